What follows belongs to an exercise in optimizing a design on an open flow for small area; a production flow would make more cautious choices.
RTL that was checked went through simulation tests only; none was proved equivalent to the original.
Runs are listed by start time; runs that overlapped did not see each other's results, and the first one shown may already differ from the original design.
Not every run is shown, and edits may drop behaviour that the tests do not exercise.
No functional check of the RTL was part of runs 1, 5 to 8, 16 and 17.
Power and IR drop assume default switching activity.

`flow/design.v`:
```
`timescale 1ns/10ps
`default_nettype none
package sm_data_pkg;
    typedef logic [32-1:0] word_t;
    typedef logic [$clog2(32+1)-1:0] shcnt_t;
    typedef logic [5-1:0] pc_t;
endpackage
`default_nettype wire
`timescale 1ns/10ps
`default_nettype none
package sm_isa_pkg;
    typedef enum logic [15-13:0] {
        OP_JMP       = 3'd0,
        OP_WAIT      = 3'd1,
        OP_IN        = 3'd2,
        OP_OUT       = 3'd3,
        OP_PUSH_PULL = 3'd4,
        OP_MOV       = 3'd5,
        OP_IRQ       = 3'd6,
        OP_SET       = 3'd7
    } opcode_e;
    typedef enum logic [7-5:0] {
        COND_ALWAYS        = 3'd0,
        COND_X_ZERO        = 3'd1,
        COND_X_DEC         = 3'd2,
        COND_Y_ZERO        = 3'd3,
        COND_Y_DEC         = 3'd4,
        COND_X_NE_Y        = 3'd5,
        COND_PIN           = 3'd6,
        COND_OSR_NOT_EMPTY = 3'd7
    } jmp_cond_e;
    typedef enum logic [7-5:0] {
        MOV_PINS = 3'd0,
        MOV_X    = 3'd1,
        MOV_Y    = 3'd2,
        MOV_NULL = 3'd3,
        MOV_EXEC = 3'd4,
        MOV_PC   = 3'd5,
        MOV_ISR  = 3'd6,
        MOV_OSR  = 3'd7
    } mov_opnd_e;
    typedef enum logic [7-5:0] {
        OUT_X    = 3'd1,
        OUT_Y    = 3'd2,
        OUT_NULL = 3'd3
    } out_dest_e;
    typedef struct packed {
        opcode_e                             op;
        logic [13-7-2:0]   delay;
        logic [7-5:0]    dst;
        logic [4-0:0]  operand;
    } instr_t;
endpackage
`default_nettype wire
`timescale 1ns/10ps
`default_nettype none
module sm_top (
    input  logic               clk,
    input  logic               rst,
    input  sm_isa_pkg::instr_t instruction,
    output sm_data_pkg::pc_t   pc,
    input  logic               shift_dir,
    input  sm_data_pkg::word_t tx_data,
    input  logic               tx_valid,
    output logic               tx_ready,
    output sm_data_pkg::word_t rx_data,
    output logic               rx_valid,
    input  logic               rx_ready
);
    logic [2:0]  op;
    logic [2:0]  dst;
    logic [4:0]  opnd;
    assign op   = instruction[15:13];
    assign dst  = instruction[7:5];
    assign opnd = instruction[4:0];
    logic [31:0] x, y, osr;
    logic [5:0]  cnt;
    logic [31:0] mem [4];
    logic [1:0]  wr_ptr, rd_ptr;
    logic [2:0]  count;
    assign rx_data  = x;
    assign tx_ready = !count[2];
    assign rx_valid = (op == 3'd4) && !dst[2];
    logic fifo_empty;
    assign fifo_empty = (count == 3'd0);
    logic is_jmp, is_out, is_pull, is_mov, is_set;
    assign is_jmp  = (op == 3'd0);
    assign is_out  = (op == 3'd3) && !dst[2] && (dst[1:0] != 2'd0);
    assign is_pull = (op == 3'd4) && dst[2];
    assign is_mov  = (op == 3'd5);
    assign is_set  = (op == 3'd7);
    logic src_ok;
    assign src_ok = (opnd[2:0] == 3'd1) || (opnd[2:0] == 3'd2) ||
                    (opnd[2:0] == 3'd3) || (opnd[2:0] == 3'd7);
    logic bx, by, bo;
    always_comb begin
        bx = 1'b0;
        by = 1'b0;
        bo = 1'b0;
        if (is_jmp) begin
            bx = (dst == 3'd1) || (dst == 3'd2);
            by = (dst == 3'd3) || (dst == 3'd4);
        end else if (is_mov) begin
            bx = (opnd[2:0] == 3'd1);
            by = (opnd[2:0] == 3'd2);
            bo = (opnd[2:0] == 3'd7);
        end else if (is_pull) begin
            bx = 1'b1;
        end else if (is_out) begin
            bo = shift_dir;
        end
    end
    logic pop, stall, push;
    assign pop   = is_pull && !fifo_empty;
    assign stall = (op == 3'd4) && dst[0] && (dst[2] ? fifo_empty : !rx_ready);
    assign push  = tx_valid && !count[2];
    logic o_b;
    assign o_b = (is_pull && fifo_empty && !dst[0]) || (is_mov && src_ok && dst == 3'd7);
    logic load;
    assign load = pop || o_b;
    logic [4:0] ramt;
    logic [5:0] nfield;
    assign ramt   = is_out ? (shift_dir ? (5'd0 - opnd) : opnd) : 5'd0;
    assign nfield = is_out ? {(opnd == 5'd0), opnd} : {load, 5'd0};
    logic [31:0] b, zlow, nrot, lowmask, keep;
    logic        b_zero;
    sm_zpre u_zpre (.b(b), .zlow(zlow), .zero(b_zero));
    logic [31:0] r1, r2, r3, r4;
    sm_rstage #(.K(1))  u_r0 (.a(osr), .s(ramt[0]), .y(r1));
    sm_rstage #(.K(2))  u_r1 (.a(r1),  .s(ramt[1]), .y(r2));
    sm_rstage #(.K(4))  u_r2 (.a(r2),  .s(ramt[2]), .y(r3));
    sm_rstage #(.K(8))  u_r3 (.a(r3),  .s(ramt[3]), .y(r4));
    sm_rstage #(.K(16)) u_r4 (.a(r4),  .s(ramt[4]), .y(nrot));
    sm_therm u_therm (.n(nfield), .lt(lowmask));
    sm_keep  u_keep  (.lowmask(lowmask), .dir(shift_dir), .keep(keep));
    logic x_ne_y;
    sm_neq u_neq (.a(x), .b(y), .ne(x_ne_y));
    logic [6:0] cnt_sum;
    logic [5:0] cnt_sat;
    assign cnt_sum = {1'b0, cnt} + {1'b0, (opnd == 5'd0), opnd};
    assign cnt_sat = (cnt_sum >= 7'd32) ? 6'd32 : cnt_sum[5:0];
    logic take_jump;
    always_comb begin
        case (dst)
            3'd0: take_jump = 1'b1;
            3'd1: take_jump = b_zero;
            3'd2: take_jump = !b_zero;
            3'd3: take_jump = b_zero;
            3'd4: take_jump = !b_zero;
            3'd5: take_jump = x_ne_y;
            3'd6: take_jump = 1'b0;
            default: take_jump = !cnt[5];
        endcase
    end
    logic [4:0] pc_next;
    assign pc_next = stall ? pc : ((is_jmp && take_jump) ? opnd : pc + 5'd1);
    logic w_b, w_dec, w_outl, w_outr, w_set;
    assign w_b    = is_mov && src_ok;
    assign w_dec  = is_jmp;
    assign w_outl = is_out && !shift_dir;
    assign w_outr = is_out && shift_dir;
    assign w_set  = is_set;
    logic wx, wy;
    assign wx = (is_jmp && dst == 3'd2) || ((is_out || is_set) && dst == 3'd1) ||
                (is_mov && src_ok && dst == 3'd1);
    assign wy = (is_jmp && dst == 3'd4) || ((is_out || is_set) && dst == 3'd2) ||
                (is_mov && src_ok && dst == 3'd2);
    logic [3:0] rsel;
    always_comb begin
        for (int k = 0; k < 4; k++) rsel[k] = pop && (rd_ptr == 2'(k));
    end
    logic [31:0] w, x_next, y_next, osr_next;
    for (genvar i = 0; i < 32; i++) begin : g_bit
        sm_bsel u_bsel (
            .x(x[i]), .y(y[i]), .osr(osr[i]), .bx(bx), .by(by), .bo(bo), .b(b[i])
        );
        if (i < 5) begin : g_low
            sm_wsel_imm u_wsel (
                .b(b[i]), .zlow(zlow[i]), .nrot(nrot[i]), .lm(lowmask[i]), .imm(opnd[i]),
                .w_b(w_b), .w_dec(w_dec), .w_outl(w_outl), .w_outr(w_outr), .w_set(w_set),
                .w(w[i])
            );
        end else begin : g_high
            sm_wsel u_wsel (
                .b(b[i]), .zlow(zlow[i]), .nrot(nrot[i]), .lm(lowmask[i]),
                .w_b(w_b), .w_dec(w_dec), .w_outl(w_outl), .w_outr(w_outr),
                .w(w[i])
            );
        end
        sm_hmux u_xmux (.s(wx), .a(w[i]), .h(x[i]), .y(x_next[i]));
        sm_hmux u_ymux (.s(wy), .a(w[i]), .h(y[i]), .y(y_next[i]));
        sm_omux u_omux (
            .e0(mem[0][i]), .e1(mem[1][i]), .e2(mem[2][i]), .e3(mem[3][i]), .rsel(rsel),
            .b(b[i]), .o_b(o_b), .nrot(nrot[i]), .keep(keep[i]), .y(osr_next[i])
        );
    end
    always_ff @(posedge clk or posedge rst) begin
        if (rst) begin
            pc  <= '0;
            x   <= '0;
            y   <= '0;
            osr <= '0;
            cnt <= 6'd32;
        end else begin
            pc  <= pc_next;
            x   <= x_next;
            y   <= y_next;
            osr <= osr_next;
            if (load)        cnt <= 6'd0;
            else if (is_out) cnt <= cnt_sat;
        end
    end
    always_ff @(posedge clk) begin
        if (push) begin
            mem[wr_ptr] <= tx_data;
        end
    end
    always_ff @(posedge clk or posedge rst) begin
        if (rst) begin
            wr_ptr <= '0;
            rd_ptr <= '0;
            count  <= '0;
        end else begin
            if (push) wr_ptr <= wr_ptr + 2'd1;
            if (pop)  rd_ptr <= rd_ptr + 2'd1;
            case ({push, pop})
                2'b10:   count <= count + 3'd1;
                2'b01:   count <= count - 3'd1;
                default: count <= count;
            endcase
        end
    end
endmodule
module sm_bsel (
    input  logic x,
    input  logic y,
    input  logic osr,
    input  logic bx,
    input  logic by,
    input  logic bo,
    output logic b
);
    assign b = (bx & x) | (by & y) | (bo & osr);
endmodule
module sm_zpre (
    input  logic [31:0] b,
    output logic [31:0] zlow,
    output logic        zero
);
    logic [8:0] gz;
    assign gz[0] = 1'b1;
    for (genvar g = 0; g < 8; g++) begin : g_grp
        assign gz[g+1]      = gz[g] & ~|b[4*g+3:4*g];
        assign zlow[4*g]    = gz[g];
        assign zlow[4*g+1]  = gz[g] & ~b[4*g];
        assign zlow[4*g+2]  = gz[g] & ~|b[4*g+1:4*g];
        assign zlow[4*g+3]  = gz[g] & ~|b[4*g+2:4*g];
    end
    assign zero = gz[8];
endmodule
module sm_rstage #(
    parameter int K = 1
) (
    input  logic [31:0] a,
    input  logic        s,
    output logic [31:0] y
);
    logic [31:0] r;
    assign r = {a[31-K:0], a[31:32-K]};
    for (genvar i = 0; i < 32; i++) begin : g_bit
        assign y[i] = ~(s ? r[i] : a[i]);
    end
endmodule
module sm_therm (
    input  logic [5:0]  n,
    output logic [31:0] lt
);
    logic [1:0]  l1;
    logic [3:0]  l2;
    logic [7:0]  l3;
    logic [15:0] l4;
    logic        n54;
    assign l1  = {1'b0, n[0]};
    assign n54 = n[5] | n[4];
    for (genvar j = 0; j < 2; j++) begin : g_l2
        assign l2[j]   = n[1] | l1[j];
        assign l2[j+2] = n[1] & l1[j];
    end
    for (genvar j = 0; j < 4; j++) begin : g_l3
        assign l3[j]   = n[2] | l2[j];
        assign l3[j+4] = n[2] & l2[j];
    end
    for (genvar j = 0; j < 8; j++) begin : g_l4
        assign l4[j]   = n[3] | l3[j];
        assign l4[j+8] = n[3] & l3[j];
    end
    for (genvar j = 0; j < 16; j++) begin : g_l5
        assign lt[j]    = n54 | l4[j];
        assign lt[j+16] = n[5] | (n[4] & l4[j]);
    end
endmodule
module sm_keep (
    input  logic [31:0] lowmask,
    input  logic        dir,
    output logic [31:0] keep
);
    for (genvar i = 0; i < 32; i++) begin : g_bit
        assign keep[i] = ~(dir ? lowmask[31-i] : lowmask[i]);
    end
endmodule
module sm_neq (
    input  logic [31:0] a,
    input  logic [31:0] b,
    output logic        ne
);
    assign ne = (a != b);
endmodule
module sm_wsel (
    input  logic b,
    input  logic zlow,
    input  logic nrot,
    input  logic lm,
    input  logic w_b,
    input  logic w_dec,
    input  logic w_outl,
    input  logic w_outr,
    output logic w
);
    assign w = (w_b & b) | (w_dec & (b ^ zlow)) | (w_outr & b & lm) | (w_outl & ~nrot & lm);
endmodule
module sm_wsel_imm (
    input  logic b,
    input  logic zlow,
    input  logic nrot,
    input  logic lm,
    input  logic imm,
    input  logic w_b,
    input  logic w_dec,
    input  logic w_outl,
    input  logic w_outr,
    input  logic w_set,
    output logic w
);
    assign w = (w_b & b) | (w_dec & (b ^ zlow)) | (w_outr & b & lm) | (w_outl & ~nrot & lm) |
               (w_set & imm);
endmodule
module sm_hmux (
    input  logic s,
    input  logic a,
    input  logic h,
    output logic y
);
    assign y = s ? a : h;
endmodule
module sm_omux (
    input  logic       e0,
    input  logic       e1,
    input  logic       e2,
    input  logic       e3,
    input  logic [3:0] rsel,
    input  logic       b,
    input  logic       o_b,
    input  logic       nrot,
    input  logic       keep,
    output logic       y
);
    assign y = (rsel[0] & e0) | (rsel[1] & e1) | (rsel[2] & e2) | (rsel[3] & e3) |
               (o_b & b) | (~nrot & keep);
endmodule
`default_nettype wire
```
`flow/run.sh`:
```
#!/bin/bash
# synth_recipe.tcl (not shown) runs the flow's synth.tcl, then flattens the netlist and writes it again
# the make line also repeats each setting of config.mk as NAME=value (left out here)
make -C /OpenROAD-flow-scripts/flow DESIGN_CONFIG=/design/flow/config.mk WORK_HOME=/design/flow/orfs CLKGATE_MAP_FILE= SYNTH_SCRIPT=/design/flow/synth_recipe.tcl finish
```
`flow/config.mk`:
```
export PLATFORM = sky130hd
export DESIGN_NAME = sm_top
export DESIGN_NICKNAME = sm_top
export VERILOG_FILES = /design/flow/design.v
export SDC_FILE = /design/flow/constraint.sdc
export NUM_CORES = 4
export LEC_CHECK = 0
export CAP_MARGIN = 20
export CORE_MARGIN = 2
export CORE_UTILIZATION = 50
export SLEW_MARGIN = 20
export SYNTH_HIERARCHICAL = 1
```
`flow/constraint.sdc`:
```
create_clock -name core_clock -period 5.0 [get_ports {clk}]
set_input_delay 1.0000 -clock core_clock [delete_from_list [all_inputs] [get_ports {clk}]]
set_output_delay 1.0000 -clock core_clock [all_outputs]
set_load 0.01 [all_outputs]
```
==> results of run 1 <==
==> worst reg2reg max path: stages, from the launching register on <==
cell and delay, ns:
dfrtp_1 0.41, nor3_1 0.66, a21o_1 0.21, o21ai_1 0.10, nor2_1 0.14, nor2_1 0.07
buf_4 0.21, nor3_2 0.36, nand2_1 0.17, a21o_1 0.20, a221o_1 0.40, mux2_4 0.29
==> synth_stat cells, drive strengths merged, types with 2 or more instances <==
cell / instances / area [sq um]
o21ai: 25 / 144
and3b: 27 / 236
mux2: 64 / 961
fa: 2 / 40.0
a222oi: 32 / 320
or3: 7 / 45.1
dfrtp: 113 / 2830
a21boi: 3 / 22.5
edfxtp: 128 / 3840
a221o: 27 / 270
o21bai: 5 / 37.5
xnor2: 39 / 342
o211ai: 2 / 15.0
o2111ai: 5 / 43.8
and3: 2 / 12.5
nand2: 70 / 263
nor3: 19 / 115
nor4: 14 / 115
o2bb2a: 3 / 60.1
a21oi: 8 / 40.0
a22oi: 65 / 488
ha: 21 / 263
nand4: 43 / 275
a21o: 34 / 255
nand3: 13 / 70.1
a41o: 2 / 20.0
nand2b: 39 / 254
o221ai: 2 / 35.0
nor2: 34 / 138
a22o: 3 / 26.3
o31ai: 2 / 15.0
buf: 42 / 458
mux2i: 199 / 1990
nand3b: 4 / 30.0
xor2: 31 / 272
and2: 17 / 106
nor2b: 15 / 106
or4: 3 / 26.3
inv: 57 / 214
==> area by class of cell <==
cell class	instances	area share
Tap cell	390	0.0273
Clock buffer	38	0.0422
Multi-Input combinational cell	897	0.433
Timing Repair Buffer	197	0.101
Inverter	57	0.0121
Clock inverter	10	0.0101
Sequential cell	242	0.374
==> Yosys stat by module, one instance, submodules excluded, excerpt <==
module / copies in the design / flops+latches / cell area (sq um) / cells inside
sm_top: 1 / 242 / 8050 / 421
sm_keep: 1 / 0 / 377 / 36
sm_therm: 1 / 0 / 370 / 64
sm_zpre: 1 / 0 / 353 / 59
sm_neq: 1 / 0 / 347 / 43
sm_wsel_imm: 5 / 0 / 51.3 / 8
sm_wsel: 27 / 0 / 35.0 / 4
sm_omux: 32 / 0 / 31.3 / 5
sm_hmux: 64 / 0 / 15.0 / 1
sm_bsel: 32 / 0 / 13.8 / 2
==> cells by family after synthesis <==
family / synth area share
AO/OA/AOI/OAI: 0.126
multiplexers: 0.197
adder cells (fa/ha/maj): 0.0209
AND/OR/NAND/NOR: 0.123
buffers and inverters: 0.0451
other: 0.000250
flip-flops: 0.447
XOR/XNOR: 0.0409
==> power groups by stage <==
stage | registers [W] | logic, W | clock network [W]
global placement | 0.00303 | 0.00262 | 0
detailed placement | 0.00303 | 0.00265 | 0
CTS | 0.00300 | 0.00267 | 0.00210
finish | 0.00303 | 0.00269 | 0.00207
floorplan | 0.00283 | 0.00169 | 0
global route | 0.00305 | 0.00291 | 0.00219
==> final timing paths <==
path                                      from  endpoint  depth (start not counted)
worst max register to register        count[0]      x[6]                         11
max in group asynchronous                  rst   osr[23]                          3
worst max-delay path            instruction[0]     pc[4]                         16
worst min register to register      mem[0][20]   osr[20]                          2
worst min-delay path                mem[0][20]   osr[20]                          2
min in group asynchronous                  rst      y[8]                          2
==> flip-flops by register name, indices dropped and copies added (netlist names) <==
signal	cells
y	32
osr	32
x	32
pc	5
cnt	6
mem	128
wr_ptr	2
count	3
rd_ptr	2
==> metal layers <==
layer | vias up | GRT usage | routed length, um
li1 | 5139 | - | -
met1 | 5594 | 0.450 | 21000
met2 | 479 | 0.417 | 19000
met3 | 57 | 0.0569 | 4050
met4 | 0 | 0.0723 | 1080
met5 | - | 0 | 0
==> placed cells by master, fill, tap and decap left out, types with 15 or more instances in the layout <==
cell type / count
dfrtp_1: 113
inv_1: 55
and2_1: 17
buf_4: 101
clkbuf_16: 26
mux2i_1: 199
nand4_1: 42
a222oi_1: 32
a22oi_1: 65
a221o_1: 27
nand2_1: 70
xor2_1: 31
edfxtp_1: 128
clkdlybuf4s50_1: 85
xnor2_1: 39
a21o_1: 34
mux2_4: 64
ha_1: 21
and3b_1: 27
nor3_1: 15
nand2b_1: 37
nor2_1: 27
==> per-stage QoR <==
stage | instances | setup TNS [ns] | hold WS [ns]
after global placement | 1783 | 0 | 0.450
after global routing | 1831 | 0 | 0.492
final | 1831 | 0 | 0.463
after floorplan | 1239 | -7.68 | 0.441
after CTS | 1831 | 0 | 0.465
after detailed placement | 1783 | -0.238 | 0.451
==> results by group, run 1 <==
STA
  • Final max-slew violation count: 0
  • F_max: 219 MHz
  • Worst-case clock skew: 0.0160 ns
  • Slew @ Worst Pin: 0.967 ns
  • Fin crit share: 0.913
  • Final setup fails: 0
  • Setup WS post-layout: 0.436 ns
  • Tmin final: 4.56 ns
  • RSZ-0062 raised after global routing: no
  • Slew headroom: 0.354
  • Hold Fails Final Rpt: 0

Power and ir drop
  • P_sw: 0.00276 W
  • Pwr per Cell Area: 435 mW/mm^2
  • P_int: 0.00502 W
  • Sw Share: 0.355
  • Maximum VDD drop: 0.318 mV
  • Tot Pwr: 0.00778 W
  • Share of total power in sequential cells: 0.389
  • Static Leak: 7.36 nW
  • Combinational share of power: 0.345
  • Clock power frac: 0.266

Critical path
  • CP peak stage delay: 0.55 ns
  • Crit path launch type: input pin
  • Critical-path cell list: clkdlybuf4s50_1 -> inv_1 -> ha_1 -> nor2b_1 -> a32o_1 -> buf_12 -> a222oi_1 -> inv_1 -> or3_4 -> nand2b_4 -> nor4_4 -> maj3_2 -> nor2_4 -> o221ai_4 -> mux2i_1 -> o2bb2a_4
  • Crit path max fanout: 32
  • Crit path arrival time: 5.00 ns
  • CP endpoint kind: flop
  • Top delay family on crit path: compound AO/OA/AOI/OAI gates
  • Critical Path RT: 5.44 ns
  • Worst path most repeated cell: inv_1
  • Worst reg2reg setup slack: 1.65 ns
  • Setup CP Type: in2reg
  • Slowest library cell on the worst path: clkdlybuf4s50_1
  • CP bufs+invs: 4

Placed design
  • Detailed Place HPWL: 33.0 mm
  • GP Congestion: 0.943
  • IO Port Bufs: 86
  • Dpl ws: -0.0734 ns
  • Placed inst area: 0.0170 sq mm

Layout
  • Register area: 0.00670 sq mm
  • Number of inserted diodes: 0
  • Final design utilization: 0.606
  • Multi-input logic area: 0.00775 sq mm
  • Area Growth Syn to Fin: 19.5%
  • Share of cells above drive strength 1: 0.184
  • Layout fillers: 2439
  • Fin area: 0.0179 sq mm
  • Layout Nets: 1497

Clock network
  • Hold_buf cts: 0
  • CTS clk-pin slew, worst paths: 0.06 ns
  • CTS tree: done
  • Postcts setup bufs: 0
  • Clk sinks: 242
  • Clk Latency, worst-skew pair: 0.56 ns
  • CTS H-tree depth: 1
  • TritonCTS buffer count: 26
  • PostCTS Resize Cnt: 0
  • Root buffer cell: clkbuf_16
  • CTS Buffer Depth: 3

Die
  • Core area: 0.0296 sq mm
  • Number of I/O pins: 92
  • Die height: 177 um
  • Die area: 0.0314 sq mm
  • Initial Utilization: 0.507
  • Num rows: 63
  • Die X-Extent: 177 um

Synth
  • Synth Area per Inst: 12.1 sq um
  • Predominant post-synthesis flop cell: edfxtp_1
  • Distinct cell type count after synthesis: 76
  • Sequential area share after synthesis: 0.447
  • Post-synth net total: 1315
  • Number of synthesized flops with an enable pin: 128
  • Ys async rst share: 0.471
  • Synth warn: 7
  • Synthesized cell area: 0.0150 sq mm
  • FF+latch count, synth: 242
  • Mapped Cells: 1239

GRT
  • Grt total ovfl: 0
  • First-pass GRT wire length: 68.0 mm
  • GRT Util Overall: 0.291
  • Initial antenna violation count: 0
  • Vias in the first global route: 10707
  • Largest net degree at the start of global routing: 64

Route
  • Mean routed wirelength per cell: 24.6 um
  • Post-route ant nets: 0
  • Initial DRC count: 1266
  • Vias: 11269
  • # DRC: 0
  • TritonRoute pass-1 iters: 7
  • DR vias/cell: 6.15
  • Final WL: 45.1 mm

Outcome
  • Status: finished clean

Flow run
  • Max Cap Viol: 0

Hold path
  • Class of the tightest hold or removal check: reg2reg
==> run 2: changes to the inputs <==
--- a/flow/design.v
+++ b/flow/design.v
@@ -75,7 +75,8 @@
     assign opnd = instruction[4:0];
     logic [31:0] x, y, osr;
+    logic        y_valid, osr_valid;
     logic [5:0]  cnt;
     logic [31:0] mem [4];
-    logic [1:0]  wr_ptr, rd_ptr;
+    logic [1:0]  rd_ptr, wr_ptr;
     logic [2:0]  count;
     assign rx_data  = x;
@@ -99,14 +100,14 @@
         bo = 1'b0;
         if (is_jmp) begin
-            bx = (dst == 3'd1) || (dst == 3'd2);
-            by = (dst == 3'd3) || (dst == 3'd4);
+            bx = (dst == 3'd1) || (dst == 3'd2) || (dst == 3'd5);
+            by = ((dst == 3'd3) || (dst == 3'd4)) && y_valid;
         end else if (is_mov) begin
             bx = (opnd[2:0] == 3'd1);
-            by = (opnd[2:0] == 3'd2);
-            bo = (opnd[2:0] == 3'd7);
+            by = (opnd[2:0] == 3'd2) && y_valid;
+            bo = (opnd[2:0] == 3'd7) && osr_valid;
         end else if (is_pull) begin
             bx = 1'b1;
         end else if (is_out) begin
-            bo = shift_dir;
+            bo = shift_dir && osr_valid;
         end
     end
@@ -122,5 +123,5 @@
     logic [5:0] nfield;
     assign ramt   = is_out ? (shift_dir ? (5'd0 - opnd) : opnd) : 5'd0;
-    assign nfield = is_out ? {(opnd == 5'd0), opnd} : {load, 5'd0};
+    assign nfield = is_out ? {(opnd == 5'd0) || !osr_valid, opnd} : {load || !osr_valid, 5'd0};
     logic [31:0] b, zlow, nrot, lowmask, keep;
     logic        b_zero;
@@ -148,5 +149,5 @@
             3'd3: take_jump = b_zero;
             3'd4: take_jump = !b_zero;
-            3'd5: take_jump = x_ne_y;
+            3'd5: take_jump = y_valid ? x_ne_y : !b_zero;
             3'd6: take_jump = 1'b0;
             default: take_jump = !cnt[5];
@@ -158,5 +159,5 @@
     assign w_b    = is_mov && src_ok;
     assign w_dec  = is_jmp;
-    assign w_outl = is_out && !shift_dir;
+    assign w_outl = is_out && !shift_dir && osr_valid;
     assign w_outr = is_out && shift_dir;
     assign w_set  = is_set;
@@ -170,5 +171,5 @@
         for (int k = 0; k < 4; k++) rsel[k] = pop && (rd_ptr == 2'(k));
     end
-    logic [31:0] w, x_next, y_next, osr_next;
+    logic [31:0] w, x_next, osr_next;
     for (genvar i = 0; i < 32; i++) begin : g_bit
         sm_bsel u_bsel (
@@ -189,5 +190,4 @@
         end
         sm_hmux u_xmux (.s(wx), .a(w[i]), .h(x[i]), .y(x_next[i]));
-        sm_hmux u_ymux (.s(wy), .a(w[i]), .h(y[i]), .y(y_next[i]));
         sm_omux u_omux (
             .e0(mem[0][i]), .e1(mem[1][i]), .e2(mem[2][i]), .e3(mem[3][i]), .rsel(rsel),
@@ -199,12 +199,12 @@
             pc  <= '0;
             x   <= '0;
-            y   <= '0;
-            osr <= '0;
+            y_valid   <= 1'b0;
+            osr_valid <= 1'b0;
             cnt <= 6'd32;
         end else begin
             pc  <= pc_next;
             x   <= x_next;
-            y   <= y_next;
-            osr <= osr_next;
+            if (wy) y_valid <= 1'b1;
+            osr_valid <= 1'b1;
             if (load)        cnt <= 6'd0;
             else if (is_out) cnt <= cnt_sat;
@@ -212,4 +212,9 @@
     end
     always_ff @(posedge clk) begin
+        osr <= osr_next;
+        if (wy) y <= w;
+    end
+    assign wr_ptr = rd_ptr + count[1:0];
+    always_ff @(posedge clk) begin
         if (push) begin
             mem[wr_ptr] <= tx_data;
@@ -218,9 +223,7 @@
     always_ff @(posedge clk or posedge rst) begin
         if (rst) begin
-            wr_ptr <= '0;
             rd_ptr <= '0;
             count  <= '0;
         end else begin
-            if (push) wr_ptr <= wr_ptr + 2'd1;
             if (pop)  rd_ptr <= rd_ptr + 2'd1;
             case ({push, pop})
==> flow/flow/run.sh (new file) <==
#!/bin/bash
# The standard layout, with these changes: the port buffers are the
# smallest buffer cell; clock tree synthesis uses small clock buffers and adds
# no dummy loads; after global routing, gates off the critical paths are
# downsized (ORFS power recovery).
set -euo pipefail
export BUFFER_PORTS_ARGS="-buffer_cell sky130_fd_sc_hd__buf_1"
export CTS_ARGS="-sink_clustering_enable -repair_clock_nets -dont_use_dummy_load -buf_list {sky130_fd_sc_hd__clkbuf_4 sky130_fd_sc_hd__clkbuf_8}"
export RECOVER_POWER=100
bash standard.sh > standard.log 2>&1
==> flow/standard.sh (new file) <==
#!/bin/bash
# synth_recipe.tcl (not shown) runs the flow's synth.tcl, then flattens the netlist and writes it again
# the make line also repeats each setting of config.mk as NAME=value (left out here)
make -C /OpenROAD-flow-scripts/flow DESIGN_CONFIG=/design/flow/config.mk WORK_HOME=/design/flow/orfs CLKGATE_MAP_FILE= SYNTH_SCRIPT=/design/flow/synth_recipe.tcl "${@:-finish}"
removed: flow/run.sh
==> run 2 against run 1 <==
The layout now fails its checks (max-capacitance violations, max-slew violations). Synthesized cell count decreased by 2.3%. Register-to-register slack got worse by 0.29 ns. Utilization decreased by 5.0 points. Die area decreased by 3.2%. Flip-flop and latch count unchanged. Critical path type unchanged. Critical endpoint unchanged.
==> results by group, run 2 <==
Outcome
  • Status: complete, but fails checks
  • Layout check failures: max-capacitance violations, max-slew violations

STA
  • Final setup fails: 0 (unchanged)
  • Fin crit share: 0.912 (about the same)
  • Hold Fails Final Rpt: 0 (unchanged)
  • Setup TNS: 0 ns (unchanged)
  • Slew headroom: -1.24 (-1.59)
  • Tmin final: 4.56 ns (-0.00423 ns)
  • RSZ-0062 raised after global routing: no
  • Final max-slew violation count: 217 (+217)
  • Setup WS post-layout: 0.441 ns (+0.00423 ns)
  • F_max: 219 MHz (about the same)
  • Slew @ Worst Pin: 3.35 ns (+2.39 ns)
  • Worst-case clock skew: 0.0606 ns (+0.0446 ns)

Placed design
  • Dpl ws: 0.00171 ns (+0.0751 ns)
  • Detailed Place HPWL: 31.1 mm (-5.8%)
  • Placed inst area: 0.0155 sq mm (-8.5%)
  • DP Cell Count: 1712 (-4.0%)
  • IO Port Bufs: 86 (unchanged)
  • GP Congestion: 0.941 (-0.14%)

Layout
  • Top reg by flops: mem
  • Layout Nets: 1445 (-3.5%)
  • Number of inserted diodes: 0 (unchanged)
  • Area Growth Syn to Fin: 9.73%
  • Commonest non-fill, non-tap cell in the layout: mux2i_1
  • Most frequent cells in the layout: mux2i_1, edfxtp_1, buf_1, nand2_1, a22oi_1
  • Fin cells: 1754 (-4.2%)
  • Share of cells above drive strength 1: 0.107 (-0.0766)
  • Fin area: 0.0159 sq mm (-11%)
  • Number of flip-flops in the largest register: 128 (unchanged)

Synth
  • Ys async rst share: 0.207 (-0.264)
  • Simple-Gate Fraction of Synth Area: 0.129 (+0.00681)
  • Leading cell type by number of instances after synthesis: mux2i_1
  • Post-synthesis mux area share: 0.171 (-0.0263)
  • Most frequent cells after synthesis: mux2i_1, edfxtp_1, nand2_1, a22oi_1, inv_1
  • Xor/xnor share of the synthesized area: 0.0429 (+0.00201)
  • Synth warn: 7 (unchanged)
  • Predominant post-synthesis flop cell: edfxtp_1
  • Area leader, netlist: edfxtp_1
  • Post-synth net total: 1284 (-2.4%)
  • Compound-cell area share of the yosys netlist: 0.130 (+0.00382)
  • Mapped Cells: 1211 (-2.3%)
  • Distinct cell type count after synthesis: 81 (+6.6%)
  • Number of synthesized flops with an enable pin: 160 (+25%)
  • Sequential area share after synthesis: 0.462 (+0.0154)
  • Synthesized cell area: 0.0145 sq mm (-3.3%)
  • Ranking of synthesized cells by area: edfxtp_1, mux2i_1, dfrtp_1, dfxtp_1, a22oi_1
  • Synth Area per Inst: 12.0 sq um (-1.1%)
  • Post-synthesis adder-cell area fraction: 0.0183 (-0.00256)
  • Synth top area share: 0.332 (+0.0752)
  • Largest family of logic cells by synthesized area: multiplexers
  • FF+latch count, synth: 242 (unchanged)

Critical path
  • Reg2reg path depth: 12 (+1)
  • Crit path launch type: input pin
  • Reg2reg start: osr_valid
  • Worst reg2reg setup slack: 1.36 ns (-0.29 ns)
  • Critical Path RT: 5.38 ns (-0.06 ns)
  • Crit path max fanout: 14 (-56%)
  • Setup CP Type: in2reg
  • End of the worst register-to-register path: pc[4]
  • CP endpoint kind: flop
  • Crit path arrival time: 4.94 ns (-0.06 ns)
  • CP startpoint: instruction[5]

Route
  • Final WL: 44.0 mm (-2.4%)
  • Mean routed wirelength per cell: 25.1 um (+1.9%)
  • Post-route ant nets: 0 (unchanged)
  • Initial DRC count: 1128 (-11%)
  • # DRC: 0 (unchanged)
  • DR vias/cell: 6.23 (+1.3%)
  • Vias: 10933 (-3.0%)
  • TritonRoute pass-1 iters: 6 (-1)

GRT
  • Vias in the first global route: 10754 (+0.44%)
  • First-pass GRT wire length: 66.1 mm (-2.8%)
  • Initial antenna violation count: 0 (unchanged)
  • GRT Util Overall: 0.287 (-0.00438)
  • Grt total ovfl: 0 (unchanged)
  • Largest net degree at the start of global routing: 51 (-20%)

Power and ir drop
  • Maximum VDD drop: 0.236 mV (-26%)
  • Static Leak: 6.11 nW (-17%)
  • Pwr per Cell Area: 366 mW/mm^2 (-16%)

Clock network
  • Clk Latency, worst-skew pair: 0.57 ns (about the same)
  • CTS Buffer Depth: 3 (unchanged)
  • Root buffer cell: clkbuf_8
  • TritonCTS buffer count: 42 (+62%)
  • CTS tree: done
  • Clk sinks: 242 (unchanged)
  • Hold_buf cts: 0 (unchanged)
  • PostCTS Resize Cnt: 0 (unchanged)
  • Postcts setup bufs: 0 (unchanged)
  • CTS clk-pin slew, worst paths: 0.06 ns (about the same)
  • CTS H-tree depth: 2 (+1)

Die
  • Number of I/O pins: 92 (unchanged)
  • Die area: 0.0303 sq mm (-3.2%)
  • Die X-Extent: 174 um (-1.6%)
  • Initial Utilization: 0.506 (-0.000846)
  • Die height: 174 um (-1.6%)
  • Num rows: 62 (-1.6%)
  • Core area: 0.0286 sq mm (-3.2%)

Hold path
  • Worst Hold End: osr[28]
  • Class of the tightest hold or removal check: reg2reg
  • Hold Startpoint: mem[0][28]
  • Hold path depth: 2 (unchanged)

Flow run
  • Max Cap Viol: 6 (+6)
## run 2: worst max-delay path by stage
stage	to	slack (ns)	cells after the start
5_1_grt	pc[3]	0.1	16
4_1_cts	pc[4]	0.56	17
3_5_place_dp	pc[4]	0.002	17
3_3_place_gp	pc[3]	0.09	17
2_1_floorplan	x[18]	0.08	13
6_report	pc[4]	0.44	17
## run 2: report_power, final
part / switching (W) / internal, W / total, W
sequential: 0.000241 / 0.00259 / 0.00283
clock: 0.000721 / 0.000738 / 0.00146
combinational: 0.000979 / 0.000553 / 0.00153
total: 0.00194 / 0.00388 / 0.00582
## run 2: routing by layer
metal / GRT usage / routed length [um] / vias to the layer above
li1: - / - / 4985
met1: 0.411 / 20100 / 5485
met2: 0.459 / 20000 / 400
met3: 0.0405 / 2810 / 63
met4: 0.0742 / 1080 / 0
met5: 0 / 0 / -
## run 2: layout make-up
| class | count | area, sq um |
|---|---|---|
| clock buffer | 42 | 578 |
| fill | 2569 | 12700 |
| inverter | 55 | 206 |
| multi-input combinational | 873 | 7050 |
| sequential | 242 | 6700 |
| tap | 384 | 480 |
| timing repair buffer | 158 | 882 |
## run 2: critical path: stages
cell and delay, ns:
buf_1 0.08, nor2_1 0.28, nor4_1 0.13, and2_0 0.19
a31oi_1 0.24, nor2b_2 0.09, clkbuf_2 0.27, a222oi_1 0.37
inv_1 0.12, nor4_1 0.53, nand3_1 0.26, nor4_1 0.32
buf_4 0.21, o21ai_1 0.08, o211ai_2 0.44, mux2i_1 0.24
a2bb2oi_1 0.08
## run 2: Yosys stat by module, one instance, submodules excluded, excerpt
| module | cells | area [sq um] | times used | flip-flops and latches |
|---|---|---|---|---|
| sm_hmux | 1 | 15.0 | 32 | 0 |
| sm_bsel | 2 | 13.8 | 32 | 0 |
| sm_wsel_imm | 8 | 51.3 | 5 | 0 |
| sm_neq | 43 | 347 | 1 | 0 |
| sm_wsel | 4 | 35.0 | 27 | 0 |
| sm_zpre | 59 | 353 | 1 | 0 |
| sm_keep | 36 | 377 | 1 | 0 |
| sm_therm | 64 | 370 | 1 | 0 |
| sm_top | 425 | 8030 | 1 | 242 |
| sm_omux | 5 | 31.3 | 32 | 0 |
## run 2: cell families (layout without fill, tap and decap cells)
kind of cell	after synthesis	count (layout)
buf+inv	96	255
fa+ha+maj	20	20
other cells	2	2
xor+xnor	71	71
mux	231	231
compound gates	232	232
flops	242	242
simple gates	317	317
## run 2: stage by stage
step	power, W	utilization	hold slack (ns)
after global placement	0.00437	0.542	0.440
after detailed placement	0.00441	0.542	0.445
after CTS	0.00588	0.562	0.457
after floorplan	0.00381	-	0.434
after global routing	0.00610	0.555	0.466
final	0.00582	0.555	0.451
==> run 3: changes to the inputs <==
==> flow/flow/run.sh (replaced) <==
#!/bin/bash
# The standard layout, with two changes: the port buffers are the smallest
# buffer cell, and clock tree synthesis adds no dummy loads.
set -euo pipefail
export BUFFER_PORTS_ARGS="-buffer_cell sky130_fd_sc_hd__buf_1"
export CTS_ARGS="-sink_clustering_enable -repair_clock_nets -dont_use_dummy_load"
bash standard.sh > standard.log 2>&1
==> run 3 against run 2 <==
The run now finishes clean. Largest power group unchanged. Sequential share of layout area shrank 0.74 points. Utilization grew 1.0 points. Highest routed layer unchanged. Via count shrank 0.60%.
==> results by group, run 3 <==
Layout
  • Area Growth Syn to Fin: 11.7%
  • Number of inserted diodes: 0 (unchanged)
  • Commonest non-fill, non-tap cell in the layout: mux2i_1
  • Layout Nets: 1429 (-1.1%)
  • Top reg by flops: mem
  • Share of cells above drive strength 1: 0.134 (+0.0264)
  • Most frequent cells in the layout: mux2i_1, edfxtp_1, buf_1, buf_4, nand2_1
  • Number of flip-flops in the largest register: 128 (unchanged)

Route
  • Post-route ant nets: 0 (unchanged)
  • Initial DRC count: 1152 (+2.1%)
  • TritonRoute pass-1 iters: 6 (unchanged)
  • DR vias/cell: 6.25 (+0.31%)
  • Mean routed wirelength per cell: 25.2 um (+0.53%)
  • # DRC: 0 (unchanged)
  • Vias: 10867 (-0.60%)
  • Final WL: 43.8 mm (-0.38%)

Clock network
  • CTS tree: done
  • Root buffer cell: clkbuf_16
  • CTS clk-pin slew, worst paths: 0.06 ns (about the same)
  • TritonCTS buffer count: 26 (-38%)
  • CTS Buffer Depth: 3 (unchanged)
  • Postcts setup bufs: 0 (unchanged)
  • Clk Latency, worst-skew pair: 0.53 ns (-0.04 ns)
  • PostCTS Resize Cnt: 0 (unchanged)
  • Clk sinks: 242 (unchanged)
  • CTS H-tree depth: 1 (-1)
  • Hold_buf cts: 0 (unchanged)

Synth
  • Post-synth net total: 1284 (unchanged)
  • Distinct cell type count after synthesis: 81 (unchanged)
  • Ranking of synthesized cells by area: edfxtp_1, mux2i_1, dfrtp_1, dfxtp_1, a22oi_1
  • Synthesized cell area: 0.0145 sq mm (unchanged)
  • Ys async rst share: 0.207 (unchanged)
  • Leading cell type by number of instances after synthesis: mux2i_1
  • FF+latch count, synth: 242 (unchanged)
  • Predominant post-synthesis flop cell: edfxtp_1
  • Synth Area per Inst: 12.0 sq um (unchanged)
  • Number of synthesized flops with an enable pin: 160 (unchanged)
  • Most frequent cells after synthesis: mux2i_1, edfxtp_1, nand2_1, a22oi_1, inv_1
  • Synth top area share: 0.332 (unchanged)
  • Area leader, netlist: edfxtp_1
  • Mapped Cells: 1211 (unchanged)
  • Sequential area share after synthesis: 0.462 (unchanged)
  • Synth warn: 7 (unchanged)

GRT
  • Grt total ovfl: 0 (unchanged)
  • Vias in the first global route: 10621 (-1.2%)
  • GRT Util Overall: 0.286 (-0.00125)
  • Largest net degree at the start of global routing: 51 (unchanged)
  • Initial antenna violation count: 0 (unchanged)
  • First-pass GRT wire length: 66.0 mm (-0.13%)

Critical path
  • Worst path most repeated cell: buf_4
  • Critical-path cell list: buf_1 -> nor2_1 -> nor4_1 -> and2_1 -> a31oi_1 -> nor2b_2 -> buf_4 -> a222oi_1 -> inv_1 -> nor4_4 -> nand4_2 -> buf_4 -> nor4b_1 -> xor2_1 -> a221o_1 -> mux2_4
  • Critical Path RT: 5.41 ns (+0.03 ns)
  • Crit path launch type: input pin
  • Reg2reg start: osr_valid
  • CP peak stage delay: 0.43 ns (-0.10 ns)
  • CP startpoint: instruction[5]
  • Crit path arrival time: 4.85 ns (-0.09 ns)
  • End of the worst register-to-register path: x[30]
  • Crit path max fanout: 17 (+3)
  • Setup CP Type: in2reg
  • Levels on crit path: 16 (-1)
  • Slowest library cell on the worst path: nor4_4
  • Worst reg2reg setup slack: 1.52 ns (+0.16 ns)
  • CP endpoint kind: flop
  • Reg2reg path depth: 11 (-1)
  • CP bufs+invs: 4 (unchanged)
  • Top delay family on crit path: simple AND/OR/NAND/NOR gates
  • Critical Path End: x[30]

STA
  • Final max-slew violation count: 0 (-100%)
  • RSZ-0062 raised after global routing: no
  • Tmin final: 4.44 ns (-0.118 ns)
  • Hold Fails Final Rpt: 0 (unchanged)
  • Worst-case clock skew: 0.00952 ns (-0.0511 ns)
  • Final setup fails: 0 (unchanged)
  • F_max: 225 MHz (+2.6%)
  • Slew @ Worst Pin: 1.04 ns (-2.31 ns)
  • Slew headroom: 0.307 (+1.54)
  • Setup TNS: 0 ns (unchanged)
  • Fin crit share: 0.888 (-0.0235)

Die
  • Initial Utilization: 0.506 (unchanged)
  • Core area: 0.0286 sq mm (unchanged)
  • Number of I/O pins: 92 (unchanged)
  • Die X-Extent: 174 um (unchanged)
  • Die area: 0.0303 sq mm (unchanged)
  • Num rows: 62 (unchanged)
  • Die height: 174 um (unchanged)

Power and ir drop
  • Static Leak: 6.19 nW (+1.3%)
  • Share of total power in sequential cells: 0.467 (-0.019)
  • Sw Share: 0.323 (-0.0111)
  • Clock power frac: 0.269 (+0.018)
  • Combinational share of power: 0.264 (about the same)
  • Tot Pwr: 0.00600 W (+3.2%)
  • P_sw: 0.00194 W (-0.23%)
  • Pwr per Cell Area: 371 mW/mm^2 (+1.4%)
  • P_int: 0.00407 W (+4.9%)
  • Maximum VDD drop: 0.311 mV (+32%)

Outcome
  • Status: finished clean

Placed design
  • Detailed Place HPWL: 31.1 mm (unchanged)
  • GP Congestion: 0.941 (unchanged)
  • IO Port Bufs: 86 (unchanged)

Flow run
  • Max Cap Viol: 0 (-6)

Hold path
  • Class of the tightest hold or removal check: reg2reg
-- run 3: cell type report --
type,instances,area [sq um]
clock buffers,26,651
fillers,2479,12400
inverters,55,206
multi-input cells,873,7230
flip-flops and latches,242,6700
well taps,384,480
repair buffers,158,915
-- run 3: cell families (layout without fill, tap and decap cells) --
group / Yosys count / count (layout) / synth area share
mux: 231 / 231 / 0.171
other cells: 2 / 2 / 0.000518
xor+xnor: 71 / 71 / 0.0429
fa+ha+maj: 20 / 20 / 0.0183
buf+inv: 96 / 239 / 0.0457
simple gates: 317 / 317 / 0.129
compound gates: 232 / 232 / 0.130
flops: 242 / 242 / 0.462
-- run 3: how the worst min path moves through the flow --
stage / startpoint / to / slack, ns / cells past startpoint
after global routing: mem[0][28] / osr[28] / 0.48 / 2
after CTS: mem[0][5] / osr[5] / 0.46 / 2
final: mem[0][26] / osr[26] / 0.46 / 2
after global placement: mem[0][27] / osr[27] / 0.44 / 2
after floorplan: mem[0][0] / osr[0] / 0.43 / 2
after detailed placement: mem[0][26] / osr[26] / 0.45 / 2
-- run 3: layer usage --
metal  vias to the layer above  share of wire  GRT usage
met5                         -              0          0
met4                         0          0.022     0.0634
met3                        59          0.062     0.0352
met2                       390           0.46      0.465
met1                      5453           0.45      0.411
li1                       4965              -          -
-- run 3: stage by stage --
step	setup slack [ns]	hold WS [ns]	cells	utilization	instance area [sq um]
final	0.558	0.456	1738	0.565	16200
after global routing	0.221	0.485	1738	0.565	16200
after CTS	0.577	0.461	1738	0.565	16200
after detailed placement	0.00171	0.445	1712	0.542	15500
after global placement	0.0864	0.440	1712	0.542	15500
after floorplan	0.0761	0.434	1211	-	14500
-- run 3: worst register-to-register path, delay by kind of cell (launching register included) --
family / cells / cell delay [ns]
mux: 1 / 0.26
compound gates: 2 / 0.71
xor+xnor: 1 / 0.12
flops: 1 / 0.38
simple gates: 4 / 1.20
buf+inv: 3 / 0.69
-- run 3: per-module statistics from Yosys, one instance, submodules excluded, excerpt --
module / flip-flops and latches / copies in the design / cell area [sq um] / cells
sm_bsel: 0 / 32 / 13.8 / 2
sm_omux: 0 / 32 / 31.3 / 5
sm_top: 242 / 1 / 8030 / 425
sm_wsel_imm: 0 / 5 / 51.3 / 8
sm_hmux: 0 / 32 / 15.0 / 1
sm_therm: 0 / 1 / 370 / 64
sm_keep: 0 / 1 / 377 / 36
sm_neq: 0 / 1 / 347 / 43
sm_zpre: 0 / 1 / 353 / 59
sm_wsel: 0 / 27 / 35.0 / 4
-- run 3: power by group through the flow --
stage	sequential [W]	clock (W)	combinational [W]
3_3_place_gp	0.00283	0	0.00154
2_1_floorplan	0.00280	0	0.00101
6_report	0.00281	0.00161	0.00158
4_1_cts	0.00280	0.00165	0.00158
3_5_place_dp	0.00284	0	0.00157
5_1_grt	0.00284	0.00171	0.00172
==> run 4: changes to the inputs <==
==> flow/flow/run.sh (replaced) <==
#!/bin/bash
# The standard layout, with two changes: the port buffers are the
# smallest buffer cell, and clock tree synthesis uses small clock buffers in
# small clusters and adds no dummy loads.
set -euo pipefail
export BUFFER_PORTS_ARGS="-buffer_cell sky130_fd_sc_hd__buf_1"
export CTS_ARGS="-sink_clustering_enable -repair_clock_nets -dont_use_dummy_load -buf_list {sky130_fd_sc_hd__clkbuf_4} -sink_clustering_size 8 -sink_clustering_max_diameter 40"
bash standard.sh > standard.log 2>&1
==> run 4 against run 3 <==
Worst setup slack improved by 0.036 ns. Via count rose by 0.17%. Count of clock-buffer cells in the layout rose by 14. Critical path type unchanged. Largest power group unchanged. Highest routed layer unchanged.
==> results by group, run 4 <==
Synth
  • Post-synth net total: 1284 (unchanged)
  • Distinct cell type count after synthesis: 81 (unchanged)
  • Synthesized cell area: 0.0145 sq mm (unchanged)
  • Synth Area per Inst: 12.0 sq um (unchanged)
  • Sequential area share after synthesis: 0.462 (unchanged)
  • Mapped Cells: 1211 (unchanged)
  • Predominant post-synthesis flop cell: edfxtp_1
  • Synth top area share: 0.332 (unchanged)
  • Area leader, netlist: edfxtp_1
  • Leading cell type by number of instances after synthesis: mux2i_1
  • FF+latch count, synth: 242 (unchanged)
  • Number of synthesized flops with an enable pin: 160 (unchanged)
  • Synth warn: 7 (unchanged)
  • Ranking of synthesized cells by area: edfxtp_1, mux2i_1, dfrtp_1, dfxtp_1, a22oi_1
  • Most frequent cells after synthesis: mux2i_1, edfxtp_1, nand2_1, a22oi_1, inv_1
  • Ys async rst share: 0.207 (unchanged)

GRT
  • GR Util met1: 0.411 (+0.000452)
  • Vias in the first global route: 10735 (+1.1%)
  • Initial antenna violation count: 1 (+1)
  • Met2 GRT Util: 0.460 (-0.00446)
  • Top Usage Layer GRT: met2
  • First-pass GRT wire length: 66.1 mm (+0.20%)
  • Largest net degree at the start of global routing: 51 (unchanged)
  • Met3 Use GR: 0.0385 (+0.00328)
  • GRT Util Overall: 0.288 (+0.00177)
  • Grt total ovfl: 0 (unchanged)

STA
  • Fin crit share: 0.881 (-0.00719)
  • Final max-slew violation count: 0 (unchanged)
  • Setup TNS: 0 ns (unchanged)
  • RSZ-0062 raised after global routing: no
  • Final setup fails: 0 (unchanged)
  • Slew headroom: 0.287 (-0.0204)
  • Slew @ Worst Pin: 1.07 ns (+0.0306 ns)
  • Tmin final: 4.41 ns (-0.0359 ns)
  • Hold Fails Final Rpt: 0 (unchanged)
  • Worst-case clock skew: 0.0720 ns (+0.0625 ns)
  • F_max: 227 MHz (+0.82%)

Critical path
  • Crit path launch type: input pin
  • Critical Path RT: 5.47 ns (+0.06 ns)
  • Reg2reg start: y_valid
  • Setup CP Type: in2reg
  • Crit path arrival time: 4.87 ns (+0.02 ns)
  • Worst reg2reg setup slack: 1.47 ns (-0.05 ns)
  • Crit path max fanout: 14 (-3)
  • End of the worst register-to-register path: pc[4]
  • CP endpoint kind: flop
  • Reg2reg path depth: 12 (+1)

Layout
  • Layout fillers: 2548 (+2.8%)
  • Area Growth Syn to Fin: 9.30%
  • Layout Nets: 1443 (+0.98%)
  • Commonest non-fill, non-tap cell in the layout: mux2i_1
  • Most frequent cells in the layout: mux2i_1, edfxtp_1, buf_1, buf_4, nand2_1
  • Top reg by flops: mem
  • Multi-input logic area: 0.00723 sq mm (unchanged)
  • Share of cells above drive strength 1: 0.143 (+0.00887)
  • Register area: 0.00670 sq mm (unchanged)
  • Fin cells: 1753 (+0.86%)
  • Number of flip-flops in the largest register: 128 (unchanged)
  • Fin area: 0.0158 sq mm (-2.1%)
  • Final design utilization: 0.553 (-0.0122)

Clock network
  • CTS H-tree depth: 2 (+1)
  • Postcts setup bufs: 0 (unchanged)
  • CTS Buffer Depth: 3 (unchanged)
  • PostCTS Resize Cnt: 0 (unchanged)
  • TritonCTS buffer count: 40 (+54%)
  • CTS tree: done
  • Clk Latency, worst-skew pair: 0.67 ns (+0.14 ns)
  • CTS clk-pin slew, worst paths: 0.09 ns (+0.03 ns)
  • Clk sinks: 242 (unchanged)
  • Hold_buf cts: 0 (unchanged)
  • Root buffer cell: clkbuf_4

Die
  • Num rows: 62 (unchanged)
  • Initial Utilization: 0.506 (unchanged)
  • Core area: 0.0286 sq mm (unchanged)
  • Die X-Extent: 174 um (unchanged)
  • Number of I/O pins: 92 (unchanged)
  • Die height: 174 um (unchanged)
  • Die area: 0.0303 sq mm (unchanged)

Route
  • Mean routed wirelength per cell: 25.0 um (-0.86%)
  • # DRC: 0 (unchanged)
  • Vias: 10886 (+0.17%)
  • Initial DRC count: 1169 (+1.5%)
  • TritonRoute pass-1 iters: 5 (-1)
  • Post-route ant nets: 0 (unchanged)
  • DR vias/cell: 6.21 (-0.68%)
  • Final WL: 43.8 mm (about the same)

Outcome
  • Status: finished clean

Hold path
  • Class of the tightest hold or removal check: reg2reg
  • Hold path depth: 2 (unchanged)
  • Hold Startpoint: mem[0][13]
  • Worst Hold End: osr[13]

Power and ir drop
  • Pwr per Cell Area: 341 mW/mm^2 (-8.0%)
  • Maximum VDD drop: 0.240 mV (-23%)
  • Static Leak: 6.06 nW (-2.2%)
  • Tot Pwr: 0.00540 W (-10%)

Placed design
  • DP Cell Count: 1712 (unchanged)
  • Placed inst area: 0.0155 sq mm (unchanged)
  • GP Congestion: 0.941 (unchanged)
  • IO Port Bufs: 86 (unchanged)
  • Detailed Place HPWL: 31.1 mm (unchanged)

Flow run
  • Max Cap Viol: 0 (unchanged)
==> run 4: cell counts after synthesis <==
Identical to the previous run, type by type.
==> run 4: layer usage <==
layer / up-vias / wire [um]
li1: 5008 / -
met1: 5391 / 19600
met2: 416 / 20000
met3: 71 / 3050
met4: 0 / 1120
met5: - / 0
==> run 4: cell families (layout without fill, tap and decap cells) <==
| family | after synthesis | after routing | share of synthesized area |
|---|---|---|---|
| buffers and inverters | 96 | 253 | 0.0457 |
| AND/OR/NAND/NOR | 317 | 317 | 0.129 |
| XOR/XNOR | 71 | 71 | 0.0429 |
| AO/OA/AOI/OAI | 232 | 232 | 0.130 |
| other | 2 | 3 | 0.000518 |
| multiplexers | 231 | 231 | 0.171 |
| adder cells (fa/ha/maj) | 20 | 20 | 0.0183 |
| flip-flops | 242 | 242 | 0.462 |
==> run 4: worst max path at each step <==
stage                    from  depth (start not counted)     to  slack [ns]
6_report       instruction[5]                         17  pc[4]        0.59
5_1_grt        instruction[5]                         17  pc[3]        0.30
4_1_cts        instruction[5]                         17  pc[4]        0.65
3_5_place_dp   instruction[5]                         17  pc[4]       0.002
3_3_place_gp   instruction[5]                         17  pc[3]        0.09
2_1_floorplan  instruction[1]                         13  x[18]        0.08
==> run 4: report_power, final <==
group	internal [W]	leakage, nW	switching (W)
Combinational	0.000598	3.50	0.000986
Sequential	0.00256	2.37	0.000241
Clock	0.000367	0.184	0.000654
==> run 4: through the flow <==
stage	hold WS [ns]	setup slack, ns
3_5_place_dp	0.445	0.00171
2_1_floorplan	0.434	0.0761
5_1_grt	0.469	0.300
3_3_place_gp	0.440	0.0864
4_1_cts	0.452	0.655
6_report	0.444	0.594
==> run 4: per-module statistics from Yosys, one instance, submodules excluded, a selection <==
module | times used | cells | flip-flops and latches
sm_wsel | 27 | 4 | 0
sm_keep | 1 | 36 | 0
sm_omux | 32 | 5 | 0
sm_neq | 1 | 43 | 0
sm_top | 1 | 425 | 242
sm_bsel | 32 | 2 | 0
sm_zpre | 1 | 59 | 0
sm_wsel_imm | 5 | 8 | 0
sm_hmux | 32 | 1 | 0
sm_therm | 1 | 64 | 0
==> run 4: cell type report <==
cell class | count | share of cell area
diodes | 1 | 0.000158
clock buffers | 40 | 0.0190
inverters | 55 | 0.0130
multi-input cells | 873 | 0.457
flip-flops and latches | 242 | 0.423
well taps | 384 | 0.0303
repair buffers | 158 | 0.0578
==> run 4: critical path, cell delays in order <==
cell and delay, ns:
buf_1 0.08, nor2_1 0.30, nor4_1 0.13, and2_1 0.19, a31oi_1 0.26, nor2b_2 0.10
buf_4 0.21, a222oi_1 0.32, inv_1 0.12, nor4_1 0.53, nand3_1 0.26, nor4_1 0.32
buf_4 0.20, o21ai_1 0.07, o211ai_2 0.44, mux2i_1 0.24, a2bb2oi_1 0.08
==> run 5: changes to the inputs <==
--- a/flow/design.v
+++ b/flow/design.v
@@ -137,8 +137,8 @@
     logic x_ne_y;
     sm_neq u_neq (.a(x), .b(y), .ne(x_ne_y));
-    logic [6:0] cnt_sum;
+    logic [5:0] cnt_sum;
     logic [5:0] cnt_sat;
-    assign cnt_sum = {1'b0, cnt} + {1'b0, (opnd == 5'd0), opnd};
-    assign cnt_sat = (cnt_sum >= 7'd32) ? 6'd32 : cnt_sum[5:0];
+    assign cnt_sum = {1'b0, cnt[4:0]} + {1'b0, opnd};
+    assign cnt_sat = {cnt[5] || cnt_sum[5] || (opnd == 5'd0), cnt_sum[4:0]};
     logic take_jump;
     always_comb begin
==> run 5 against run 4 <==
Maximum frequency decreased by 1.4%. Wire length decreased by 2.1%. Utilization increased by 0.13 points. Cell area increased by 0.24%. Largest cell class unchanged. Highest routed layer unchanged.
==> results by group, run 5 <==
Power and ir drop
  • Tot Pwr: 0.00534 W (-1.2%)
  • Static Leak: 6.00 nW (-0.95%)
  • Clock power frac: 0.183 (-0.006)
  • Maximum VDD drop: 0.250 mV (+4.1%)
  • Combinational share of power: 0.298 (+0.005)
  • P_sw: 0.00184 W (-2.0%)
  • Share of total power in sequential cells: 0.519 (about the same)
  • Pwr per Cell Area: 337 mW/mm^2 (-1.4%)
  • P_int: 0.00350 W (-0.75%)
  • Sw Share: 0.345 (-0.00277)

GRT
  • First-pass GRT wire length: 65.8 mm (-0.53%)
  • Initial antenna violation count: 1 (unchanged)
  • Largest net degree at the start of global routing: 51 (unchanged)
  • Grt total ovfl: 0 (unchanged)
  • GRT Util Overall: 0.285 (-0.00280)
  • Vias in the first global route: 10543 (-1.8%)

Synth
  • Post-synth net total: 1300 (+1.2%)
  • Most frequent cells after synthesis: mux2i_1, edfxtp_1, nand2_1, a22oi_1, inv_1
  • Number of synthesized flops with an enable pin: 160 (unchanged)
  • Synthesized cell area: 0.0145 sq mm (about the same)
  • Synth warn: 7 (unchanged)
  • Synth top area share: 0.332 (about the same)
  • Synth Area per Inst: 11.8 sq um (-1.4%)
  • Leading cell type by number of instances after synthesis: mux2i_1
  • Ranking of synthesized cells by area: edfxtp_1, mux2i_1, dfrtp_1, dfxtp_1, a22oi_1
  • Predominant post-synthesis flop cell: edfxtp_1
  • Distinct cell type count after synthesis: 78 (-3.7%)
  • Sequential area share after synthesis: 0.463 (about the same)
  • Ys async rst share: 0.207 (unchanged)
  • FF+latch count, synth: 242 (unchanged)
  • Mapped Cells: 1228 (+1.4%)
  • Area leader, netlist: edfxtp_1

Clock network
  • Clk sinks: 242 (unchanged)
  • CTS tree: done
  • Hold_buf cts: 0 (unchanged)
  • CTS clk-pin slew, worst paths: 0.08 ns (about the same)
  • Root buffer cell: clkbuf_4
  • PostCTS Resize Cnt: 0 (unchanged)
  • TritonCTS buffer count: 38 (-5.0%)
  • Postcts setup bufs: 0 (unchanged)
  • Clk Latency, worst-skew pair: 0.66 ns (about the same)
  • CTS H-tree depth: 2 (unchanged)
  • CTS Buffer Depth: 3 (unchanged)

Layout
  • Commonest non-fill, non-tap cell in the layout: mux2i_1
  • Multi-input logic area: 0.00721 sq mm (-0.29%)
  • Number of flip-flops in the largest register: 128 (unchanged)
  • Layout Nets: 1452 (+0.62%)
  • Top reg by flops: mem
  • Most frequent cells in the layout: mux2i_1, edfxtp_1, buf_1, nand2_1, buf_4
  • Area Growth Syn to Fin: 9.62%
  • Share of cells above drive strength 1: 0.139 (-0.00321)
  • Final design utilization: 0.554 (+0.00131)
  • Register area: 0.00670 sq mm (unchanged)
  • Fin cells: 1764 (+0.63%)
  • Layout fillers: 2516 (-1.3%)

Critical path
  • Reg2reg start: osr_valid
  • Setup CP Type: in2reg
  • Critical-path cell list: buf_1 -> nor3b_1 -> a221oi_1 -> a31oi_4 -> buf_4 -> a222oi_1 -> inv_1 -> nor4_1 -> buf_4 -> nand3_1 -> nor4_2 -> buf_4 -> o21ai_0 -> o22ai_1 -> nand2_1 -> a311oi_1
  • CP bufs+invs: 5 (+1)
  • End of the worst register-to-register path: pc[0]
  • Reg2reg path depth: 14 (+2)
  • Worst path most repeated cell: buf_4
  • CP peak stage delay: 0.46 ns (-0.07 ns)
  • Critical Path RT: 5.52 ns (+0.05 ns)
  • Crit path arrival time: 4.99 ns (+0.12 ns)
  • Worst reg2reg setup slack: 1.42 ns (-0.05 ns)
  • Top delay family on crit path: compound AO/OA/AOI/OAI gates
  • Slowest library cell on the worst path: nor4_1
  • CP endpoint kind: flop
  • Crit path launch type: input pin
  • Crit path max fanout: 9 (-5)

Placed design
  • DP Cell Count: 1724 (+0.70%)
  • GP Congestion: 0.974 (+3.5%)
  • IO Port Bufs: 86 (unchanged)
  • Detailed Place HPWL: 31.3 mm (+0.73%)

STA
  • Slew @ Worst Pin: 1.00 ns (-0.0666 ns)
  • Worst-case clock skew: 0.0724 ns (+0.000374 ns)
  • F_max: 224 MHz (-1.4%)
  • RSZ-0062 raised after global routing: no
  • Setup TNS: 0 ns (unchanged)
  • Final max-slew violation count: 0 (unchanged)
  • Hold Fails Final Rpt: 0 (unchanged)
  • Fin crit share: 0.894 (+0.0127)
  • Hold_ws: 0.445 ns (+0.00108 ns)
  • Slew headroom: 0.331 (+0.0444)
  • Final setup fails: 0 (unchanged)
  • Tmin final: 4.47 ns (+0.0637 ns)

Die
  • Core area: 0.0286 sq mm (unchanged)
  • Num rows: 62 (unchanged)
  • Die height: 174 um (about the same)
  • Initial Utilization: 0.506 (about the same)
  • Die X-Extent: 174 um (about the same)
  • Die area: 0.0303 sq mm (about the same)
  • Number of I/O pins: 92 (unchanged)

Flow run
  • Max Cap Viol: 0 (unchanged)

Route
  • Initial DRC count: 1014 (-13%)
  • Vias: 10870 (-0.15%)
  • Post-route ant nets: 0 (unchanged)
  • TritonRoute pass-1 iters: 5 (unchanged)
  • Final WL: 42.9 mm (-2.1%)
  • # DRC: 0 (unchanged)
  • Mean routed wirelength per cell: 24.3 um (-2.8%)
  • DR vias/cell: 6.16 (-0.77%)

Hold path
  • Worst Hold End: osr[10]
  • Hold path depth: 2 (unchanged)
  • Hold Startpoint: mem[0][10]
  • Class of the tightest hold or removal check: reg2reg

Outcome
  • Status: finished clean
run 5: worst max-delay path by stage:
| stage | start | end | slack, ns | depth (start not counted) |
|---|---|---|---|---|
| finish | instruction[15] | pc[0] | 0.53 | 16 |
| global route | instruction[15] | pc[0] | 0.22 | 16 |
| CTS | instruction[15] | pc[0] | 0.63 | 15 |
| detailed placement | instruction[15] | x[31] | 0.001 | 15 |
| global placement | instruction[15] | pc[0] | 0.03 | 15 |
| floorplan | instruction[13] | x[18] | 0.01 | 12 |
run 5: worst min-delay path: cells and delay by family (launching register included):
kind,cells,cell delay [ns]
AND/OR/NAND/NOR,2,0.12
flip-flops,1,0.33
run 5: power by group through the flow:
stage	Combinational (W)	Sequential, W	Clock [W]
3_5_place_dp	0.00159	0.00281	0
4_1_cts	0.00159	0.00277	0.00102
6_report	0.00159	0.00277	0.000978
5_1_grt	0.00174	0.00281	0.00109
2_1_floorplan	0.00102	0.00277	0
3_3_place_gp	0.00156	0.00280	0
run 5: area by class of cell:
type                            instances  area share
Multi-Input combinational cell        879       0.454
Sequential cell                       242       0.422
Timing Repair Buffer                  161      0.0614
Tap cell                              384      0.0303
Clock buffer                           38      0.0180
Inverter                               58      0.0137
Antenna cell                            2    0.000315
run 5: metrics by stage:
stage,setup slack (ns),instance area (sq um)
2_1_floorplan,0.0107,14500
4_1_cts,0.627,15900
5_1_grt,0.217,15900
3_3_place_gp,0.0335,15600
6_report,0.530,15900
3_5_place_dp,0.00133,15600
run 5: cell families after synthesis:
logic type	share of synthesized area
compound gates	0.128
xor+xnor	0.0417
fa+ha+maj	0.0181
buf+inv	0.0482
flops	0.463
mux	0.168
other cells	0.000519
simple gates	0.133
run 5: per-layer routing:
metal  share of wire  wire (um)  up-vias  GRT usage
met2            0.46      19800      367      0.457
li1                -          -     5060          -
met3           0.061       2610       57     0.0374
met4           0.016        704        0     0.0574
met1            0.46      19800     5386      0.416
met5               0          0        -          0
run 5: per-module statistics from Yosys, one instance, submodules excluded, excerpt:
module | times used | cells inside | cell area, sq um
sm_wsel | 27 | 4 | 35.0
sm_zpre | 1 | 59 | 353
sm_top | 1 | 442 | 8020
sm_therm | 1 | 64 | 370
sm_neq | 1 | 43 | 347
sm_bsel | 32 | 2 | 13.8
sm_keep | 1 | 36 | 377
sm_omux | 32 | 5 | 31.3
sm_wsel_imm | 5 | 8 | 51.3
==> run 6: changes to the inputs <==
--- a/flow/config.mk
+++ b/flow/config.mk
@@ -8,5 +8,5 @@
 export CAP_MARGIN = 20
 export CORE_MARGIN = 2
-export CORE_UTILIZATION = 50
+export CORE_UTILIZATION = 60
 export SLEW_MARGIN = 20
 export SYNTH_HIERARCHICAL = 1
==> run 6 against run 5 <==
Still clean on timing, DRC and antenna. Flip-flop and latch count stayed put. Synthesized cell count stayed put. Non-clock buffer count is 23 higher. Worst hold slack worse by 0.011 ns. Total power is 2.3% higher. Final cell count is 2.2% lower. Critical path type unchanged. Critical endpoint is now x[27]. Highest routed layer unchanged.
==> results by group, run 6 <==
Critical path
  • Slowest library cell on the worst path: nor4_4
  • Crit path launch type: input pin
  • Reg2reg start: y_valid
  • Critical Path RT: 5.49 ns (-0.03 ns)
  • Critical Path End: x[27]
  • Worst reg2reg setup slack: 1.45 ns (+0.03 ns)
  • Setup CP Type: in2reg
  • End of the worst register-to-register path: x[27]
  • Worst path most repeated cell: buf_12
  • Crit path max fanout: 14 (+5)
  • CP bufs+invs: 4 (-1)
  • Levels on crit path: 15 (-1)
  • Top delay family on crit path: simple AND/OR/NAND/NOR gates
  • CP endpoint kind: flop
  • CP peak stage delay: 0.53 ns (+0.07 ns)
  • Crit path arrival time: 4.79 ns (-0.20 ns)
  • Reg2reg path depth: 11 (-3)
  • Critical-path cell list: buf_1 -> nor2_1 -> nor4_1 -> a32oi_1 -> nor3_4 -> buf_12 -> a222oi_1 -> inv_1 -> nor4_4 -> nand4_2 -> buf_12 -> nor3_1 -> xor2_1 -> a221o_1 -> mux2_4
  • CP startpoint: instruction[6]

STA
  • Final setup fails: 0 (unchanged)
  • Slew @ Worst Pin: 1.10 ns (+0.0923 ns)
  • Final max-slew violation count: 0 (unchanged)
  • Slew headroom: 0.268 (-0.0632)
  • Worst-case clock skew: 0.0632 ns (-0.00916 ns)
  • Setup TNS: 0 ns (unchanged)
  • Fin crit share: 0.861 (-0.0325)
  • RSZ-0062 raised after global routing: no
  • Hold Fails Final Rpt: 0 (unchanged)
  • F_max: 232 MHz (+3.8%)
  • Tmin final: 4.31 ns (-0.163 ns)

Route
  • Initial DRC count: 1355 (+34%)
  • Mean routed wirelength per cell: 24.7 um (+1.6%)
  • Post-route ant nets: 0 (unchanged)
  • DR vias/cell: 6.50 (+5.5%)
  • # DRC: 0 (unchanged)
  • Final WL: 42.6 mm (-0.68%)
  • Vias: 11210 (+3.1%)
  • TritonRoute pass-1 iters: 6 (+1)

Synth
  • FF+latch count, synth: 242 (unchanged)
  • Synth Area per Inst: 11.8 sq um (unchanged)
  • Leading cell type by number of instances after synthesis: mux2i_1
  • Synth top area share: 0.332 (unchanged)
  • Synth warn: 7 (unchanged)
  • Sequential area share after synthesis: 0.463 (unchanged)
  • Number of synthesized flops with an enable pin: 160 (unchanged)
  • Most frequent cells after synthesis: mux2i_1, edfxtp_1, nand2_1, a22oi_1, inv_1
  • Synthesized cell area: 0.0145 sq mm (unchanged)
  • Ys async rst share: 0.207 (unchanged)
  • Predominant post-synthesis flop cell: edfxtp_1
  • Mapped Cells: 1228 (unchanged)
  • Area leader, netlist: edfxtp_1
  • Ranking of synthesized cells by area: edfxtp_1, mux2i_1, dfrtp_1, dfxtp_1, a22oi_1
  • Post-synth net total: 1300 (unchanged)
  • Distinct cell type count after synthesis: 78 (unchanged)

Flow run
  • Max Cap Viol: 0 (unchanged)

Clock network
  • Clk sinks: 242 (unchanged)
  • CTS tree: done
  • Postcts setup bufs: 0 (unchanged)
  • Root buffer cell: clkbuf_4
  • CTS Buffer Depth: 3 (unchanged)
  • Clk Latency, worst-skew pair: 0.66 ns (about the same)
  • TritonCTS buffer count: 42 (+11%)
  • CTS H-tree depth: 2 (unchanged)
  • CTS clk-pin slew, worst paths: 0.09 ns (about the same)
  • PostCTS Resize Cnt: 0 (unchanged)
  • Hold_buf cts: 0 (unchanged)

Layout
  • Layout Nets: 1479 (+1.9%)
  • Area Growth Syn to Fin: 10.8%
  • Fin area: 0.0160 sq mm (+1.1%)
  • Top reg by flops: mem
  • Number of flip-flops in the largest register: 128 (unchanged)
  • Most frequent cells in the layout: mux2i_1, edfxtp_1, buf_4, buf_1, nand2_1
  • Share of cells above drive strength 1: 0.156 (+0.0165)
  • Commonest non-fill, non-tap cell in the layout: mux2i_1

Power and ir drop
  • Pwr per Cell Area: 340 mW/mm^2 (+1.1%)
  • Maximum VDD drop: 0.265 mV (+6.1%)
  • Tot Pwr: 0.00546 W (+2.3%)
  • Static Leak: 6.16 nW (+2.6%)

GRT
  • Grt total ovfl: 0 (unchanged)
  • Vias in the first global route: 11054 (+4.8%)
  • GRT Util Overall: 0.338 (+0.0528)
  • Largest net degree at the start of global routing: 51 (unchanged)
  • First-pass GRT wire length: 65.7 mm (-0.19%)
  • Initial antenna violation count: 1 (unchanged)

Die
  • Die area: 0.0254 sq mm (-16%)
  • Num rows: 56 (-9.7%)
  • Die height: 159 um (-8.5%)
  • Core area: 0.0236 sq mm (-18%)
  • Number of I/O pins: 92 (unchanged)
  • Initial Utilization: 0.613 (+0.107)
  • Die X-Extent: 159 um (-8.5%)

Hold path
  • Class of the tightest hold or removal check: reg2reg

Placed design
  • Placed inst area: 0.0157 sq mm (+0.96%)
  • GP Congestion: 1.07 (+9.6%)
  • Detailed Place HPWL: 31.0 mm (-1.0%)
  • IO Port Bufs: 86 (unchanged)

Outcome
  • Status: finished clean
[run 6: cell counts after synthesis]
Identical to the previous run, type by type.
[run 6: kinds of logic after synthesis]
kind of cell,share of synthesized area
and+or+nand+nor,0.133
DFF,0.463
AOI/OAI and AO/OA,0.128
muxes,0.168
buffers and inverters,0.0482
xor gates and xnor gates,0.0417
adders and majority gates,0.0181
other,0.000519
[run 6: metal layers]
metal / part of all wire / track usage / vias up
met4: 0.030 / 0.117 / 0
met5: 0 / 0 / -
met3: 0.086 / 0.0583 / 80
met1: 0.42 / 0.477 / 5476
li1: - / - / 5113
met2: 0.46 / 0.531 / 541
[run 6: worst reg2reg max path, cell delays in order, from the launching register on]
cell and delay [ns]:
dfrtp_1 0.43, nor2b_2 0.20, buf_4 0.21, a222oi_1 0.27, inv_1 0.13, nor4_4 0.53, nand4_2 0.31, buf_12 0.25
nor3_1 0.25, xor2_1 0.10, a221o_1 0.44, mux2_4 0.28
[run 6: layout make-up]
type / count / area (sq um)
diodes: 1 / 2.50
fillers: 1845 / 7570
repair buffers: 184 / 1200
clock buffers: 42 / 315
well taps: 319 / 399
inverters: 58 / 218
multi-input cells: 879 / 7210
flip-flops and latches: 242 / 6700
[run 6: where the power goes]
part	internal [W]	switching, W
clock	0.000384	0.000647
sequential	0.00255	0.000228
combinational	0.000643	0.00101
total	0.00357	0.00189
[run 6: how the worst min path moves through the flow]
stage               start       to  slack [ns]  depth (start not counted)
4_1_cts        mem[0][31]  osr[31]        0.44                          2
6_report       mem[0][31]  osr[31]        0.43                          2
2_1_floorplan   mem[0][0]   osr[0]        0.43                          2
3_3_place_gp   mem[0][16]  osr[16]        0.44                          2
3_5_place_dp    mem[0][6]   osr[6]        0.44                          2
5_1_grt        mem[0][31]  osr[31]        0.47                          2
[run 6: through the flow]
step,utilization,instances,hold WS (ns),setup WS [ns]
finish,0.680,1725,0.434,0.693
floorplan,-,1228,0.434,0.0107
detailed placement,0.666,1682,0.445,0.127
global placement,0.665,1681,0.442,0.200
global route,0.680,1725,0.467,0.454
CTS,0.679,1724,0.438,0.785
[run 6: per-module statistics from Yosys, one instance, submodules excluded, excerpt]
module       flip-flops and latches  copies in the design  cell area, sq um  cells
sm_bsel                           0                    32              13.8      2
sm_hmux                           0                    32              15.0      1
sm_keep                           0                     1               377     36
sm_neq                            0                     1               347     43
sm_omux                           0                    32              31.3      5
sm_therm                          0                     1               370     64
sm_top                          242                     1              8020    442
sm_wsel                           0                    27              35.0      4
sm_wsel_imm                       0                     5              51.3      8
sm_zpre                           0                     1               353     59
==> run 7: changes to the inputs <==
==> flow/flow/run.sh (replaced) <==
#!/bin/bash
# The standard layout, with these changes: ABC sizes the gates for a
# small load at module boundaries (the design is synthesized module by module),
# the port buffers are the smallest buffer cell, and clock tree synthesis uses
# small clock buffers in small clusters and adds no dummy loads.
set -euo pipefail
export BUFFER_PORTS_ARGS="-buffer_cell sky130_fd_sc_hd__buf_1"
export CTS_ARGS="-sink_clustering_enable -repair_clock_nets -dont_use_dummy_load -buf_list {sky130_fd_sc_hd__clkbuf_4} -sink_clustering_size 8 -sink_clustering_max_diameter 40"
bash standard.sh ABC_LOAD_IN_FF=0.01 finish > standard.log 2>&1
--- a/flow/config.mk
+++ b/flow/config.mk
@@ -8,5 +8,5 @@
 export CAP_MARGIN = 20
 export CORE_MARGIN = 2
-export CORE_UTILIZATION = 60
+export CORE_UTILIZATION = 50
 export SLEW_MARGIN = 20
 export SYNTH_HIERARCHICAL = 1
==> run 7 against run 6 <==
Largest power group unchanged. Count of clock-buffer cells in the layout stayed put. Via count decreased by 1.6%. Die area up 19%. Highest routed layer unchanged. Final cell count rose by 3.5%. Largest cell class unchanged. Utilization is 12 points lower. First-iteration DRC count decreased by 21%. Global-route usage fell by 5.3 points. Non-clock buffer count shrank 6.
==> results by group, run 7 <==
Critical path
  • CP bufs+invs: 3 (-1)
  • CP startpoint: instruction[14]
  • CP peak stage delay: 0.48 ns (-0.05 ns)
  • End of the worst register-to-register path: pc[0]
  • Setup CP Type: in2reg
  • Slowest library cell on the worst path: nor4_2
  • Top delay family on crit path: compound AO/OA/AOI/OAI gates
  • Reg2reg path depth: 12 (+1)
  • Critical Path End: pc[0]
  • Critical Path RT: 5.52 ns (+0.03 ns)
  • Reg2reg start: y_valid
  • CP endpoint kind: flop
  • Worst reg2reg setup slack: 1.52 ns (+0.07 ns)
  • Crit path arrival time: 5.04 ns (+0.25 ns)
  • Crit path launch type: input pin
  • Crit path max fanout: 25 (+11)
  • Critical-path cell list: buf_1 -> nand3b_1 -> nor2_1 -> a221oi_1 -> a31oi_4 -> a222oi_1 -> inv_1 -> nor4_4 -> nand4_2 -> nor4_2 -> buf_4 -> maj3_1 -> o22a_1 -> nor3_1 -> a311oi_1
  • Levels on crit path: 15 (unchanged)

Layout
  • Fin area: 0.0159 sq mm (-1.1%)
  • Most frequent cells in the layout: mux2i_1, edfxtp_1, buf_1, buf_4, nand2_1
  • Layout Nets: 1473 (-0.41%)
  • Number of flip-flops in the largest register: 128 (unchanged)
  • Top reg by flops: mem
  • Area Growth Syn to Fin: 10.2%
  • Final design utilization: 0.556 (-0.124)
  • Commonest non-fill, non-tap cell in the layout: mux2i_1
  • Fin cells: 1785 (+3.5%)
  • Share of cells above drive strength 1: 0.120 (-0.0358)

Synth
  • Synthesized cell area: 0.0144 sq mm (-0.49%)
  • Mapped Cells: 1226 (-0.16%)
  • Sequential area share after synthesis: 0.465 (+0.00229)
  • Leading cell type by number of instances after synthesis: mux2i_1
  • Most frequent cells after synthesis: mux2i_1, edfxtp_1, nand2_1, a22oi_1, inv_1
  • FF+latch count, synth: 242 (unchanged)
  • Ys async rst share: 0.207 (unchanged)
  • Distinct cell type count after synthesis: 76 (-2.6%)
  • Synth warn: 7 (unchanged)
  • Predominant post-synthesis flop cell: edfxtp_1
  • Area leader, netlist: edfxtp_1
  • Number of synthesized flops with an enable pin: 160 (unchanged)
  • Synth Area per Inst: 11.8 sq um (-0.33%)
  • Ranking of synthesized cells by area: edfxtp_1, mux2i_1, dfrtp_1, dfxtp_1, a22oi_1
  • Post-synth net total: 1298 (-0.15%)
  • Synth top area share: 0.334 (+0.00164)

Die
  • Die area: 0.0302 sq mm (+19%)
  • Die height: 174 um (+9.0%)
  • Core area: 0.0285 sq mm (+21%)
  • Initial Utilization: 0.505 (-0.108)
  • Number of I/O pins: 92 (unchanged)
  • Num rows: 62 (+11%)
  • Die X-Extent: 174 um (+9.0%)

Flow run
  • Max Cap Viol: 0 (unchanged)

Placed design
  • IO Port Bufs: 86 (unchanged)
  • DP Cell Count: 1741 (+3.5%)
  • Placed inst area: 0.0155 sq mm (-1.2%)
  • GP Congestion: 0.954 (-11%)
  • Detailed Place HPWL: 30.9 mm (-0.34%)

Outcome
  • Status: finished clean

STA
  • Slew @ Worst Pin: 1.03 ns (-0.0630 ns)
  • Tmin final: 4.53 ns (+0.221 ns)
  • Hold_ws: 0.446 ns (+0.0121 ns)
  • F_max: 221 MHz (-4.9%)
  • Final setup fails: 0 (unchanged)
  • Hold Fails Final Rpt: 0 (unchanged)
  • Final max-slew violation count: 0 (unchanged)
  • Fin crit share: 0.906 (+0.0442)
  • Setup TNS: 0 ns (unchanged)
  • Slew headroom: 0.311 (+0.0437)
  • Worst-case clock skew: 0.118 ns (+0.0548 ns)
  • RSZ-0062 raised after global routing: no

Clock network
  • Root buffer cell: clkbuf_4
  • TritonCTS buffer count: 42 (unchanged)
  • CTS tree: done
  • Clk sinks: 242 (unchanged)
  • Postcts setup bufs: 0 (unchanged)
  • CTS H-tree depth: 2 (unchanged)
  • Clk Latency, worst-skew pair: 0.70 ns (+0.04 ns)
  • CTS Buffer Depth: 3 (unchanged)
  • CTS clk-pin slew, worst paths: 0.09 ns (about the same)

Power and ir drop
  • Static Leak: 6.09 nW (-0.99%)
  • P_int: 0.00352 W (-1.5%)
  • Combinational share of power: 0.293 (-0.010)
  • Share of total power in sequential cells: 0.514 (+0.006)
  • P_sw: 0.00187 W (-0.82%)
  • Sw Share: 0.347 (+0.00156)
  • Clock power frac: 0.193 (+0.004)
  • Pwr per Cell Area: 340 mW/mm^2 (-0.17%)
  • Maximum VDD drop: 0.225 mV (-15%)

Route
  • DR vias/cell: 6.18 (-4.9%)
  • # DRC: 0 (unchanged)
  • Post-route ant nets: 0 (unchanged)
  • Vias: 11035 (-1.6%)
  • Initial DRC count: 1072 (-21%)
  • TritonRoute pass-1 iters: 6 (unchanged)
  • Final WL: 43.2 mm (+1.4%)
  • Mean routed wirelength per cell: 24.2 um (-2.0%)

GRT
  • GRT Util Overall: 0.285 (-0.0525)
  • First-pass GRT wire length: 65.4 mm (-0.45%)
  • Largest net degree at the start of global routing: 51 (unchanged)
  • Grt total ovfl: 0 (unchanged)
  • Vias in the first global route: 10634 (-3.8%)
  • Initial antenna violation count: 1 (unchanged)

Hold path
  • Class of the tightest hold or removal check: reg2reg
-- run 7: layer usage --
metal,vias to the layer above,track usage,part of all wire
met4,0,0.0868,0.030
met5,-,0,0
met1,5440,0.400,0.45
met2,419,0.458,0.46
li1,5097,-,-
met3,79,0.0428,0.062
-- run 7: final cells by class --
class                      count  area [sq um]
clock buffer                  42           315
tap                          384           480
inverter                      58           218
multi-input combinational    879          7050
fill                        2590         12700
antenna                        2          5.00
sequential                   242          6700
timing repair buffer         178          1100
-- run 7: worst min-delay path: cells and delay by family (launching register included) --
| kind | cells | cell delay (ns) |
|---|---|---|
| AND/OR/NAND/NOR | 2 | 0.12 |
| flip-flops | 1 | 0.32 |
-- run 7: stage by stage --
step / power [W] / worst slack, ns
after floorplan: 0.00375 / -0.0234
after global placement: 0.00435 / -0.224
after detailed placement: 0.00438 / -0.221
after CTS: 0.00543 / 0.438
after global routing: 0.00569 / 0.111
final: 0.00539 / 0.472
-- run 7: power groups by stage --
stage / logic, W / clock network (W) / registers, W
detailed placement: 0.00157 / 0 / 0.00281
global route: 0.00172 / 0.00116 / 0.00281
CTS: 0.00158 / 0.00108 / 0.00277
floorplan: 0.000974 / 0 / 0.00277
global placement: 0.00154 / 0 / 0.00280
finish: 0.00158 / 0.00104 / 0.00277
-- run 7: how the worst min path moves through the flow --
stage                     startpoint       to  slack (ns)  cells past startpoint
after floorplan            mem[0][0]   osr[0]        0.43                      2
after global placement    mem[0][27]  osr[27]        0.44                      2
after detailed placement  mem[0][31]  osr[31]        0.44                      2
after CTS                  mem[0][2]   osr[2]        0.45                      2
after global routing       mem[0][7]   osr[7]        0.48                      2
final                      mem[0][2]   osr[2]        0.45                      2
-- run 7: repair_timing --
action                     4_1_cts  5_1_grt
hold endpoints to repair         0        0
hold buffers                     0        0
gates resized for setup          0        1
setup endpoints to repair        0        5
-- run 7: cell families (layout without fill, tap and decap cells) --
logic type,Yosys count,in the layout,share of synthesized area
DFF,242,242,0.465
buffers and inverters,105,278,0.0543
xor gates and xnor gates,69,69,0.0419
muxes,227,227,0.161
adders and majority gates,20,20,0.0182
other,2,4,0.000521
and+or+nand+nor,329,329,0.131
AOI/OAI and AO/OA,232,232,0.128
-- run 7: Yosys stat by module (local to each module, per instance), excerpt --
module / cell area [sq um] / cells inside / flip-flops and latches
sm_bsel: 13.8 / 2 / 0
sm_zpre: 335 / 59 / 0
sm_hmux: 11.3 / 1 / 0
sm_neq: 347 / 43 / 0
sm_keep: 392 / 36 / 0
sm_therm: 388 / 64 / 0
sm_wsel_imm: 45.0 / 8 / 0
sm_wsel: 35.0 / 4 / 0
sm_omux: 31.3 / 5 / 0
sm_top: 8010 / 440 / 242
==> run 8: changes to the inputs <==
--- a/flow/design.v
+++ b/flow/design.v
@@ -94,9 +94,10 @@
     assign src_ok = (opnd[2:0] == 3'd1) || (opnd[2:0] == 3'd2) ||
                     (opnd[2:0] == 3'd3) || (opnd[2:0] == 3'd7);
-    logic bx, by, bo;
+    logic bx, by, bo, br;
     always_comb begin
         bx = 1'b0;
         by = 1'b0;
         bo = 1'b0;
+        br = 1'b0;
         if (is_jmp) begin
             bx = (dst == 3'd1) || (dst == 3'd2) || (dst == 3'd5);
@@ -110,4 +111,5 @@
         end else if (is_out) begin
             bo = shift_dir && osr_valid;
+            br = !shift_dir && osr_valid;
         end
     end
@@ -124,13 +126,13 @@
     assign ramt   = is_out ? (shift_dir ? (5'd0 - opnd) : opnd) : 5'd0;
     assign nfield = is_out ? {(opnd == 5'd0) || !osr_valid, opnd} : {load || !osr_valid, 5'd0};
-    logic [31:0] b, zlow, nrot, lowmask, keep;
+    logic [31:0] b, zlow, rot, lowmask, keep;
     logic        b_zero;
-    sm_zpre u_zpre (.b(b), .zlow(zlow), .zero(b_zero));
+    sm_zpre u_zpre (.en(is_jmp), .b(b), .zlow(zlow), .zero(b_zero));
     logic [31:0] r1, r2, r3, r4;
-    sm_rstage #(.K(1))  u_r0 (.a(osr), .s(ramt[0]), .y(r1));
-    sm_rstage #(.K(2))  u_r1 (.a(r1),  .s(ramt[1]), .y(r2));
-    sm_rstage #(.K(4))  u_r2 (.a(r2),  .s(ramt[2]), .y(r3));
-    sm_rstage #(.K(8))  u_r3 (.a(r3),  .s(ramt[3]), .y(r4));
-    sm_rstage #(.K(16)) u_r4 (.a(r4),  .s(ramt[4]), .y(nrot));
+    sm_rstage #(.K(1),  .INV(1)) u_r0 (.a(osr), .s(ramt[0]), .y(r1));
+    sm_rstage #(.K(2),  .INV(1)) u_r1 (.a(r1),  .s(ramt[1]), .y(r2));
+    sm_rstage #(.K(4),  .INV(1)) u_r2 (.a(r2),  .s(ramt[2]), .y(r3));
+    sm_rstage #(.K(8),  .INV(1)) u_r3 (.a(r3),  .s(ramt[3]), .y(r4));
+    sm_rstage #(.K(16), .INV(0)) u_r4 (.a(r4),  .s(ramt[4]), .y(rot));
     sm_therm u_therm (.n(nfield), .lt(lowmask));
     sm_keep  u_keep  (.lowmask(lowmask), .dir(shift_dir), .keep(keep));
@@ -156,10 +158,6 @@
     logic [4:0] pc_next;
     assign pc_next = stall ? pc : ((is_jmp && take_jump) ? opnd : pc + 5'd1);
-    logic w_b, w_dec, w_outl, w_outr, w_set;
-    assign w_b    = is_mov && src_ok;
-    assign w_dec  = is_jmp;
-    assign w_outl = is_out && !shift_dir && osr_valid;
-    assign w_outr = is_out && shift_dir;
-    assign w_set  = is_set;
+    logic w_set;
+    assign w_set = is_set;
     logic wx, wy;
     assign wx = (is_jmp && dst == 3'd2) || ((is_out || is_set) && dst == 3'd1) ||
@@ -174,17 +172,15 @@
     for (genvar i = 0; i < 32; i++) begin : g_bit
         sm_bsel u_bsel (
-            .x(x[i]), .y(y[i]), .osr(osr[i]), .bx(bx), .by(by), .bo(bo), .b(b[i])
+            .x(x[i]), .y(y[i]), .osr(osr[i]), .rot(rot[i]),
+            .bx(bx), .by(by), .bo(bo), .br(br), .b(b[i])
         );
         if (i < 5) begin : g_low
             sm_wsel_imm u_wsel (
-                .b(b[i]), .zlow(zlow[i]), .nrot(nrot[i]), .lm(lowmask[i]), .imm(opnd[i]),
-                .w_b(w_b), .w_dec(w_dec), .w_outl(w_outl), .w_outr(w_outr), .w_set(w_set),
-                .w(w[i])
+                .b(b[i]), .zlow(zlow[i]), .lm(lowmask[i]), .imm(opnd[i]),
+                .full(!is_out), .w_set(w_set), .w(w[i])
             );
         end else begin : g_high
             sm_wsel u_wsel (
-                .b(b[i]), .zlow(zlow[i]), .nrot(nrot[i]), .lm(lowmask[i]),
-                .w_b(w_b), .w_dec(w_dec), .w_outl(w_outl), .w_outr(w_outr),
-                .w(w[i])
+                .b(b[i]), .zlow(zlow[i]), .lm(lowmask[i]), .full(!is_out), .w(w[i])
             );
         end
@@ -192,5 +188,5 @@
         sm_omux u_omux (
             .e0(mem[0][i]), .e1(mem[1][i]), .e2(mem[2][i]), .e3(mem[3][i]), .rsel(rsel),
-            .b(b[i]), .o_b(o_b), .nrot(nrot[i]), .keep(keep[i]), .y(osr_next[i])
+            .b(b[i]), .o_b(o_b), .rot(rot[i]), .keep(keep[i]), .y(osr_next[i])
         );
     end
@@ -239,12 +235,15 @@
     input  logic y,
     input  logic osr,
+    input  logic rot,
     input  logic bx,
     input  logic by,
     input  logic bo,
+    input  logic br,
     output logic b
 );
-    assign b = (bx & x) | (by & y) | (bo & osr);
+    assign b = (bx & x) | (by & y) | (bo & osr) | (br & rot);
 endmodule
 module sm_zpre (
+    input  logic        en,
     input  logic [31:0] b,
     output logic [31:0] zlow,
@@ -252,5 +251,5 @@
 );
     logic [8:0] gz;
-    assign gz[0] = 1'b1;
+    assign gz[0] = en;
     for (genvar g = 0; g < 8; g++) begin : g_grp
         assign gz[g+1]      = gz[g] & ~|b[4*g+3:4*g];
@@ -263,5 +262,6 @@
 endmodule
 module sm_rstage #(
-    parameter int K = 1
+    parameter int K   = 1,
+    parameter int INV = 1
 ) (
     input  logic [31:0] a,
@@ -272,5 +272,5 @@
     assign r = {a[31-K:0], a[31:32-K]};
     for (genvar i = 0; i < 32; i++) begin : g_bit
-        assign y[i] = ~(s ? r[i] : a[i]);
+        assign y[i] = (INV != 0) ^ (s ? r[i] : a[i]);
     end
 endmodule
@@ -322,29 +322,20 @@
     input  logic b,
     input  logic zlow,
-    input  logic nrot,
     input  logic lm,
-    input  logic w_b,
-    input  logic w_dec,
-    input  logic w_outl,
-    input  logic w_outr,
+    input  logic full,
     output logic w
 );
-    assign w = (w_b & b) | (w_dec & (b ^ zlow)) | (w_outr & b & lm) | (w_outl & ~nrot & lm);
+    assign w = (b & (lm | full)) ^ zlow;
 endmodule
 module sm_wsel_imm (
     input  logic b,
     input  logic zlow,
-    input  logic nrot,
     input  logic lm,
+    input  logic full,
     input  logic imm,
-    input  logic w_b,
-    input  logic w_dec,
-    input  logic w_outl,
-    input  logic w_outr,
     input  logic w_set,
     output logic w
 );
-    assign w = (w_b & b) | (w_dec & (b ^ zlow)) | (w_outr & b & lm) | (w_outl & ~nrot & lm) |
-               (w_set & imm);
+    assign w = ((b & (lm | full)) ^ zlow) | (w_set & imm);
 endmodule
 module sm_hmux (
@@ -364,10 +355,10 @@
     input  logic       b,
     input  logic       o_b,
-    input  logic       nrot,
+    input  logic       rot,
     input  logic       keep,
     output logic       y
 );
     assign y = (rsel[0] & e0) | (rsel[1] & e1) | (rsel[2] & e2) | (rsel[3] & e3) |
-               (o_b & b) | (~nrot & keep);
+               (o_b & b) | (rot & keep);
 endmodule
 `default_nettype wire
==> flow/flow/run.sh (replaced) <==
#!/bin/bash
# The standard layout, with two changes: the port buffers are the
# smallest buffer cell, and clock tree synthesis uses small clock buffers in
# small clusters and adds no dummy loads.
set -euo pipefail
export BUFFER_PORTS_ARGS="-buffer_cell sky130_fd_sc_hd__buf_1"
export CTS_ARGS="-sink_clustering_enable -repair_clock_nets -dont_use_dummy_load -buf_list {sky130_fd_sc_hd__clkbuf_4} -sink_clustering_size 8 -sink_clustering_max_diameter 40"
bash standard.sh > standard.log 2>&1
==> run 8 against run 7 <==
Total power shrank 0.39%. Via count shrank 3.7%. Non-clock buffer count grew 83. Critical path type unchanged. Largest power group unchanged.
==> results by group, run 8 <==
Route
  • # DRC: 0 (unchanged)
  • Post-route ant nets: 0 (unchanged)
  • Initial DRC count: 895 (-17%)
  • Vias: 10624 (-3.7%)
  • Mean routed wirelength per cell: 22.7 um (-6.1%)
  • Final WL: 40.6 mm (-6.1%)
  • TritonRoute pass-1 iters: 5 (-1)
  • DR vias/cell: 5.96 (-3.7%)

GRT
  • Grt total ovfl: 0 (unchanged)
  • GRT Util Overall: 0.271 (-0.0144)
  • Vias in the first global route: 10156 (-4.5%)
  • Largest net degree at the start of global routing: 51 (unchanged)
  • First-pass GRT wire length: 59.5 mm (-9.0%)
  • Initial antenna violation count: 1 (unchanged)

Critical path
  • End of the worst register-to-register path: pc[2]
  • Worst reg2reg setup slack: 1.23 ns (-0.29 ns)
  • Setup CP Type: in2reg
  • Reg2reg path depth: 16 (+4)
  • Critical Path RT: 5.54 ns (+0.02 ns)
  • Crit path arrival time: 5.34 ns (+0.30 ns)
  • Critical Path End: pc[2]
  • Crit path max fanout: 14 (-44%)
  • Crit path launch type: input pin
  • CP endpoint kind: flop
  • CP startpoint: instruction[0]
  • Reg2reg start: osr[26]

Synth
  • Sequential area share after synthesis: 0.473 (+0.00843)
  • Number of synthesized flops with an enable pin: 160 (unchanged)
  • FF+latch count, synth: 242 (unchanged)
  • Area leader, netlist: edfxtp_1
  • Leading cell type by number of instances after synthesis: mux2i_1
  • Most frequent cells after synthesis: mux2i_1, a22oi_1, edfxtp_1, xnor2_1, nand2_1
  • Predominant post-synthesis flop cell: edfxtp_1
  • Post-synth net total: 1218 (-6.2%)
  • Synth top area share: 0.340 (+0.00605)
  • Synth Area per Inst: 12.3 sq um (+5.1%)
  • Synthesized cell area: 0.0141 sq mm (-1.8%)
  • Mapped Cells: 1146 (-6.5%)
  • Synth warn: 7 (unchanged)
  • Ranking of synthesized cells by area: edfxtp_1, mux2i_1, dfrtp_1, a22oi_1, mux2_4
  • Ys async rst share: 0.207 (unchanged)
  • Distinct cell type count after synthesis: 81 (+6.6%)

Placed design
  • DP Cell Count: 1734 (-0.40%)
  • GP Congestion: 0.963 (+1.0%)
  • Placed inst area: 0.0160 sq mm (+3.2%)
  • IO Port Bufs: 86 (unchanged)
  • Detailed Place HPWL: 30.6 mm (-0.77%)

Outcome
  • Status: finished clean

Clock network
  • CTS H-tree depth: 2 (unchanged)
  • Clk sinks: 242 (unchanged)
  • TritonCTS buffer count: 42 (unchanged)
  • CTS clk-pin slew, worst paths: 0.08 ns (about the same)
  • CTS tree: done
  • Clk Latency, worst-skew pair: 0.70 ns (about the same)
  • CTS Buffer Depth: 3 (unchanged)
  • Root buffer cell: clkbuf_4

Layout
  • Most frequent cells in the layout: buf_4, edfxtp_1, mux2i_1, a22oi_1, buf_1
  • Commonest non-fill, non-tap cell in the layout: buf_4
  • Share of cells above drive strength 1: 0.276 (+0.156)
  • Register area: 0.00670 sq mm (unchanged)
  • Area Growth Syn to Fin: 17.3%
  • Top reg by flops: mem
  • Number of flip-flops in the largest register: 128 (unchanged)
  • Fin area: 0.0166 sq mm (+4.6%)
  • Layout fillers: 2317 (-11%)
  • Multi-input logic area: 0.00718 sq mm (+1.8%)
  • Fin cells: 1784 (-0.056%)
  • Layout Nets: 1479 (+0.41%)

Die
  • Initial Utilization: 0.508 (+0.00328)
  • Num rows: 61 (-1.6%)
  • Die X-Extent: 172 um (-0.87%)
  • Die height: 172 um (-0.87%)
  • Die area: 0.0297 sq mm (-1.7%)
  • Core area: 0.0279 sq mm (-2.4%)
  • Number of I/O pins: 92 (unchanged)

STA
  • Slew headroom: 0.277 (-0.0347)
  • Fin crit share: 0.961 (+0.0552)
  • RSZ-0062 raised after global routing: no
  • Final setup fails: 0 (unchanged)
  • Final max-slew violation count: 0 (unchanged)
  • Worst-case clock skew: 0.106 ns (-0.0120 ns)
  • Hold Fails Final Rpt: 0 (unchanged)
  • Hold_ws: 0.449 ns (+0.00262 ns)
  • Slew @ Worst Pin: 1.08 ns (+0.0521 ns)
  • F_max: 208 MHz (-5.7%)
  • Tmin final: 4.80 ns (+0.276 ns)

Hold path
  • Class of the tightest hold or removal check: reg2reg

Power and ir drop
  • Pwr per Cell Area: 324 mW/mm^2 (-4.7%)
  • Static Leak: 6.02 nW (-1.2%)
  • Maximum VDD drop: 0.206 mV (-8.2%)

Flow run
  • Max Cap Viol: 0 (unchanged)
==> run 8: cell type report <==
type,count,area share
multi-input cells,833,0.433
flip-flops and latches,242,0.404
repair buffers,261,0.110
well taps,378,0.0285
clock buffers,42,0.0190
inverters,27,0.00611
diodes,1,0.000151
==> run 8: logic make-up after synthesis <==
logic type / synth area share
AOI/OAI and AO/OA: 0.143
xor gates and xnor gates: 0.0427
muxes: 0.187
and+or+nand+nor: 0.0938
DFF: 0.473
adders and majority gates: 0.0187
buffers and inverters: 0.0410
other: 0.000265
==> run 8: repair_timing <==
| action | in CTS | in global routing |
|---|---|---|
| endpoints found under the setup margin | 0 | 8 |
| setup buffers | 0 | 2 |
| hold buffers | 0 | 0 |
| gates resized for setup | 0 | 25 |
==> run 8: worst min-delay path by stage <==
| stage | startpoint | endpoint | slack (ns) | cells past startpoint |
|---|---|---|---|---|
| finish | mem[1][25] | osr[25] | 0.45 | 2 |
| global route | cnt[5] | cnt[5] | 0.49 | 2 |
| CTS | rst | rd_ptr[0] | 0.46 | 3 |
| detailed placement | mem[1][24] | osr[24] | 0.46 | 2 |
| global placement | mem[1][14] | osr[14] | 0.46 | 2 |
| floorplan | cnt[5] | cnt[5] | 0.44 | 2 |
==> run 8: per-module statistics from Yosys, one instance, submodules excluded, excerpt <==
module       cells inside  flops+latches
sm_wsel_imm             4              0
sm_top                435            242
sm_hmux                 1              0
sm_wsel                 2              0
sm_bsel                 3              0
sm_therm               64              0
sm_neq                 43              0
sm_zpre                58              0
sm_omux                 4              0
sm_keep                36              0
==> run 8: per-layer routing <==
layer,GRT usage,vias to the layer above,part of all wire
met3,0.0497,61,0.068
met5,0,-,0
li1,-,4994,-
met4,0.0683,0,0.019
met2,0.404,366,0.44
met1,0.406,5203,0.47
==> run 8: report_power, final <==
part,switching [W],internal (W)
combinational,0.000896,0.000661
sequential,0.000222,0.00256
clock,0.000651,0.000383
==> run 8: worst max-delay path: stages <==
cell and delay (ns):
buf_1 0.10, inv_1 0.07, ha_1 0.20, nor3b_1 0.14, ha_1 0.27, mux2i_1 0.21, nor2_2 0.88, mux2_4 0.39
a22oi_1 0.30, nand2_1 0.12, nor2_1 0.14, nand4_1 0.24, nor4_4 0.32, buf_4 0.18, inv_2 0.05, o311a_1 0.34
a211o_1 0.31, nand4_1 0.08
==> run 8: stage by stage <==
stage	total power, W	setup TNS (ns)	setup slack (ns)	utilization
floorplan	0.00374	-0.109	-0.0743	-
global route	0.00567	0	0.0102	0.596
CTS	0.00538	0	0.114	0.587
finish	0.00537	0	0.196	0.596
global placement	0.00430	-12.86	-0.519	0.576
detailed placement	0.00435	-11.44	-0.497	0.576
==> run 9: changes to the inputs <==
--- a/flow/design.v
+++ b/flow/design.v
@@ -75,10 +75,10 @@
     assign opnd = instruction[4:0];
     logic [31:0] x, y, osr;
-    logic        y_valid, osr_valid;
+    logic        x_valid, y_valid, osr_valid;
     logic [5:0]  cnt;
     logic [31:0] mem [4];
     logic [1:0]  rd_ptr, wr_ptr;
     logic [2:0]  count;
-    assign rx_data  = x;
+    assign rx_data  = x & {32{x_valid}};
     assign tx_ready = !count[2];
     assign rx_valid = (op == 3'd4) && !dst[2];
@@ -101,12 +101,12 @@
         br = 1'b0;
         if (is_jmp) begin
-            bx = (dst == 3'd1) || (dst == 3'd2) || (dst == 3'd5);
-            by = ((dst == 3'd3) || (dst == 3'd4)) && y_valid;
+            bx = ((dst == 3'd1) || (dst == 3'd2) || (dst == 3'd5)) && x_valid;
+            by = ((dst == 3'd3) || (dst == 3'd4) || (dst == 3'd5)) && y_valid;
         end else if (is_mov) begin
-            bx = (opnd[2:0] == 3'd1);
+            bx = (opnd[2:0] == 3'd1) && x_valid;
             by = (opnd[2:0] == 3'd2) && y_valid;
             bo = (opnd[2:0] == 3'd7) && osr_valid;
         end else if (is_pull) begin
-            bx = 1'b1;
+            bx = x_valid;
         end else if (is_out) begin
             bo = shift_dir && osr_valid;
@@ -126,7 +126,7 @@
     assign ramt   = is_out ? (shift_dir ? (5'd0 - opnd) : opnd) : 5'd0;
     assign nfield = is_out ? {(opnd == 5'd0) || !osr_valid, opnd} : {load || !osr_valid, 5'd0};
-    logic [31:0] b, zlow, rot, lowmask, keep;
+    logic [31:0] b, b0, zlow, rot, lowmask, keep;
     logic        b_zero;
-    sm_zpre u_zpre (.en(is_jmp), .b(b), .zlow(zlow), .zero(b_zero));
+    sm_zpre u_zpre (.en(is_jmp), .b(b0), .zlow(zlow), .zero(b_zero));
     logic [31:0] r1, r2, r3, r4;
     sm_rstage #(.K(1),  .INV(1)) u_r0 (.a(osr), .s(ramt[0]), .y(r1));
@@ -151,5 +151,5 @@
             3'd3: take_jump = b_zero;
             3'd4: take_jump = !b_zero;
-            3'd5: take_jump = y_valid ? x_ne_y : !b_zero;
+            3'd5: take_jump = (x_valid && y_valid) ? x_ne_y : !b_zero;
             3'd6: take_jump = 1'b0;
             default: take_jump = !cnt[5];
@@ -169,9 +169,9 @@
         for (int k = 0; k < 4; k++) rsel[k] = pop && (rd_ptr == 2'(k));
     end
-    logic [31:0] w, x_next, osr_next;
+    logic [31:0] w, osr_next;
     for (genvar i = 0; i < 32; i++) begin : g_bit
         sm_bsel u_bsel (
             .x(x[i]), .y(y[i]), .osr(osr[i]), .rot(rot[i]),
-            .bx(bx), .by(by), .bo(bo), .br(br), .b(b[i])
+            .bx(bx), .by(by), .bo(bo), .br(br), .b0(b0[i]), .b(b[i])
         );
         if (i < 5) begin : g_low
@@ -185,5 +185,4 @@
             );
         end
-        sm_hmux u_xmux (.s(wx), .a(w[i]), .h(x[i]), .y(x_next[i]));
         sm_omux u_omux (
             .e0(mem[0][i]), .e1(mem[1][i]), .e2(mem[2][i]), .e3(mem[3][i]), .rsel(rsel),
@@ -194,5 +193,5 @@
         if (rst) begin
             pc  <= '0;
-            x   <= '0;
+            x_valid   <= 1'b0;
             y_valid   <= 1'b0;
             osr_valid <= 1'b0;
@@ -200,5 +199,5 @@
         end else begin
             pc  <= pc_next;
-            x   <= x_next;
+            if (wx) x_valid <= 1'b1;
             if (wy) y_valid <= 1'b1;
             osr_valid <= 1'b1;
@@ -209,4 +208,5 @@
     always_ff @(posedge clk) begin
         osr <= osr_next;
+        if (wx) x <= w;
         if (wy) y <= w;
     end
@@ -240,7 +240,9 @@
     input  logic bo,
     input  logic br,
+    output logic b0,
     output logic b
 );
-    assign b = (bx & x) | (by & y) | (bo & osr) | (br & rot);
+    assign b0 = (bx & x) | (by & y) | (bo & osr);
+    assign b  = b0 | (br & rot);
 endmodule
 module sm_zpre (
@@ -339,12 +341,4 @@
     assign w = ((b & (lm | full)) ^ zlow) | (w_set & imm);
 endmodule
-module sm_hmux (
-    input  logic s,
-    input  logic a,
-    input  logic h,
-    output logic y
-);
-    assign y = s ? a : h;
-endmodule
 module sm_omux (
     input  logic       e0,
==> run 9 against run 8 <==
Worst hold slack better by 0.015 ns. Flip-flop and latch count up 1. Combinational power down 19%. Maximum frequency up 9.7%. Non-clock buffer count down 108. First-iteration DRC count up 20%. Clock power about the same. Critical endpoint unchanged.
==> results by group, run 9 <==
GRT
  • Initial antenna violation count: 1 (unchanged)
  • GRT Util Overall: 0.268 (-0.00279)
  • Largest net degree at the start of global routing: 42 (-18%)
  • Grt total ovfl: 0 (unchanged)
  • First-pass GRT wire length: 58.4 mm (-1.9%)
  • Vias in the first global route: 9494 (-6.5%)

Synth
  • Synthesized cell area: 0.0141 sq mm (-0.51%)
  • Post-synth net total: 1244 (+2.1%)
  • Sequential area share after synthesis: 0.489 (+0.0156)
  • Ranking of synthesized cells by area: edfxtp_1, mux2i_1, a22oi_1, dfxtp_1, xnor2_1
  • Most frequent cells after synthesis: edfxtp_1, mux2i_1, nand2_1, a22oi_1, xnor2_1
  • Leading cell type by number of instances after synthesis: edfxtp_1
  • Synth Area per Inst: 12.0 sq um (-2.7%)
  • Synth warn: 7 (unchanged)
  • Synth top area share: 0.410 (+0.0700)
  • Number of synthesized flops with an enable pin: 192 (+20%)
  • Predominant post-synthesis flop cell: edfxtp_1
  • Area leader, netlist: edfxtp_1
  • Mapped Cells: 1172 (+2.3%)
  • Ys async rst share: 0.0782 (-0.128)
  • FF+latch count, synth: 243 (+0.41%)
  • Distinct cell type count after synthesis: 76 (-6.2%)

Critical path
  • Crit path launch type: input pin
  • Worst path most repeated cell: buf_4
  • Setup CP Type: in2reg
  • Crit path arrival time: 4.85 ns (-0.49 ns)
  • Worst reg2reg setup slack: 0.85 ns (-0.38 ns)
  • CP bufs+invs: 5 (+1)
  • CP endpoint kind: flop
  • Top delay family on crit path: compound AO/OA/AOI/OAI gates
  • Critical-path cell list: buf_1 -> buf_4 -> ha_1 -> nand2_1 -> nor2_1 -> a21oi_1 -> nor2_2 -> buf_4 -> a222oi_1 -> inv_1 -> nor4_1 -> nand2_1 -> nor4_1 -> buf_4 -> maj3_2 -> mux2i_2 -> o21ai_4 -> mux2i_1 -> a2bb2oi_1
  • Slowest library cell on the worst path: a222oi_1
  • Crit path max fanout: 20 (+6)
  • Critical Path RT: 5.47 ns (-0.07 ns)
  • CP peak stage delay: 0.68 ns (-0.20 ns)

Clock network
  • Hold_buf cts: 0 (unchanged)
  • Root buffer cell: clkbuf_4
  • CTS clk-pin slew, worst paths: 0.08 ns (about the same)
  • Clk Latency, worst-skew pair: 0.65 ns (-0.05 ns)
  • PostCTS Resize Cnt: 0 (unchanged)
  • Clk sinks: 243 (+0.41%)
  • TritonCTS buffer count: 42 (unchanged)
  • Postcts setup bufs: 0 (unchanged)
  • CTS Buffer Depth: 3 (unchanged)
  • CTS H-tree depth: 2 (unchanged)
  • CTS tree: done

Placed design
  • IO Port Bufs: 86 (unchanged)
  • Detailed Place HPWL: 29.6 mm (-3.5%)
  • Placed inst area: 0.0150 sq mm (-6.3%)
  • GP Congestion: 0.923 (-4.2%)

STA
  • Fin crit share: 0.876 (-0.0849)
  • Worst-case clock skew: 0.0648 ns (-0.0411 ns)
  • Setup TNS: 0 ns (unchanged)
  • Tmin final: 4.38 ns (-0.424 ns)
  • Hold Fails Final Rpt: 0 (unchanged)
  • Final max-slew violation count: 0 (unchanged)
  • Slew headroom: 0.403 (+0.126)
  • F_max: 228 MHz (+9.7%)
  • Slew @ Worst Pin: 0.895 ns (-0.190 ns)
  • RSZ-0062 raised after global routing: no
  • Final setup fails: 0 (unchanged)

Layout
  • Commonest non-fill, non-tap cell in the layout: edfxtp_1
  • Share of cells above drive strength 1: 0.162 (-0.114)
  • Final design utilization: 0.552 (-0.0433)
  • Layout fillers: 2473 (+6.7%)
  • Layout Nets: 1395 (-5.7%)
  • Multi-input logic area: 0.00658 sq mm (-8.4%)
  • Register area: 0.00688 sq mm (+2.8%)
  • Fin area: 0.0153 sq mm (-7.5%)
  • Area Growth Syn to Fin: 9.01%
  • Number of flip-flops in the largest register: 128 (unchanged)
  • Most frequent cells in the layout: edfxtp_1, mux2i_1, nand2_1, a22oi_1, buf_1
  • Top reg by flops: mem

Power and ir drop
  • Pwr per Cell Area: 331 mW/mm^2 (+2.3%)
  • Maximum VDD drop: 0.327 mV (+59%)
  • Static Leak: 5.50 nW (-8.6%)

Route
  • Mean routed wirelength per cell: 23.3 um (+2.3%)
  • Post-route ant nets: 0 (unchanged)
  • Vias: 10296 (-3.1%)
  • Final WL: 39.5 mm (-2.6%)
  • TritonRoute pass-1 iters: 6 (+1)
  • Initial DRC count: 1072 (+20%)
  • # DRC: 0 (unchanged)
  • DR vias/cell: 6.06 (+1.7%)

Die
  • Die area: 0.0295 sq mm (-0.50%)
  • Num rows: 61 (unchanged)
  • Initial Utilization: 0.507 (-0.00122)
  • Number of I/O pins: 92 (unchanged)
  • Die height: 172 um (-0.25%)
  • Die X-Extent: 172 um (-0.25%)
  • Core area: 0.0278 sq mm (-0.27%)

Outcome
  • Status: finished clean

Flow run
  • Max Cap Viol: 0 (unchanged)

Hold path
  • Class of the tightest hold or removal check: reg2reg
[run 9: changes by cell type in the layout (fill, tap and decap cells not counted), moves of 32 or more]
cell / change
edfxtp_1: +32
a22oi_1: -55
nand2_1: +37
buf_4: -97
mux2_4: -32
inv_1: +34
a222oi_1: +32
[run 9: modules after synthesis, one instance, submodules excluded, excerpt]
module	flip-flops and latches	cell area (sq um)	cells inside	times used
sm_top	243	8360	461	1
sm_zpre	0	383	58	1
sm_keep	0	377	36	1
sm_therm	0	370	64	1
sm_neq	0	347	43	1
sm_wsel_imm	0	31.3	4	5
sm_bsel	0	21.3	4	32
sm_wsel	0	17.5	2	27
[run 9: final cells by class]
cell class              count  share of cell area
diodes                      1            0.000163
clock buffers              42              0.0205
multi-input cells         823               0.429
well taps                 378              0.0308
repair buffers            153              0.0563
flip-flops and latches    243               0.449
inverters                  60              0.0147
[run 9: report_power, final]
part | switching, W | internal (W) | leakage [nW]
combinational | 0.000792 | 0.000478 | 3.07
clock | 0.000653 | 0.000385 | 0.193
sequential | 0.000208 | 0.00257 | 2.24
total | 0.00165 | 0.00343 | 5.50
[run 9: worst paths after layout]
kind	startpoint	end	cells past startpoint
max in group asynchronous	rst	cnt[0]	2
min reg2reg	mem[3][15]	osr[15]	2
max reg2reg	x_valid	pc[2]	14
min in group asynchronous	rst	rd_ptr[1]	2
max	instruction[1]	pc[2]	19
min	mem[3][15]	osr[15]	2
[run 9: cell families (layout without fill, tap and decap cells)]
kind of cell,Yosys count,count (layout),share of synthesized area
simple gates,291,291,0.109
flops,243,243,0.489
compound gates,236,236,0.132
mux,205,205,0.157
buf+inv,106,255,0.0506
xor+xnor,70,70,0.0436
fa+ha+maj,20,20,0.0188
other cells,1,2,0.000266
[run 9: metrics by stage]
step	power [W]	hold slack, ns	instances	setup slack [ns]
after global placement	0.00405	0.457	1657	0.130
after global routing	0.00534	0.491	1700	0.369
after CTS	0.00511	0.468	1699	0.744
final	0.00508	0.463	1700	0.621
after detailed placement	0.00408	0.462	1657	0.114
after floorplan	0.00361	0.451	1172	0.0534
[run 9: routing by layer]
layer | global-route usage | vias up | share of wire
li1 | - | 4773 | -
met1 | 0.417 | 5063 | 0.48
met2 | 0.385 | 406 | 0.42
met3 | 0.0481 | 54 | 0.082
met4 | 0.0628 | 0 | 0.018
met5 | 0 | - | 0
[run 9: worst min-delay path, stage by stage (launching register included)]
cell	delay, ns
edfxtp_1	0.33
a22oi_1	0.06
nand3_1	0.07
==> run 10: changes to the inputs <==
--- a/flow/config.mk
+++ b/flow/config.mk
@@ -8,5 +8,5 @@
 export CAP_MARGIN = 20
 export CORE_MARGIN = 2
-export CORE_UTILIZATION = 50
+export CORE_UTILIZATION = 40
 export SLEW_MARGIN = 20
 export SYNTH_HIERARCHICAL = 1
==> run 10 against run 9 <==
Largest power group unchanged. Still clean. Largest cell class unchanged. Clock skew shrank 0.0051 ns. Final cell count grew 4.7%. Synthesized area is the same. Critical path depth shrank 3.
==> results by group, run 10 <==
Outcome
  • Status: finished clean

Critical path
  • Crit path launch type: input pin
  • Crit path max fanout: 32 (+60%)
  • Slowest library cell on the worst path: a222oi_1
  • Critical-path cell list: buf_1 -> and2b_1 -> o21ai_1 -> a31oi_2 -> buf_4 -> a222oi_1 -> inv_1 -> nor3_1 -> nand4_1 -> nor4_1 -> buf_4 -> maj3_2 -> mux2i_2 -> o21ai_4 -> mux2i_1 -> a2bb2oi_1
  • Setup CP Type: in2reg
  • CP peak stage delay: 0.56 ns (-0.12 ns)
  • Crit path arrival time: 4.73 ns (-0.12 ns)
  • Critical Path RT: 5.52 ns (+0.05 ns)
  • CP endpoint kind: flop
  • Worst path most repeated cell: buf_4

STA
  • Setup TNS: 0 ns (unchanged)
  • Hold Fails Final Rpt: 0 (unchanged)
  • Fin crit share: 0.841 (-0.0344)
  • Final setup fails: 0 (unchanged)
  • Slew @ Worst Pin: 1.10 ns (+0.202 ns)
  • Final max-slew violation count: 0 (unchanged)
  • Slew headroom: 0.265 (-0.138)
  • F_max: 238 MHz (+4.1%)
  • RSZ-0062 raised after global routing: no
  • Tmin final: 4.21 ns (-0.172 ns)
  • Worst-case clock skew: 0.0597 ns (-0.00511 ns)

Clock network
  • Postcts setup bufs: 0 (unchanged)
  • Clk Latency, worst-skew pair: 0.67 ns (+0.02 ns)
  • PostCTS Resize Cnt: 0 (unchanged)
  • CTS clk-pin slew, worst paths: 0.09 ns (about the same)
  • Root buffer cell: clkbuf_4
  • CTS tree: done
  • Hold_buf cts: 0 (unchanged)
  • CTS Buffer Depth: 3 (unchanged)
  • CTS H-tree depth: 2 (unchanged)
  • TritonCTS buffer count: 43 (+2.4%)
  • Clk sinks: 243 (unchanged)

Synth
  • Ranking of synthesized cells by area: edfxtp_1, mux2i_1, a22oi_1, dfxtp_1, xnor2_1
  • Most frequent cells after synthesis: edfxtp_1, mux2i_1, nand2_1, a22oi_1, xnor2_1
  • Ys async rst share: 0.0782 (unchanged)
  • Synth Area per Inst: 12.0 sq um (unchanged)
  • Number of synthesized flops with an enable pin: 192 (unchanged)
  • Predominant post-synthesis flop cell: edfxtp_1
  • Area leader, netlist: edfxtp_1
  • Mapped Cells: 1172 (unchanged)
  • FF+latch count, synth: 243 (unchanged)
  • Sequential area share after synthesis: 0.489 (unchanged)
  • Synth top area share: 0.410 (unchanged)
  • Leading cell type by number of instances after synthesis: edfxtp_1
  • Distinct cell type count after synthesis: 76 (unchanged)
  • Synth warn: 7 (unchanged)
  • Post-synth net total: 1244 (unchanged)
  • Synthesized cell area: 0.0141 sq mm (unchanged)

GRT
  • Grt total ovfl: 0 (unchanged)
  • First-pass GRT wire length: 61.3 mm (+5.1%)
  • GRT Util Overall: 0.224 (-0.0443)
  • Vias in the first global route: 9842 (+3.7%)
  • Largest net degree at the start of global routing: 42 (unchanged)
  • Initial antenna violation count: 1 (unchanged)

Die
  • Die X-Extent: 192 um (+12%)
  • Core area: 0.0346 sq mm (+25%)
  • Number of I/O pins: 92 (unchanged)
  • Num rows: 68 (+11%)
  • Initial Utilization: 0.407 (-0.100)
  • Die height: 192 um (+12%)
  • Die area: 0.0367 sq mm (+24%)

Route
  • Post-route ant nets: 0 (unchanged)
  • DR vias/cell: 5.77 (-4.7%)
  • Vias: 10273 (-0.22%)
  • Mean routed wirelength per cell: 23.1 um (-0.62%)
  • TritonRoute pass-1 iters: 6 (unchanged)
  • Initial DRC count: 1323 (+23%)
  • # DRC: 0 (unchanged)
  • Final WL: 41.1 mm (+4.1%)

Placed design
  • Detailed Place HPWL: 30.6 mm (+3.6%)
  • IO Port Bufs: 86 (unchanged)
  • GP Congestion: 0.961 (+4.1%)

Layout
  • Number of flip-flops in the largest register: 128 (unchanged)
  • Top reg by flops: mem
  • Area Growth Syn to Fin: 9.66%
  • Most frequent cells in the layout: edfxtp_1, mux2i_1, nand2_1, a22oi_1, buf_1
  • Layout fillers: 3266 (+32%)
  • Commonest non-fill, non-tap cell in the layout: edfxtp_1
  • Layout Nets: 1398 (+0.22%)
  • Share of cells above drive strength 1: 0.163 (+0.00114)

Hold path
  • Class of the tightest hold or removal check: in2async

Flow run
  • Max Cap Viol: 0 (unchanged)

Power and ir drop
  • Maximum VDD drop: 0.144 mV (-56%)
  • Pwr per Cell Area: 331 mW/mm^2 (about the same)
  • Static Leak: 5.51 nW (+0.18%)
  • Tot Pwr: 0.00512 W (+0.68%)
-- run 10: cell counts after synthesis --
Identical to the previous run, type by type.
-- run 10: stage by stage --
stage	hold slack [ns]	instance area (sq um)	utilization	setup WS [ns]	cells
global route	0.471	15400	0.446	0.610	1780
global placement	0.460	15100	0.436	0.243	1736
CTS	0.436	15400	0.446	0.856	1779
floorplan	0.451	14100	-	0.0534	1172
finish	0.449	15400	0.446	0.793	1780
detailed placement	0.462	15100	0.436	0.141	1736
-- run 10: kinds of logic (layout without fill, tap and decap cells) --
family                   Yosys count  count (layout)  share of synthesized area
AND/OR/NAND/NOR                  291             291                      0.109
flip-flops                       243             243                      0.489
AO/OA/AOI/OAI                    236             236                      0.132
multiplexers                     205             205                      0.157
buffers and inverters            106             258                     0.0506
XOR/XNOR                          70              70                     0.0436
adder cells (fa/ha/maj)           20              20                     0.0188
other                              1               2                   0.000266
-- run 10: per-module statistics from Yosys, one instance, submodules excluded, excerpt --
module	cells	cell area, sq um	flops+latches	copies in the design
sm_keep	36	377	0	1
sm_zpre	58	383	0	1
sm_wsel_imm	4	31.3	0	5
sm_therm	64	370	0	1
sm_bsel	4	21.3	0	32
sm_neq	43	347	0	1
sm_top	461	8360	243	1
sm_wsel	2	17.5	0	27
sm_omux	4	27.5	0	32
-- run 10: routing by layer --
layer	track usage	wire length, um	vias up
li1	-	-	4775
met1	0.335	19400	5032
met2	0.336	17900	402
met3	0.0367	3030	64
met4	0.0538	820	0
met5	0	0	-
-- run 10: area by class of cell --
class / instances / area [sq um] / share of cell area
timing repair buffer: 155 / 855 / 0.0554
antenna: 1 / 2.50 / 0.000162
inverter: 60 / 225 / 0.0146
clock buffer: 43 / 323 / 0.0209
tap: 455 / 569 / 0.0369
sequential: 243 / 6880 / 0.446
multi-input combinational: 823 / 6580 / 0.426
-- run 10: power by group --
part | internal, W | total, W | switching, W
clock network | 0.000393 | 0.00106 | 0.000669
logic | 0.000478 | 0.00129 | 0.000810
registers | 0.00257 | 0.00277 | 0.000201
-- run 10: critical path: cells and delay by family --
kind / cells / cell delay (ns)
adder cells (fa/ha/maj): 1 / 0.19
buffers and inverters: 4 / 0.82
multiplexers: 2 / 0.32
AND/OR/NAND/NOR: 4 / 1.14
AO/OA/AOI/OAI: 5 / 1.24
-- run 10: final timing paths --
path                                start   endpoint  slack [ns]  depth (start not counted)
setup / recovery           instruction[6]      pc[3]        0.79                         16
hold / removal                        rst   count[1]        0.45                          2
setup reg to reg                  x_valid      pc[3]        1.20                         15
hold reg to reg                mem[1][13]    osr[13]        0.45                          2
max in group asynchronous             rst  rd_ptr[0]        4.03                          2
min in group core_clock        mem[1][13]    osr[13]        0.45                          2
==> run 11: changes to the inputs <==
--- a/flow/config.mk
+++ b/flow/config.mk
@@ -9,4 +9,5 @@
 export CORE_MARGIN = 2
 export CORE_UTILIZATION = 40
+export PLACE_DENSITY = 0.8
 export SLEW_MARGIN = 20
 export SYNTH_HIERARCHICAL = 1
==> run 11 against run 10 <==
Critical path type unchanged. Count of clock-buffer cells in the layout fell by 5. Worst setup slack got worse by 0.18 ns. Final cell count shrank 1.1%. First-iteration DRC count increased by 4.2%. Sequential power hardly changed. Global-route usage is 1.5 points lower. Die area stayed put. Critical endpoint unchanged.
==> results by group, run 11 <==
Flow run
  • Max Cap Viol: 0 (unchanged)

STA
  • Final setup fails: 0 (unchanged)
  • Hold Fails Final Rpt: 0 (unchanged)
  • Setup TNS: 0 ns (unchanged)
  • RSZ-0062 raised after global routing: no
  • Final max-slew violation count: 0 (unchanged)
  • F_max: 228 MHz (-4.2%)
  • Setup WS post-layout: 0.610 ns (-0.183 ns)
  • Worst-case clock skew: 0.0532 ns (-0.00651 ns)
  • Slew @ Worst Pin: 0.980 ns (-0.117 ns)
  • Slew headroom: 0.344 (+0.0786)
  • Tmin final: 4.39 ns (+0.183 ns)
  • Fin crit share: 0.878 (+0.0367)

Critical path
  • Critical Path End: pc[3]
  • Crit path arrival time: 4.87 ns (+0.14 ns)
  • Crit path launch type: input pin
  • Reg2reg start: x_valid
  • Levels on crit path: 17 (+1)
  • Top delay family on crit path: compound AO/OA/AOI/OAI gates
  • Worst path most repeated cell: buf_4
  • Slowest library cell on the worst path: a222oi_1
  • CP startpoint: instruction[5]
  • Setup CP Type: in2reg
  • Critical Path RT: 5.48 ns (-0.04 ns)
  • CP endpoint kind: flop
  • Critical-path cell list: buf_1 -> buf_4 -> and2b_1 -> o21ai_1 -> a31oi_2 -> buf_4 -> a222oi_1 -> inv_1 -> nor4_1 -> nand2_1 -> nor4_1 -> buf_4 -> maj3_2 -> mux2i_2 -> o21ai_4 -> mux2i_1 -> a2bb2oi_1
  • CP peak stage delay: 0.70 ns (+0.14 ns)
  • End of the worst register-to-register path: pc[3]
  • Crit path max fanout: 32 (unchanged)
  • Reg2reg path depth: 15 (unchanged)
  • CP bufs+invs: 5 (+1)
  • Worst reg2reg setup slack: 1.03 ns (-0.17 ns)

GRT
  • Vias in the first global route: 9878 (+0.37%)
  • Met2 GRT Util: 0.320 (-0.0157)
  • Initial antenna violation count: 1 (unchanged)
  • GRT Util Overall: 0.208 (-0.0154)
  • Met3 Use GR: 0.0402 (+0.00347)
  • Grt total ovfl: 0 (unchanged)
  • First-pass GRT wire length: 58.3 mm (-4.9%)
  • GR Util met1: 0.287 (-0.0489)
  • Top Usage Layer GRT: met2
  • Largest net degree at the start of global routing: 42 (unchanged)

Layout
  • Top reg by flops: mem
  • Layout Nets: 1378 (-1.4%)
  • Area Growth Syn to Fin: 8.86%
  • Share of cells above drive strength 1: 0.150 (-0.0128)
  • Number of flip-flops in the largest register: 128 (unchanged)
  • Layout fillers: 3228 (-1.2%)
  • Final design utilization: 0.443 (-0.00325)
  • Most frequent cells in the layout: edfxtp_1, mux2i_1, nand2_1, a22oi_1, buf_1
  • Commonest non-fill, non-tap cell in the layout: edfxtp_1

Synth
  • Number of synthesized flops with an enable pin: 192 (unchanged)
  • Predominant post-synthesis flop cell: edfxtp_1
  • Distinct cell type count after synthesis: 76 (unchanged)
  • Mapped Cells: 1172 (unchanged)
  • Synthesized cell area: 0.0141 sq mm (unchanged)
  • Post-synth net total: 1244 (unchanged)
  • Ranking of synthesized cells by area: edfxtp_1, mux2i_1, a22oi_1, dfxtp_1, xnor2_1
  • Synth top area share: 0.410 (unchanged)
  • Sequential area share after synthesis: 0.489 (unchanged)
  • Ys async rst share: 0.0782 (unchanged)
  • FF+latch count, synth: 243 (unchanged)
  • Leading cell type by number of instances after synthesis: edfxtp_1
  • Synth warn: 7 (unchanged)
  • Most frequent cells after synthesis: edfxtp_1, mux2i_1, nand2_1, a22oi_1, xnor2_1
  • Synth Area per Inst: 12.0 sq um (unchanged)
  • Area leader, netlist: edfxtp_1

Die
  • Number of I/O pins: 92 (unchanged)
  • Num rows: 68 (unchanged)
  • Die height: 192 um (unchanged)
  • Initial Utilization: 0.407 (unchanged)
  • Core area: 0.0346 sq mm (unchanged)
  • Die X-Extent: 192 um (unchanged)
  • Die area: 0.0367 sq mm (unchanged)

Route
  • Mean routed wirelength per cell: 21.9 um (-5.2%)
  • TritonRoute pass-1 iters: 8 (+2)
  • Final WL: 38.5 mm (-6.3%)
  • Post-route ant nets: 0 (unchanged)
  • # DRC: 0 (unchanged)
  • Vias: 10306 (+0.32%)
  • DR vias/cell: 5.86 (+1.5%)
  • Initial DRC count: 1379 (+4.2%)

Placed design
  • GP Congestion: 0.961 (about the same)
  • Detailed Place HPWL: 28.9 mm (-5.7%)
  • IO Port Bufs: 86 (unchanged)
  • Dpl ws: 0.113 ns (-0.0283 ns)

Clock network
  • Postcts setup bufs: 0 (unchanged)
  • TritonCTS buffer count: 38 (-12%)
  • Clk Latency, worst-skew pair: 0.63 ns (-0.04 ns)
  • CTS clk-pin slew, worst paths: 0.09 ns (about the same)
  • PostCTS Resize Cnt: 0 (unchanged)
  • Root buffer cell: clkbuf_4
  • Hold_buf cts: 0 (unchanged)
  • Clk sinks: 243 (unchanged)
  • CTS tree: done
  • CTS Buffer Depth: 3 (unchanged)
  • CTS H-tree depth: 2 (unchanged)

Power and ir drop
  • Pwr per Cell Area: 328 mW/mm^2 (-1.0%)
  • Maximum VDD drop: 0.143 mV (-1.4%)
  • Tot Pwr: 0.00503 W (-1.7%)
  • Static Leak: 5.43 nW (-1.5%)

Hold path
  • Class of the tightest hold or removal check: reg2reg

Outcome
  • Status: finished clean
-- run 11: cell counts after synthesis --
Identical to the previous run, type by type.
-- run 11: metal layers --
layer | up-vias | wire [um]
met5 | - | 0
met4 | 0 | 1610
met3 | 94 | 3560
met2 | 549 | 17100
met1 | 4944 | 16200
li1 | 4719 | -
-- run 11: report_power, final --
group | switching [W] | internal, W | leakage (nW)
Clock | 0.000634 | 0.000350 | 0.175
Sequential | 0.000190 | 0.00257 | 2.24
Combinational | 0.000818 | 0.000470 | 3.02
Total | 0.00164 | 0.00339 | 5.43
-- run 11: worst min path at each step --
| stage | start | endpoint | slack, ns | depth (start not counted) |
|---|---|---|---|---|
| after detailed placement | mem[1][22] | osr[22] | 0.47 | 2 |
| after global placement | mem[1][28] | osr[28] | 0.46 | 2 |
| final | mem[3][1] | osr[1] | 0.47 | 2 |
| after floorplan | mem[1][0] | osr[0] | 0.45 | 2 |
| after global routing | rst | count[0] | 0.51 | 2 |
| after CTS | rst | count[0] | 0.47 | 2 |
-- run 11: logic make-up after synthesis --
logic type	after synthesis	share of synthesized area
mux	205	0.157
xor+xnor	70	0.0436
buf+inv	106	0.0506
other cells	1	0.000266
flops	243	0.489
simple gates	291	0.109
fa+ha+maj	20	0.0188
compound gates	236	0.132
-- run 11: cell type report --
cell class | instances | area [sq um] | area share
Sequential cell | 243 | 6880 | 0.449
Multi-Input combinational cell | 823 | 6600 | 0.431
Timing Repair Buffer | 140 | 762 | 0.0497
Tap cell | 455 | 569 | 0.0371
Clock buffer | 38 | 285 | 0.0186
Inverter | 60 | 225 | 0.0147
Antenna cell | 1 | 2.50 | 0.000163
-- run 11: modules after synthesis, one instance, submodules excluded, excerpt --
module | cells | area (sq um) | flops+latches
sm_top | 461 | 8360 | 243
sm_zpre | 58 | 383 | 0
sm_keep | 36 | 377 | 0
sm_therm | 64 | 370 | 0
sm_neq | 43 | 347 | 0
sm_wsel_imm | 4 | 31.3 | 0
sm_omux | 4 | 27.5 | 0
sm_bsel | 4 | 21.3 | 0
sm_wsel | 2 | 17.5 | 0
-- run 11: per-stage QoR --
stage	instance area [sq um]	hold WS, ns	cells
floorplan	14100	0.451	1172
global placement	15000	0.461	1719
detailed placement	15000	0.465	1719
CTS	15300	0.466	1757
global route	15300	0.506	1760
finish	15300	0.468	1760
-- run 11: worst min-delay path: stages, from the launching register on --
cell and delay [ns]:
edfxtp_1 0.33, a22oi_1 0.06, nand3_1 0.08
==> run 12: changes to the inputs <==
--- a/flow/design.v
+++ b/flow/design.v
@@ -126,7 +126,7 @@
     assign ramt   = is_out ? (shift_dir ? (5'd0 - opnd) : opnd) : 5'd0;
     assign nfield = is_out ? {(opnd == 5'd0) || !osr_valid, opnd} : {load || !osr_valid, 5'd0};
-    logic [31:0] b, b0, zlow, rot, lowmask, keep;
+    logic [31:0] b, nb0, zlow, rot, lowmask, keep;
     logic        b_zero;
-    sm_zpre u_zpre (.en(is_jmp), .b(b0), .zlow(zlow), .zero(b_zero));
+    sm_zpre u_zpre (.en(is_jmp), .nb(nb0), .zlow(zlow), .zero(b_zero));
     logic [31:0] r1, r2, r3, r4;
     sm_rstage #(.K(1),  .INV(1)) u_r0 (.a(osr), .s(ramt[0]), .y(r1));
@@ -173,5 +173,5 @@
         sm_bsel u_bsel (
             .x(x[i]), .y(y[i]), .osr(osr[i]), .rot(rot[i]),
-            .bx(bx), .by(by), .bo(bo), .br(br), .b0(b0[i]), .b(b[i])
+            .bx(bx), .by(by), .bo(bo), .br(br), .nb0(nb0[i]), .b(b[i])
         );
         if (i < 5) begin : g_low
@@ -240,16 +240,18 @@
     input  logic bo,
     input  logic br,
-    output logic b0,
+    output logic nb0,
     output logic b
 );
-    assign b0 = (bx & x) | (by & y) | (bo & osr);
-    assign b  = b0 | (br & rot);
+    assign nb0 = ~((bx & x) | (by & y) | (bo & osr));
+    assign b   = ~nb0 | (br & rot);
 endmodule
 module sm_zpre (
     input  logic        en,
-    input  logic [31:0] b,
+    input  logic [31:0] nb,
     output logic [31:0] zlow,
     output logic        zero
 );
+    logic [31:0] b;
+    assign b = ~nb;
     logic [8:0] gz;
     assign gz[0] = en;
--- a/flow/config.mk
+++ b/flow/config.mk
@@ -9,5 +9,4 @@
 export CORE_MARGIN = 2
 export CORE_UTILIZATION = 40
-export PLACE_DENSITY = 0.8
 export SLEW_MARGIN = 20
 export SYNTH_HIERARCHICAL = 1
==> run 12 against run 11 <==
Die area fell by 0.72%. First-iteration DRC count shrank 10%. Sequential power is essentially flat. Count of clock-buffer cells in the layout grew 3. Global-route usage rose by 1.3 points. Worst setup slack got worse by 0.032 ns. Total power rose by 1.0%. Via count decreased by 1.9%. Maximum frequency down 0.72%. Critical path depth shrank 2. Synthesized area fell by 0.74%. Wire length grew 5.0%.
==> results by group, run 12 <==
Die
  • Initial Utilization: 0.406 (-0.00101)
  • Die area: 0.0364 sq mm (-0.72%)
  • Die height: 191 um (-0.36%)
  • Die X-Extent: 191 um (-0.36%)
  • Number of I/O pins: 92 (unchanged)
  • Core area: 0.0345 sq mm (-0.49%)
  • Num rows: 68 (unchanged)

Synth
  • Post-synthesis adder-cell area fraction: 0.0189 (+0.000139)
  • Number of synthesized flops with an enable pin: 192 (unchanged)
  • Compound-cell area share of the yosys netlist: 0.133 (+0.000979)
  • Mapped Cells: 1154 (-1.5%)
  • Post-synth net total: 1226 (-1.4%)
  • Xor/xnor share of the synthesized area: 0.0439 (+0.000324)
  • Simple-Gate Fraction of Synth Area: 0.109 (-0.000799)
  • Synthesized cell area: 0.0140 sq mm (-0.74%)
  • Area leader, netlist: edfxtp_1
  • FF+latch count, synth: 243 (unchanged)
  • Distinct cell type count after synthesis: 73 (-3.9%)
  • Most frequent cells after synthesis: edfxtp_1, mux2i_1, nand2_1, a22oi_1, xnor2_1
  • Sequential area share after synthesis: 0.493 (+0.00363)
  • Largest family of logic cells by synthesized area: multiplexers
  • Post-synthesis mux area share: 0.158 (+0.00117)
  • Ranking of synthesized cells by area: edfxtp_1, mux2i_1, a22oi_1, dfxtp_1, xnor2_1
  • Synth top area share: 0.413 (+0.00304)
  • Synth Area per Inst: 12.1 sq um (+0.81%)
  • Ys async rst share: 0.0782 (unchanged)
  • Predominant post-synthesis flop cell: edfxtp_1
  • Synth warn: 7 (unchanged)
  • Leading cell type by number of instances after synthesis: edfxtp_1

Hold path
  • Class of the tightest hold or removal check: reg2reg
  • Hold Startpoint: mem[1][12]
  • Worst Hold End: osr[12]
  • Hold path depth: 2 (unchanged)

Critical path
  • CP endpoint kind: flop
  • Setup CP Type: in2reg
  • Reg2reg path depth: 14 (-1)
  • Critical Path RT: 5.51 ns (+0.03 ns)
  • Worst reg2reg setup slack: 1.04 ns (about the same)
  • Crit path arrival time: 4.94 ns (+0.07 ns)
  • Crit path max fanout: 16 (-50%)
  • Crit path launch type: input pin
  • End of the worst register-to-register path: pc[1]
  • Reg2reg start: x_valid

STA
  • Fin crit share: 0.884 (+0.00634)
  • Setup TNS: 0 ns (unchanged)
  • Slew headroom: 0.334 (-0.0101)
  • Slew @ Worst Pin: 0.997 ns (+0.0172 ns)
  • Setup WS post-layout: 0.578 ns (-0.0317 ns)
  • Hold_ws: 0.451 ns (-0.0175 ns)
  • F_max: 226 MHz (-0.72%)
  • RSZ-0062 raised after global routing: no
  • Hold Fails Final Rpt: 0 (unchanged)
  • Worst-case clock skew: 0.0778 ns (+0.0246 ns)
  • Final max-slew violation count: 0 (unchanged)
  • Final setup fails: 0 (unchanged)
  • Tmin final: 4.42 ns (+0.0317 ns)

GRT
  • Grt total ovfl: 0 (unchanged)
  • GRT Util Overall: 0.222 (+0.0135)
  • Initial antenna violation count: 1 (unchanged)
  • First-pass GRT wire length: 60.3 mm (+3.3%)
  • Vias in the first global route: 9729 (-1.5%)
  • Largest net degree at the start of global routing: 42 (unchanged)

Clock network
  • Clk sinks: 243 (unchanged)
  • Clk Latency, worst-skew pair: 0.70 ns (+0.07 ns)
  • CTS H-tree depth: 2 (unchanged)
  • Root buffer cell: clkbuf_4
  • Postcts setup bufs: 0 (unchanged)
  • CTS clk-pin slew, worst paths: 0.08 ns (about the same)
  • PostCTS Resize Cnt: 0 (unchanged)
  • Hold_buf cts: 0 (unchanged)
  • CTS tree: done
  • TritonCTS buffer count: 41 (+7.9%)
  • CTS Buffer Depth: 3 (unchanged)

Route
  • # DRC: 0 (unchanged)
  • Initial DRC count: 1235 (-10%)
  • Final WL: 40.5 mm (+5.0%)
  • DR vias/cell: 5.74 (-2.1%)
  • Vias: 10106 (-1.9%)
  • Post-route ant nets: 0 (unchanged)
  • TritonRoute pass-1 iters: 6 (-2)
  • Mean routed wirelength per cell: 23.0 um (+4.9%)

Placed design
  • DP Cell Count: 1720 (+0.058%)
  • Detailed Place HPWL: 30.6 mm (+5.9%)
  • IO Port Bufs: 86 (unchanged)
  • Placed inst area: 0.0151 sq mm (+0.36%)
  • GP Congestion: 0.929 (-3.3%)
  • Dpl ws: 0.0210 ns (-0.0917 ns)

Layout
  • Top reg by flops: mem
  • Layout fillers: 3272 (+1.4%)
  • Commonest non-fill, non-tap cell in the layout: edfxtp_1
  • Fin cells: 1762 (+0.11%)
  • Most frequent cells in the layout: edfxtp_1, mux2i_1, nand2_1, a22oi_1, buf_1
  • Area Growth Syn to Fin: 9.93%
  • Share of cells above drive strength 1: 0.168 (+0.0174)
  • Register area: 0.00688 sq mm (unchanged)
  • Fin area: 0.0154 sq mm (+0.24%)
  • Multi-input logic area: 0.00656 sq mm (-0.61%)
  • Layout Nets: 1380 (+0.15%)
  • Number of flip-flops in the largest register: 128 (unchanged)

Power and ir drop
  • Pwr per Cell Area: 331 mW/mm^2 (+0.78%)
  • Static Leak: 5.36 nW (-1.4%)
  • Maximum VDD drop: 0.153 mV (+7.5%)

Flow run
  • Max Cap Viol: 0 (unchanged)

Outcome
  • Status: finished clean
run 12: worst max-delay path by stage:
stage | cells after the start | start | endpoint | slack [ns]
3_3_place_gp | 15 | instruction[6] | pc[1] | 0.08
4_1_cts | 15 | instruction[6] | pc[1] | 0.73
5_1_grt | 15 | instruction[6] | pc[1] | 0.34
3_5_place_dp | 16 | instruction[0] | pc[4] | 0.02
6_report | 15 | instruction[6] | pc[1] | 0.58
2_1_floorplan | 13 | instruction[15] | pc[0] | 0.02
run 12: per-module statistics from Yosys (local to each module, per instance), a selection:
module,cells inside,copies in the design,flip-flops and latches,cell area [sq um]
sm_bsel,3,32,0,17.5
sm_keep,36,1,0,377
sm_neq,43,1,0,347
sm_omux,4,32,0,27.5
sm_therm,64,1,0,370
sm_top,461,1,243,8360
sm_wsel,2,27,0,17.5
sm_wsel_imm,4,5,0,31.3
sm_zpre,72,1,0,399
run 12: kinds of logic (layout without fill, tap and decap cells):
| kind of cell | Yosys count | count (layout) |
|---|---|---|
| mux | 205 | 205 |
| compound gates | 236 | 236 |
| buf+inv | 83 | 235 |
| xor+xnor | 70 | 70 |
| other cells | 1 | 2 |
| simple gates | 296 | 296 |
| flops | 243 | 243 |
| fa+ha+maj | 20 | 20 |
run 12: metal layers:
metal / part of all wire / up-vias / routed length (um) / track usage
met5: 0 / - / 0 / 0
met4: 0.022 / 0 / 871 / 0.0587
met3: 0.077 / 59 / 3110 / 0.0446
met2: 0.43 / 398 / 17400 / 0.327
met1: 0.47 / 4911 / 19100 / 0.330
li1: - / 4738 / - / -
run 12: per-stage QoR:
step | total power (W) | util
final | 0.00508 | 0.446
after global routing | 0.00535 | 0.446
after CTS | 0.00511 | 0.446
after detailed placement | 0.00408 | 0.437
after global placement | 0.00405 | 0.437
after floorplan | 0.00360 | -
run 12: cell type report:
type / instances / area share
inverters: 35 / 0.00855
diodes: 1 / 0.000163
repair buffers: 159 / 0.0592
flip-flops and latches: 243 / 0.448
clock buffers: 41 / 0.0200
multi-input cells: 828 / 0.427
well taps: 455 / 0.0371
run 12: worst max-delay path, stage by stage:
cell and delay [ns]:
buf_1 0.17, and2b_1 0.22, o21ai_1 0.16, a31oi_2 0.38, buf_4 0.31, a222oi_1 0.81
and3_1 0.34, nand3_1 0.09, nor3_1 0.34, buf_4 0.19, maj3_2 0.19, mux2i_2 0.08
o21ai_4 0.32, mux2i_1 0.23, a21oi_1 0.08
run 12: power by group:
group	switching, W	internal (W)
Combinational	0.000804	0.000478
Clock	0.000656	0.000376
Sequential	0.000198	0.00257
Total	0.00166	0.00342
==> run 13: changes to the inputs <==
--- a/flow/config.mk
+++ b/flow/config.mk
@@ -9,4 +9,5 @@
 export CORE_MARGIN = 2
 export CORE_UTILIZATION = 40
+export PLACE_DENSITY = 0.92
 export SLEW_MARGIN = 20
 export SYNTH_HIERARCHICAL = 1
==> run 13 against run 12 <==
Global-route usage down 1.1 points. Critical path depth unchanged. Maximum frequency down 0.11%. Largest cell class unchanged. Clock skew up 0.0075 ns. Combinational power about the same. Worst setup slack worse by 0.0049 ns. Sequential share of layout area up 0.18 points. Flip-flop and latch count unchanged. Die area unchanged. Final cell count down 0.51%.
==> results by group, run 13 <==
Flow run
  • Max Cap Viol: 0 (unchanged)

Hold path
  • Class of the tightest hold or removal check: reg2reg
  • Hold path depth: 2 (unchanged)

Clock network
  • Clk Latency, worst-skew pair: 0.65 ns (-0.05 ns)
  • CTS clk-pin slew, worst paths: 0.09 ns (about the same)
  • CTS tree: done
  • TritonCTS buffer count: 40 (-2.4%)
  • Postcts setup bufs: 0 (unchanged)
  • CTS H-tree depth: 2 (unchanged)
  • Clk sinks: 243 (unchanged)
  • CTS Buffer Depth: 3 (unchanged)
  • Root buffer cell: clkbuf_4
  • PostCTS Resize Cnt: 0 (unchanged)
  • Hold_buf cts: 0 (unchanged)

Synth
  • Sequential area share after synthesis: 0.493 (unchanged)
  • Synth warn: 7 (unchanged)
  • Ys async rst share: 0.0782 (unchanged)
  • Number of synthesized flops with an enable pin: 192 (unchanged)
  • Ranking of synthesized cells by area: edfxtp_1, mux2i_1, a22oi_1, dfxtp_1, xnor2_1
  • Distinct cell type count after synthesis: 73 (unchanged)
  • Predominant post-synthesis flop cell: edfxtp_1
  • Most frequent cells after synthesis: edfxtp_1, mux2i_1, nand2_1, a22oi_1, xnor2_1
  • Leading cell type by number of instances after synthesis: edfxtp_1
  • Area leader, netlist: edfxtp_1
  • Post-synth net total: 1226 (unchanged)
  • Synth Area per Inst: 12.1 sq um (unchanged)
  • FF+latch count, synth: 243 (unchanged)
  • Synth top area share: 0.413 (unchanged)
  • Mapped Cells: 1154 (unchanged)
  • Synthesized cell area: 0.0140 sq mm (unchanged)

Layout
  • Share of cells above drive strength 1: 0.162 (-0.00578)
  • Area Growth Syn to Fin: 9.50%
  • Number of flip-flops in the largest register: 128 (unchanged)
  • Layout Nets: 1371 (-0.65%)
  • Most frequent cells in the layout: edfxtp_1, mux2i_1, nand2_1, a22oi_1, buf_1
  • Commonest non-fill, non-tap cell in the layout: edfxtp_1
  • Top reg by flops: mem
  • Layout fillers: 3109 (-5.0%)
  • Multi-input logic area: 0.00657 sq mm (+0.19%)
  • Register area: 0.00688 sq mm (unchanged)

Critical path
  • CP peak stage delay: 0.65 ns (-0.16 ns)
  • Crit path launch type: input pin
  • Setup CP Type: in2reg
  • Worst reg2reg setup slack: 0.98 ns (-0.06 ns)
  • Critical Path End: pc[3]
  • Crit path arrival time: 4.87 ns (-0.07 ns)
  • Levels on crit path: 15 (unchanged)
  • Slowest library cell on the worst path: or4_1
  • CP endpoint kind: flop
  • CP startpoint: instruction[1]
  • Reg2reg start: x_valid
  • Crit path max fanout: 25 (+9)
  • CP bufs+invs: 3 (unchanged)
  • Reg2reg path depth: 13 (-1)
  • Top delay family on crit path: simple AND/OR/NAND/NOR gates
  • Critical Path RT: 5.44 ns (-0.07 ns)
  • End of the worst register-to-register path: pc[3]
  • Critical-path cell list: buf_1 -> inv_1 -> ha_1 -> nand2_1 -> a31oi_2 -> buf_4 -> a222oi_1 -> nand4_2 -> or4_1 -> nor3_1 -> maj3_2 -> mux2i_2 -> o21ai_4 -> mux2i_1 -> a2bb2oi_1

Route
  • Initial DRC count: 1388 (+12%)
  • Vias: 10546 (+4.4%)
  • Post-route ant nets: 0 (unchanged)
  • # DRC: 0 (unchanged)
  • TritonRoute pass-1 iters: 6 (unchanged)
  • Mean routed wirelength per cell: 22.3 um (-2.9%)
  • Final WL: 39.1 mm (-3.4%)
  • DR vias/cell: 6.02 (+4.9%)

STA
  • Hold_ws: 0.445 ns (-0.00508 ns)
  • Tmin final: 4.43 ns (+0.00485 ns)
  • Final max-slew violation count: 0 (unchanged)
  • Final setup fails: 0 (unchanged)
  • Setup TNS: 0 ns (unchanged)
  • RSZ-0062 raised after global routing: no
  • F_max: 226 MHz (-0.11%)
  • Slew headroom: 0.279 (-0.0541)
  • Fin crit share: 0.885 (+0.000971)
  • Worst-case clock skew: 0.0853 ns (+0.00749 ns)
  • Hold Fails Final Rpt: 0 (unchanged)
  • Slew @ Worst Pin: 1.08 ns (+0.0824 ns)

GRT
  • Largest net degree at the start of global routing: 42 (unchanged)
  • Vias in the first global route: 10234 (+5.2%)
  • GRT Util Overall: 0.211 (-0.0108)
  • Initial antenna violation count: 1 (unchanged)
  • First-pass GRT wire length: 59.0 mm (-2.1%)
  • Grt total ovfl: 0 (unchanged)

Power and ir drop
  • P_int: 0.00341 W (-0.30%)
  • Static Leak: 5.31 nW (-0.86%)
  • Clock power frac: 0.196 (-0.007)
  • P_sw: 0.00165 W (-0.74%)
  • Tot Pwr: 0.00506 W (-0.45%)
  • Share of total power in sequential cells: 0.548 (+0.004)
  • Combinational share of power: 0.256 (+0.003)
  • Maximum VDD drop: 0.153 mV (+0.15%)
  • Sw Share: 0.326 (-0.000971)
  • Pwr per Cell Area: 331 mW/mm^2 (about the same)

Die
  • Num rows: 68 (unchanged)
  • Initial Utilization: 0.406 (unchanged)
  • Die X-Extent: 191 um (unchanged)
  • Core area: 0.0345 sq mm (unchanged)
  • Number of I/O pins: 92 (unchanged)
  • Die height: 191 um (unchanged)
  • Die area: 0.0364 sq mm (unchanged)

Outcome
  • Status: finished clean

Placed design
  • IO Port Bufs: 86 (unchanged)
  • Detailed Place HPWL: 29.4 mm (-3.9%)
  • GP Congestion: 1.00 (+7.8%)
run 13: cell count changes in the layout (fill, tap and decap cells not counted), sizes merged:
cell	previous run	this run
clkbuf	42	41
buf	158	150
run 13: Yosys stat by module, one instance, submodules excluded, a selection:
| module | times used | area [sq um] | cells inside | flops+latches |
|---|---|---|---|---|
| sm_wsel | 27 | 17.5 | 2 | 0 |
| sm_top | 1 | 8360 | 461 | 243 |
| sm_bsel | 32 | 17.5 | 3 | 0 |
| sm_wsel_imm | 5 | 31.3 | 4 | 0 |
| sm_keep | 1 | 377 | 36 | 0 |
| sm_zpre | 1 | 399 | 72 | 0 |
| sm_neq | 1 | 347 | 43 | 0 |
| sm_omux | 32 | 27.5 | 4 | 0 |
run 13: kinds of logic after synthesis:
kind of cell,synth area share
XOR/XNOR,0.0439
flip-flops,0.493
adder cells (fa/ha/maj),0.0189
other,0.000268
AO/OA/AOI/OAI,0.133
multiplexers,0.158
AND/OR/NAND/NOR,0.109
buffers and inverters,0.0451
run 13: layout make-up:
class                   instances  share of cell area
clock buffers                  40              0.0196
repair buffers                151              0.0552
inverters                      35             0.00859
diodes                          1            0.000164
well taps                     455              0.0372
multi-input cells             828               0.429
flip-flops and latches        243               0.450
run 13: worst min-delay path by stage:
stage,startpoint,end
2_1_floorplan,mem[1][0],osr[0]
3_3_place_gp,mem[1][18],osr[18]
3_5_place_dp,mem[1][13],osr[13]
4_1_cts,mem[1][14],osr[14]
5_1_grt,mem[0][22],osr[22]
6_report,mem[1][14],osr[14]
run 13: per-layer routing:
| metal | vias up | share of wire | track usage |
|---|---|---|---|
| met5 | - | 0 | 0 |
| met4 | 0 | 0.039 | 0.0838 |
| met3 | 108 | 0.094 | 0.0448 |
| met2 | 598 | 0.46 | 0.334 |
| met1 | 5130 | 0.41 | 0.281 |
| li1 | 4710 | - | - |
run 13: stage by stage:
stage	instance area (sq um)	cells	worst slack, ns	utilization
2_1_floorplan	14000	1154	0.0169	-
3_3_place_gp	15000	1711	0.152	0.434
3_5_place_dp	15000	1711	-0.00213	0.434
4_1_cts	15300	1751	0.616	0.443
5_1_grt	15300	1753	0.390	0.444
6_report	15300	1753	0.573	0.444
run 13: tightest hold or removal path, stage by stage, from the launching register on:
cell and delay [ns]:
edfxtp_1 0.32, a22oi_1 0.06, nand3_1 0.07
run 13: power groups by stage:
stage / clock (W) / sequential [W] / combinational (W)
after global routing: 0.00110 / 0.00279 / 0.00140
after floorplan: 0 / 0.00274 / 0.000859
final: 0.000992 / 0.00277 / 0.00129
after CTS: 0.00102 / 0.00276 / 0.00128
after detailed placement: 0 / 0.00281 / 0.00127
after global placement: 0 / 0.00278 / 0.00122
==> run 14: changes to the inputs <==
--- a/flow/config.mk
+++ b/flow/config.mk
@@ -9,5 +9,5 @@
 export CORE_MARGIN = 2
 export CORE_UTILIZATION = 40
-export PLACE_DENSITY = 0.92
+export PLACE_DENSITY = 0.8
 export SLEW_MARGIN = 20
 export SYNTH_HIERARCHICAL = 1
==> run 14 against run 13 <==
Still clean on timing, DRC and antenna. Cell area down 0.18%. Via count down 3.7%. Register-to-register slack better by 0.06 ns. Global-route usage down 0.27 points. Utilization down 0.080 points. Synthesized cell count unchanged.
==> results by group, run 14 <==
Power and ir drop
  • Pwr per Cell Area: 327 mW/mm^2 (-1.0%)
  • Static Leak: 5.30 nW (-0.23%)
  • Maximum VDD drop: 0.128 mV (-16%)
  • Tot Pwr: 0.00500 W (-1.2%)

Synth
  • Distinct cell type count after synthesis: 73 (unchanged)
  • Synthesized cell area: 0.0140 sq mm (unchanged)
  • Mapped Cells: 1154 (unchanged)
  • FF+latch count, synth: 243 (unchanged)
  • Post-synth net total: 1226 (unchanged)
  • Ranking of synthesized cells by area: edfxtp_1, mux2i_1, a22oi_1, dfxtp_1, xnor2_1
  • Number of synthesized flops with an enable pin: 192 (unchanged)
  • Synth Area per Inst: 12.1 sq um (unchanged)
  • Leading cell type by number of instances after synthesis: edfxtp_1
  • Predominant post-synthesis flop cell: edfxtp_1
  • Sequential area share after synthesis: 0.493 (unchanged)
  • Ys async rst share: 0.0782 (unchanged)
  • Area leader, netlist: edfxtp_1
  • Synth top area share: 0.413 (unchanged)
  • Synth warn: 7 (unchanged)
  • Most frequent cells after synthesis: edfxtp_1, mux2i_1, nand2_1, a22oi_1, xnor2_1

Layout
  • Share of cells above drive strength 1: 0.159 (-0.00324)
  • Most frequent cells in the layout: edfxtp_1, mux2i_1, nand2_1, a22oi_1, buf_1
  • Area Growth Syn to Fin: 9.30%
  • Fin area: 0.0153 sq mm (-0.18%)
  • Commonest non-fill, non-tap cell in the layout: edfxtp_1
  • Layout fillers: 3128 (+0.61%)
  • Top reg by flops: mem
  • Number of flip-flops in the largest register: 128 (unchanged)
  • Layout Nets: 1366 (-0.36%)

STA
  • Hold_ws: 0.468 ns (+0.0229 ns)
  • Slew @ Worst Pin: 1.09 ns (+0.00830 ns)
  • Slew headroom: 0.275 (-0.00476)
  • Fin crit share: 0.896 (+0.0102)
  • Hold Fails Final Rpt: 0 (unchanged)
  • Final setup fails: 0 (unchanged)
  • Setup WS post-layout: 0.522 ns (-0.0511 ns)
  • F_max: 223 MHz (-1.1%)
  • Tmin final: 4.48 ns (+0.0511 ns)
  • RSZ-0062 raised after global routing: no
  • Final max-slew violation count: 0 (unchanged)
  • Worst-case clock skew: 0.0540 ns (-0.0313 ns)

Clock network
  • TritonCTS buffer count: 38 (-5.0%)
  • Postcts setup bufs: 0 (unchanged)
  • Clk Latency, worst-skew pair: 0.64 ns (about the same)
  • PostCTS Resize Cnt: 0 (unchanged)
  • CTS Buffer Depth: 3 (unchanged)
  • Clk sinks: 243 (unchanged)
  • CTS H-tree depth: 2 (unchanged)
  • CTS clk-pin slew, worst paths: 0.08 ns (about the same)
  • Hold_buf cts: 0 (unchanged)
  • Root buffer cell: clkbuf_4
  • CTS tree: done

Critical path
  • Crit path arrival time: 4.96 ns (+0.09 ns)
  • Crit path launch type: input pin
  • Setup CP Type: in2reg
  • Crit path max fanout: 32 (+28%)
  • CP endpoint kind: flop
  • Critical Path RT: 5.48 ns (+0.04 ns)
  • Critical-path cell list: buf_1 -> inv_1 -> ha_1 -> nand2_1 -> a31oi_2 -> buf_4 -> a222oi_1 -> nand4_2 -> or4_1 -> nor3_1 -> buf_4 -> maj3_2 -> mux2i_2 -> o21ai_4 -> mux2i_1 -> a2bb2oi_1
  • Worst path most repeated cell: buf_4
  • CP bufs+invs: 4 (+1)
  • Slowest library cell on the worst path: or4_1
  • CP peak stage delay: 0.66 ns (about the same)
  • Top delay family on crit path: simple AND/OR/NAND/NOR gates

Hold path
  • Class of the tightest hold or removal check: in2async

Placed design
  • GP Congestion: 0.992 (-0.91%)
  • Placed inst area: 0.0149 sq mm (-0.15%)
  • IO Port Bufs: 86 (unchanged)
  • Detailed Place HPWL: 28.7 mm (-2.4%)
  • Dpl ws: -0.0614 ns (-0.0593 ns)

Route
  • Mean routed wirelength per cell: 21.7 um (-2.9%)
  • DR vias/cell: 5.81 (-3.4%)
  • TritonRoute pass-1 iters: 7 (+1)
  • # DRC: 0 (unchanged)
  • Post-route ant nets: 0 (unchanged)
  • Vias: 10161 (-3.7%)
  • Initial DRC count: 1357 (-2.2%)
  • Final WL: 37.9 mm (-3.2%)

Die
  • Number of I/O pins: 92 (unchanged)
  • Initial Utilization: 0.406 (unchanged)
  • Num rows: 68 (unchanged)
  • Die height: 191 um (unchanged)
  • Die area: 0.0364 sq mm (unchanged)
  • Die X-Extent: 191 um (unchanged)
  • Core area: 0.0345 sq mm (unchanged)

GRT
  • Vias in the first global route: 9887 (-3.4%)
  • Met3 Use GR: 0.0389 (-0.00587)
  • GRT Util Overall: 0.208 (-0.00273)
  • First-pass GRT wire length: 58.1 mm (-1.5%)
  • GR Util met1: 0.290 (+0.00895)
  • Met2 GRT Util: 0.321 (-0.0130)
  • Initial antenna violation count: 1 (unchanged)
  • Grt total ovfl: 0 (unchanged)
  • Largest net degree at the start of global routing: 38 (-9.5%)
  • Top Usage Layer GRT: met2

Flow run
  • Max Cap Viol: 0 (unchanged)

Outcome
  • Status: finished clean
[run 14: logic make-up (layout without fill, tap and decap cells)]
family | count (synthesis) | in the layout | synth area share
xor+xnor | 70 | 70 | 0.0439
compound gates | 236 | 236 | 0.133
mux | 205 | 205 | 0.158
fa+ha+maj | 20 | 20 | 0.0189
simple gates | 296 | 296 | 0.109
flops | 243 | 243 | 0.493
buf+inv | 83 | 221 | 0.0451
other cells | 1 | 2 | 0.000268
[run 14: worst paths after layout]
check                                from        end  slack, ns  cells past startpoint
setup / recovery           instruction[1]      pc[3]       0.52                     16
hold / removal                        rst     cnt[2]       0.47                      2
setup reg to reg                  x_valid      pc[3]       1.04                     14
hold reg to reg                 mem[1][7]     osr[7]       0.47                      2
max in group asynchronous             rst  osr_valid       4.05                      2
min in group core_clock         mem[1][7]     osr[7]       0.47                      2
[run 14: power breakdown]
part	internal, W	switching, W
sequential	0.00257	0.000190
clock	0.000350	0.000614
combinational	0.000473	0.000801
total	0.00339	0.00161
[run 14: cell type report]
type                            instances  area [sq um]  area share
Sequential cell                       243          6880       0.451
Timing Repair Buffer                  148           822      0.0538
Multi-Input combinational cell        828          6580       0.431
Clock buffer                           38           285      0.0187
Tap cell                              455           569      0.0373
Inverter                               35           131     0.00860
Antenna cell                            1          2.50    0.000164
[run 14: metrics by stage]
| step | std cells | TNS [ns] | utilization |
|---|---|---|---|
| CTS | 1746 | 0 | 0.442 |
| global placement | 1708 | 0 | 0.434 |
| global route | 1748 | 0 | 0.443 |
| detailed placement | 1708 | -0.112 | 0.434 |
| finish | 1748 | 0 | 0.443 |
| floorplan | 1154 | 0 | - |
[run 14: per-module statistics from Yosys (local to each module, per instance), a selection]
module       cell area, sq um  copies in the design  cells inside  flops+latches
sm_bsel                  17.5                    32             3              0
sm_top                   8360                     1           461            243
sm_zpre                   399                     1            72              0
sm_wsel                  17.5                    27             2              0
sm_omux                  27.5                    32             4              0
sm_keep                   377                     1            36              0
sm_therm                  370                     1            64              0
sm_neq                    347                     1            43              0
sm_wsel_imm              31.3                     5             4              0
[run 14: layer usage]
| metal | part of all wire | vias to the layer above |
|---|---|---|
| li1 | - | 4710 |
| met1 | 0.42 | 4885 |
| met2 | 0.45 | 483 |
| met3 | 0.092 | 83 |
| met4 | 0.037 | 0 |
| met5 | 0 | - |
[run 14: worst register-to-register path: cells and delay by family (launching register included)]
family / cells / cell delay, ns
muxes: 2 / 0.34
and+or+nand+nor: 3 / 1.10
adders and majority gates: 1 / 0.20
AOI/OAI and AO/OA: 4 / 1.06
DFF: 1 / 0.37
buffers and inverters: 4 / 0.76
==> run 15: changes to the inputs <==
==> flow/flow/run.sh (replaced) <==
#!/bin/bash
# The standard layout, with two changes: the port buffers are the
# smallest buffer cell, and clock tree synthesis uses small clock buffers in
# small clusters and adds no dummy loads.
set -euo pipefail
export BUFFER_PORTS_ARGS="-buffer_cell sky130_fd_sc_hd__buf_1"
export CTS_ARGS="-sink_clustering_enable -repair_clock_nets -dont_use_dummy_load -buf_list {sky130_fd_sc_hd__clkbuf_4} -sink_clustering_size 10 -sink_clustering_max_diameter 40"
bash standard.sh > standard.log 2>&1
==> run 15 against run 14 <==
Sequential share of layout area rose by 0.16 points. Maximum frequency increased by 1.4%. Combinational power about the same. Critical endpoint unchanged. Highest routed layer unchanged.
==> results by group, run 15 <==
Critical path
  • CP endpoint kind: flop
  • Slowest library cell on the worst path: or4_1
  • Crit path arrival time: 4.98 ns (+0.02 ns)
  • Critical Path RT: 5.56 ns (+0.08 ns)
  • Crit path launch type: input pin
  • Worst path most repeated cell: buf_4
  • Critical-path cell list: buf_1 -> inv_1 -> ha_1 -> nand2_1 -> a31oi_2 -> buf_4 -> a222oi_1 -> nand4_2 -> or4_1 -> nor3_1 -> buf_4 -> maj3_2 -> mux2i_2 -> o21ai_4 -> mux2i_1 -> a2bb2oi_1
  • Setup CP Type: in2reg
  • CP peak stage delay: 0.67 ns (about the same)
  • Crit path max fanout: 32 (unchanged)

Layout
  • Commonest non-fill, non-tap cell in the layout: edfxtp_1
  • Layout Nets: 1359 (-0.51%)
  • Area Growth Syn to Fin: 8.93%
  • Number of flip-flops in the largest register: 128 (unchanged)
  • Most frequent cells in the layout: edfxtp_1, mux2i_1, nand2_1, a22oi_1, buf_1
  • Layout fillers: 3136 (+0.26%)
  • Top reg by flops: mem
  • Fin area: 0.0152 sq mm (-0.34%)
  • Share of cells above drive strength 1: 0.154 (-0.00458)

STA
  • Hold Fails Final Rpt: 0 (unchanged)
  • Slew headroom: 0.292 (+0.0176)
  • Fin crit share: 0.884 (-0.0120)
  • Slew @ Worst Pin: 1.06 ns (-0.0263 ns)
  • RSZ-0062 raised after global routing: no
  • Worst-case clock skew: 0.0557 ns (+0.00166 ns)
  • F_max: 226 MHz (+1.4%)
  • Final max-slew violation count: 0 (unchanged)
  • Final setup fails: 0 (unchanged)
  • Tmin final: 4.42 ns (-0.0599 ns)
  • Setup TNS: 0 ns (unchanged)

Route
  • # DRC: 0 (unchanged)
  • Post-route ant nets: 0 (unchanged)
  • Mean routed wirelength per cell: 21.7 um (about the same)
  • Vias: 10113 (-0.47%)
  • DR vias/cell: 5.81 (about the same)
  • Initial DRC count: 1265 (-6.8%)
  • TritonRoute pass-1 iters: 6 (-1)
  • Final WL: 37.7 mm (-0.46%)

GRT
  • GRT Util Overall: 0.206 (-0.00243)
  • First-pass GRT wire length: 57.7 mm (-0.66%)
  • Vias in the first global route: 9829 (-0.59%)
  • Initial antenna violation count: 1 (unchanged)
  • Largest net degree at the start of global routing: 38 (unchanged)
  • Grt total ovfl: 0 (unchanged)

Clock network
  • Root buffer cell: clkbuf_4
  • PostCTS Resize Cnt: 0 (unchanged)
  • Clk Latency, worst-skew pair: 0.71 ns (+0.07 ns)
  • CTS Buffer Depth: 3 (unchanged)
  • Postcts setup bufs: 0 (unchanged)
  • CTS clk-pin slew, worst paths: 0.10 ns (+0.02 ns)
  • TritonCTS buffer count: 31 (-18%)
  • CTS H-tree depth: 1 (-1)
  • Hold_buf cts: 0 (unchanged)
  • Clk sinks: 243 (unchanged)
  • CTS tree: done

Die
  • Core area: 0.0345 sq mm (unchanged)
  • Die height: 191 um (unchanged)
  • Die X-Extent: 191 um (unchanged)
  • Num rows: 68 (unchanged)
  • Initial Utilization: 0.406 (unchanged)
  • Die area: 0.0364 sq mm (unchanged)
  • Number of I/O pins: 92 (unchanged)

Power and ir drop
  • Maximum VDD drop: 0.155 mV (+21%)
  • Pwr per Cell Area: 322 mW/mm^2 (-1.5%)
  • Static Leak: 5.26 nW (-0.61%)

Outcome
  • Status: finished clean

Synth
  • Sequential area share after synthesis: 0.493 (unchanged)
  • Mapped Cells: 1154 (unchanged)
  • Area leader, netlist: edfxtp_1
  • Post-synth net total: 1226 (unchanged)
  • Most frequent cells after synthesis: edfxtp_1, mux2i_1, nand2_1, a22oi_1, xnor2_1
  • Synth warn: 7 (unchanged)
  • FF+latch count, synth: 243 (unchanged)
  • Ys async rst share: 0.0782 (unchanged)
  • Ranking of synthesized cells by area: edfxtp_1, mux2i_1, a22oi_1, dfxtp_1, xnor2_1
  • Synthesized cell area: 0.0140 sq mm (unchanged)
  • Distinct cell type count after synthesis: 73 (unchanged)
  • Synth Area per Inst: 12.1 sq um (unchanged)
  • Number of synthesized flops with an enable pin: 192 (unchanged)
  • Predominant post-synthesis flop cell: edfxtp_1
  • Leading cell type by number of instances after synthesis: edfxtp_1
  • Synth top area share: 0.413 (unchanged)

Placed design
  • Placed inst area: 0.0149 sq mm (unchanged)
  • IO Port Bufs: 86 (unchanged)
  • GP Congestion: 0.992 (unchanged)
  • Detailed Place HPWL: 28.7 mm (unchanged)

Flow run
  • Max Cap Viol: 0 (unchanged)

Hold path
  • Class of the tightest hold or removal check: in2async
## run 15: cell count changes in the layout (fill, tap and decap cells not counted)
cell / change
clkbuf_4: -7
## run 15: per-module statistics from Yosys (local to each module, per instance), excerpt
module | copies in the design | flip-flops and latches | area (sq um) | cells inside
sm_bsel | 32 | 0 | 17.5 | 3
sm_neq | 1 | 0 | 347 | 43
sm_zpre | 1 | 0 | 399 | 72
sm_omux | 32 | 0 | 27.5 | 4
sm_wsel_imm | 5 | 0 | 31.3 | 4
sm_wsel | 27 | 0 | 17.5 | 2
sm_keep | 1 | 0 | 377 | 36
sm_top | 1 | 243 | 8360 | 461
sm_therm | 1 | 0 | 370 | 64
## run 15: cells by family (layout without fill, tap and decap cells)
family / Yosys count / after routing / share of synthesized area
buf+inv: 83 / 214 / 0.0451
mux: 205 / 205 / 0.158
simple gates: 296 / 296 / 0.109
flops: 243 / 243 / 0.493
compound gates: 236 / 236 / 0.133
other cells: 1 / 2 / 0.000268
xor+xnor: 70 / 70 / 0.0439
fa+ha+maj: 20 / 20 / 0.0189
## run 15: cell type report
| cell class | instances | area (sq um) | area share |
|---|---|---|---|
| Timing Repair Buffer | 148 | 822 | 0.0540 |
| Clock buffer | 31 | 233 | 0.0153 |
| Multi-Input combinational cell | 828 | 6580 | 0.432 |
| Inverter | 35 | 131 | 0.00863 |
| Tap cell | 455 | 569 | 0.0374 |
| Antenna cell | 1 | 2.50 | 0.000164 |
| Sequential cell | 243 | 6880 | 0.452 |
## run 15: metrics by stage
stage / hold slack [ns] / std cells / total power (W) / setup WS [ns] / util
final: 0.379 / 1741 / 0.00491 / 0.582 / 0.442
after global routing: 0.429 / 1741 / 0.00514 / 0.405 / 0.442
after CTS: 0.357 / 1739 / 0.00492 / 0.664 / 0.441
after detailed placement: 0.462 / 1708 / 0.00405 / -0.0614 / 0.434
after global placement: 0.459 / 1708 / 0.00400 / 0.204 / 0.434
after floorplan: 0.451 / 1154 / 0.00360 / 0.0169 / -
## run 15: path summary, 6_finish.rpt
path | startpoint | end | slack, ns | depth (start not counted)
setup / recovery | instruction[1] | pc[3] | 0.58 | 16
hold / removal | rst | cnt[2] | 0.38 | 2
setup reg to reg | x_valid | pc[3] | 1.03 | 14
hold reg to reg | mem[1][1] | osr[1] | 0.45 | 2
max in group asynchronous | rst | osr_valid | 4.12 | 2
min in group core_clock | mem[1][1] | osr[1] | 0.45 | 2
## run 15: metal layers
metal  up-vias  track usage  share of wire
li1       4684            -              -
met1      4908        0.289           0.42
met2       450        0.323           0.46
met3        71       0.0327          0.084
met4         0       0.0704          0.033
met5         -            0              0
## run 15: power breakdown
part           internal, W  switching (W)  leakage [nW]
clock             0.000282       0.000592         0.143
sequential         0.00257       0.000192          2.24
combinational     0.000474       0.000801          2.88
## run 15: worst max-delay path: cells and delay by family
family | cells | cell delay (ns)
and+or+nand+nor | 4 | 1.20
adders and majority gates | 2 | 0.43
buffers and inverters | 4 | 0.89
muxes | 2 | 0.34
AOI/OAI and AO/OA | 4 | 1.10
==> run 16: changes to the inputs <==
--- a/flow/design.v
+++ b/flow/design.v
@@ -76,5 +76,8 @@
     logic [31:0] x, y, osr;
     logic        x_valid, y_valid, osr_valid;
+    logic        cnt_empty;
+    logic [4:0]  cnt_lo;
     logic [5:0]  cnt;
+    assign cnt = {cnt_empty, cnt_lo};
     logic [31:0] mem [4];
     logic [1:0]  rd_ptr, wr_ptr;
@@ -196,5 +199,5 @@
             y_valid   <= 1'b0;
             osr_valid <= 1'b0;
-            cnt <= 6'd32;
+            cnt_empty <= 1'b1;
         end else begin
             pc  <= pc_next;
@@ -202,10 +205,12 @@
             if (wy) y_valid <= 1'b1;
             osr_valid <= 1'b1;
-            if (load)        cnt <= 6'd0;
-            else if (is_out) cnt <= cnt_sat;
+            if (load)        cnt_empty <= 1'b0;
+            else if (is_out) cnt_empty <= cnt_sat[5];
         end
     end
     always_ff @(posedge clk) begin
         osr <= osr_next;
+        if (load)        cnt_lo <= 5'd0;
+        else if (is_out) cnt_lo <= cnt_sat[4:0];
         if (wx) x <= w;
         if (wy) y <= w;
==> flow/flow/run.sh (replaced) <==
#!/bin/bash
# The standard layout, with two changes: the port buffers are the
# smallest buffer cell, and clock tree synthesis uses small clock buffers in
# small clusters and adds no dummy loads.
set -euo pipefail
export BUFFER_PORTS_ARGS="-buffer_cell sky130_fd_sc_hd__buf_1"
export CTS_ARGS="-sink_clustering_enable -repair_clock_nets -dont_use_dummy_load -buf_list {sky130_fd_sc_hd__clkbuf_4} -sink_clustering_size 8 -sink_clustering_max_diameter 40"
bash standard.sh > standard.log 2>&1
==> run 16 against run 15 <==
Final cell count grew 1.5%. Critical endpoint unchanged. Wire length grew 4.6%. Sequential share of layout area shrank 0.58 points. Register-to-register slack gained 0.14 ns. Worst setup slack gained 0.031 ns. Total power grew 3.3%. Count of clock-buffer cells in the layout grew 7. Global-route usage grew 1.1 points.
==> results by group, run 16 <==
Outcome
  • Status: finished clean

Layout
  • Top reg by flops: mem
  • Most frequent cells in the layout: edfxtp_1, mux2i_1, nand2_1, a22oi_1, buf_1
  • Final design utilization: 0.447 (+0.00521)
  • Layout fillers: 3197 (+1.9%)
  • Layout Nets: 1385 (+1.9%)
  • Share of cells above drive strength 1: 0.164 (+0.00991)
  • Number of flip-flops in the largest register: 128 (unchanged)
  • Fin cells: 1767 (+1.5%)
  • Area Growth Syn to Fin: 10.5%
  • Commonest non-fill, non-tap cell in the layout: edfxtp_1
  • Fin area: 0.0154 sq mm (+0.93%)

Die
  • Die area: 0.0363 sq mm (-0.49%)
  • Number of I/O pins: 92 (unchanged)
  • Initial Utilization: 0.404 (-0.00103)
  • Die height: 190 um (-0.25%)
  • Num rows: 68 (unchanged)
  • Die X-Extent: 190 um (-0.25%)
  • Core area: 0.0344 sq mm (-0.25%)

Critical path
  • Critical-path cell list: buf_1 -> nor3_2 -> nand2b_1 -> nor2_2 -> buf_4 -> a222oi_1 -> inv_1 -> or4_1 -> nor3_1 -> buf_4 -> mux2i_1 -> mux2_2 -> a21oi_4 -> mux2i_1 -> a22oi_1
  • CP endpoint kind: flop
  • Crit path launch type: input pin
  • CP bufs+invs: 4 (unchanged)
  • Crit path arrival time: 4.88 ns (-0.10 ns)
  • Critical Path RT: 5.49 ns (-0.07 ns)
  • Slowest library cell on the worst path: or4_1
  • Crit path max fanout: 25 (-22%)
  • Setup CP Type: in2reg
  • CP peak stage delay: 0.58 ns (-0.09 ns)
  • Top delay family on crit path: simple AND/OR/NAND/NOR gates

Route
  • Final WL: 39.5 mm (+4.6%)
  • Vias: 10453 (+3.4%)
  • DR vias/cell: 5.92 (+1.8%)
  • Mean routed wirelength per cell: 22.3 um (+3.1%)
  • # DRC: 0 (unchanged)
  • Post-route ant nets: 0 (unchanged)
  • Initial DRC count: 1344 (+6.2%)
  • TritonRoute pass-1 iters: 6 (unchanged)

Synth
  • Ranking of synthesized cells by area: edfxtp_1, mux2i_1, a22oi_1, dfxtp_1, xnor2_1
  • Ys async rst share: 0.0576 (-0.0206)
  • Number of synthesized flops with an enable pin: 192 (unchanged)
  • Distinct cell type count after synthesis: 63 (-14%)
  • Leading cell type by number of instances after synthesis: edfxtp_1
  • Post-synth net total: 1230 (+0.33%)
  • Sequential area share after synthesis: 0.493 (+0.000682)
  • Most frequent cells after synthesis: edfxtp_1, mux2i_1, nand2_1, a22oi_1, xnor2_1
  • FF+latch count, synth: 243 (unchanged)
  • Mapped Cells: 1158 (+0.35%)
  • Synth warn: 7 (unchanged)
  • Synthesized cell area: 0.0139 sq mm (-0.50%)
  • Predominant post-synthesis flop cell: edfxtp_1
  • Area leader, netlist: edfxtp_1
  • Synth top area share: 0.415 (+0.00208)
  • Synth Area per Inst: 12.0 sq um (-0.85%)

STA
  • Setup WS post-layout: 0.612 ns (+0.0306 ns)
  • Worst-case clock skew: 0.0600 ns (+0.00432 ns)
  • RSZ-0062 raised after global routing: no
  • F_max: 228 MHz (+0.70%)
  • Final max-slew violation count: 0 (unchanged)
  • Slew headroom: 0.268 (-0.0243)
  • Hold_ws: 0.371 ns (-0.00788 ns)
  • Slew @ Worst Pin: 1.09 ns (+0.0314 ns)
  • Tmin final: 4.39 ns (-0.0306 ns)
  • Fin crit share: 0.878 (-0.00612)
  • Hold Fails Final Rpt: 0 (unchanged)
  • Final setup fails: 0 (unchanged)

Power and ir drop
  • Combinational share of power: 0.259 (about the same)
  • Clock power frac: 0.195 (+0.017)
  • Sw Share: 0.326 (+0.00329)
  • P_int: 0.00341 W (+2.8%)
  • Share of total power in sequential cells: 0.546 (-0.016)
  • Static Leak: 5.31 nW (+0.92%)
  • P_sw: 0.00165 W (+4.3%)
  • Pwr per Cell Area: 330 mW/mm^2 (+2.3%)
  • Maximum VDD drop: 0.172 mV (+11%)

Clock network
  • CTS tree: done
  • Clk sinks: 243 (unchanged)
  • CTS H-tree depth: 2 (+1)
  • PostCTS Resize Cnt: 0 (unchanged)
  • Clk Latency, worst-skew pair: 0.68 ns (-0.03 ns)
  • CTS Buffer Depth: 3 (unchanged)
  • CTS clk-pin slew, worst paths: 0.09 ns (about the same)
  • Postcts setup bufs: 0 (unchanged)
  • TritonCTS buffer count: 38 (+23%)
  • Root buffer cell: clkbuf_4
  • Hold_buf cts: 0 (unchanged)

GRT
  • GRT Util Overall: 0.217 (+0.0114)
  • Largest net degree at the start of global routing: 42 (+11%)
  • Grt total ovfl: 0 (unchanged)
  • Vias in the first global route: 10123 (+3.0%)
  • Initial antenna violation count: 1 (unchanged)
  • First-pass GRT wire length: 59.9 mm (+3.8%)

Placed design
  • Placed inst area: 0.0150 sq mm (+0.48%)
  • GP Congestion: 0.998 (+0.58%)
  • IO Port Bufs: 86 (unchanged)
  • Detailed Place HPWL: 29.7 mm (+3.5%)
  • Dpl ws: -0.0160 ns (+0.0455 ns)
  • DP Cell Count: 1726 (+1.1%)

Hold path
  • Class of the tightest hold or removal check: in2async

Flow run
  • Max Cap Viol: 0 (unchanged)
-- run 16: stage by stage --
stage	TNS (ns)	total power (W)
finish	0	0.00507
CTS	0	0.00507
global placement	0	0.00404
floorplan	0	0.00362
detailed placement	-0.0425	0.00410
global route	0	0.00532
-- run 16: per-module statistics from Yosys, one instance, submodules excluded, excerpt --
module	flops+latches	area [sq um]	cells inside	copies in the design
sm_neq	0	347	43	1
sm_wsel_imm	0	31.3	4	5
sm_bsel	0	17.5	3	32
sm_therm	0	370	64	1
sm_top	243	8290	465	1
sm_omux	0	27.5	4	32
sm_zpre	0	399	72	1
sm_keep	0	377	36	1
sm_wsel	0	17.5	2	27
-- run 16: cell type report --
cell class / instances / area [sq um] / share of cell area
multi-input combinational: 830 / 6520 / 0.424
inverter: 37 / 139 / 0.00904
antenna: 1 / 2.50 / 0.000163
clock buffer: 38 / 285 / 0.0186
timing repair buffer: 163 / 992 / 0.0646
sequential: 243 / 6860 / 0.446
tap: 455 / 569 / 0.0371
-- run 16: cells by family (layout without fill, tap and decap cells) --
group | Yosys count | after routing | share of synthesized area
and+or+nand+nor | 299 | 299 | 0.109
muxes | 206 | 206 | 0.159
DFF | 243 | 243 | 0.493
other | 1 | 2 | 0.000270
AOI/OAI and AO/OA | 234 | 234 | 0.130
xor gates and xnor gates | 70 | 70 | 0.0441
buffers and inverters | 85 | 238 | 0.0454
adders and majority gates | 20 | 20 | 0.0190
-- run 16: worst paths after layout --
kind,start,cells past startpoint,slack [ns],to
worst max-delay path,instruction[14],15,0.61,pc[3]
worst min-delay path,rst,2,0.37,pc[2]
worst max register to register,osr_valid,13,1.17,pc[3]
worst min register to register,mem[1][27],2,0.44,osr[27]
max in group asynchronous,rst,2,4.21,rd_ptr[1]
min in group core_clock,mem[1][27],2,0.44,osr[27]
-- run 16: power groups by stage --
stage	combinational, W	sequential, W	clock [W]
detailed placement	0.00129	0.00281	0
floorplan	0.000865	0.00276	0
CTS	0.00130	0.00276	0.00101
global placement	0.00125	0.00279	0
finish	0.00131	0.00277	0.000986
global route	0.00143	0.00280	0.00109
-- run 16: routing by layer --
metal  vias up  track usage  routed length (um)
met2       552        0.345               18100
met3        72       0.0421                3470
met5         -            0                   0
li1       4753            -                   -
met4         0       0.0727                1110
met1      5076        0.297               16800
==> run 17: changes to the inputs <==
--- a/flow/config.mk
+++ b/flow/config.mk
@@ -9,4 +9,5 @@
 export CORE_MARGIN = 2
 export CORE_UTILIZATION = 40
+export GPL_ROUTABILITY_DRIVEN = 0
 export PLACE_DENSITY = 0.8
 export SLEW_MARGIN = 20
==> run 17 against run 16 <==
Total power increased by 0.20%. Count of clock-buffer cells in the layout unchanged. Via count increased by 1.1%. Critical path type unchanged. Critical endpoint is now pc[4].
==> results by group, run 17 <==
Synth
  • Most frequent cells after synthesis: edfxtp_1, mux2i_1, nand2_1, a22oi_1, xnor2_1
  • Ys async rst share: 0.0576 (unchanged)
  • Synthesized cell area: 0.0139 sq mm (unchanged)
  • Mapped Cells: 1158 (unchanged)
  • Predominant post-synthesis flop cell: edfxtp_1
  • Sequential area share after synthesis: 0.493 (unchanged)
  • Ranking of synthesized cells by area: edfxtp_1, mux2i_1, a22oi_1, dfxtp_1, xnor2_1
  • Post-synth net total: 1230 (unchanged)
  • Synth Area per Inst: 12.0 sq um (unchanged)
  • Synth warn: 7 (unchanged)
  • Number of synthesized flops with an enable pin: 192 (unchanged)
  • Leading cell type by number of instances after synthesis: edfxtp_1
  • Area leader, netlist: edfxtp_1
  • Synth top area share: 0.415 (unchanged)
  • FF+latch count, synth: 243 (unchanged)
  • Distinct cell type count after synthesis: 63 (unchanged)

STA
  • Slew @ Worst Pin: 1.08 ns (-0.0101 ns)
  • Worst-case clock skew: 0.0790 ns (+0.0190 ns)
  • Fin crit share: 0.877 (about the same)
  • F_max: 228 MHz (about the same)
  • Setup TNS: 0 ns (unchanged)
  • Final max-slew violation count: 0 (unchanged)
  • Setup WS post-layout: 0.613 ns (+0.000202 ns)
  • Final setup fails: 0 (unchanged)
  • Tmin final: 4.39 ns (-0.000202 ns)
  • Slew headroom: 0.275 (+0.00676)
  • RSZ-0062 raised after global routing: no
  • Hold Fails Final Rpt: 0 (unchanged)

Critical path
  • Setup CP Type: in2reg
  • Crit path launch type: input pin
  • CP endpoint kind: flop
  • Crit path max fanout: 32 (+28%)
  • Reg2reg path depth: 12 (-1)
  • Critical Path RT: 5.48 ns (about the same)
  • Crit path arrival time: 4.87 ns (about the same)

Clock network
  • CTS clk-pin slew, worst paths: 0.08 ns (about the same)
  • PostCTS Resize Cnt: 0 (unchanged)
  • CTS Buffer Depth: 3 (unchanged)
  • CTS tree: done
  • CTS H-tree depth: 2 (unchanged)
  • Hold_buf cts: 0 (unchanged)
  • TritonCTS buffer count: 38 (unchanged)
  • Clk Latency, worst-skew pair: 0.69 ns (about the same)
  • Root buffer cell: clkbuf_4
  • Postcts setup bufs: 0 (unchanged)
  • Clk sinks: 243 (unchanged)

Die
  • Core area: 0.0344 sq mm (unchanged)
  • Die area: 0.0363 sq mm (unchanged)
  • Die X-Extent: 190 um (unchanged)
  • Die height: 190 um (unchanged)
  • Number of I/O pins: 92 (unchanged)
  • Initial Utilization: 0.404 (unchanged)
  • Num rows: 68 (unchanged)

Layout
  • Area Growth Syn to Fin: 10.3%
  • Layout fillers: 3151 (-1.4%)
  • Layout Nets: 1384 (-0.072%)
  • Top reg by flops: mem
  • Fin area: 0.0153 sq mm (-0.21%)
  • Share of cells above drive strength 1: 0.163 (-0.000638)
  • Commonest non-fill, non-tap cell in the layout: edfxtp_1
  • Final design utilization: 0.446 (-0.000947)
  • Fin cells: 1766 (-0.057%)
  • Most frequent cells in the layout: edfxtp_1, mux2i_1, nand2_1, a22oi_1, buf_1
  • Number of flip-flops in the largest register: 128 (unchanged)

Flow run
  • Max Cap Viol: 0 (unchanged)

GRT
  • Top Usage Layer GRT: met2
  • Grt total ovfl: 0 (unchanged)
  • GRT Util Overall: 0.211 (-0.00592)
  • Vias in the first global route: 10043 (-0.79%)
  • Largest net degree at the start of global routing: 38 (-9.5%)
  • Met2 GRT Util: 0.332 (-0.0127)
  • Met3 Use GR: 0.0381 (-0.00405)
  • Initial antenna violation count: 1 (unchanged)
  • First-pass GRT wire length: 58.7 mm (-2.1%)
  • GR Util met1: 0.286 (-0.0117)

Placed design
  • Dpl ws: 0.0288 ns (+0.0448 ns)
  • IO Port Bufs: 86 (unchanged)
  • Detailed Place HPWL: 29.0 mm (-2.3%)
  • DP Cell Count: 1725 (-0.058%)
  • Placed inst area: 0.0150 sq mm (-0.22%)

Route
  • Post-route ant nets: 0 (unchanged)
  • DR vias/cell: 5.99 (+1.2%)
  • Final WL: 39.0 mm (-1.1%)
  • Vias: 10573 (+1.1%)
  • # DRC: 0 (unchanged)
  • Initial DRC count: 1428 (+6.3%)
  • TritonRoute pass-1 iters: 6 (unchanged)
  • Mean routed wirelength per cell: 22.1 um (-1.0%)

Outcome
  • Status: finished clean

Hold path
  • Class of the tightest hold or removal check: in2async

Power and ir drop
  • Static Leak: 5.30 nW (-0.18%)
  • Maximum VDD drop: 0.169 mV (-1.7%)
  • Pwr per Cell Area: 331 mW/mm^2 (+0.41%)
## run 17: cell counts after synthesis
No cell type changed its count.
## run 17: path summary, 6_finish.rpt
kind	endpoint	startpoint	slack (ns)
setup / recovery	pc[4]	instruction[7]	0.61
hold / removal	osr_valid	rst	0.39
setup reg to reg	pc[4]	osr_valid	1.20
hold reg to reg	osr[14]	mem[1][14]	0.42
max in group asynchronous	pc[3]	rst	4.18
min in group core_clock	osr[14]	mem[1][14]	0.42
## run 17: power by group
part           internal (W)  switching (W)
logic              0.000482       0.000828
clock network      0.000350       0.000641
registers           0.00258       0.000196
## run 17: kinds of logic (layout without fill, tap and decap cells)
group | Yosys count | after routing | share of synthesized area
DFF | 243 | 243 | 0.493
AOI/OAI and AO/OA | 234 | 234 | 0.130
buffers and inverters | 85 | 237 | 0.0454
other | 1 | 2 | 0.000270
muxes | 206 | 206 | 0.159
and+or+nand+nor | 299 | 299 | 0.109
adders and majority gates | 20 | 20 | 0.0190
xor gates and xnor gates | 70 | 70 | 0.0441
## run 17: worst max-delay path: stages
cell and delay [ns]:
buf_1 0.17, buf_4 0.22, nor3b_1 0.07, o21ai_0 0.20, a31oi_2 0.14, buf_12 0.19, a222oi_1 0.52, nand4_2 0.17
or4_1 0.65, nor3_1 0.33, buf_4 0.19, mux2i_1 0.06, mux2_2 0.29, a21oi_4 0.28, mux2i_1 0.24, a22oi_1 0.11
## run 17: final cells by class
class                      instances  area [sq um]  area share
antenna                            1          2.50    0.000163
clock buffer                      38           285      0.0186
inverter                          37           139     0.00906
multi-input combinational        830          6520       0.425
sequential                       243          6860       0.447
tap                              455           569      0.0371
timing repair buffer             162           960      0.0626
## run 17: metal layers
| layer | share of wire | vias up | wire length [um] |
|---|---|---|---|
| li1 | - | 4745 | - |
| met1 | 0.40 | 5064 | 15700 |
| met2 | 0.45 | 656 | 17700 |
| met3 | 0.098 | 108 | 3820 |
| met4 | 0.045 | 0 | 1750 |
| met5 | 0 | - | 0 |
## run 17: per-module statistics from Yosys, one instance, submodules excluded, excerpt
module | area [sq um] | copies in the design | cells inside | flops+latches
sm_top | 8290 | 1 | 465 | 243
sm_neq | 347 | 1 | 43 | 0
sm_keep | 377 | 1 | 36 | 0
sm_bsel | 17.5 | 32 | 3 | 0
sm_wsel | 17.5 | 27 | 2 | 0
sm_omux | 27.5 | 32 | 4 | 0
sm_zpre | 399 | 1 | 72 | 0
sm_wsel_imm | 31.3 | 5 | 4 | 0
sm_therm | 370 | 1 | 64 | 0
## run 17: stage by stage
| stage | hold WS, ns | total power (W) |
|---|---|---|
| global placement | 0.444 | 0.00403 |
| finish | 0.385 | 0.00508 |
| floorplan | 0.436 | 0.00362 |
| global route | 0.422 | 0.00529 |
| detailed placement | 0.451 | 0.00410 |
| CTS | 0.386 | 0.00507 |
==> run 18: changes to the inputs <==
--- a/flow/design.v
+++ b/flow/design.v
@@ -104,6 +104,6 @@
         br = 1'b0;
         if (is_jmp) begin
-            bx = ((dst == 3'd1) || (dst == 3'd2) || (dst == 3'd5)) && x_valid;
-            by = ((dst == 3'd3) || (dst == 3'd4) || (dst == 3'd5)) && y_valid;
+            bx = (dst == 3'd2) && x_valid;
+            by = (dst == 3'd4) && y_valid;
         end else if (is_mov) begin
             bx = (opnd[2:0] == 3'd1) && x_valid;
@@ -130,6 +130,5 @@
     assign nfield = is_out ? {(opnd == 5'd0) || !osr_valid, opnd} : {load || !osr_valid, 5'd0};
     logic [31:0] b, nb0, zlow, rot, lowmask, keep;
-    logic        b_zero;
-    sm_zpre u_zpre (.en(is_jmp), .nb(nb0), .zlow(zlow), .zero(b_zero));
+    sm_zpre u_zpre (.en(is_jmp), .nb(nb0), .zlow(zlow));
     logic [31:0] r1, r2, r3, r4;
     sm_rstage #(.K(1),  .INV(1)) u_r0 (.a(osr), .s(ramt[0]), .y(r1));
@@ -140,4 +139,7 @@
     sm_therm u_therm (.n(nfield), .lt(lowmask));
     sm_keep  u_keep  (.lowmask(lowmask), .dir(shift_dir), .keep(keep));
+    logic x_zero, y_zero;
+    assign x_zero = !x_valid || (x == '0);
+    assign y_zero = !y_valid || (y == '0);
     logic x_ne_y;
     sm_neq u_neq (.a(x), .b(y), .ne(x_ne_y));
@@ -150,9 +152,9 @@
         case (dst)
             3'd0: take_jump = 1'b1;
-            3'd1: take_jump = b_zero;
-            3'd2: take_jump = !b_zero;
-            3'd3: take_jump = b_zero;
-            3'd4: take_jump = !b_zero;
-            3'd5: take_jump = (x_valid && y_valid) ? x_ne_y : !b_zero;
+            3'd1: take_jump = x_zero;
+            3'd2: take_jump = !x_zero;
+            3'd3: take_jump = y_zero;
+            3'd4: take_jump = !y_zero;
+            3'd5: take_jump = (x_valid && y_valid) ? x_ne_y : (x_valid ? !x_zero : !y_zero);
             3'd6: take_jump = 1'b0;
             default: take_jump = !cnt[5];
@@ -254,6 +256,5 @@
     input  logic        en,
     input  logic [31:0] nb,
-    output logic [31:0] zlow,
-    output logic        zero
+    output logic [31:0] zlow
 );
     logic [31:0] b;
@@ -268,5 +269,4 @@
         assign zlow[4*g+3]  = gz[g] & ~|b[4*g+2:4*g];
     end
-    assign zero = gz[8];
 endmodule
 module sm_rstage #(
--- a/flow/config.mk
+++ b/flow/config.mk
@@ -9,6 +9,5 @@
 export CORE_MARGIN = 2
 export CORE_UTILIZATION = 40
-export GPL_ROUTABILITY_DRIVEN = 0
-export PLACE_DENSITY = 0.8
+export PLACE_DENSITY = 0.7
 export SLEW_MARGIN = 20
 export SYNTH_HIERARCHICAL = 1
==> run 18 against run 17 <==
Still clean. Final cell count is 0.23% lower. Sequential power is essentially flat. Worst hold slack worse by 0.024 ns. Wire length increased by 3.6%. Synthesized cell count grew 2.2%. Via count fell by 0.89%. Die area rose by 1.2%. Worst setup slack gained 0.27 ns. Clock power up 4%. Combinational power decreased by 7%. Largest power group unchanged.
==> results by group, run 18 <==
Outcome
  • Status: finished clean

Critical path
  • CP startpoint: instruction[13]
  • Critical Path RT: 5.36 ns (-0.12 ns)
  • End of the worst register-to-register path: y[26]
  • Critical-path cell list: buf_1 -> or3_2 -> nor2_1 -> nand2_1 -> o22ai_1 -> and2_1 -> buf_4 -> a222oi_1 -> nand2_1 -> or4_1 -> buf_4 -> nor3_1 -> xnor2_1
  • CP endpoint kind: flop
  • Setup CP Type: in2reg
  • Levels on crit path: 13 (-3)
  • Slowest library cell on the worst path: a222oi_1
  • Reg2reg path depth: 8 (-4)
  • Critical Path End: y[26]
  • Crit path launch type: input pin
  • CP peak stage delay: 0.66 ns (about the same)
  • Worst reg2reg setup slack: 1.14 ns (-0.06 ns)
  • CP bufs+invs: 3 (-1)
  • Crit path max fanout: 21 (-34%)
  • Top delay family on crit path: simple AND/OR/NAND/NOR gates
  • Reg2reg start: x_valid
  • Crit path arrival time: 4.48 ns (-0.39 ns)

Power and ir drop
  • Static Leak: 5.20 nW (-2.0%)
  • Tot Pwr: 0.00502 W (-1.1%)
  • Maximum VDD drop: 0.183 mV (+8.3%)
  • Pwr per Cell Area: 330 mW/mm^2 (-0.25%)

Synth
  • Simple-Gate Fraction of Synth Area: 0.121 (+0.0124)
  • Number of synthesized flops with an enable pin: 192 (unchanged)
  • Ranking of synthesized cells by area: edfxtp_1, mux2i_1, dfxtp_1, a22oi_1, xnor2_1
  • Ys async rst share: 0.0576 (unchanged)
  • Post-synth net total: 1256 (+2.1%)
  • Synthesized cell area: 0.0141 sq mm (+1.3%)
  • Largest family of logic cells by synthesized area: multiplexers
  • Post-synthesis adder-cell area fraction: 0.0180 (-0.00103)
  • Mapped Cells: 1184 (+2.2%)
  • Distinct cell type count after synthesis: 68 (+7.9%)
  • Most frequent cells after synthesis: edfxtp_1, mux2i_1, nand2_1, a22oi_1, xnor2_1
  • Compound-cell area share of the yosys netlist: 0.126 (-0.00347)
  • Synth Area per Inst: 11.9 sq um (-0.97%)
  • Synth warn: 7 (unchanged)
  • Synth top area share: 0.410 (-0.00512)
  • Post-synthesis mux area share: 0.154 (-0.00490)
  • Predominant post-synthesis flop cell: edfxtp_1
  • Xor/xnor share of the synthesized area: 0.0448 (+0.000700)
  • Leading cell type by number of instances after synthesis: edfxtp_1
  • FF+latch count, synth: 243 (unchanged)
  • Sequential area share after synthesis: 0.487 (-0.00609)
  • Area leader, netlist: edfxtp_1

Die
  • Die area: 0.0367 sq mm (+1.2%)
  • Number of I/O pins: 92 (unchanged)
  • Num rows: 68 (unchanged)
  • Core area: 0.0346 sq mm (+0.74%)
  • Die X-Extent: 192 um (+0.61%)
  • Initial Utilization: 0.407 (+0.00204)
  • Die height: 192 um (+0.61%)

Layout
  • Top reg by flops: mem
  • Area Growth Syn to Fin: 8.00%
  • Fin area: 0.0152 sq mm (-0.82%)
  • Commonest non-fill, non-tap cell in the layout: edfxtp_1
  • Most frequent cells in the layout: edfxtp_1, mux2i_1, nand2_1, a22oi_1, buf_1
  • Share of cells above drive strength 1: 0.142 (-0.0217)
  • Number of flip-flops in the largest register: 128 (unchanged)
  • Fin cells: 1762 (-0.23%)
  • Layout Nets: 1380 (-0.29%)

Clock network
  • Postcts setup bufs: 0 (unchanged)
  • Hold_buf cts: 0 (unchanged)
  • PostCTS Resize Cnt: 0 (unchanged)
  • CTS H-tree depth: 2 (unchanged)
  • TritonCTS buffer count: 42 (+11%)
  • Root buffer cell: clkbuf_4
  • CTS tree: done
  • Clk Latency, worst-skew pair: 0.66 ns (-0.03 ns)
  • CTS clk-pin slew, worst paths: 0.09 ns (about the same)
  • CTS Buffer Depth: 3 (unchanged)
  • Clk sinks: 243 (unchanged)

STA
  • Hold Fails Final Rpt: 0 (unchanged)
  • Slew @ Worst Pin: 1.11 ns (+0.0259 ns)
  • Fin crit share: 0.823 (-0.0546)
  • Tmin final: 4.11 ns (-0.273 ns)
  • F_max: 243 MHz (+6.6%)
  • Worst-case clock skew: 0.0811 ns (+0.00212 ns)
  • Final setup fails: 0 (unchanged)
  • Slew headroom: 0.261 (-0.0140)
  • RSZ-0062 raised after global routing: no
  • Final max-slew violation count: 0 (unchanged)
  • Setup TNS: 0 ns (unchanged)

GRT
  • Largest net degree at the start of global routing: 42 (+11%)
  • Vias in the first global route: 10119 (+0.76%)
  • Grt total ovfl: 0 (unchanged)
  • Initial antenna violation count: 1 (unchanged)
  • GRT Util Overall: 0.219 (+0.00791)
  • First-pass GRT wire length: 61.0 mm (+3.9%)

Flow run
  • Max Cap Viol: 0 (unchanged)

Route
  • # DRC: 0 (unchanged)
  • Vias: 10479 (-0.89%)
  • TritonRoute pass-1 iters: 11 (+5)
  • DR vias/cell: 5.95 (-0.66%)
  • Post-route ant nets: 0 (unchanged)
  • Mean routed wirelength per cell: 22.9 um (+3.8%)
  • Final WL: 40.4 mm (+3.6%)
  • Initial DRC count: 1296 (-9.2%)

Placed design
  • Detailed Place HPWL: 30.4 mm (+4.8%)
  • GP Congestion: 0.964
  • DP Cell Count: 1719 (-0.35%)
  • Placed inst area: 0.0149 sq mm (-0.71%)
  • IO Port Bufs: 86 (unchanged)

Hold path
  • Class of the tightest hold or removal check: in2async
[run 18: worst min-delay path by stage]
stage,startpoint,end,slack [ns],cells past startpoint
2_1_floorplan,cnt_lo[2],cnt_lo[2],0.44,2
3_3_place_gp,cnt_lo[2],cnt_lo[2],0.45,2
3_5_place_dp,cnt_lo[2],cnt_lo[2],0.45,2
4_1_cts,rst,osr_valid,0.37,2
5_1_grt,rst,rd_ptr[1],0.40,2
6_report,rst,osr_valid,0.36,2
[run 18: through the flow]
stage | hold WS, ns | worst slack (ns) | util
global placement | 0.449 | 0.352 | 0.430
CTS | 0.371 | 1.01 | 0.439
global route | 0.396 | 0.662 | 0.439
floorplan | 0.436 | 0.0447 | -
finish | 0.362 | 0.886 | 0.439
detailed placement | 0.450 | 0.328 | 0.430
[run 18: power by group]
part / switching [W] / internal (W)
logic: 0.000769 / 0.000454
clock network: 0.000642 / 0.000384
registers: 0.000203 / 0.00257
total: 0.00161 / 0.00341
[run 18: modules after synthesis, one instance, submodules excluded, a selection]
module,copies in the design,flops+latches,cells
sm_top,1,243,495
sm_keep,1,0,36
sm_therm,1,0,64
sm_omux,32,0,4
sm_wsel_imm,5,0,4
sm_wsel,27,0,2
sm_zpre,1,0,68
sm_neq,1,0,43
sm_bsel,32,0,3
[run 18: cell type report]
cell class                      instances  area, sq um
Tap cell                              455          569
Antenna cell                            1         2.50
Timing Repair Buffer                  130          704
Clock buffer                           42          315
Inverter                               33          124
Sequential cell                       243         6860
Multi-Input combinational cell        858         6630
Fill cell                            3219        19400
[run 18: routing by layer]
metal / wire length (um) / share of wire / up-vias / GRT usage
met4: 1030 / 0.025 / 0 / 0.0621
li1: - / - / 4807 / -
met1: 17600 / 0.44 / 5092 / 0.309
met2: 18300 / 0.45 / 507 / 0.343
met3: 3530 / 0.087 / 73 / 0.0420
met5: 0 / 0 / - / 0
[run 18: logic make-up (layout without fill, tap and decap cells)]
kind of cell	Yosys count	in the layout
xor+xnor	72	72
simple gates	335	335
other cells	1	2
flops	243	243
buf+inv	83	205
mux	202	202
fa+ha+maj	19	19
compound gates	229	229
==> run 19: changes to the inputs <==
--- a/flow/config.mk
+++ b/flow/config.mk
@@ -9,5 +9,5 @@
 export CORE_MARGIN = 2
 export CORE_UTILIZATION = 40
-export PLACE_DENSITY = 0.7
+export PLACE_DENSITY = 0.8
 export SLEW_MARGIN = 20
 export SYNTH_HIERARCHICAL = 1
==> run 19 against run 18 <==
Still clean on timing, DRC and antenna. Total power shrank 0.49%. Global-route usage shrank 0.86 points. Combinational power is essentially flat. Synthesized cell count is the same. Synthesized area is the same. Cell area shrank 0.17%. Sequential share of layout area grew 0.078 points. Worst setup slack lost 0.0019 ns. Clock power is essentially flat. Flip-flop and latch count is the same. Utilization shrank 0.076 points. Final cell count shrank 0.11%. Critical path type unchanged. Highest routed layer unchanged.
==> results by group, run 19 <==
STA
  • Tmin final: 4.12 ns (+0.00194 ns)
  • Hold Fails Final Rpt: 0 (unchanged)
  • Final setup fails: 0 (unchanged)
  • Setup TNS: 0 ns (unchanged)
  • Final max-slew violation count: 0 (unchanged)
  • RSZ-0062 raised after global routing: no
  • Fin crit share: 0.823 (about the same)
  • F_max: 243 MHz (about the same)
  • Worst-case clock skew: 0.0834 ns (+0.00234 ns)
  • Slew headroom: 0.293 (+0.0317)
  • Slew @ Worst Pin: 1.06 ns (-0.0488 ns)

Synth
  • Synth top area share: 0.410 (unchanged)
  • Area leader, netlist: edfxtp_1
  • Leading cell type by number of instances after synthesis: edfxtp_1
  • Post-synth net total: 1256 (unchanged)
  • Sequential area share after synthesis: 0.487 (unchanged)
  • Mapped Cells: 1184 (unchanged)
  • Number of synthesized flops with an enable pin: 192 (unchanged)
  • Synth warn: 7 (unchanged)
  • Synthesized cell area: 0.0141 sq mm (unchanged)
  • Ranking of synthesized cells by area: edfxtp_1, mux2i_1, dfxtp_1, a22oi_1, xnor2_1
  • Predominant post-synthesis flop cell: edfxtp_1
  • Most frequent cells after synthesis: edfxtp_1, mux2i_1, nand2_1, a22oi_1, xnor2_1
  • Ys async rst share: 0.0576 (unchanged)
  • FF+latch count, synth: 243 (unchanged)
  • Synth Area per Inst: 11.9 sq um (unchanged)
  • Distinct cell type count after synthesis: 68 (unchanged)

Die
  • Die X-Extent: 192 um (unchanged)
  • Die height: 192 um (unchanged)
  • Num rows: 68 (unchanged)
  • Core area: 0.0346 sq mm (unchanged)
  • Initial Utilization: 0.407 (unchanged)
  • Die area: 0.0367 sq mm (unchanged)
  • Number of I/O pins: 92 (unchanged)

Power and ir drop
  • Tot Pwr: 0.00500 W (-0.49%)
  • Maximum VDD drop: 0.204 mV (+11%)
  • Pwr per Cell Area: 329 mW/mm^2 (-0.32%)
  • Static Leak: 5.19 nW (-0.16%)

Layout
  • Fin area: 0.0152 sq mm (-0.17%)
  • Number of flip-flops in the largest register: 128 (unchanged)
  • Layout fillers: 3181 (-1.2%)
  • Commonest non-fill, non-tap cell in the layout: edfxtp_1
  • Area Growth Syn to Fin: 7.81%
  • Fin cells: 1760 (-0.11%)
  • Share of cells above drive strength 1: 0.140 (-0.00132)
  • Layout Nets: 1378 (-0.14%)
  • Top reg by flops: mem
  • Most frequent cells in the layout: edfxtp_1, mux2i_1, nand2_1, a22oi_1, buf_1

Critical path
  • CP endpoint kind: flop
  • Crit path arrival time: 4.46 ns (-0.02 ns)
  • Top delay family on crit path: simple AND/OR/NAND/NOR gates
  • Levels on crit path: 13 (unchanged)
  • End of the worst register-to-register path: x[17]
  • CP peak stage delay: 0.71 ns (+0.05 ns)
  • Slowest library cell on the worst path: a222oi_1
  • Critical Path RT: 5.35 ns (about the same)
  • CP startpoint: instruction[1]
  • Crit path max fanout: 23 (+9.5%)
  • Worst reg2reg setup slack: 1.18 ns (+0.04 ns)
  • Crit path launch type: input pin
  • Critical Path End: x[17]
  • Setup CP Type: in2reg
  • Reg2reg path depth: 7 (-1)
  • CP bufs+invs: 3 (unchanged)
  • Critical-path cell list: buf_1 -> inv_1 -> ha_1 -> nor2b_1 -> mux2i_1 -> o22ai_1 -> and2_1 -> a222oi_1 -> nand4_1 -> or4_1 -> buf_4 -> nor3_1 -> xnor2_1
  • Reg2reg start: x_valid

Clock network
  • CTS H-tree depth: 2 (unchanged)
  • TritonCTS buffer count: 40 (-4.8%)
  • PostCTS Resize Cnt: 0 (unchanged)
  • CTS Buffer Depth: 3 (unchanged)
  • Hold_buf cts: 0 (unchanged)
  • Clk Latency, worst-skew pair: 0.65 ns (about the same)
  • Clk sinks: 243 (unchanged)
  • Postcts setup bufs: 0 (unchanged)
  • CTS tree: done
  • Root buffer cell: clkbuf_4
  • CTS clk-pin slew, worst paths: 0.09 ns (about the same)

Route
  • Vias: 10513 (+0.32%)
  • DR vias/cell: 5.97 (+0.44%)
  • TritonRoute pass-1 iters: 9 (-2)
  • # DRC: 0 (unchanged)
  • Post-route ant nets: 0 (unchanged)
  • Initial DRC count: 1706 (+32%)
  • Final WL: 38.8 mm (-3.9%)
  • Mean routed wirelength per cell: 22.1 um (-3.8%)

Placed design
  • DP Cell Count: 1719 (unchanged)
  • GP Congestion: 0.976 (+1.3%)
  • Placed inst area: 0.0149 sq mm (about the same)
  • IO Port Bufs: 86 (unchanged)
  • Detailed Place HPWL: 29.5 mm (-2.8%)

GRT
  • Vias in the first global route: 10317 (+2.0%)
  • Initial antenna violation count: 1 (unchanged)
  • First-pass GRT wire length: 59.3 mm (-2.7%)
  • GRT Util Overall: 0.211 (-0.00859)
  • Grt total ovfl: 0 (unchanged)
  • Largest net degree at the start of global routing: 42 (unchanged)

Hold path
  • Class of the tightest hold or removal check: in2async

Flow run
  • Max Cap Viol: 0 (unchanged)

Outcome
  • Status: finished clean
## run 19: cell counts after synthesis
Identical to the previous run, type by type.
## run 19: how the worst min path moves through the flow
stage / slack, ns / to / from
2_1_floorplan: 0.44 / cnt_lo[2] / cnt_lo[2]
3_3_place_gp: 0.45 / cnt_lo[2] / cnt_lo[2]
3_5_place_dp: 0.46 / osr[29] / mem[1][29]
4_1_cts: 0.40 / rd_ptr[1] / rst
5_1_grt: 0.45 / rd_ptr[1] / rst
6_report: 0.42 / osr_valid / rst
## run 19: layout make-up
class	instances	area, sq um	area share
repair buffers	130	704	0.0464
flip-flops and latches	243	6860	0.452
well taps	455	569	0.0375
inverters	33	124	0.00816
clock buffers	40	300	0.0198
diodes	1	2.50	0.000165
multi-input cells	858	6620	0.436
## run 19: cells by family after synthesis
group           share of synthesized area
buf+inv                            0.0478
other cells                      0.000266
compound gates                      0.126
mux                                 0.154
flops                               0.487
fa+ha+maj                          0.0180
simple gates                        0.121
xor+xnor                           0.0448
## run 19: metal layers
layer  wire length (um)  GRT usage  vias to the layer above
met5                  0          0                        -
met3               3870     0.0486                       97
li1                   -          -                     4794
met2              17100      0.322                      564
met1              16400      0.290                     5058
met4               1430     0.0799                        0
## run 19: power by group
part / total (W) / switching [W] / internal (W) / leakage, nW
clock network: 0.00100 / 0.000634 / 0.000368 / 0.184
logic: 0.00123 / 0.000769 / 0.000456 / 2.79
registers: 0.00277 / 0.000201 / 0.00257 / 2.21
## run 19: Yosys stat by module (local to each module, per instance), excerpt
module | cell area (sq um) | cells inside
sm_top | 8520 | 495
sm_omux | 27.5 | 4
sm_keep | 377 | 36
sm_neq | 347 | 43
sm_therm | 370 | 64
sm_wsel_imm | 31.3 | 4
sm_zpre | 347 | 68
sm_wsel | 17.5 | 2
sm_bsel | 17.5 | 3
## run 19: per-stage QoR
step	hold slack (ns)	setup slack (ns)	utilization
2_1_floorplan	0.436	0.0447	-
3_3_place_gp	0.446	0.413	0.430
3_5_place_dp	0.463	0.298	0.430
4_1_cts	0.404	0.961	0.438
5_1_grt	0.448	0.683	0.438
6_report	0.423	0.884	0.438
## run 19: worst reg2reg max path: cells and delay by family (launching register included)
kind / cells / cell delay [ns]
xor gates and xnor gates: 1 / 0.16
AOI/OAI and AO/OA: 1 / 0.71
buffers and inverters: 1 / 0.23
and+or+nand+nor: 4 / 1.78
DFF: 1 / 0.70
==> run 20: changes to the inputs <==
--- a/flow/config.mk
+++ b/flow/config.mk
@@ -8,5 +8,5 @@
 export CAP_MARGIN = 20
 export CORE_MARGIN = 2
-export CORE_UTILIZATION = 40
+export CORE_UTILIZATION = 55
 export PLACE_DENSITY = 0.8
 export SLEW_MARGIN = 20
==> run 20 against run 19 <==
First-iteration DRC count down 31%. Synthesized area unchanged. Final cell count decreased by 6.6%. Critical path depth shrank 2. Maximum frequency is 0.80% lower. Count of clock-buffer cells in the layout did not move. Sequential power about the same. Global-route usage increased by 7.9 points. Worst setup slack worse by 0.033 ns. Flip-flop and latch count unchanged. Critical path type unchanged. Highest routed layer unchanged.
==> results by group, run 20 <==
Layout
  • Most frequent cells in the layout: edfxtp_1, mux2i_1, nand2_1, a22oi_1, buf_1
  • Final design utilization: 0.600 (+0.162)
  • Top reg by flops: mem
  • Layout Nets: 1387 (+0.65%)
  • Number of flip-flops in the largest register: 128 (unchanged)
  • Fin area: 0.0151 sq mm (-0.48%)
  • Layout fillers: 2073 (-35%)
  • Commonest non-fill, non-tap cell in the layout: edfxtp_1
  • Share of cells above drive strength 1: 0.145 (+0.00513)
  • Multi-input logic area: 0.00662 sq mm (about the same)
  • Fin cells: 1644 (-6.6%)
  • Area Growth Syn to Fin: 7.30%
  • Register area: 0.00686 sq mm (unchanged)

Synth
  • Distinct cell type count after synthesis: 68 (unchanged)
  • Mapped Cells: 1184 (unchanged)
  • Leading cell type by number of instances after synthesis: edfxtp_1
  • Most frequent cells after synthesis: edfxtp_1, mux2i_1, nand2_1, a22oi_1, xnor2_1
  • Post-synth net total: 1256 (unchanged)
  • Area leader, netlist: edfxtp_1
  • Synth Area per Inst: 11.9 sq um (unchanged)
  • Synthesized cell area: 0.0141 sq mm (unchanged)
  • Number of synthesized flops with an enable pin: 192 (unchanged)
  • Synth top area share: 0.410 (unchanged)
  • Synth warn: 7 (unchanged)
  • Predominant post-synthesis flop cell: edfxtp_1
  • FF+latch count, synth: 243 (unchanged)
  • Sequential area share after synthesis: 0.487 (unchanged)
  • Ranking of synthesized cells by area: edfxtp_1, mux2i_1, dfxtp_1, a22oi_1, xnor2_1
  • Ys async rst share: 0.0576 (unchanged)

Power and ir drop
  • Static Leak: 5.23 nW (+0.85%)
  • Maximum VDD drop: 0.288 mV (+41%)
  • Pwr per Cell Area: 331 mW/mm^2 (+0.39%)

GRT
  • Vias in the first global route: 10193 (-1.2%)
  • GRT Util Overall: 0.290 (+0.0793)
  • Initial antenna violation count: 1 (unchanged)
  • First-pass GRT wire length: 58.9 mm (-0.74%)
  • Largest net degree at the start of global routing: 42 (unchanged)
  • Grt total ovfl: 0 (unchanged)

Critical path
  • Crit path launch type: input pin
  • Reg2reg start: x_valid
  • Crit path max fanout: 20 (-13%)
  • CP endpoint kind: flop
  • Top delay family on crit path: simple AND/OR/NAND/NOR gates
  • Critical Path End: x[31]
  • Crit path arrival time: 4.50 ns (+0.04 ns)
  • End of the worst register-to-register path: x[31]
  • CP peak stage delay: 0.82 ns (+0.11 ns)
  • Slowest library cell on the worst path: a222oi_1
  • Worst reg2reg setup slack: 1.14 ns (-0.04 ns)
  • CP bufs+invs: 1 (-2)
  • CP startpoint: instruction[13]
  • Critical-path cell list: buf_1 -> or3_2 -> nor2_1 -> nand2_1 -> o22ai_1 -> and2_1 -> a222oi_1 -> nand4_2 -> or4_1 -> nor4_1 -> xnor2_1
  • Critical Path RT: 5.35 ns (about the same)
  • Setup CP Type: in2reg
  • Levels on crit path: 11 (-2)
  • Reg2reg path depth: 6 (-1)

STA
  • Tmin final: 4.15 ns (+0.0334 ns)
  • Slew @ Worst Pin: 1.05 ns (-0.00707 ns)
  • Fin crit share: 0.830 (+0.00667)
  • Final setup fails: 0 (unchanged)
  • F_max: 241 MHz (-0.80%)
  • RSZ-0062 raised after global routing: no
  • Hold Fails Final Rpt: 0 (unchanged)
  • Setup TNS: 0 ns (unchanged)
  • Final max-slew violation count: 0 (unchanged)
  • Hold_ws: 0.380 ns (-0.0425 ns)
  • Worst-case clock skew: 0.0819 ns (-0.00153 ns)
  • Slew headroom: 0.297 (+0.00474)

Route
  • # DRC: 0 (unchanged)
  • Final WL: 38.6 mm (-0.54%)
  • Vias: 10600 (+0.83%)
  • Initial DRC count: 1178 (-31%)
  • TritonRoute pass-1 iters: 6 (-3)
  • DR vias/cell: 6.45 (+7.9%)
  • Post-route ant nets: 0 (unchanged)
  • Mean routed wirelength per cell: 23.5 um (+6.5%)

Clock network
  • Postcts setup bufs: 0 (unchanged)
  • TritonCTS buffer count: 40 (unchanged)
  • CTS H-tree depth: 2 (unchanged)
  • Clk sinks: 243 (unchanged)
  • CTS Buffer Depth: 3 (unchanged)
  • PostCTS Resize Cnt: 0 (unchanged)
  • CTS clk-pin slew, worst paths: 0.09 ns (about the same)
  • Root buffer cell: clkbuf_4
  • Hold_buf cts: 0 (unchanged)
  • CTS tree: done
  • Clk Latency, worst-skew pair: 0.66 ns (about the same)

Outcome
  • Status: finished clean

Placed design
  • Placed inst area: 0.0148 sq mm (-0.66%)
  • DP Cell Count: 1602 (-6.8%)
  • IO Port Bufs: 86 (unchanged)
  • Detailed Place HPWL: 29.0 mm (-1.6%)
  • GP Congestion: 0.977 (+0.12%)

Die
  • Die area: 0.0269 sq mm (-27%)
  • Initial Utilization: 0.559 (+0.153)
  • Core area: 0.0252 sq mm (-27%)
  • Die X-Extent: 164 um (-14%)
  • Num rows: 58 (-15%)
  • Die height: 164 um (-14%)
  • Number of I/O pins: 92 (unchanged)

Hold path
  • Class of the tightest hold or removal check: in2async

Flow run
  • Max Cap Viol: 0 (unchanged)
run 20: cell counts after synthesis:
Identical to the previous run, type by type.
run 20: cells by family after synthesis:
group / after synthesis / synth area share
simple gates: 335 / 0.121
flops: 243 / 0.487
compound gates: 229 / 0.126
mux: 202 / 0.154
buf+inv: 83 / 0.0478
xor+xnor: 72 / 0.0448
fa+ha+maj: 19 / 0.0180
other cells: 1 / 0.000266
run 20: area by class of cell:
class                      count  share of cell area
sequential                   243               0.454
antenna                        1            0.000166
clock buffer                  40              0.0199
multi-input combinational    858               0.438
timing repair buffer         139              0.0523
inverter                      33             0.00820
tap                          330              0.0273
run 20: per-module statistics from Yosys (local to each module, per instance), a selection:
module	times used	cell area (sq um)
sm_bsel	32	17.5
sm_therm	1	370
sm_wsel_imm	5	31.3
sm_wsel	27	17.5
sm_keep	1	377
sm_omux	32	27.5
run 20: per-layer routing:
metal,global-route usage,share of wire
met1,0.423,0.44
met2,0.422,0.43
met3,0.0720,0.11
met4,0.0985,0.030
met5,0,0
run 20: worst min path at each step:
stage	start	to	slack [ns]
floorplan	cnt_lo[2]	cnt_lo[2]	0.44
global placement	cnt_lo[2]	cnt_lo[2]	0.44
detailed placement	mem[3][15]	osr[15]	0.46
CTS	rst	y_valid	0.37
global route	rst	y_valid	0.40
finish	rst	y_valid	0.38
run 20: stage by stage:
step / worst slack, ns / power [W]
6_report: 0.851 / 0.00499
5_1_grt: 0.749 / 0.00525
4_1_cts: 1.02 / 0.00501
3_5_place_dp: 0.363 / 0.00402
3_3_place_gp: 0.446 / 0.00395
2_1_floorplan: 0.0447 / 0.00360
run 20: worst reg2reg max path: stages, from the launching register on:
cell	delay [ns]
dfrtp_1	0.66
and2_1	0.54
a222oi_1	0.82
nand4_2	0.20
or4_1	0.72
nor4_1	0.45
xnor2_1	0.15
run 20: where the power goes:
part | internal (W) | switching (W)
Clock | 0.000367 | 0.000631
Sequential | 0.00257 | 0.000204
Combinational | 0.000456 | 0.000765
Total | 0.00339 | 0.00160
==> run 21: changes to the inputs <==
==> flow/flow/run.sh (replaced) <==
#!/bin/bash
# The standard layout, with two changes: the port buffers are the
# smallest buffer cell, and clock tree synthesis uses small clock buffers in
# small clusters and adds no dummy loads.
set -euo pipefail
export BUFFER_PORTS_ARGS="-buffer_cell sky130_fd_sc_hd__buf_1"
export CTS_ARGS="-sink_clustering_enable -repair_clock_nets -dont_use_dummy_load -buf_list {sky130_fd_sc_hd__clkbuf_4} -sink_clustering_size 9 -sink_clustering_max_diameter 40"
bash standard.sh > standard.log 2>&1
--- a/flow/config.mk
+++ b/flow/config.mk
@@ -8,5 +8,5 @@
 export CAP_MARGIN = 20
 export CORE_MARGIN = 2
-export CORE_UTILIZATION = 55
+export CORE_UTILIZATION = 40
 export PLACE_DENSITY = 0.8
 export SLEW_MARGIN = 20
==> run 21 against run 20 <==
Combinational power hardly changed. Synthesized cell count did not move. Worst hold slack gained 0.018 ns. Global-route usage decreased by 7.8 points. Critical path depth increased by 2. Critical endpoint is now y[17]. Cell area increased by 0.38%.
==> results by group, run 21 <==
GRT
  • First-pass GRT wire length: 59.6 mm (+1.3%)
  • Grt total ovfl: 0 (unchanged)
  • Largest net degree at the start of global routing: 42 (unchanged)
  • Initial antenna violation count: 1 (unchanged)
  • GRT Util Overall: 0.211 (-0.0785)
  • Vias in the first global route: 10231 (+0.37%)

Flow run
  • Max Cap Viol: 0 (unchanged)

Die
  • Number of I/O pins: 92 (unchanged)
  • Die X-Extent: 192 um (+17%)
  • Core area: 0.0346 sq mm (+38%)
  • Die height: 192 um (+17%)
  • Num rows: 68 (+17%)
  • Initial Utilization: 0.407 (-0.153)
  • Die area: 0.0367 sq mm (+37%)

Layout
  • Number of flip-flops in the largest register: 128 (unchanged)
  • Top reg by flops: mem
  • Most frequent cells in the layout: edfxtp_1, mux2i_1, nand2_1, a22oi_1, buf_1
  • Layout Nets: 1376 (-0.79%)
  • Final design utilization: 0.438 (-0.162)
  • Commonest non-fill, non-tap cell in the layout: edfxtp_1
  • Share of cells above drive strength 1: 0.139 (-0.00645)
  • Area Growth Syn to Fin: 7.71%

Outcome
  • Status: finished clean

Critical path
  • Crit path launch type: input pin
  • Critical-path cell list: buf_1 -> inv_1 -> ha_1 -> nor2b_1 -> mux2i_1 -> o22ai_1 -> and2_1 -> a222oi_1 -> nand4_1 -> or4_1 -> buf_4 -> nor3_1 -> xnor2_1
  • Critical Path RT: 5.37 ns (+0.02 ns)
  • CP startpoint: instruction[1]
  • Top delay family on crit path: simple AND/OR/NAND/NOR gates
  • CP endpoint kind: flop
  • Slowest library cell on the worst path: a222oi_1
  • Crit path max fanout: 23 (+15%)
  • CP bufs+invs: 3 (+2)
  • CP peak stage delay: 0.71 ns (-0.11 ns)
  • Reg2reg start: x_valid
  • Setup CP Type: in2reg
  • Crit path arrival time: 4.47 ns (-0.03 ns)

Hold path
  • Class of the tightest hold or removal check: in2async

Synth
  • Synth warn: 7 (unchanged)
  • Ys async rst share: 0.0576 (unchanged)
  • Area leader, netlist: edfxtp_1
  • Most frequent cells after synthesis: edfxtp_1, mux2i_1, nand2_1, a22oi_1, xnor2_1
  • Post-synth net total: 1256 (unchanged)
  • Synthesized cell area: 0.0141 sq mm (unchanged)
  • Ranking of synthesized cells by area: edfxtp_1, mux2i_1, dfxtp_1, a22oi_1, xnor2_1
  • FF+latch count, synth: 243 (unchanged)
  • Synth top area share: 0.410 (unchanged)
  • Distinct cell type count after synthesis: 68 (unchanged)
  • Mapped Cells: 1184 (unchanged)
  • Leading cell type by number of instances after synthesis: edfxtp_1
  • Number of synthesized flops with an enable pin: 192 (unchanged)
  • Synth Area per Inst: 11.9 sq um (unchanged)
  • Predominant post-synthesis flop cell: edfxtp_1
  • Sequential area share after synthesis: 0.487 (unchanged)

Route
  • Mean routed wirelength per cell: 22.1 um (-5.7%)
  • TritonRoute pass-1 iters: 9 (+3)
  • Initial DRC count: 1664 (+41%)
  • Post-route ant nets: 0 (unchanged)
  • # DRC: 0 (unchanged)
  • Final WL: 38.9 mm (+0.79%)
  • DR vias/cell: 6.03 (-6.5%)
  • Vias: 10597 (-0.028%)

Clock network
  • Postcts setup bufs: 0 (unchanged)
  • TritonCTS buffer count: 38 (-5.0%)
  • Clk sinks: 243 (unchanged)
  • PostCTS Resize Cnt: 0 (unchanged)
  • CTS Buffer Depth: 3 (unchanged)
  • Hold_buf cts: 0 (unchanged)
  • Root buffer cell: clkbuf_4
  • Clk Latency, worst-skew pair: 0.67 ns (about the same)
  • CTS H-tree depth: 2 (unchanged)
  • CTS tree: done
  • CTS clk-pin slew, worst paths: 0.09 ns (about the same)

STA
  • F_max: 243 MHz (+1.0%)
  • RSZ-0062 raised after global routing: no
  • Fin crit share: 0.821 (-0.00842)
  • Worst-case clock skew: 0.0846 ns (+0.00267 ns)
  • Slew @ Worst Pin: 1.07 ns (+0.0150 ns)
  • Tmin final: 4.11 ns (-0.0421 ns)
  • Setup TNS: 0 ns (unchanged)
  • Final max-slew violation count: 0 (unchanged)
  • Final setup fails: 0 (unchanged)
  • Hold Fails Final Rpt: 0 (unchanged)
  • Slew headroom: 0.287 (-0.0100)

Power and ir drop
  • Tot Pwr: 0.00498 W (-0.32%)
  • Pwr per Cell Area: 328 mW/mm^2 (-0.70%)
  • Static Leak: 5.18 nW (-1.0%)
  • Maximum VDD drop: 0.202 mV (-30%)

Placed design
  • IO Port Bufs: 86 (unchanged)
  • GP Congestion: 0.976 (-0.12%)
  • Detailed Place HPWL: 29.5 mm (+1.7%)
-- run 21: changes by cell type in the layout (fill, tap and decap cells not counted) --
cell / change
clkbuf_16: -1
clkbuf_4: -2
and2_1: -1
buf_4: -8
clkinv_1: -1
and2_2: +1
inv_1: +1
-- run 21: kinds of logic after synthesis --
group	Yosys count	synth area share
and+or+nand+nor	335	0.121
DFF	243	0.487
AOI/OAI and AO/OA	229	0.126
muxes	202	0.154
buffers and inverters	83	0.0478
xor gates and xnor gates	72	0.0448
adders and majority gates	19	0.0180
other	1	0.000266
-- run 21: power by group --
part | internal [W] | switching (W) | leakage, nW
logic | 0.000456 | 0.000769 | 2.79
clock network | 0.000349 | 0.000631 | 0.175
registers | 0.00257 | 0.000202 | 2.21
-- run 21: path summary, 6_finish.rpt --
path,slack [ns],cells past startpoint,to
worst max-delay path,0.89,13,y[17]
worst min-delay path,0.40,2,osr_valid
worst max register to register,1.18,7,y[17]
worst min register to register,0.45,2,osr[0]
max in group asynchronous,4.19,2,count[2]
min in group core_clock,0.45,2,osr[0]
-- run 21: worst register-to-register path: cells and delay by family, from the launching register on --
| kind | cells | cell delay, ns |
|---|---|---|
| compound gates | 1 | 0.71 |
| xor+xnor | 1 | 0.16 |
| buf+inv | 1 | 0.23 |
| flops | 1 | 0.70 |
| simple gates | 4 | 1.79 |
-- run 21: stage by stage --
stage,area (sq um),hold WS [ns],setup WS [ns],std cells
4_1_cts,15200,0.390,0.985,1757
3_5_place_dp,14900,0.463,0.298,1719
3_3_place_gp,14900,0.446,0.413,1719
6_report,15200,0.399,0.893,1758
5_1_grt,15200,0.433,0.697,1758
2_1_floorplan,14100,0.436,0.0447,1184
-- run 21: final cells by class --
| class | count | area, sq um |
|---|---|---|
| timing repair buffer | 130 | 704 |
| fill | 3187 | 19500 |
| clock buffer | 38 | 285 |
| sequential | 243 | 6860 |
| multi-input combinational | 858 | 6620 |
| tap | 455 | 569 |
| inverter | 33 | 124 |
| antenna | 1 | 2.50 |
-- run 21: per-module statistics from Yosys, one instance, submodules excluded, a selection --
module       cells  copies in the design  flip-flops and latches
sm_bsel          3                    32                       0
sm_keep         36                     1                       0
sm_neq          43                     1                       0
sm_omux          4                    32                       0
sm_therm        64                     1                       0
sm_top         495                     1                     243
sm_wsel          2                    27                       0
sm_wsel_imm      4                     5                       0
sm_zpre         68                     1                       0
-- run 21: metal layers --
layer	GRT usage	share of wire	up-vias
met5	0	0	-
met3	0.0411	0.10	78
met1	0.298	0.42	5136
met4	0.0698	0.029	0
met2	0.326	0.45	588
li1	-	-	4795

==> port drivers added, routing unchanged <==
How much do the figures lean on ideal ports? The routed layouts below were timed once more, with nothing changed but the port constraints. Step 1: set_driving_cell puts a clkbuf_16 on clk and a buf_2 on each other input, an assumption about the parent block. Step 2 also shifts input and output timing later by t, the mid clock arrival at the registers, as if the neighbouring blocks saw the same clock. Slacks: no drivers / after step 1 / after step 2; pairs: no drivers / after step 1.
| run | t (ns) | slack for setup (ns) | worst hold slack (ns) | worst data-port slew with drivers (ns) | cell pins on the clock port's net |
|---|---|---|---|---|---|
| run 1 | 0.601 | 0.436 / 0.465 / -0.136 | 0.463 / 0.463 / 0.463 | 0.04 | 1 |
| run 2 | 0.584 | 0.441 / 0.458 / -0.126 | 0.451 / 0.451 / 0.451 | 0.04 | 1 |
| run 3 | 0.581 | 0.558 / 0.580 / -0.001 | 0.456 / 0.456 / 0.456 | 0.04 | 1 |
| run 4 | 0.684 | 0.594 / 0.613 / -0.071 | 0.444 / 0.444 / 0.444 | 0.04 | 1 |
| run 5 | 0.668 | 0.530 / 0.546 / -0.122 | 0.445 / 0.445 / 0.445 | 0.04 | 1 |
| run 6 | 0.674 | 0.693 / 0.710 / 0.036 | 0.434 / 0.434 / 0.434 | 0.04 | 1 |
| run 7 | 0.683 | 0.472 / 0.492 / -0.192 | 0.446 / 0.446 / 0.446 | 0.04 | 1 |
| run 8 | 0.690 | 0.196 / 0.218 / -0.472 | 0.449 / 0.449 / 0.449 | 0.04 | 1 |
| run 9 | 0.669 | 0.621 / 0.647 / -0.022 | 0.463 / 0.463 / 0.463 | 0.03 | 1 |
| run 10 | 0.684 | 0.793 / 0.809 / 0.125 | 0.449 / 0.423 / 0.454 | 0.05 | 1 |
| run 11 | 0.653 | 0.610 / 0.635 / -0.018 | 0.468 / 0.451 / 0.468 | 0.08 | 1 |
| run 12 | 0.711 | 0.578 / 0.606 / -0.105 | 0.451 / 0.451 / 0.451 | 0.05 | 1 |
| run 13 | 0.654 | 0.573 / 0.595 / -0.060 | 0.445 / 0.445 / 0.445 | 0.05 | 1 |
| run 14 | 0.658 | 0.522 / 0.545 / -0.113 | 0.468 / 0.444 / 0.471 | 0.05 | 1 |
| run 15 | 0.721 | 0.582 / 0.600 / -0.121 | 0.379 / 0.359 / 0.454 | 0.05 | 1 |
| run 16 | 0.689 | 0.612 / 0.627 / -0.062 | 0.371 / 0.354 / 0.443 | 0.06 | 1 |
| run 17 | 0.688 | 0.613 / 0.637 / -0.051 | 0.385 / 0.362 / 0.417 | 0.06 | 1 |
| run 18 | 0.667 | 0.886 / 0.891 / 0.223 | 0.362 / 0.346 / 0.458 | 0.06 | 1 |
| run 19 | 0.650 | 0.884 / 0.905 / 0.255 | 0.423 / 0.397 / 0.467 | 0.06 | 1 |
| run 20 | 0.660 | 0.851 / 0.866 / 0.205 | 0.380 / 0.360 / 0.426 | 0.04 | 1 |
| run 21 | 0.671 | 0.893 / 0.907 / 0.236 | 0.399 / 0.374 / 0.453 | 0.06 | 1 |
For run 15, which loses most, drivers alone change the setup slack by +0.018 ns; drivers and shift together by -0.703 ns.
